What follows belongs to an exercise in optimizing a design on an open flow for small area; a production flow would make more cautious choices. Where RTL was checked, it was by simulation tests only, not by an equivalence proof against the original. Runs are listed by start time; runs that overlapped did not see each other's results, and the first one shown may already differ from the original design. The series may have gaps, and a smaller design here may also do less where the tests do not look. No functional check of the RTL was part of runs 9 to 11. Power figures rest on the tool's default switching activity, not on a simulated workload.

==> flow/design.v <==
package fetch_pkg;
  localparam int unsigned DEF_DATA_W  = 32;
  localparam int unsigned DEF_DEPTH   = 8;
  localparam int unsigned DEF_FETCH_W = 2;
  localparam int unsigned DEF_ISSUE_W = 2;
  localparam logic [DEF_DATA_W-1:0] NOP = '0;
endpackage
import fetch_pkg::*;
module fetch_queue_rotate
#(
  parameter int unsigned DATA_W  = DEF_DATA_W,
  parameter int unsigned DEPTH   = DEF_DEPTH,
  parameter int unsigned ISSUE_W = DEF_ISSUE_W
) (
  input  logic [DEPTH-1:0][DATA_W-1:0] i_instr,
  input  logic [DEPTH-1:0][DATA_W-1:0] i_pc,
  input  logic [((DEPTH > 1) ? $clog2(DEPTH) : 1)-1:0]      i_head,
  input  logic [$clog2(DEPTH + 1)-1:0]      i_count,
  output logic [ISSUE_W-1:0]           o_valid,
  output logic [ISSUE_W*DATA_W-1:0]    o_instr,
  output logic [ISSUE_W*DATA_W-1:0]    o_pc
);
  localparam int unsigned PTR_W = ((DEPTH > 1) ? $clog2(DEPTH) : 1);
  localparam int unsigned CNT_W = $clog2(DEPTH + 1);
  logic [ISSUE_W-1:0][PTR_W-1:0] w_rd_idx;
  always_comb begin
    for (int i = 0; i < int'(ISSUE_W); i++) w_rd_idx[i] = i_head + PTR_W'(i);
  end
  always_comb begin
    o_valid = '0;
    o_instr = {ISSUE_W{DATA_W'(NOP)}};
    o_pc    = '0;
    for (int i = 0; i < int'(ISSUE_W); i++) begin
      if (i_count > CNT_W'(i)) begin
        o_valid[i]                 = 1'b1;
        o_instr[i*DATA_W +: DATA_W] = i_instr[w_rd_idx[i]];
        o_pc[i*DATA_W +: DATA_W]    = i_pc[w_rd_idx[i]];
      end
    end
  end
endmodule
import fetch_pkg::*;
module fetch_queue
#(
  parameter int unsigned DATA_W  = DEF_DATA_W,
  parameter int unsigned DEPTH   = DEF_DEPTH,
  parameter int unsigned FETCH_W = DEF_FETCH_W,
  parameter int unsigned ISSUE_W = DEF_ISSUE_W
) (
  input  logic                      CLK,
  input  logic                      RESET,
  input  logic                      FREEZE,
  input  logic                      flush,
  input  logic [FETCH_W-1:0]        fq_in_valid,
  input  logic [FETCH_W*DATA_W-1:0] fq_in_instr,
  input  logic [FETCH_W*DATA_W-1:0] fq_in_pc,
  output logic                      fq_in_ready,
  output logic [ISSUE_W-1:0]        fq_out_valid,
  output logic [ISSUE_W*DATA_W-1:0] fq_out_instr,
  output logic [ISSUE_W*DATA_W-1:0] fq_out_pc,
  input  logic [$clog2(ISSUE_W + 1)-1:0] fq_out_take,
  output logic [$clog2(DEPTH + 1)-1:0]   fq_count
);
  localparam int unsigned PTR_W  = ((DEPTH > 1) ? $clog2(DEPTH) : 1);
  localparam int unsigned CNT_W  = $clog2(DEPTH + 1);
  localparam int unsigned LANE_W = $clog2(FETCH_W + 1);
  logic [DEPTH-1:0][DATA_W-1:0] r_instr;
  logic [DEPTH-1:0][DATA_W-1:0] r_pc;
  logic [PTR_W-1:0]             r_head;
  logic [PTR_W-1:0]             r_tail;
  logic [CNT_W-1:0]             r_count;
  logic [LANE_W-1:0] w_prefix;
  logic [LANE_W-1:0] w_push_n;
  logic              w_run;
  logic              w_ready;
  logic [CNT_W-1:0]  w_space;
  logic [CNT_W-1:0]  w_avail;
  logic [CNT_W-1:0]  w_take;
  logic [CNT_W-1:0]  w_pop_n;
  always_comb begin
    w_prefix = '0;
    w_run    = 1'b1;
    for (int i = 0; i < int'(FETCH_W); i++) begin
      w_run = w_run & fq_in_valid[i];
      if (w_run) w_prefix = w_prefix + LANE_W'(1);
    end
  end
  assign w_space  = CNT_W'(DEPTH) - r_count;
  assign w_ready  = RESET & ~FREEZE & ~flush & (w_space >= CNT_W'(FETCH_W));
  assign w_push_n = w_ready ? w_prefix : '0;
  assign w_avail = (r_count < CNT_W'(ISSUE_W)) ? r_count : CNT_W'(ISSUE_W);
  assign w_take  = CNT_W'(fq_out_take);
  assign w_pop_n = (FREEZE | flush) ? '0 : ((w_take < w_avail) ? w_take : w_avail);
  always_ff @(posedge CLK or negedge RESET) begin
    if (!RESET) begin
      r_head  <= '0;
      r_tail  <= '0;
      r_count <= '0;
    end else if (flush) begin
      r_head  <= '0;
      r_tail  <= '0;
      r_count <= '0;
    end else if (!FREEZE) begin
      r_head  <= r_head + PTR_W'(w_pop_n);
      r_tail  <= r_tail + PTR_W'(w_push_n);
      r_count <= r_count + CNT_W'(w_push_n) - w_pop_n;
    end
  end
  logic [FETCH_W-1:0][PTR_W-1:0] w_wr_idx;
  always_comb begin
    for (int i = 0; i < int'(FETCH_W); i++) w_wr_idx[i] = r_tail + PTR_W'(i);
  end
  always_ff @(posedge CLK) begin
    for (int i = 0; i < int'(FETCH_W); i++) begin
      if (LANE_W'(i) < w_push_n) begin
        r_instr[w_wr_idx[i]] <= fq_in_instr[i*DATA_W +: DATA_W];
        r_pc[w_wr_idx[i]]    <= fq_in_pc[i*DATA_W +: DATA_W];
      end
    end
  end
  fetch_queue_rotate #(
    .DATA_W  (DATA_W),
    .DEPTH   (DEPTH),
    .ISSUE_W (ISSUE_W)
  ) u_rotate (
    .i_instr (r_instr),
    .i_pc    (r_pc),
    .i_head  (r_head),
    .i_count (r_count),
    .o_valid (fq_out_valid),
    .o_instr (fq_out_instr),
    .o_pc    (fq_out_pc)
  );
  assign fq_in_ready = w_ready;
  assign fq_count    = r_count;
endmodule
==> flow/run.sh <==
#!/bin/bash
# synth_recipe.tcl (not shown) runs the flow's synth.tcl, then flattens the netlist and writes it again
# the make line also repeats each setting of config.mk as NAME=value (left out here)
make -C /OpenROAD-flow-scripts/flow DESIGN_CONFIG=/design/flow/config.mk WORK_HOME=/design/flow/orfs CLKGATE_MAP_FILE= SYNTH_SCRIPT=/design/flow/synth_recipe.tcl finish
==> flow/config.mk <==
export PLATFORM = sky130hd
export DESIGN_NAME = fetch_queue
export DESIGN_NICKNAME = fetch_queue
export VERILOG_FILES = /design/flow/design.v
export SDC_FILE = /design/flow/constraint.sdc
export NUM_CORES = 4
export LEC_CHECK = 0
export CAP_MARGIN = 20
export CORE_MARGIN = 2
export CORE_UTILIZATION = 40
export SLEW_MARGIN = 20
==> flow/constraint.sdc <==
create_clock -name core_clock -period 5.0 [get_ports {CLK}]
set_input_delay 1.0000 -clock core_clock [delete_from_list [all_inputs] [get_ports {CLK}]]
set_output_delay 1.0000 -clock core_clock [all_outputs]
set_load 0.01 [all_outputs]
==> run_results.csv, run 1 <==
group,metric,value,unit
floorplanning,pin_count,271,
logic_synthesis,seq_area_frac_synth,35.0,%
power_and_ir_drop,ir_drop,0.000317,V
timing,worstMarginPinSlew,1.05,ns
logic_synthesis,synth_seq_cells,522,
floorplanning,die_x,278,um
logic_synthesis,synth_edf_count,0,
placed_design,portBuffers,270,
timing,drv_slew,0,
logic_synthesis,syn-instance-count,2913,
logic_synthesis,synthMuxAreaShare,22.4,%
logic_synthesis,synth_comb_area_leader,"multiplexers",
power_and_ir_drop,seq_power_share,34.9,%
power_and_ir_drop,power_frac_comb,34.7,%
floorplanning,rows,100,
cts,cts_tree,"done",
detailed_routing,firstDrtPassIters,6,
critical_path,cp_slowest_cell,"clkdlybuf4s50_1",
logic_synthesis,ys_dominant_reg_cell,"dfxtp_1",
logic_synthesis,synthSimpleGateAreaFrac,15.2,%
logic_synthesis,synth_top_cells_by_area,"dfxtp_1 (34%), mux4_2 (19%), a221o_1 (11%)",
floorplanning,die_area,77300,sq um
power_and_ir_drop,power_leakage,13.6,nW
critical_path,path_buf_inv,2,
logic_synthesis,postSynthAreaPerCell,10.3,sq um
critical_path,timing.rr.start,"r_count[1]",
logic_synthesis,synthAdderAreaFrac,1.31,%
cts,postCtsSetupRepairBufs,0,
global_routing,antenna_found_initial,9,
cts,ctsRootBufferMaster,"clkbuf_16",
floorplanning,core-area,74400,sq um
cts,numCtsBuffers,58,
cells_and_area,layout-drive-gt1-share,15.7,%
timing,hold_viol_final,0,
logic_synthesis,synth_top_area_share,34.1,%
global_routing,grt_usage,30.2,%
critical_path,end_kind,"primary output",
detailed_routing,vias,27700,
logic_synthesis,synth_area_leader_cell,"dfxtp_1",
detailed_routing,vias_per_cell,6.84,
logic_synthesis,synth-xor-area-share,0.283,%
cts,cts_sinks,522,
critical_path,critPathArrivalTime,3.85,ns
detailed_routing,drc,0,
power_and_ir_drop,pwr-share-clk,30.4,%
detailed_routing,drt-wirelength-per-cell,29.9,um
cts,cts_max_level,2,
timing,post-route-min-period,4.85,ns
critical_path,worst-setup-path-type,"reg2out",
cts,clk_pin_slew,0.06,ns
floorplanning,start_util,40.4,%
critical_path,worstPathMaxFanout,146,
timing,rsz0062_at_grt,"false",
logic_synthesis,synth_warnings,2,
critical_path,crit_chain,"buf_16, mux4_2, nand2_1, a21oi_1, clkdlybuf4s50_1",
critical_path,r2r_slack,0.87,ns
timing,final.setup_skew,0.0225,ns
global_routing,grt_pass1_wl,179000,um
critical_path,crit_required,4.00,ns
critical_path,cpPeakStageDelay,0.67,ns
min_path,hold_end,"r_instr[227]",
global_routing,grt_start_max_net_pins,147,
timing,slew_headroom,29.7,%
power_and_ir_drop,powerDensity,409,nW/um^2
cells_and_area,syn2layout_area_growth,19.4,%
floorplanning,fp.dieH,278,um
timing,setup_tns,0,ns
job,max-cap-violations,0,
critical_path,worstRegToRegCells,9,
timing,setup_viol,0,
placed_design,gp_congestion,0.867,
power_and_ir_drop,switchingPower,0.00479,W
min_path,whs_path_depth,2,
logic_synthesis,synth_compound_area_share,21.1,%
power_and_ir_drop,swShare,32.7,%
detailed_routing,drt_iter0_markers,3968,
cts,hold_buffers,0,
power_and_ir_drop,power,0.0147,W
critical_path,reg2reg_to,"r_instr[105]",
global_routing,grt_pass1_vias,28100,
min_path,min_path_type,"reg2reg",
timing,max_freq,0.206,GHz
global_routing,overflow,0,
min_path,min_from,"r_instr[227]",
detailed_routing,totalWireLength,121000,um
cts,clockBufferDepth,3,
detailed_routing,ant_nets,0,
critical_path,crit_family,"buffers and inverters",
cts,clk_latency,0.63,ns
logic_synthesis,synth-async-reset-ratio,1.92,%
logic_synthesis,syn_area,30000,sq um
critical_path,critPathLaunchType,"flip-flop",
power_and_ir_drop,p_int,0.00987,W
placed_design,dp_hpwl,69300,um
cells_and_area,fin_nets,3192,
timing,fin_crit_sh,97.1,%
status,outcome,"finished clean",
logic_synthesis,yosysUniqueCellTypes,60,
==> what timing repair did <==
item / 4_1_cts / 5_1_grt
hold endpoints to repair: 0 / 0
endpoints found under the setup margin: 0 / 1
resized for setup: 0 / 1
==> per-layer routing <==
metal	GRT usage (%)	wire (um)	vias up
met5	0	53	-
li1	-	-	11400
met1	39.2	46500	13900
met4	14.5	5760	8
met3	6.75	13600	404
met2	47.9	55200	1959
==> layout make-up <==
type	instances	area, sq um
antenna	7	17.5
clock buffer	86	1760
clock inverter	22	215
fill	6649	38600
inverter	53	199
multi-input combinational	2035	18400
sequential	522	10500
tap	969	1210
timing repair buffer	357	3610
==> how the worst max path moves through the flow <==
stage / endpoint / depth (start not counted) / slack, ns / startpoint
final: fq_out_pc[32] / 5 / 0.15 / r_head[0]
after global routing: fq_out_pc[32] / 5 / 0.07 / r_head[0]
after CTS: fq_out_pc[32] / 5 / 0.23 / r_head[0]
after detailed placement: r_count[3] / 14 / 0.67 / fq_out_take[1]
after global placement: r_count[3] / 14 / 0.67 / fq_out_take[1]
after floorplan: r_count[3] / 12 / 1.24 / FREEZE
==> registers in the layout, indices dropped and copies added, names as in the netlist <==
signal   count
r_count      4
r_head       3
r_instr    256
r_pc       256
r_tail       3
==> through the flow <==
stage	instance area [sq um]	setup WS (ns)	hold WS (ns)	util, %	cells
4_1_cts	35800	0.234	0.488	48.1	4044
2_1_floorplan	30000	1.24	0.444	-	2913
3_3_place_gp	33900	0.667	0.454	45.5	3936
3_5_place_dp	33900	0.672	0.473	45.5	3936
6_report	35900	0.146	0.490	48.2	4051
5_1_grt	35900	0.0690	0.508	48.2	4049
==> placed cells by master, fill, tap and decap left out, types with 8 or more instances in the layout <==
master             n
a21o_1            32
a21oi_1           72
a221o_1          318
a22o_1            31
a22oi_1           68
a2bb2oi_1         19
a32oi_1           28
and2b_1            8
and3_1            47
buf_12            19
buf_4             67
clkbuf_1           8
clkbuf_16         58
clkbuf_8          20
clkdlybuf4s50_1  270
clkinv_2          16
dfxtp_1          512
ha_1              23
inv_1             53
mux2i_1           97
mux4_2           256
nand2_1          269
nand2b_1          39
nor2_1           144
nor2b_1          333
o211ai_1          67
o21ai_0           82
o221ai_1          19
==> power by group through the flow <==
stage | sequential [W] | combinational [W] | clock [W]
2_1_floorplan | 0.00502 | 0.00305 | 0
3_3_place_gp | 0.00512 | 0.00494 | 0
3_5_place_dp | 0.00516 | 0.00501 | 0
4_1_cts | 0.00509 | 0.00504 | 0.00448
5_1_grt | 0.00516 | 0.00539 | 0.00465
6_report | 0.00512 | 0.00508 | 0.00446
==> worst min-delay path: stages, from the launching register on <==
cell,delay [ns]
dfxtp_1,0.34
nand2_1,0.06
o221ai_1,0.06
==> synthesized netlist by cell type, types with 32 or more instances <==
cell type / instances
dfxtp_1: 512
nor2b_1: 334
a221o_1: 318
nand2_1: 269
mux4_2: 256
clkbuf_1: 203
nor2_1: 145
mux2i_1: 97
o21ai_0: 82
a21oi_1: 73
a22oi_1: 68
o211ai_1: 67
buf_1: 61
inv_1: 53
and3_1: 48
nand2b_1: 39
buf_2: 33
a21o_1: 32
a22o_1: 32
==> kinds of logic after synthesis <==
| kind of cell | after synthesis |
|---|---|
| multiplexers | 353 |
| XOR/XNOR | 8 |
| AO/OA/AOI/OAI | 762 |
| AND/OR/NAND/NOR | 883 |
| flip-flops | 522 |
| adder cells (fa/ha/maj) | 29 |
| buffers and inverters | 356 |
==> inputs of run 2 (changes only) <==
==> flow/design.v (replaced) <==
package fetch_pkg;
  localparam int unsigned DEF_DATA_W  = 32;
  localparam int unsigned DEF_DEPTH   = 8;
  localparam int unsigned DEF_FETCH_W = 2;
  localparam int unsigned DEF_ISSUE_W = 2;
  localparam logic [DEF_DATA_W-1:0] NOP = '0;
endpackage
import fetch_pkg::*;
module fetch_queue_rotate
#(
  parameter int unsigned DATA_W = DEF_DATA_W
) (
  input  logic [3:0][2*DATA_W-1:0] i_bank0,
  input  logic [3:0][2*DATA_W-1:0] i_bank1,
  input  logic [2:0]               i_head,
  input  logic [3:0]               i_count,
  output logic [1:0]               o_valid,
  output logic [2*DATA_W-1:0]      o_instr,
  output logic [2*DATA_W-1:0]      o_pc
);
  localparam int unsigned W = 2 * DATA_W;
  logic [1:0]   w_row0, w_row1;
  logic [W-1:0] w_b0, w_b1, w_l0, w_l1;
  assign w_row1 = i_head[2:1];
  assign w_row0 = i_head[2:1] + {1'b0, i_head[0]};
  assign w_b0   = i_bank0[w_row0];
  assign w_b1   = i_bank1[w_row1];
  assign o_valid[0] = (i_count != 4'd0);
  assign o_valid[1] = (i_count > 4'd1);
  assign w_l0 = {W{o_valid[0]}} & (i_head[0] ? w_b1 : w_b0);
  assign w_l1 = {W{o_valid[1]}} & (i_head[0] ? w_b0 : w_b1);
  assign o_instr = {w_l1[DATA_W-1:0], w_l0[DATA_W-1:0]};
  assign o_pc    = {w_l1[W-1:DATA_W], w_l0[W-1:DATA_W]};
endmodule
import fetch_pkg::*;
module fetch_queue
#(
  parameter int unsigned DATA_W  = DEF_DATA_W,
  parameter int unsigned DEPTH   = DEF_DEPTH,
  parameter int unsigned FETCH_W = DEF_FETCH_W,
  parameter int unsigned ISSUE_W = DEF_ISSUE_W
) (
  input  logic                      CLK,
  input  logic                      RESET,
  input  logic                      FREEZE,
  input  logic                      flush,
  input  logic [FETCH_W-1:0]        fq_in_valid,
  input  logic [FETCH_W*DATA_W-1:0] fq_in_instr,
  input  logic [FETCH_W*DATA_W-1:0] fq_in_pc,
  output logic                      fq_in_ready,
  output logic [ISSUE_W-1:0]        fq_out_valid,
  output logic [ISSUE_W*DATA_W-1:0] fq_out_instr,
  output logic [ISSUE_W*DATA_W-1:0] fq_out_pc,
  input  logic [$clog2(ISSUE_W + 1)-1:0] fq_out_take,
  output logic [$clog2(DEPTH + 1)-1:0]   fq_count
);
  localparam int unsigned W = 2 * DATA_W;    
  logic [3:0][W-1:0] r_bank0;    
  logic [3:0][W-1:0] r_bank1;    
  logic [2:0]        r_head;
  logic [2:0]        r_tail;
  logic [3:0]        r_count;
  logic       w_ready;
  logic       w_push1, w_push2;    
  logic       w_pop1,  w_pop2;     
  logic [1:0] w_push_n, w_pop_n;
  assign w_ready  = RESET & ~FREEZE & ~flush & ~(r_count[3] | (&r_count[2:0]));
  assign w_push1  = w_ready & fq_in_valid[0];
  assign w_push2  = w_push1 & fq_in_valid[1];
  assign w_push_n = {w_push2, w_push1 & ~w_push2};
  assign w_pop2  = fq_out_take[1] & (r_count > 4'd1);
  assign w_pop1  = ~w_pop2 & (fq_out_take != 2'd0) & (r_count != 4'd0);
  assign w_pop_n = {w_pop2, w_pop1};
  always_ff @(posedge CLK or negedge RESET) begin
    if (!RESET) begin
      r_head  <= '0;
      r_tail  <= '0;
      r_count <= '0;
    end else if (flush) begin
      r_head  <= '0;
      r_tail  <= '0;
      r_count <= '0;
    end else if (!FREEZE) begin
      r_head  <= r_head + {1'b0, w_pop_n};
      r_tail  <= r_tail + {1'b0, w_push_n};
      r_count <= r_count + {2'b0, w_push_n} - {2'b0, w_pop_n};
    end
  end
  logic [W-1:0] w_in0, w_in1, w_bus0, w_bus1;
  assign w_in0  = {fq_in_pc[DATA_W-1:0],      fq_in_instr[DATA_W-1:0]};
  assign w_in1  = {fq_in_pc[2*DATA_W-1:DATA_W], fq_in_instr[2*DATA_W-1:DATA_W]};
  assign w_bus0 = r_tail[0] ? w_in1 : w_in0;
  assign w_bus1 = r_tail[0] ? w_in0 : w_in1;
  logic [2:0] w_tail1;
  logic [7:0] w_we;
  assign w_tail1 = r_tail + 3'd1;
  always_comb begin
    for (int p = 0; p < 8; p++)
      w_we[p] = (w_push1 & (r_tail == 3'(p))) | (w_push2 & (w_tail1 == 3'(p)));
  end
  always_ff @(posedge CLK) begin
    for (int r = 0; r < 4; r++) begin
      if (w_we[2*r])   r_bank0[r] <= w_bus0;
      if (w_we[2*r+1]) r_bank1[r] <= w_bus1;
    end
  end
  fetch_queue_rotate #(
    .DATA_W  (DATA_W)
  ) u_rotate (
    .i_bank0 (r_bank0),
    .i_bank1 (r_bank1),
    .i_head  (r_head),
    .i_count (r_count),
    .o_valid (fq_out_valid),
    .o_instr (fq_out_instr),
    .o_pc    (fq_out_pc)
  );
  assign fq_in_ready = w_ready;
  assign fq_count    = r_count;
endmodule
==> run_results.csv, run 2 <==
group,metric,value,unit
floorplanning,rows,86,
placed_design,dp_cells,2017,
cells_and_area,antenna_cells,0,
critical_path,crit_required,4.00,ns
global_routing,grt_pass1_wl,77200,um
global_routing,grt_start_max_net_pins,76,
detailed_routing,ant_nets,0,
timing,rsz0062_at_grt,"false",
logic_synthesis,synth_top_cells_by_area,"edfxtp_1 (70%), mux4_2 (13%), mux2_2 (6.5%)",
timing,slew_headroom,32.0,%
floorplanning,die_x,239,um
cells_and_area,finalNonFillerCells,2110,
logic_synthesis,synth-async-reset-ratio,1.92,%
power_and_ir_drop,power_leakage,8.66,nW
global_routing,antenna_found_initial,2,
status,outcome,"finished clean",
logic_synthesis,synth_seq_cells,522,
cells_and_area,final_area,27500,sq um
timing,fin_crit_sh,87.4,%
logic_synthesis,yosysMostFrequentCell,"edfxtp_1",
floorplanning,pin_count,271,
cts,cts_sinks,522,
placed_design,placed_area,25900,sq um
cells_and_area,syn2layout_area_growth,24.5,%
logic_synthesis,syn-instance-count,1080,
logic_synthesis,ys_dominant_reg_cell,"edfxtp_1",
global_routing,grt_pass1_vias,12400,
cts,cts_resized,0,
floorplanning,core-area,54900,sq um
power_and_ir_drop,ir_drop,0.000413,V
cts,numCtsBuffers,52,
detailed_routing,firstDrtPassIters,5,
cells_and_area,layout-drive-gt1-share,26.7,%
detailed_routing,drt_iter0_markers,812,
min_path,min_path_type,"reg2reg",
cells_and_area,layout_common_cells,"edfxtp_1 (512), clkdlybuf4s50_1 (270), mux4_2 (128), a22o_1 (128), mux2_2 (128)",
power_and_ir_drop,powerDensity,491,nW/um^2
cts,postCtsSetupRepairBufs,0,
critical_path,crit_chain,"ha_4, buf_12, mux4_2, a22o_1, clkdlybuf4s50_1",
cts,ctsRootBufferMaster,"clkbuf_16",
cts,clk_pin_slew,0.06,ns
placed_design,place_ws,0.718,ns
global_routing,grt_usage,18.3,%
timing,setup_viol,0,
critical_path,cp_slowest_cell,"mux4_2",
detailed_routing,drt-wirelength-per-cell,24.6,um
timing,setup_tns,0,ns
critical_path,critPathLaunchType,"flip-flop",
cells_and_area,final_core_util,50.1,%
detailed_routing,totalWireLength,52000,um
timing,post-route-min-period,4.37,ns
timing,setup_slack,0.632,ns
critical_path,end_kind,"primary output",
logic_synthesis,postSynthAreaPerCell,20.5,sq um
critical_path,critPathArrivalTime,3.37,ns
cts,cts_tree,"done",
logic_synthesis,syn_area,22100,sq um
logic_synthesis,synth_edf_count,512,
logic_synthesis,synth_warnings,1,
timing,worstMarginPinSlew,1.02,ns
placed_design,dp_hpwl,32200,um
floorplanning,fp.dieH,239,um
detailed_routing,vias_per_cell,5.58,
floorplanning,start_util,40.3,%
critical_path,worst-setup-path-type,"reg2out",
cts,clockBufferDepth,3,
critical_path,cpPeakStageDelay,0.60,ns
placed_design,gp_congestion,0.719,
logic_synthesis,synth_top_area_share,69.5,%
job,max-cap-violations,0,
floorplanning,die_area,57200,sq um
global_routing,overflow,0,
critical_path,worstPathMaxFanout,29,
cts,cts_max_level,2,
logic_synthesis,synth_area_leader_cell,"edfxtp_1",
cells_and_area,fin_nets,1518,
timing,final.setup_skew,0.0202,ns
timing,max_freq,0.229,GHz
timing,drv_slew,0,
detailed_routing,drc,0,
placed_design,portBuffers,270,
detailed_routing,vias,11800,
cts,hold_buffers,0,
cts,clk_latency,0.59,ns
logic_synthesis,yosysUniqueCellTypes,39,
cells_and_area,mostFrequentLayoutCell,"edfxtp_1",
timing,hold_viol_final,0,
logic_synthesis,synthTopCellsByCount,"edfxtp_1 (512), a22o_1 (128), mux2_2 (128), mux4_2 (128), clkbuf_1 (44)",
logic_synthesis,seq_area_frac_synth,70.7,%
-- run 2: final timing paths --
| check | from | endpoint | slack (ns) | depth (start not counted) |
|---|---|---|---|---|
| worst max-delay path | r_head[0] | fq_out_pc[14] | 0.63 | 5 |
| worst min-delay path | r_count[3] | r_count[3] | 0.66 | 2 |
| worst max register to register | r_tail[0] | r_bank0[209] | 1.72 | 6 |
| worst min register to register | r_count[3] | r_count[3] | 0.66 | 2 |
| max in group asynchronous | RESET | r_head[2] | 4.12 | 2 |
| min in group asynchronous | RESET | r_count[0] | 0.71 | 2 |
-- run 2: logic make-up after synthesis --
| kind of cell | count (synthesis) | synth area share, % |
|---|---|---|
| AND/OR/NAND/NOR | 42 | 0.990 |
| adder cells (fa/ha/maj) | 15 | 0.985 |
| XOR/XNOR | 2 | 0.113 |
| AO/OA/AOI/OAI | 151 | 5.71 |
| buffers and inverters | 87 | 1.74 |
| multiplexers | 261 | 19.8 |
| flip-flops | 522 | 70.7 |
-- run 2: metal layers --
layer	global-route usage [%]	vias up	routed length [um]
met5	0	-	30
met4	3.96	4	794
met3	3.29	72	2450
met2	31.6	332	26400
met1	24.4	6213	22300
li1	-	5149	-
-- run 2: per-stage QoR --
step / total power, W / hold WS, ns
floorplan: 0.00753 / 0.589
global placement: 0.00995 / 0.640
detailed placement: 0.00995 / 0.654
CTS: 0.0137 / 0.664
global route: 0.0141 / 0.713
finish: 0.0135 / 0.659
-- run 2: worst max-delay path, delay by kind of cell (launching register included) --
family / cells / cell delay (ns)
flops: 1 / 0.52
mux: 1 / 0.60
compound gates: 1 / 0.27
fa+ha+maj: 1 / 0.54
buf+inv: 2 / 0.83
-- run 2: final cells by class --
type | instances | area (sq um)
clock buffers | 72 | 1420
clock inverters | 21 | 183
fillers | 4535 | 27400
inverters | 14 | 52.6
multi-input cells | 471 | 6230
flip-flops and latches | 522 | 15600
well taps | 704 | 881
repair buffers | 306 | 3110
-- run 2: report_power, final --
part | total (W) | internal (W) | switching [W]
clock network | 0.00369 | 0.00213 | 0.00157
logic | 0.00489 | 0.00260 | 0.00229
registers | 0.00491 | 0.00486 | 0.0000532
==> inputs of run 3 (changes only) <==
--- a/flow/design.v
+++ b/flow/design.v
@@ -29,4 +29,4 @@
   assign o_valid[1] = (i_count > 4'd1);
-  assign w_l0 = {W{o_valid[0]}} & (i_head[0] ? w_b1 : w_b0);
-  assign w_l1 = {W{o_valid[1]}} & (i_head[0] ? w_b0 : w_b1);
+  assign w_l0 = {W{o_valid[0]}} & ~(i_head[0] ? w_b1 : w_b0);
+  assign w_l1 = {W{o_valid[1]}} & ~(i_head[0] ? w_b0 : w_b1);
   assign o_instr = {w_l1[DATA_W-1:0], w_l0[DATA_W-1:0]};
@@ -91,4 +91,4 @@
   assign w_in1  = {fq_in_pc[2*DATA_W-1:DATA_W], fq_in_instr[2*DATA_W-1:DATA_W]};
-  assign w_bus0 = r_tail[0] ? w_in1 : w_in0;
-  assign w_bus1 = r_tail[0] ? w_in0 : w_in1;
+  assign w_bus0 = ~(r_tail[0] ? w_in1 : w_in0);
+  assign w_bus1 = ~(r_tail[0] ? w_in0 : w_in1);
   logic [2:0] w_tail1;
==> run_results.csv, run 3 <==
group,metric,value,unit
status,outcome,"finished clean",
cts,cts_resized,0,
detailed_routing,drt-met1-wl,23600,um
logic_synthesis,synth_top_cells_by_area,"edfxtp_1 (71%), mux4_2 (13%), mux2i_1 (6.1%)",
critical_path,worst-setup-path-type,"reg2out",
cts,clockBufferDepth,3,
cells_and_area,layout-drive-gt1-share,18.3,%
critical_path,cp-endpoint,"fq_out_instr[38]",
critical_path,end_kind,"primary output",
placed_design,dp_hpwl,32800,um
floorplanning,start_util,40.3,%
detailed_routing,wl_met2,25100,um
critical_path,reg2reg_to,"r_bank0[231]",
global_routing,grt_usage,18.8,%
min_path,min_from,"r_count[3]",
logic_synthesis,synth-async-reset-ratio,1.92,%
detailed_routing,drc,0,
detailed_routing,drt_iter0_markers,938,
timing,final.setup_skew,0.0116,ns
cts,clk_latency,0.59,ns
timing,hold_slack,0.658,ns
logic_synthesis,synth_area_leader_cell,"edfxtp_1",
logic_synthesis,synth_edf_count,512,
cells_and_area,fillers,4352,
detailed_routing,drt-wirelength-per-cell,25.0,um
logic_synthesis,synth_seq_cells,522,
cells_and_area,antenna_cells,0,
timing,max_freq,0.218,GHz
logic_synthesis,ys_dominant_reg_cell,"edfxtp_1",
detailed_routing,totalWireLength,52600,um
floorplanning,die_area,56000,sq um
global_routing,grt_start_max_net_pins,65,
critical_path,worstPathMaxFanout,27,
cells_and_area,layout_common_cells,"edfxtp_1 (512), clkdlybuf4s50_1 (270), mux2i_1 (133), mux4_2 (128), o22ai_1 (128)",
power_and_ir_drop,ir_drop,0.000459,V
global_routing,antenna_found_initial,7,
detailed_routing,wl_met3,3100,um
logic_synthesis,synthTopCellsByCount,"edfxtp_1 (512), mux2i_1 (133), mux4_2 (128), o22ai_1 (128), buf_2 (46)",
min_path,whs_path_depth,2,
cts,postCtsSetupRepairBufs,0,
global_routing,overflow,0,
cts,cts_max_level,2,
job,max-cap-violations,0,
detailed_routing,vias,11800,
critical_path,crit_start,"r_head[1]",
cells_and_area,fin_nets,1515,
cts,cts_tree,"done",
timing,drv_slew,0,
critical_path,worstRegToRegCells,6,
logic_synthesis,seq_area_frac_synth,72.1,%
placed_design,gp_congestion,0.731,
floorplanning,pin_count,271,
timing,fin_crit_sh,91.5,%
timing,worstMarginPinSlew,1.05,ns
global_routing,grt_pass1_vias,12000,
logic_synthesis,synth_warnings,1,
timing,setup_viol,0,
detailed_routing,highest_layer,"met5",
cells_and_area,final_area,27100,sq um
detailed_routing,firstDrtPassIters,5,
cts,cts_sinks,522,
floorplanning,fp.dieH,237,um
cells_and_area,syn2layout_area_growth,25.2,%
placed_design,placed_area,25400,sq um
critical_path,critPathArrivalTime,3.58,ns
critical_path,critPathLaunchType,"flip-flop",
power_and_ir_drop,powerDensity,492,nW/um^2
cts,ctsRootBufferMaster,"clkbuf_16",
logic_synthesis,postSynthAreaPerCell,20.0,sq um
detailed_routing,vias_per_cell,5.60,
floorplanning,rows,85,
logic_synthesis,syn-instance-count,1081,
placed_design,portBuffers,270,
timing,slew_headroom,30.3,%
floorplanning,die_x,237,um
critical_path,timing.rr.start,"r_tail[0]",
critical_path,crit_required,4.00,ns
logic_synthesis,yosysMostFrequentCell,"edfxtp_1",
cts,clk_pin_slew,0.06,ns
cts,numCtsBuffers,53,
power_and_ir_drop,power_leakage,8.16,nW
timing,rsz0062_at_grt,"false",
logic_synthesis,synth_top_area_share,71.0,%
cts,hold_buffers,0,
min_path,min_path_type,"reg2reg",
global_routing,grt_pass1_wl,77800,um
timing,hold_viol_final,0,
floorplanning,core-area,53700,sq um
critical_path,r2r_slack,1.79,ns
logic_synthesis,syn_area,21700,sq um
detailed_routing,ant_nets,0,
timing,post-route-min-period,4.58,ns
cells_and_area,mostFrequentLayoutCell,"edfxtp_1",
logic_synthesis,yosysUniqueCellTypes,40,
[run 3: cell types whose count changed after synthesis, moves of 2 or more]
cell | previous run | this run
buf_2 | 15 | 46
o22ai_1 | 0 | 128
nand2_1 | 5 | 2
nand3_1 | 4 | 2
clkbuf_1 | 44 | 25
a22o_1 | 128 | 0
mux2i_1 | 5 | 133
mux2_2 | 128 | 0
a21oi_1 | 11 | 9
buf_4 | 6 | 0
buf_1 | 5 | 2
[run 3: worst min path at each step]
stage | end | slack [ns]
final | r_count[3] | 0.66
after global routing | r_count[2] | 0.72
after detailed placement | r_count[3] | 0.65
after global placement | r_count[3] | 0.67
after CTS | r_count[3] | 0.67
after floorplan | r_head[0] | 0.59
[run 3: through the flow]
stage / utilization (%) / TNS [ns] / std cells / setup WS (ns) / total power [W]
detailed placement: 47.3 / 0 / 2005 / 0.757 / 0.00957
floorplan: - / -72.84 / 1081 / -0.216 / 0.00733
finish: 50.5 / 0 / 2104 / 0.423 / 0.0133
CTS: 50.5 / 0 / 2104 / 0.312 / 0.0135
global route: 50.5 / 0 / 2104 / 0.202 / 0.0139
global placement: 47.3 / 0 / 2005 / 0.803 / 0.00953
[run 3: cell type report]
type	count	area (sq um)	area share [%]
Clock buffer	64	1400	5.16
Tap cell	696	871	3.21
Multi-Input combinational cell	471	5770	21.3
Timing Repair Buffer	303	3060	11.3
Sequential cell	522	15600	57.7
Clock inverter	35	337	1.24
Inverter	13	48.8	0.180
[run 3: worst max-delay path, stage by stage, from the launching register on]
cell and delay (ns):
dfrtp_4 0.65, ha_4 0.60, buf_12 0.33, mux4_2 0.59
o22ai_1 0.23, clkdlybuf4s50_1 0.58
[run 3: logic make-up after synthesis]
group	count (synthesis)	synth area share, %
AOI/OAI and AO/OA	151	4.35
xor gates and xnor gates	2	0.116
muxes	261	19.5
adders and majority gates	15	1.00
DFF	522	72.1
buffers and inverters	88	1.86
and+or+nand+nor	42	1.09
[run 3: power by group]
part / switching, W / internal, W / leakage [nW]
sequential: 0.0000661 / 0.00486 / 4.74
clock: 0.00161 / 0.00230 / 0.837
combinational: 0.00217 / 0.00233 / 2.59
total: 0.00385 / 0.00949 / 8.16
[run 3: routing by layer]
metal  GRT usage, %  vias to the layer above
li1               -                     5170
met2           30.1                      368
met1           27.0                     6168
met4           3.59                       14
met3           3.92                       62
met5              0                        -
==> inputs of run 4 (changes only) <==
==> flow/flow/run.sh (new file) <==
#!/bin/bash
# Standard layout, but with the smallest buffer on every input and output port.
cp standard.sh standard_sh_copy.log
export BUFFER_PORTS_ARGS="-buffer_cell sky130_fd_sc_hd__buf_1"
bash standard.sh > standard.log 2>&1
==> flow/standard.sh (new file) <==
#!/bin/bash
# synth_recipe.tcl (not shown) runs the flow's synth.tcl, then flattens the netlist and writes it again
# the make line also repeats each setting of config.mk as NAME=value (left out here)
make -C /OpenROAD-flow-scripts/flow DESIGN_CONFIG=/design/flow/config.mk WORK_HOME=/design/flow/orfs CLKGATE_MAP_FILE= SYNTH_SCRIPT=/design/flow/synth_recipe.tcl "${@:-finish}"
removed: flow/run.sh
==> run_results.csv, run 4 <==
group,metric,value,unit
status,outcome,"finished clean",
timing,post-route-min-period,4.20,ns
detailed_routing,drt_iter0_markers,914,
cells_and_area,mostFrequentLayoutCell,"edfxtp_1",
placed_design,dp_hpwl,32500,um
cts,cts_tree,"done",
logic_synthesis,synth_edf_count,512,
power_and_ir_drop,powerDensity,485,nW/um^2
detailed_routing,drc,0,
global_routing,grt_pass1_vias,12000,
logic_synthesis,syn_area,21700,sq um
cts,numCtsBuffers,54,
critical_path,end_kind,"primary output",
global_routing,grt_start_max_net_pins,98,
timing,setup_viol,0,
timing,slew_headroom,33.6,%
critical_path,worst-setup-path-type,"reg2out",
cells_and_area,syn2layout_area_growth,17.0,%
power_and_ir_drop,power_leakage,7.44,nW
cells_and_area,layout_common_cells,"edfxtp_1 (512), buf_1 (270), mux2i_1 (133), mux4_2 (128), o22ai_1 (128)",
min_path,min_path_type,"in2async",
logic_synthesis,synthTopCellsByCount,"edfxtp_1 (512), mux2i_1 (133), mux4_2 (128), o22ai_1 (128), buf_2 (46)",
critical_path,r2r_slack,1.72,ns
global_routing,busiest_layer,"met2",
cts,cts_max_level,2,
logic_synthesis,synth_top_cells_by_area,"edfxtp_1 (71%), mux4_2 (13%), mux2i_1 (6.1%)",
cells_and_area,fillers,4546,
cts,hold_buffers,0,
timing,hold_slack,0.344,ns
cells_and_area,fin_nets,1521,
detailed_routing,drt-wirelength-per-cell,24.4,um
cts,postCtsSetupRepairBufs,0,
cells_and_area,layout-drive-gt1-share,18.1,%
logic_synthesis,synth_area_leader_cell,"edfxtp_1",
placed_design,dp_cells,2010,
logic_synthesis,syn-instance-count,1081,
cells_and_area,ff_latch_area,15600,sq um
timing,fin_crit_sh,83.9,%
critical_path,crit_required,4.00,ns
cts,cts_sinks,522,
placed_design,placed_area,23700,sq um
detailed_routing,vias,11900,
global_routing,gr-usage-met2,29.2,%
global_routing,grt_usage,18.4,%
logic_synthesis,synth_warnings,1,
logic_synthesis,synth_top_area_share,71.0,%
cts,cts_resized,0,
timing,hold_viol_final,0,
cts,clockBufferDepth,3,
floorplanning,fp.dieH,237,um
logic_synthesis,yosysMostFrequentCell,"edfxtp_1",
logic_synthesis,postSynthAreaPerCell,20.0,sq um
logic_synthesis,seq_area_frac_synth,72.1,%
logic_synthesis,synthMuxAreaShare,19.5,%
logic_synthesis,synthSimpleGateAreaFrac,1.09,%
floorplanning,pin_count,271,
cts,clk_latency,0.59,ns
critical_path,critPathArrivalTime,3.20,ns
cells_and_area,antenna_cells,0,
global_routing,antenna_found_initial,6,
floorplanning,die_x,237,um
global_routing,grt_util_met1,26.4,%
logic_synthesis,synth_seq_cells,522,
floorplanning,die_area,56000,sq um
floorplanning,start_util,40.3,%
critical_path,worstPathMaxFanout,64,
global_routing,overflow,0,
job,max-cap-violations,0,
logic_synthesis,synth-xor-area-share,0.116,%
logic_synthesis,yosysUniqueCellTypes,40,
logic_synthesis,synthAdderAreaFrac,1.00,%
detailed_routing,vias_per_cell,5.64,
logic_synthesis,synth_compound_area_share,4.35,%
logic_synthesis,synth_comb_area_leader,"multiplexers",
critical_path,critPathLaunchType,"flip-flop",
detailed_routing,firstDrtPassIters,6,
cts,ctsRootBufferMaster,"clkbuf_16",
logic_synthesis,synth-async-reset-ratio,1.92,%
global_routing,grt_use_met3,3.38,%
detailed_routing,totalWireLength,51500,um
logic_synthesis,ys_dominant_reg_cell,"edfxtp_1",
detailed_routing,ant_nets,0,
global_routing,grt_pass1_wl,76000,um
cells_and_area,final_area,25300,sq um
timing,rsz0062_at_grt,"false",
floorplanning,rows,85,
floorplanning,core-area,53700,sq um
cells_and_area,multi_input_area,5770,sq um
cells_and_area,finalNonFillerCells,2110,
timing,drv_slew,0,
cts,clk_pin_slew,0.06,ns
placed_design,gp_congestion,0.722,
placed_design,portBuffers,270,
power_and_ir_drop,ir_drop,0.000467,V
timing,worstMarginPinSlew,0.996,ns
timing,max_freq,0.238,GHz
timing,final.setup_skew,0.0156,ns
==> run 4: area by class of cell <==
class | instances | share of cell area [%]
clock buffers | 67 | 5.61
clock inverters | 33 | 0.918
multi-input cells | 471 | 22.8
repair buffers | 308 | 5.37
well taps | 696 | 3.44
flip-flops and latches | 522 | 61.7
inverters | 13 | 0.193
==> run 4: power by group <==
group | switching [W] | total (W) | internal (W)
registers | 0.0000510 | 0.00491 | 0.00486
logic | 0.00223 | 0.00360 | 0.00137
clock network | 0.00161 | 0.00377 | 0.00216
total | 0.00389 | 0.0123 | 0.00839
==> run 4: critical path, stage by stage, from the launching register on <==
cell	delay, ns
dfrtp_1	0.41
inv_1	0.16
ha_1	0.20
or3b_2	0.55
nand2b_4	0.76
o22ai_1	0.28
buf_1	0.21
==> run 4: path summary, 6_finish.rpt <==
kind / endpoint / from / cells after the start
min in group core_clock: r_count[3] / r_count[3] / 2
setup / recovery: fq_out_pc[5] / r_count[2] / 6
hold / removal: r_count[3] / RESET / 2
setup reg to reg: r_bank0[164] / r_tail[0] / 6
max in group asynchronous: r_tail[0] / RESET / 2
hold reg to reg: r_count[3] / r_count[3] / 2
==> run 4: metrics by stage <==
step	util (%)	worst slack [ns]	total power, W	setup TNS (ns)
after global routing	47.2	0.599	0.0128	0
after floorplan	-	-0.216	0.00733	-72.84
after global placement	44.1	0.989	0.00860	0
after CTS	47.2	0.735	0.0124	0
final	47.2	0.803	0.0123	0
after detailed placement	44.1	0.950	0.00864	0
==> run 4: routing by layer <==
layer / vias up / routed length, um
met5: - / 83
met4: 12 / 885
met3: 73 / 3440
met2: 410 / 24400
met1: 6204 / 22700
li1: 5194 / -
==> run 4: cell families (layout without fill, tap and decap cells) <==
kind of cell / count (synthesis) / after routing
simple gates: 42 / 42
mux: 261 / 261
xor+xnor: 2 / 2
buf+inv: 88 / 421
flops: 522 / 522
compound gates: 151 / 151
fa+ha+maj: 15 / 15
==> inputs of run 5 (changes only) <==
==> flow/flow/run.sh (replaced) <==
#!/bin/bash
export BUFFER_PORTS_ARGS="-buffer_cell sky130_fd_sc_hd__buf_1"
bash standard.sh > standard.log 2>&1
--- a/flow/config.mk
+++ b/flow/config.mk
@@ -9,3 +9,4 @@
 export CORE_MARGIN = 2
-export CORE_UTILIZATION = 40
+export CORE_UTILIZATION = 60
+export CTS_BUF_LIST = sky130_fd_sc_hd__clkbuf_8
 export SLEW_MARGIN = 20
==> run_results.csv, run 5 <==
group,metric,value,unit
timing,setup_viol,0,
logic_synthesis,synth_area_leader_cell,"edfxtp_1",
cells_and_area,fin_nets,1550,
logic_synthesis,seq_area_frac_synth,72.1,%
cts,cts_tree,"done",
cts,clk_pin_slew,0.07,ns
cts,cts_max_level,3,
timing,final.setup_skew,0.0264,ns
placed_design,dp_hpwl,29800,um
critical_path,reg2reg_to,"r_tail[2]",
placed_design,place_ws,0.912,ns
global_routing,grt_start_max_net_pins,65,
logic_synthesis,ys_dominant_reg_cell,"edfxtp_1",
cts,numCtsBuffers,83,
cells_and_area,mostFrequentLayoutCell,"edfxtp_1",
logic_synthesis,yosysUniqueCellTypes,40,
power_and_ir_drop,power_frac_comb,30.3,%
timing,fin_crit_sh,89.3,%
timing,post-route-min-period,4.47,ns
timing,max_freq,0.224,GHz
global_routing,antenna_found_initial,5,
detailed_routing,drt_iter0_markers,929,
power_and_ir_drop,pwr-share-clk,28.1,%
timing,hold_viol_final,0,
critical_path,worstRegToRegCells,7,
cts,postCtsSetupRepairBufs,0,
placed_design,portBuffers,270,
cells_and_area,ff_latch_area,15600,sq um
floorplanning,core-area,35600,sq um
cells_and_area,final_core_util,69.9,%
logic_synthesis,syn-instance-count,1081,
detailed_routing,totalWireLength,49500,um
critical_path,timing.rr.start,"r_tail[0]",
logic_synthesis,synth_edf_count,512,
floorplanning,die_area,37600,sq um
floorplanning,pin_count,271,
detailed_routing,drc,0,
logic_synthesis,synth_top_area_share,71.0,%
cts,cts_resized,0,
logic_synthesis,synth-async-reset-ratio,1.92,%
timing,hold_slack,0.273,ns
floorplanning,rows,69,
job,max-cap-violations,0,
cells_and_area,fillers,2376,
critical_path,worst-setup-path-type,"reg2out",
logic_synthesis,synth_warnings,1,
timing,rsz0062_at_grt,"false",
cts,clockBufferDepth,3,
power_and_ir_drop,ir_drop,0.000320,V
status,outcome,"finished clean",
detailed_routing,vias_per_cell,6.29,
power_and_ir_drop,seq_power_share,41.6,%
critical_path,r2r_slack,1.74,ns
min_path,min_path_type,"in2async",
detailed_routing,firstDrtPassIters,5,
logic_synthesis,yosysMostFrequentCell,"edfxtp_1",
global_routing,overflow,0,
critical_path,critPathArrivalTime,3.47,ns
floorplanning,start_util,60.9,%
timing,worstMarginPinSlew,1.04,ns
timing,setup_slack,0.533,ns
placed_design,gp_congestion,0.785,
logic_synthesis,synthTopCellsByCount,"edfxtp_1 (512), mux2i_1 (133), mux4_2 (128), o22ai_1 (128), buf_2 (46)",
global_routing,grt_pass1_wl,74100,um
cts,hold_buffers,0,
cells_and_area,layout_common_cells,"edfxtp_1 (512), buf_1 (270), mux2i_1 (133), mux4_2 (128), o22ai_1 (128)",
power_and_ir_drop,switchingPower,0.00386,W
timing,slew_headroom,30.9,%
detailed_routing,ant_nets,0,
logic_synthesis,postSynthAreaPerCell,20.0,sq um
cts,clk_latency,0.63,ns
power_and_ir_drop,p_int,0.00799,W
power_and_ir_drop,powerDensity,476,nW/um^2
power_and_ir_drop,power,0.0119,W
detailed_routing,vias,12100,
cells_and_area,layout-drive-gt1-share,20.0,%
floorplanning,die_x,194,um
global_routing,grt_pass1_vias,12500,
logic_synthesis,synth_seq_cells,522,
logic_synthesis,synth_top_cells_by_area,"edfxtp_1 (71%), mux4_2 (13%), mux2i_1 (6.1%)",
critical_path,crit_required,4.00,ns
cts,ctsRootBufferMaster,"clkbuf_8",
power_and_ir_drop,power_leakage,7.47,nW
power_and_ir_drop,swShare,32.6,%
critical_path,critPathLaunchType,"flip-flop",
critical_path,worstPathMaxFanout,22,
global_routing,grt_usage,26.7,%
critical_path,end_kind,"primary output",
detailed_routing,drt-wirelength-per-cell,25.7,um
timing,drv_slew,0,
cells_and_area,multi_input_area,5760,sq um
cells_and_area,syn2layout_area_growth,14.8,%
floorplanning,fp.dieH,194,um
cts,cts_sinks,522,
logic_synthesis,syn_area,21700,sq um
## run 5: cell counts after synthesis
No cell type changed its count.
## run 5: logic make-up (layout without fill, tap and decap cells)
kind of cell             count (synthesis)  count (layout)  share of synthesized area, %
XOR/XNOR                                 2               2                         0.116
flip-flops                             522             522                          72.1
other                                    0               3                             0
multiplexers                           261             261                          19.5
AO/OA/AOI/OAI                          151             151                          4.35
adder cells (fa/ha/maj)                 15              15                          1.00
buffers and inverters                   88             466                          1.86
AND/OR/NAND/NOR                         42              42                          1.09
## run 5: stage by stage
stage / area [sq um] / cells / setup TNS [ns]
2_1_floorplan: 21700 / 1081 / -72.84
3_3_place_gp: 23400 / 1775 / 0
3_5_place_dp: 23400 / 1775 / 0
4_1_cts: 24900 / 1920 / 0
5_1_grt: 24900 / 1920 / 0
6_report: 24900 / 1923 / 0
## run 5: area by class of cell
cell class,count,share of cell area (%)
sequential,522,62.8
multi-input combinational,471,23.1
timing repair buffer,308,5.42
clock buffer,87,4.81
tap,461,2.32
clock inverter,58,1.23
inverter,13,0.196
antenna,3,0.0302
## run 5: power by group through the flow
| stage | clock network (W) | logic, W | registers [W] |
|---|---|---|---|
| 2_1_floorplan | 0 | 0.00235 | 0.00498 |
| 3_3_place_gp | 0 | 0.00359 | 0.00502 |
| 3_5_place_dp | 0 | 0.00361 | 0.00502 |
| 4_1_cts | 0.00341 | 0.00363 | 0.00493 |
| 5_1_grt | 0.00360 | 0.00388 | 0.00494 |
| 6_report | 0.00333 | 0.00359 | 0.00493 |
## run 5: routing by layer
metal / part of all wire, % / track usage, % / vias up
met1: 39 / 35.6 / 6230
met5: 0.081 / 0 / -
met4: 2.8 / 10.5 / 6
met2: 49 / 43.0 / 531
li1: - / - / 5249
met3: 8.6 / 6.64 / 88
## run 5: worst max-delay path, cell delays in order, from the launching register on
cell and delay (ns):
dfrtp_4 0.75, ha_4 0.23, xor2_4 0.64, buf_4 0.37, mux4_2 0.34, o22ai_1 0.30
buf_1 0.19
## run 5: worst max-delay path by stage
stage | slack (ns) | to | depth (start not counted) | startpoint
floorplan | -0.22 | r_bank0[0] | 5 | FREEZE
global placement | 1.02 | r_count[2] | 12 | flush
detailed placement | 0.91 | r_count[2] | 12 | flush
CTS | 0.45 | fq_out_pc[58] | 6 | r_head[1]
global route | 0.34 | fq_out_pc[44] | 5 | r_head[1]
finish | 0.53 | fq_out_pc[44] | 6 | r_head[1]
==> inputs of run 6 (changes only) <==
==> flow/flow/run.sh (replaced) <==
#!/bin/bash
export BUFFER_PORTS_ARGS="-buffer_cell sky130_fd_sc_hd__buf_1"
export CTS_ARGS="-sink_clustering_enable -repair_clock_nets -dont_use_dummy_load -buf_list sky130_fd_sc_hd__clkbuf_4"
bash standard.sh > standard.log 2>&1
--- a/flow/config.mk
+++ b/flow/config.mk
@@ -7,6 +7,5 @@
 export LEC_CHECK = 0
-export CAP_MARGIN = 20
+export CAP_MARGIN = 0
 export CORE_MARGIN = 2
-export CORE_UTILIZATION = 60
-export CTS_BUF_LIST = sky130_fd_sc_hd__clkbuf_8
-export SLEW_MARGIN = 20
+export CORE_UTILIZATION = 40
+export SLEW_MARGIN = 0
==> run_results.csv, run 6 <==
group,metric,value,unit
timing,fin_crit_sh,90.2,%
detailed_routing,totalWireLength,51900,um
global_routing,grt_use_met3,5.49,%
global_routing,grt_pass1_wl,76500,um
cells_and_area,layout-drive-gt1-share,22.4,%
power_and_ir_drop,power,0.0112,W
cts,clockBufferDepth,3,
logic_synthesis,synth_edf_count,512,
cts,clk_pin_slew,0.06,ns
timing,slew_headroom,34.8,%
logic_synthesis,synth_top_cells_by_area,"edfxtp_1 (71%), mux4_2 (13%), mux2i_1 (6.1%)",
critical_path,worst-setup-path-type,"reg2out",
logic_synthesis,synth-async-reset-ratio,1.92,%
cells_and_area,finalNonFillerCells,2153,
critical_path,worstPathMaxFanout,64,
power_and_ir_drop,ir_drop,0.000433,V
job,max-cap-violations,0,
timing,setup_slack,0.489,ns
global_routing,overflow,0,
detailed_routing,vias_per_cell,5.68,
logic_synthesis,postSynthAreaPerCell,20.0,sq um
logic_synthesis,synth_comb_area_leader,"multiplexers",
global_routing,grt_usage,18.8,%
cts,cts_sinks,522,
timing,rsz0062_at_grt,"false",
logic_synthesis,synthMuxAreaShare,19.5,%
cells_and_area,syn2layout_area_growth,14.2,%
cts,cts_max_level,4,
critical_path,end_kind,"primary output",
detailed_routing,firstDrtPassIters,5,
cells_and_area,final_area,24700,sq um
logic_synthesis,synth_top_area_share,71.0,%
logic_synthesis,synthTopCellsByCount,"edfxtp_1 (512), mux2i_1 (133), mux4_2 (128), o22ai_1 (128), buf_2 (46)",
status,outcome,"finished clean",
placed_design,gp_congestion,0.722,
critical_path,critPathArrivalTime,3.51,ns
cts,cts_tree,"done",
cts,postCtsSetupRepairBufs,0,
timing,worstMarginPinSlew,0.979,ns
placed_design,place_ws,0.950,ns
power_and_ir_drop,power_leakage,7.28,nW
timing,max_freq,0.222,GHz
logic_synthesis,synth_compound_area_share,4.35,%
critical_path,crit_required,4.00,ns
detailed_routing,vias,12200,
logic_synthesis,synth_area_leader_cell,"edfxtp_1",
min_path,min_path_type,"in2reg",
logic_synthesis,synth-xor-area-share,0.116,%
placed_design,placed_area,23700,sq um
floorplanning,die_area,56000,sq um
floorplanning,die_x,237,um
floorplanning,start_util,40.3,%
global_routing,busiest_layer,"met2",
placed_design,dp_cells,2010,
logic_synthesis,syn-instance-count,1081,
logic_synthesis,yosysUniqueCellTypes,40,
logic_synthesis,seq_area_frac_synth,72.1,%
global_routing,grt_util_met1,25.5,%
placed_design,portBuffers,270,
logic_synthesis,synth_seq_cells,522,
floorplanning,rows,85,
detailed_routing,drt_iter0_markers,887,
logic_synthesis,synthSimpleGateAreaFrac,1.09,%
timing,final.setup_skew,0.0688,ns
cts,numCtsBuffers,139,
cells_and_area,mostFrequentLayoutCell,"edfxtp_1",
detailed_routing,drt-wirelength-per-cell,24.1,um
timing,post-route-min-period,4.51,ns
timing,drv_slew,0,
floorplanning,fp.dieH,237,um
timing,hold_viol_final,0,
critical_path,r2r_slack,1.71,ns
cts,clk_latency,0.92,ns
power_and_ir_drop,powerDensity,453,nW/um^2
logic_synthesis,ys_dominant_reg_cell,"edfxtp_1",
placed_design,dp_hpwl,32500,um
global_routing,gr-usage-met2,29.2,%
detailed_routing,ant_nets,0,
detailed_routing,drc,0,
cells_and_area,layout_common_cells,"edfxtp_1 (512), buf_1 (270), clkbuf_4 (139), mux2i_1 (133)",
global_routing,antenna_found_initial,8,
cts,ctsRootBufferMaster,"clkbuf_4",
floorplanning,pin_count,271,
cells_and_area,fin_nets,1607,
critical_path,critPathLaunchType,"flip-flop",
global_routing,grt_pass1_vias,12600,
timing,setup_viol,0,
floorplanning,core-area,53700,sq um
logic_synthesis,yosysMostFrequentCell,"edfxtp_1",
logic_synthesis,synth_warnings,1,
logic_synthesis,synthAdderAreaFrac,1.00,%
global_routing,grt_start_max_net_pins,98,
logic_synthesis,syn_area,21700,sq um
==> run 6: cell counts after synthesis <==
Identical to the previous run, type by type.
==> run 6: logic make-up (layout without fill, tap and decap cells) <==
family | count (synthesis) | count (layout)
AOI/OAI and AO/OA | 151 | 151
xor gates and xnor gates | 2 | 2
adders and majority gates | 15 | 15
buffers and inverters | 88 | 461
DFF | 522 | 522
muxes | 261 | 261
other | 0 | 3
and+or+nand+nor | 42 | 42
==> run 6: final timing paths <==
path,from,cells after the start,endpoint
hold / removal,fq_in_instr[34],2,r_bank1[130]
setup / recovery,r_count[2],6,fq_out_pc[5]
setup reg to reg,r_tail[0],6,r_bank0[234]
max in group asynchronous,RESET,3,r_head[2]
min in group asynchronous,RESET,3,r_head[0]
hold reg to reg,r_count[3],2,r_count[3]
==> run 6: final cells by class <==
class                           instances  area (sq um)
Antenna cell                            3          7.51
Clock buffer                          139          1040
Fill cell                            4649         29000
Inverter                               13          48.8
Multi-Input combinational cell        471          5770
Sequential cell                       522         15600
Tap cell                              696           871
Timing Repair Buffer                  309          1370
==> run 6: repair_timing <==
item / CTS / global route
gates resized for setup: 0 / 0
hold buffers: 1 / 0
endpoints found under the setup margin: 0 / 0
endpoints found under the hold margin: 10 / 0
==> run 6: report_power, final <==
part | leakage (nW) | internal (W) | switching, W | total (W)
logic | 1.91 | 0.00137 | 0.00222 | 0.00359
clock network | 0.640 | 0.00126 | 0.00145 | 0.00271
registers | 4.74 | 0.00486 | 0.0000516 | 0.00492
==> run 6: layer usage <==
| layer | wire length [um] | part of all wire [%] | up-vias |
|---|---|---|---|
| met2 | 24600 | 47 | 449 |
| met1 | 22500 | 43 | 6335 |
| met5 | 86 | 0.17 | - |
| met3 | 3780 | 7.3 | 79 |
| li1 | - | - | 5358 |
| met4 | 926 | 1.8 | 12 |
==> run 6: metrics by stage <==
step	hold slack (ns)	setup TNS (ns)	utilization, %
floorplan	0.588	-72.84	-
global placement	0.679	0	44.1
detailed placement	0.673	0	44.1
CTS	0.329	0	46.1
global route	0.385	0	46.1
finish	0.483	0	46.1
==> run 6: worst max-delay path, stage by stage (launching register included) <==
cell and delay, ns:
dfrtp_1 0.41, inv_1 0.16, ha_1 0.20, or3b_2 0.55, nand2b_4 0.75, o22ai_1 0.31
buf_1 0.21
==> inputs of run 7 (changes only) <==
--- a/flow/design.v
+++ b/flow/design.v
@@ -62,2 +62,3 @@
   logic [3:0]        r_count;
+  logic              r_tail_even;   
   logic       w_ready;
@@ -78,2 +79,3 @@
       r_count <= '0;
+      r_tail_even <= 1'b1;
     end else if (flush) begin
@@ -82,3 +84,5 @@
       r_count <= '0;
+      r_tail_even <= 1'b1;
     end else if (!FREEZE) begin
+      r_tail_even <= r_tail_even ^ w_push_n[0];
       r_head  <= r_head + {1'b0, w_pop_n};
@@ -91,4 +95,7 @@
   assign w_in1  = {fq_in_pc[2*DATA_W-1:DATA_W], fq_in_instr[2*DATA_W-1:DATA_W]};
-  assign w_bus0 = ~(r_tail[0] ? w_in1 : w_in0);
-  assign w_bus1 = ~(r_tail[0] ? w_in0 : w_in1);
+  logic w_t0, w_t1;    
+  assign w_t0   = r_tail_even;
+  assign w_t1   = r_tail[0];
+  assign w_bus0 = ~((w_in0 & {W{w_t0}}) | (w_in1 & {W{w_t1}}));
+  assign w_bus1 = ~((w_in1 & {W{w_t0}}) | (w_in0 & {W{w_t1}}));
   logic [2:0] w_tail1;
==> flow/flow/run.sh (replaced) <==
#!/bin/bash
export BUFFER_PORTS_ARGS="-buffer_cell sky130_fd_sc_hd__buf_1"
export CTS_ARGS="-sink_clustering_enable -repair_clock_nets -dont_use_dummy_load -buf_list sky130_fd_sc_hd__clkbuf_8 -sink_clustering_size 20 -sink_clustering_max_diameter 80"
bash standard.sh > standard.log 2>&1
==> run_results.csv, run 7 <==
group,metric,value,unit
power_and_ir_drop,pwr-share-clk,17.1,%
cells_and_area,fin_nets,1491,
cts,cts_sinks,523,
logic_synthesis,synthTopCellsByCount,"edfxtp_1 (512), a22oi_1 (129), mux4_2 (128), o22ai_1 (128), clkbuf_1 (50)",
logic_synthesis,syn_area,21400,sq um
power_and_ir_drop,power_leakage,7.01,nW
status,outcome,"finished clean",
critical_path,cp_slowest_cell,"dfrtp_4",
power_and_ir_drop,power_frac_comb,35.0,%
logic_synthesis,synth-async-reset-ratio,2.10,%
cts,postCtsSetupRepairBufs,0,
detailed_routing,drt_iter0_markers,1047,
power_and_ir_drop,ir_drop,0.000253,V
cells_and_area,layout-drive-gt1-share,15.5,%
critical_path,critPathArrivalTime,3.29,ns
logic_synthesis,seq_area_frac_synth,73.1,%
logic_synthesis,yosysMostFrequentCell,"edfxtp_1",
detailed_routing,firstDrtPassIters,5,
critical_path,worstPathMaxFanout,31,
logic_synthesis,postSynthAreaPerCell,19.5,sq um
power_and_ir_drop,p_int,0.00684,W
cells_and_area,final_core_util,45.0,%
logic_synthesis,synth_seq_cells,523,
critical_path,crit_family,"flip-flops",
timing,max_freq,0.233,GHz
cells_and_area,layout_common_cells,"edfxtp_1 (512), buf_1 (270), a22oi_1 (129), mux4_2 (128), o22ai_1 (128)",
floorplanning,die_area,55400,sq um
critical_path,end_kind,"primary output",
power_and_ir_drop,switchingPower,0.00351,W
cts,clockBufferDepth,3,
placed_design,dp_hpwl,33200,um
floorplanning,fp.dieH,235,um
min_path,min_path_type,"in2async",
power_and_ir_drop,seq_power_share,47.9,%
timing,setup_viol,0,
floorplanning,rows,84,
floorplanning,core-area,52800,sq um
logic_synthesis,ys_dominant_reg_cell,"edfxtp_1",
placed_design,placed_area,23300,sq um
logic_synthesis,synth_area_leader_cell,"edfxtp_1",
cells_and_area,mostFrequentLayoutCell,"edfxtp_1",
logic_synthesis,yosysUniqueCellTypes,39,
timing,hold_viol_final,0,
detailed_routing,vias,11900,
logic_synthesis,synth_top_area_share,71.9,%
cells_and_area,antenna_cells,0,
cts,hold_buffers,0,
cts,clk_latency,0.64,ns
cts,numCtsBuffers,31,
floorplanning,die_x,235,um
timing,final.setup_skew,0.0259,ns
floorplanning,start_util,40.6,%
global_routing,antenna_found_initial,0,
cells_and_area,final_area,23800,sq um
global_routing,grt_start_max_net_pins,87,
cells_and_area,syn2layout_area_growth,11.0,%
detailed_routing,drt-wirelength-per-cell,25.9,um
timing,post-route-min-period,4.29,ns
power_and_ir_drop,powerDensity,436,nW/um^2
logic_synthesis,synth_warnings,1,
timing,fin_crit_sh,85.9,%
cts,clk_pin_slew,0.11,ns
timing,worstMarginPinSlew,0.926,ns
detailed_routing,totalWireLength,52400,um
timing,rsz0062_at_grt,"false",
critical_path,crit_chain,"xor2_4, buf_12, mux4_2, o22ai_1, buf_1",
timing,setup_tns,0,ns
timing,drv_slew,0,
logic_synthesis,synth_top_cells_by_area,"edfxtp_1 (72%), mux4_2 (13%), a22oi_1 (4.5%)",
job,max-cap-violations,0,
placed_design,gp_congestion,0.734,
cts,cts_tree,"done",
critical_path,path_buf_inv,2,
detailed_routing,ant_nets,0,
critical_path,worst-setup-path-type,"reg2out",
logic_synthesis,synth_edf_count,512,
timing,setup_slack,0.706,ns
cells_and_area,ff_latch_area,15700,sq um
critical_path,crit_required,4.00,ns
global_routing,grt_pass1_vias,12000,
global_routing,grt_usage,18.6,%
power_and_ir_drop,swShare,33.9,%
critical_path,critPathLaunchType,"flip-flop",
placed_design,portBuffers,270,
cells_and_area,fillers,4571,
critical_path,cpPeakStageDelay,0.81,ns
global_routing,overflow,0,
placed_design,place_ws,0.980,ns
cts,ctsRootBufferMaster,"clkbuf_8",
cells_and_area,multi_input_area,5440,sq um
cts,cts_resized,0,
floorplanning,pin_count,271,
logic_synthesis,syn-instance-count,1096,
timing,slew_headroom,38.3,%
detailed_routing,drc,0,
global_routing,grt_pass1_wl,77400,um
detailed_routing,vias_per_cell,5.88,
cts,cts_max_level,1,
run 7: cell types whose count changed after synthesis, sizes merged, moves of 2 or more:
cell    previous run  this run
a22oi              0       129
a31oi              4         2
buf               50        37
clkbuf            25        50
mux2i            133         6
nand2              2         4
nand3              2         5
run 7: final cells by class:
class / instances / share of cell area [%]
clock buffer: 31 / 1.80
inverter: 13 / 0.205
multi-input combinational: 473 / 22.9
sequential: 523 / 66.0
tap: 688 / 3.62
timing repair buffer: 298 / 5.52
run 7: logic make-up after synthesis:
family          Yosys count  synth area share (%)
simple gates             45                  1.13
flops                   523                  73.1
compound gates          277                  8.81
xor+xnor                  2                 0.117
buf+inv                 100                  2.02
mux                     134                  13.8
fa+ha+maj                15                  1.02
run 7: through the flow:
| step | hold WS (ns) | power (W) | cells |
|---|---|---|---|
| after CTS | 0.216 | 0.0105 | 2026 |
| after floorplan | 0.588 | 0.00741 | 1096 |
| after global routing | 0.232 | 0.0109 | 2026 |
| after global placement | 0.645 | 0.00871 | 1995 |
| final | 0.271 | 0.0103 | 2026 |
| after detailed placement | 0.643 | 0.00874 | 1995 |
run 7: path summary, 6_finish.rpt:
path	from	end	slack, ns	depth (start not counted)
worst min register to register	r_tail[2]	r_tail[2]	0.65	2
worst max register to register	r_count[2]	r_count[3]	1.81	11
max in group asynchronous	RESET	r_tail_even	4.50	2
min in group core_clock	r_tail[2]	r_tail[2]	0.65	2
worst min-delay path	RESET	r_count[1]	0.27	2
worst max-delay path	r_head[2]	fq_out_instr[59]	0.71	5
run 7: layer usage:
metal	vias to the layer above	part of all wire, %	global-route usage [%]
li1	5175	-	-
met1	6275	43	26.1
met2	404	50	31.9
met3	50	5.5	2.22
met4	0	1.6	3.36
met5	-	0	0
run 7: power groups by stage:
| stage | Clock (W) | Sequential (W) | Combinational, W |
|---|---|---|---|
| final | 0.00177 | 0.00495 | 0.00363 |
| after global routing | 0.00197 | 0.00496 | 0.00394 |
| after CTS | 0.00184 | 0.00495 | 0.00370 |
| after detailed placement | 0 | 0.00505 | 0.00369 |
| after global placement | 0 | 0.00505 | 0.00366 |
| after floorplan | 0 | 0.00502 | 0.00239 |
==> inputs of run 8 (changes only) <==
--- a/flow/flow/run.sh
+++ b/flow/flow/run.sh
@@ -1,2 +1,5 @@
 #!/bin/bash
+# Standard layout (standard.sh) with three changes:
+#  - every input and output port gets the smallest buffer, buf_1;
+#  - clock tree: clkbuf_8 only, sinks clustered 20 per buffer, no dummy loads.
 export BUFFER_PORTS_ARGS="-buffer_cell sky130_fd_sc_hd__buf_1"
==> run_results.csv, run 8 <==
group,metric,value,unit
global_routing,overflow,0,
detailed_routing,ant_nets,0,
timing,max_freq,0.233,GHz
detailed_routing,totalWireLength,52400,um
power_and_ir_drop,ir_drop,0.000253,V
global_routing,grt_pass1_wl,77400,um
cells_and_area,final_core_util,45.0,%
logic_synthesis,yosysUniqueCellTypes,39,
cts,hold_buffers,0,
critical_path,worstRegToRegCells,11,
global_routing,grt_usage,18.6,%
placed_design,dp_hpwl,33200,um
critical_path,timing.rr.start,"r_count[2]",
global_routing,gr-usage-met2,31.9,%
timing,setup_viol,0,
critical_path,critPathLaunchType,"flip-flop",
logic_synthesis,ys_dominant_reg_cell,"edfxtp_1",
timing,fin_crit_sh,85.9,%
global_routing,grt_start_max_net_pins,87,
critical_path,worst-setup-path-type,"reg2out",
cts,cts_tree,"done",
critical_path,critPathArrivalTime,3.29,ns
critical_path,worstPathMaxFanout,31,
placed_design,portBuffers,270,
logic_synthesis,synth_compound_area_share,8.81,%
placed_design,place_ws,0.980,ns
min_path,min_path_type,"in2async",
critical_path,end_kind,"primary output",
logic_synthesis,synth-async-reset-ratio,2.10,%
logic_synthesis,synth_warnings,1,
timing,hold_viol_final,0,
cells_and_area,layout_common_cells,"edfxtp_1 (512), buf_1 (270), a22oi_1 (129), mux4_2 (128), o22ai_1 (128)",
power_and_ir_drop,powerDensity,436,nW/um^2
cells_and_area,syn2layout_area_growth,11.0,%
timing,rsz0062_at_grt,"false",
cts,ctsRootBufferMaster,"clkbuf_8",
timing,worstMarginPinSlew,0.926,ns
logic_synthesis,synthAdderAreaFrac,1.02,%
placed_design,gp_congestion,0.734,
cells_and_area,fillers,4571,
floorplanning,pin_count,271,
logic_synthesis,postSynthAreaPerCell,19.5,sq um
cts,clk_latency,0.64,ns
detailed_routing,firstDrtPassIters,5,
cells_and_area,mostFrequentLayoutCell,"edfxtp_1",
logic_synthesis,seq_area_frac_synth,73.1,%
logic_synthesis,synth_area_leader_cell,"edfxtp_1",
logic_synthesis,syn_area,21400,sq um
logic_synthesis,synth_comb_area_leader,"multiplexers",
cts,clk_pin_slew,0.11,ns
logic_synthesis,synth_top_cells_by_area,"edfxtp_1 (72%), mux4_2 (13%), a22oi_1 (4.5%)",
cts,numCtsBuffers,31,
timing,final.setup_skew,0.0259,ns
detailed_routing,vias,11900,
critical_path,reg2reg_to,"r_count[3]",
cells_and_area,fin_nets,1491,
logic_synthesis,syn-instance-count,1096,
power_and_ir_drop,power_leakage,7.01,nW
timing,setup_tns,0,ns
global_routing,grt_util_met1,26.1,%
critical_path,crit_required,4.00,ns
floorplanning,start_util,40.6,%
cells_and_area,antenna_cells,0,
cells_and_area,final_area,23800,sq um
global_routing,grt_pass1_vias,12000,
cts,clockBufferDepth,3,
timing,setup_slack,0.706,ns
floorplanning,die_area,55400,sq um
logic_synthesis,synth-xor-area-share,0.117,%
global_routing,grt_use_met3,2.22,%
detailed_routing,vias_per_cell,5.88,
critical_path,crit_start,"r_head[2]",
cts,cts_resized,0,
detailed_routing,drc,0,
detailed_routing,drt-wirelength-per-cell,25.9,um
floorplanning,die_x,235,um
floorplanning,rows,84,
placed_design,placed_area,23300,sq um
timing,post-route-min-period,4.29,ns
floorplanning,fp.dieH,235,um
logic_synthesis,synth_top_area_share,71.9,%
job,max-cap-violations,0,
timing,slew_headroom,38.3,%
detailed_routing,drt_iter0_markers,1047,
logic_synthesis,synthSimpleGateAreaFrac,1.13,%
cts,cts_sinks,523,
global_routing,busiest_layer,"met2",
logic_synthesis,synthTopCellsByCount,"edfxtp_1 (512), a22oi_1 (129), mux4_2 (128), o22ai_1 (128), clkbuf_1 (50)",
global_routing,antenna_found_initial,0,
status,outcome,"finished clean",
timing,drv_slew,0,
logic_synthesis,synth_seq_cells,523,
cts,postCtsSetupRepairBufs,0,
cts,cts_max_level,1,
floorplanning,core-area,52800,sq um
timing,hold_slack,0.271,ns
logic_synthesis,yosysMostFrequentCell,"edfxtp_1",
logic_synthesis,synth_edf_count,512,
cells_and_area,layout-drive-gt1-share,15.5,%
logic_synthesis,synthMuxAreaShare,13.8,%
critical_path,r2r_slack,1.81,ns
==> run 8: cell counts after synthesis <==
Identical to the previous run, type by type.
==> run 8: final cells by class <==
type | instances | area [sq um] | share of cell area (%)
Sequential cell | 523 | 15700 | 66.0
Multi-Input combinational cell | 473 | 5440 | 22.9
Timing Repair Buffer | 298 | 1310 | 5.52
Tap cell | 688 | 861 | 3.62
Clock buffer | 31 | 427 | 1.80
Inverter | 13 | 48.8 | 0.205
==> run 8: how the worst max path moves through the flow <==
stage	to	slack [ns]
after floorplan	r_bank1[128]	-1.83
after global placement	r_bank1[32]	1.17
after detailed placement	r_count[3]	0.98
after CTS	fq_out_instr[59]	0.55
after global routing	fq_out_pc[19]	0.48
final	fq_out_instr[59]	0.71
==> run 8: report_power, final <==
part / internal, W / switching (W) / leakage, nW
Sequential: 0.00489 / 0.0000590 / 4.74
Clock: 0.000556 / 0.00121 / 0.223
Combinational: 0.00139 / 0.00224 / 2.05
==> run 8: metrics by stage <==
step | total power, W | std cells
2_1_floorplan | 0.00741 | 1096
6_report | 0.0103 | 2026
5_1_grt | 0.0109 | 2026
3_5_place_dp | 0.00874 | 1995
3_3_place_gp | 0.00871 | 1995
4_1_cts | 0.0105 | 2026
==> run 8: kinds of logic (layout without fill, tap and decap cells) <==
group / after synthesis / in the layout
and+or+nand+nor: 45 / 45
adders and majority gates: 15 / 15
DFF: 523 / 523
xor gates and xnor gates: 2 / 2
AOI/OAI and AO/OA: 277 / 277
buffers and inverters: 100 / 342
muxes: 134 / 134
==> run 8: critical path: stages (launching register included) <==
cell and delay, ns:
dfrtp_4 0.81, xor2_4 0.73, buf_12 0.30, mux4_2 0.34, o22ai_1 0.28, buf_1 0.20
==> run 8: layer usage <==
metal | share of wire (%) | vias to the layer above | wire [um]
li1 | - | 5175 | -
met1 | 43 | 6275 | 22400
met2 | 50 | 404 | 26300
met3 | 5.5 | 50 | 2880
met4 | 1.6 | 0 | 821
met5 | 0 | - | 0
==> inputs of run 9 (changes only) <==
--- a/flow/design.v
+++ b/flow/design.v
@@ -21,14 +21,48 @@
   localparam int unsigned W = 2 * DATA_W;
-  logic [1:0]   w_row0, w_row1;
-  logic [W-1:0] w_b0, w_b1, w_l0, w_l1;
+  logic [1:0] w_row0, w_row1;
+  logic [3:0] w_sel0, w_sel1;
   assign w_row1 = i_head[2:1];
   assign w_row0 = i_head[2:1] + {1'b0, i_head[0]};
-  assign w_b0   = i_bank0[w_row0];
-  assign w_b1   = i_bank1[w_row1];
+  always_comb begin
+    for (int r = 0; r < 4; r++) begin
+      w_sel0[r] = (w_row0 == 2'(r));
+      w_sel1[r] = (w_row1 == 2'(r));
+    end
+  end
+  logic [W-1:0] w_nb0, w_nb1, w_l0, w_l1;
+  fetch_queue_rowsel #(.W(W)) u_rs0 (.i_d(i_bank0), .i_sel(w_sel0), .o_y(w_nb0));
+  fetch_queue_rowsel #(.W(W)) u_rs1 (.i_d(i_bank1), .i_sel(w_sel1), .o_y(w_nb1));
   assign o_valid[0] = (i_count != 4'd0);
   assign o_valid[1] = (i_count > 4'd1);
-  assign w_l0 = {W{o_valid[0]}} & ~(i_head[0] ? w_b1 : w_b0);
-  assign w_l1 = {W{o_valid[1]}} & ~(i_head[0] ? w_b0 : w_b1);
+  fetch_queue_lane #(.W(W)) u_l0 (.i_nb0(w_nb0), .i_nb1(w_nb1),
+    .i_e(o_valid[0] & ~i_head[0]), .i_o(o_valid[0] & i_head[0]), .o_y(w_l0));
+  fetch_queue_lane #(.W(W)) u_l1 (.i_nb0(w_nb0), .i_nb1(w_nb1),
+    .i_e(o_valid[1] & i_head[0]), .i_o(o_valid[1] & ~i_head[0]), .o_y(w_l1));
   assign o_instr = {w_l1[DATA_W-1:0], w_l0[DATA_W-1:0]};
   assign o_pc    = {w_l1[W-1:DATA_W], w_l0[W-1:DATA_W]};
+endmodule
+module fetch_queue_rowsel
+#(
+  parameter int unsigned W = 64
+) (
+  input  logic [3:0][W-1:0] i_d,
+  input  logic [3:0]        i_sel,
+  output logic [W-1:0]      o_y
+);
+  always_comb begin
+    o_y = '0;
+    for (int r = 0; r < 4; r++) o_y = o_y | (i_d[r] & {W{i_sel[r]}});
+  end
+endmodule
+module fetch_queue_lane
+#(
+  parameter int unsigned W = 64
+) (
+  input  logic [W-1:0] i_nb0,
+  input  logic [W-1:0] i_nb1,
+  input  logic         i_e,      
+  input  logic         i_o,      
+  output logic [W-1:0] o_y
+);
+  assign o_y = (~i_nb0 & {W{i_e}}) | (~i_nb1 & {W{i_o}});
 endmodule
@@ -107,7 +141,14 @@
   end
+  logic [7:0]        w_hold;
+  logic [3:0][W-1:0] w_d0, w_d1;
+  assign w_hold = ~w_we;
+  for (genvar r = 0; r < 4; r++) begin : g_row
+    fetch_queue_load #(.W(W)) u_ld0 (.i_bus(w_bus0), .i_q(r_bank0[r]),
+      .i_load(w_we[2*r]),   .i_hold(w_hold[2*r]),   .o_d(w_d0[r]));
+    fetch_queue_load #(.W(W)) u_ld1 (.i_bus(w_bus1), .i_q(r_bank1[r]),
+      .i_load(w_we[2*r+1]), .i_hold(w_hold[2*r+1]), .o_d(w_d1[r]));
+  end
   always_ff @(posedge CLK) begin
-    for (int r = 0; r < 4; r++) begin
-      if (w_we[2*r])   r_bank0[r] <= w_bus0;
-      if (w_we[2*r+1]) r_bank1[r] <= w_bus1;
-    end
+    r_bank0 <= w_d0;
+    r_bank1 <= w_d1;
   end
@@ -127 +168,13 @@
 endmodule
+module fetch_queue_load
+#(
+  parameter int unsigned W = 64
+) (
+  input  logic [W-1:0] i_bus,
+  input  logic [W-1:0] i_q,
+  input  logic         i_load,
+  input  logic         i_hold,    
+  output logic [W-1:0] o_d
+);
+  assign o_d = (i_bus & {W{i_load}}) | (i_q & {W{i_hold}});
+endmodule
==> flow/flow/run.sh (replaced) <==
#!/bin/bash
# Standard layout (standard.sh) with these changes:
#  - buffers that synthesis (ABC) put on high-fanout nets are removed at
#    floorplan, and repair_design rebuffers those nets;
#  - every input and output port gets the smallest buffer, buf_1;
#  - clock tree: clkbuf_8 only, small sink clusters, no dummy loads.
export REMOVE_ABC_BUFFERS=1
export BUFFER_PORTS_ARGS="-buffer_cell sky130_fd_sc_hd__buf_1"
export CTS_ARGS="-sink_clustering_enable -repair_clock_nets -dont_use_dummy_load -buf_list sky130_fd_sc_hd__clkbuf_8 -sink_clustering_size 18 -sink_clustering_max_diameter 70"
bash standard.sh > standard.log 2>&1
--- a/flow/config.mk
+++ b/flow/config.mk
@@ -11 +11,3 @@
 export SLEW_MARGIN = 0
+export SYNTH_HIERARCHICAL = 1
+export SYNTH_MINIMUM_KEEP_SIZE = 0
==> run_results.csv, run 9 <==
group,metric,value,unit
status,outcome,"finished clean",
critical_path,worstPathMaxFanout,19,
logic_synthesis,synth_top_area_share,46.0,%
detailed_routing,vias,18900,
timing,hold_viol_final,0,
floorplanning,start_util,40.5,%
critical_path,crit_start,"r_head[1]",
critical_path,critPathArrivalTime,3.29,ns
power_and_ir_drop,power_leakage,9.04,nW
logic_synthesis,syn-instance-count,2026,
global_routing,grt_start_max_net_pins,106,
critical_path,r2r_slack,1.76,ns
logic_synthesis,synth_warnings,9,
critical_path,crit_family,"simple AND/OR/NAND/NOR gates",
logic_synthesis,postSynthAreaPerCell,11.0,sq um
cts,ctsRootBufferMaster,"clkbuf_8",
critical_path,cp-endpoint,"fq_out_pc[31]",
floorplanning,core-area,55100,sq um
critical_path,worst-setup-path-type,"reg2out",
critical_path,timing.rr.start,"r_tail[1]",
logic_synthesis,seq_area_frac_synth,47.2,%
cts,postCtsSetupRepairBufs,0,
cts,cts_tree,"done",
job,max-cap-violations,0,
cts,cts_resized,0,
cells_and_area,mostFrequentLayoutCell,"dfxtp_1",
floorplanning,die_x,240,um
cts,numCtsBuffers,37,
critical_path,end_kind,"primary output",
placed_design,gp_congestion,0.807,
timing,worstMarginPinSlew,1.07,ns
min_path,min_path_type,"in2async",
global_routing,grt_pass1_vias,17800,
critical_path,cp.depth,8,
detailed_routing,vias_per_cell,6.50,
timing,slew_headroom,28.5,%
detailed_routing,drt-wirelength-per-cell,25.5,um
cts,cts_max_level,2,
logic_synthesis,synth_area_leader_cell,"dfxtp_1",
placed_design,dp_cells,2865,
global_routing,grt_usage,24.5,%
critical_path,cpPeakStageDelay,0.60,ns
timing,fin_crit_sh,85.7,%
power_and_ir_drop,ir_drop,0.000343,V
cells_and_area,fin_nets,2306,
logic_synthesis,synth_edf_count,0,
cells_and_area,finalNonFillerCells,2902,
cts,clockBufferDepth,3,
critical_path,path_buf_inv,2,
cells_and_area,layout_common_cells,"dfxtp_1 (512), a22o_1 (480), a22oi_1 (384), buf_1 (270), nand2_1 (136)",
placed_design,dp_hpwl,43800,um
timing,hold_slack,0.274,ns
cts,clk_pin_slew,0.12,ns
critical_path,reg2reg_to,"r_bank0[196]",
global_routing,antenna_found_initial,0,
cts,hold_buffers,0,
timing,setup_viol,0,
critical_path,crit_required,4.00,ns
timing,drv_slew,0,
logic_synthesis,yosysUniqueCellTypes,43,
detailed_routing,totalWireLength,74000,um
floorplanning,pin_count,271,
logic_synthesis,synth_seq_cells,523,
timing,final.setup_skew,0.0439,ns
cts,cts_sinks,523,
detailed_routing,firstDrtPassIters,6,
logic_synthesis,synth_top_cells_by_area,"dfxtp_1 (46%), a22o_1 (19%), a22oi_1 (13%)",
critical_path,cp_slowest_cell,"and2_2",
critical_path,critPathLaunchType,"flip-flop",
critical_path,crit_chain,"ha_1, xnor2_1, and2_2, buf_4, a22oi_1, nand2_1, o22ai_1, buf_1",
floorplanning,die_area,57600,sq um
logic_synthesis,syn_area,22300,sq um
logic_synthesis,yosysMostFrequentCell,"dfxtp_1",
detailed_routing,drt_iter0_markers,1857,
timing,post-route-min-period,4.29,ns
global_routing,grt_pass1_wl,109000,um
detailed_routing,drc,0,
floorplanning,fp.dieH,240,um
timing,rsz0062_at_grt,"false",
logic_synthesis,synthTopCellsByCount,"dfxtp_1 (512), a22o_1 (480), a22oi_1 (384), buf_6 (181), nand2_1 (137)",
cells_and_area,syn2layout_area_growth,3.83,%
detailed_routing,ant_nets,0,
timing,max_freq,0.233,GHz
floorplanning,rows,86,
logic_synthesis,ys_dominant_reg_cell,"dfxtp_1",
cells_and_area,antenna_cells,0,
cells_and_area,layout-drive-gt1-share,6.96,%
placed_design,portBuffers,270,
logic_synthesis,synth-async-reset-ratio,2.10,%
power_and_ir_drop,powerDensity,528,nW/um^2
cts,clk_latency,0.64,ns
global_routing,overflow,0,
critical_path,worstRegToRegCells,6,
-- run 9: layout make-up --
cell class | count | area, sq um
Multi-Input combinational cell | 1256 | 9600
Fill cell | 5320 | 31900
Tap cell | 748 | 936
Timing Repair Buffer | 317 | 1490
Inverter | 21 | 78.8
Clock buffer | 37 | 509
Sequential cell | 523 | 10500
-- run 9: kinds of logic (layout without fill, tap and decap cells) --
| family | count (synthesis) | after routing | synth area share (%) |
|---|---|---|---|
| adders and majority gates | 14 | 14 | 0.920 |
| muxes | 5 | 5 | 0.225 |
| and+or+nand+nor | 187 | 187 | 3.61 |
| xor gates and xnor gates | 3 | 3 | 0.118 |
| buffers and inverters | 247 | 375 | 10.4 |
| DFF | 523 | 523 | 47.2 |
| AOI/OAI and AO/OA | 1047 | 1047 | 37.5 |
-- run 9: per-stage QoR --
| stage | power (W) | instance area (sq um) | setup WS, ns | utilization, % | TNS, ns |
|---|---|---|---|---|---|
| floorplan | 0.00810 | 20100 | -2.33 | - | -565.58 |
| finish | 0.0122 | 23100 | 0.713 | 42.0 | 0 |
| detailed placement | 0.0103 | 22600 | 0.970 | 41.1 | 0 |
| global route | 0.0128 | 23100 | 0.573 | 42.0 | 0 |
| global placement | 0.0102 | 22600 | 1.06 | 41.1 | 0 |
| CTS | 0.0122 | 23100 | 0.714 | 42.0 | 0 |
-- run 9: worst min-delay path by stage --
stage | start | endpoint | slack (ns) | depth (start not counted)
global placement | r_bank1[86] | r_bank1[86] | 0.45 | 1
detailed placement | r_bank0[99] | r_bank0[99] | 0.45 | 1
finish | RESET | r_head[2] | 0.27 | 2
CTS | RESET | r_head[2] | 0.24 | 2
global route | RESET | r_head[2] | 0.26 | 2
floorplan | r_bank0[100] | r_bank0[100] | 0.44 | 1
-- run 9: per-layer routing --
| layer | share of wire [%] | wire, um | track usage (%) | vias to the layer above |
|---|---|---|---|---|
| met5 | 0 | 0 | 0 | - |
| met1 | 44 | 32600 | 34.2 | 9686 |
| li1 | - | - | - | 8255 |
| met3 | 6.9 | 5080 | 3.08 | 88 |
| met2 | 47 | 34900 | 39.9 | 838 |
| met4 | 2.0 | 1480 | 6.68 | 0 |
-- run 9: power by group --
group	internal, W	switching, W
clock	0.000671	0.00132
combinational	0.00184	0.00339
sequential	0.00468	0.000322
==> inputs of run 10 (changes only) <==
--- a/flow/flow/run.sh
+++ b/flow/flow/run.sh
@@ -8,3 +8,3 @@
 export BUFFER_PORTS_ARGS="-buffer_cell sky130_fd_sc_hd__buf_1"
-export CTS_ARGS="-sink_clustering_enable -repair_clock_nets -dont_use_dummy_load -buf_list sky130_fd_sc_hd__clkbuf_8 -sink_clustering_size 18 -sink_clustering_max_diameter 70"
+export CTS_ARGS="-sink_clustering_enable -repair_clock_nets -dont_use_dummy_load -buf_list sky130_fd_sc_hd__clkbuf_8 -sink_clustering_size 16 -sink_clustering_max_diameter 50"
 bash standard.sh > standard.log 2>&1
==> run_results.csv, run 10 <==
group,metric,value,unit
floorplanning,fp.dieH,240,um
logic_synthesis,synth_area_leader_cell,"dfxtp_1",
power_and_ir_drop,pwr-share-clk,18.3,%
cts,clockBufferDepth,3,
logic_synthesis,synth_top_cells_by_area,"dfxtp_1 (46%), a22o_1 (19%), a22oi_1 (13%)",
logic_synthesis,postSynthAreaPerCell,11.0,sq um
cts,ctsRootBufferMaster,"clkbuf_8",
power_and_ir_drop,seq_power_share,39.9,%
timing,hold_viol_final,0,
cells_and_area,final_core_util,42.4,%
logic_synthesis,synth_top_area_share,46.0,%
detailed_routing,drt-wirelength-per-cell,25.4,um
floorplanning,pin_count,271,
power_and_ir_drop,p_int,0.00743,W
timing,post-route-min-period,4.30,ns
placed_design,gp_congestion,0.807,
floorplanning,die_x,240,um
timing,drv_slew,0,
global_routing,gr-usage-met2,40.2,%
cells_and_area,antenna_cells,0,
critical_path,cpPeakStageDelay,0.60,ns
global_routing,grt_use_met3,2.99,%
timing,slew_headroom,28.1,%
power_and_ir_drop,power,0.0125,W
cells_and_area,fillers,5320,
logic_synthesis,synth_warnings,9,
floorplanning,start_util,40.5,%
timing,final.setup_skew,0.0543,ns
critical_path,critPathLaunchType,"flip-flop",
detailed_routing,vias,19000,
logic_synthesis,synth_edf_count,0,
critical_path,worstRegToRegCells,6,
cells_and_area,multi_input_area,9600,sq um
critical_path,cp_slowest_cell,"and2_2",
timing,rsz0062_at_grt,"false",
status,outcome,"finished clean",
cells_and_area,ff_latch_area,10500,sq um
placed_design,dp_hpwl,43800,um
logic_synthesis,ys_dominant_reg_cell,"dfxtp_1",
cells_and_area,mostFrequentLayoutCell,"dfxtp_1",
min_path,min_path_type,"in2async",
detailed_routing,ant_nets,0,
power_and_ir_drop,ir_drop,0.000309,V
power_and_ir_drop,swShare,40.7,%
global_routing,overflow,0,
power_and_ir_drop,switchingPower,0.00510,W
placed_design,placed_area,22600,sq um
cts,clk_latency,0.66,ns
logic_synthesis,yosysMostFrequentCell,"dfxtp_1",
logic_synthesis,synth_seq_cells,523,
timing,hold_slack,0.296,ns
timing,setup_viol,0,
global_routing,busiest_layer,"met2",
placed_design,portBuffers,270,
detailed_routing,vias_per_cell,6.50,
floorplanning,die_area,57600,sq um
timing,max_freq,0.233,GHz
critical_path,critPathArrivalTime,3.30,ns
logic_synthesis,yosysUniqueCellTypes,43,
logic_synthesis,seq_area_frac_synth,47.2,%
critical_path,crit_family,"simple AND/OR/NAND/NOR gates",
power_and_ir_drop,powerDensity,537,nW/um^2
global_routing,grt_pass1_wl,110000,um
job,max-cap-violations,0,
cts,clk_pin_slew,0.06,ns
global_routing,grt_start_max_net_pins,106,
critical_path,crit_required,4.00,ns
power_and_ir_drop,power_frac_comb,41.8,%
cts,cts_sinks,523,
logic_synthesis,syn_area,22300,sq um
critical_path,worst-setup-path-type,"reg2out",
timing,worstMarginPinSlew,1.08,ns
logic_synthesis,synth-async-reset-ratio,2.10,%
cells_and_area,layout-drive-gt1-share,7.56,%
global_routing,grt_util_met1,34.0,%
global_routing,grt_pass1_vias,18000,
timing,fin_crit_sh,86.0,%
global_routing,antenna_found_initial,0,
cells_and_area,final_area,23300,sq um
critical_path,worstPathMaxFanout,19,
detailed_routing,totalWireLength,74200,um
cts,cts_resized,0,
cells_and_area,syn2layout_area_growth,4.70,%
critical_path,crit_chain,"ha_1, xnor2_1, and2_2, buf_4, a22oi_1, nand2_1, o22ai_1, buf_1",
cts,postCtsSetupRepairBufs,0,
logic_synthesis,syn-instance-count,2026,
cts,cts_tree,"done",
cells_and_area,fin_nets,2320,
detailed_routing,drc,0,
global_routing,grt_usage,24.6,%
cells_and_area,layout_common_cells,"dfxtp_1 (512), a22o_1 (480), a22oi_1 (384), buf_1 (270), nand2_1 (136)",
cts,cts_max_level,2,
detailed_routing,firstDrtPassIters,6,
cts,hold_buffers,0,
logic_synthesis,synthTopCellsByCount,"dfxtp_1 (512), a22o_1 (480), a22oi_1 (384), buf_6 (181), nand2_1 (137)",
critical_path,cp.depth,8,
critical_path,path_buf_inv,2,
power_and_ir_drop,power_leakage,9.14,nW
detailed_routing,drt_iter0_markers,1775,
critical_path,end_kind,"primary output",
cts,numCtsBuffers,51,
floorplanning,core-area,55100,sq um
floorplanning,rows,86,
## run 10: cell count changes in the layout (fill, tap and decap cells not counted)
cell      previous run  this run
clkbuf_8            37        51
## run 10: cell families (layout without fill, tap and decap cells)
logic type	Yosys count	in the layout	share of synthesized area (%)
AO/OA/AOI/OAI	1047	1047	37.5
flip-flops	523	523	47.2
buffers and inverters	247	389	10.4
AND/OR/NAND/NOR	187	187	3.61
adder cells (fa/ha/maj)	14	14	0.920
multiplexers	5	5	0.225
XOR/XNOR	3	3	0.118
## run 10: per-stage QoR
stage / setup TNS (ns) / std cells / setup slack [ns]
2_1_floorplan: -565.58 / 1800 / -2.33
3_3_place_gp: 0 / 2865 / 1.06
3_5_place_dp: 0 / 2865 / 0.970
4_1_cts: 0 / 2916 / 0.705
5_1_grt: 0 / 2916 / 0.597
6_report: 0 / 2916 / 0.702
## run 10: power by group through the flow
stage                     Clock [W]  Combinational (W)  Sequential [W]
after floorplan                   0            0.00310         0.00500
after global placement            0            0.00512         0.00505
after detailed placement          0            0.00519         0.00507
after CTS                   0.00235            0.00520         0.00499
after global routing        0.00248            0.00562         0.00506
final                       0.00229            0.00523         0.00500
## run 10: final cells by class
type	count	area share, %
inverter	21	0.338
sequential	523	45.1
timing repair buffer	317	6.39
tap	748	4.01
multi-input combinational	1256	41.1
clock buffer	51	3.01
## run 10: layer usage
metal | part of all wire, % | vias to the layer above
met5 | 0 | -
met4 | 2.2 | 0
met3 | 7.5 | 111
met2 | 47 | 926
met1 | 43 | 9649
li1 | - | 8277
## run 10: worst paths after layout
check / from / end / slack [ns]
max: r_head[1] / fq_out_pc[31] / 0.70
min in group core_clock: r_bank1[72] / r_bank1[72] / 0.47
max in group asynchronous: RESET / r_tail_even / 4.47
min reg2reg: r_bank1[72] / r_bank1[72] / 0.47
max reg2reg: r_tail[1] / r_bank0[197] / 1.77
min: RESET / r_count[0] / 0.30
==> inputs of run 11 (changes only) <==
--- a/flow/flow/run.sh
+++ b/flow/flow/run.sh
@@ -8,3 +8,3 @@
 export BUFFER_PORTS_ARGS="-buffer_cell sky130_fd_sc_hd__buf_1"
-export CTS_ARGS="-sink_clustering_enable -repair_clock_nets -dont_use_dummy_load -buf_list sky130_fd_sc_hd__clkbuf_8 -sink_clustering_size 16 -sink_clustering_max_diameter 50"
+export CTS_ARGS="-sink_clustering_enable -repair_clock_nets -dont_use_dummy_load -buf_list sky130_fd_sc_hd__clkbuf_16 -sink_clustering_size 30 -sink_clustering_max_diameter 60"
 bash standard.sh > standard.log 2>&1
==> run_results.csv, run 11 <==
group,metric,value,unit
job,max-cap-violations,0,
global_routing,antenna_found_initial,0,
timing,slew_headroom,27.6,%
logic_synthesis,synth_comb_area_leader,"compound AO/OA/AOI/OAI gates",
detailed_routing,ant_nets,0,
power_and_ir_drop,swShare,39.5,%
timing,drv_slew,0,
logic_synthesis,synth_area_leader_cell,"dfxtp_1",
cells_and_area,layout_common_cells,"dfxtp_1 (512), a22o_1 (480), a22oi_1 (384), buf_1 (270), nand2_1 (136)",
placed_design,dp_hpwl,43800,um
power_and_ir_drop,seq_power_share,38.5,%
timing,setup_slack,0.745,ns
power_and_ir_drop,p_int,0.00787,W
cts,clockBufferDepth,3,
critical_path,timing.rr.start,"r_tail[1]",
detailed_routing,vias_per_cell,6.49,
logic_synthesis,synth_top_cells_by_area,"dfxtp_1 (46%), a22o_1 (19%), a22oi_1 (13%)",
power_and_ir_drop,power_leakage,9.24,nW
logic_synthesis,synthMuxAreaShare,0.225,%
min_path,min_path_type,"in2async",
logic_synthesis,synth_top_area_share,46.0,%
logic_synthesis,synth-async-reset-ratio,2.10,%
critical_path,worstPathMaxFanout,19,
cts,numCtsBuffers,38,
cells_and_area,finalNonFillerCells,2903,
cells_and_area,final_area,23600,sq um
timing,hold_viol_final,0,
critical_path,reg2reg_to,"r_bank0[245]",
logic_synthesis,synthTopCellsByCount,"dfxtp_1 (512), a22o_1 (480), a22oi_1 (384), buf_6 (181), nand2_1 (137)",
floorplanning,die_area,57600,sq um
power_and_ir_drop,power_frac_comb,40.3,%
logic_synthesis,seq_area_frac_synth,47.2,%
logic_synthesis,postSynthAreaPerCell,11.0,sq um
critical_path,end_kind,"primary output",
floorplanning,fp.dieH,240,um
critical_path,r2r_slack,1.78,ns
power_and_ir_drop,switchingPower,0.00513,W
floorplanning,pin_count,271,
critical_path,crit_required,4.00,ns
cells_and_area,mostFrequentLayoutCell,"dfxtp_1",
floorplanning,start_util,40.5,%
placed_design,gp_congestion,0.807,
cells_and_area,fillers,5281,
detailed_routing,firstDrtPassIters,5,
logic_synthesis,synth-xor-area-share,0.118,%
cts,cts_tree,"done",
detailed_routing,drt-wirelength-per-cell,25.4,um
logic_synthesis,synth_edf_count,0,
logic_synthesis,ys_dominant_reg_cell,"dfxtp_1",
timing,worstMarginPinSlew,1.09,ns
cts,ctsRootBufferMaster,"clkbuf_16",
global_routing,grt_usage,24.6,%
placed_design,dp_cells,2865,
floorplanning,die_x,240,um
placed_design,placed_area,22600,sq um
cts,cts_sinks,523,
cts,clk_latency,0.58,ns
placed_design,portBuffers,270,
critical_path,crit_start,"r_head[1]",
global_routing,overflow,0,
cts,cts_resized,0,
logic_synthesis,syn_area,22300,sq um
critical_path,critPathArrivalTime,3.25,ns
placed_design,place_ws,0.970,ns
cts,clk_pin_slew,0.08,ns
logic_synthesis,yosysUniqueCellTypes,43,
power_and_ir_drop,ir_drop,0.000340,V
cells_and_area,antenna_cells,0,
floorplanning,rows,86,
status,outcome,"finished clean",
cells_and_area,fin_nets,2307,
critical_path,critPathLaunchType,"flip-flop",
logic_synthesis,synthAdderAreaFrac,0.920,%
logic_synthesis,syn-instance-count,2026,
detailed_routing,drc,0,
timing,final.setup_skew,0.0472,ns
cts,hold_buffers,0,
logic_synthesis,synth_compound_area_share,37.5,%
cts,postCtsSetupRepairBufs,0,
power_and_ir_drop,pwr-share-clk,21.2,%
logic_synthesis,synthSimpleGateAreaFrac,3.61,%
critical_path,worstRegToRegCells,6,
logic_synthesis,synth_seq_cells,523,
timing,post-route-min-period,4.25,ns
timing,setup_viol,0,
critical_path,worst-setup-path-type,"reg2out",
cells_and_area,ff_latch_area,10500,sq um
cells_and_area,multi_input_area,9600,sq um
global_routing,grt_pass1_wl,109000,um
detailed_routing,drt_iter0_markers,1758,
cells_and_area,layout-drive-gt1-share,7.01,%
floorplanning,core-area,55100,sq um
detailed_routing,totalWireLength,73800,um
global_routing,grt_pass1_vias,17800,
cells_and_area,syn2layout_area_growth,5.81,%
timing,fin_crit_sh,85.1,%
timing,max_freq,0.235,GHz
timing,rsz0062_at_grt,"false",
detailed_routing,vias,18800,
logic_synthesis,synth_warnings,9,
cts,cts_max_level,2,
logic_synthesis,yosysMostFrequentCell,"dfxtp_1",
power_and_ir_drop,powerDensity,551,nW/um^2
global_routing,grt_start_max_net_pins,106,
==> run 11: cell types whose count changed in the layout (fill, tap and decap cells not counted) <==
cell and change:
clkbuf_8 -51, clkbuf_16 +38
==> run 11: cell families after synthesis <==
family,Yosys count
AO/OA/AOI/OAI,1047
buffers and inverters,247
AND/OR/NAND/NOR,187
flip-flops,523
adder cells (fa/ha/maj),14
XOR/XNOR,3
multiplexers,5
==> run 11: worst max-delay path: stages (launching register included) <==
cell     delay, ns
dfrtp_1       0.50
ha_1          0.27
xnor2_1       0.30
and2_2        0.60
buf_4         0.41
a22oi_1       0.12
nand2_1       0.20
o22ai_1       0.11
buf_1         0.16
==> run 11: cell type report <==
type                       count  area share (%)
sequential                   523            44.7
clock buffer                  38            4.03
timing repair buffer         317            6.32
multi-input combinational   1256            40.7
inverter                      21           0.334
tap                          748            3.97
==> run 11: metal layers <==
layer	track usage [%]	wire length, um	up-vias
li1	-	-	8249
met1	34.1	32200	9586
met2	39.9	34300	910
met3	3.35	5560	99
met4	7.00	1670	0
met5	0	0	-
==> run 11: power by group through the flow <==
stage | Combinational, W | Clock (W) | Sequential (W)
floorplan | 0.00310 | 0 | 0.00500
global placement | 0.00512 | 0 | 0.00505
detailed placement | 0.00519 | 0 | 0.00507
CTS | 0.00521 | 0.00282 | 0.00499
global route | 0.00562 | 0.00296 | 0.00506
finish | 0.00523 | 0.00276 | 0.00500
==> run 11: per-stage QoR <==
| stage | total power (W) | hold WS, ns | util, % | setup TNS [ns] |
|---|---|---|---|---|
| final | 0.0130 | 0.344 | 42.8 | 0 |
| after global routing | 0.0136 | 0.335 | 42.8 | 0 |
| after CTS | 0.0130 | 0.313 | 42.8 | 0 |
| after detailed placement | 0.0103 | 0.453 | 41.1 | 0 |
| after global placement | 0.0102 | 0.452 | 41.1 | 0 |
| after floorplan | 0.00810 | 0.440 | - | -565.58 |
==> run 11: how the worst max path moves through the flow <==
stage / endpoint / cells after the start
finish: fq_out_pc[31] / 8
floorplan: r_bank1[128] / 6
CTS: fq_out_pc[31] / 8
detailed placement: r_count[3] / 10
global route: fq_out_pc[31] / 8
global placement: r_count[3] / 10
==> inputs of run 12 (changes only) <==
--- a/flow/design.v
+++ b/flow/design.v
@@ -51,6 +51,26 @@
 );
-  always_comb begin
-    o_y = '0;
-    for (int r = 0; r < 4; r++) o_y = o_y | (i_d[r] & {W{i_sel[r]}});
-  end
+  logic [W-1:0] w_n012, w_n3;
+  fetch_queue_nor3sel #(.W(W)) u_n012 (.i_d(i_d[2:0]), .i_sel(i_sel[2:0]), .o_n(w_n012));
+  fetch_queue_nand    #(.W(W)) u_n3   (.i_a(i_d[3]), .i_b({W{i_sel[3]}}), .o_n(w_n3));
+  fetch_queue_nand    #(.W(W)) u_y    (.i_a(w_n012), .i_b(w_n3), .o_n(o_y));
+endmodule
+module fetch_queue_nor3sel
+#(
+  parameter int unsigned W = 64
+) (
+  input  logic [2:0][W-1:0] i_d,
+  input  logic [2:0]        i_sel,
+  output logic [W-1:0]      o_n
+);
+  assign o_n = ~((i_d[0] & {W{i_sel[0]}}) | (i_d[1] & {W{i_sel[1]}}) | (i_d[2] & {W{i_sel[2]}}));
+endmodule
+module fetch_queue_nand
+#(
+  parameter int unsigned W = 64
+) (
+  input  logic [W-1:0] i_a,
+  input  logic [W-1:0] i_b,
+  output logic [W-1:0] o_n
+);
+  assign o_n = ~(i_a & i_b);
 endmodule
@@ -94,5 +114,5 @@
   logic [2:0]        r_head;
-  logic [2:0]        r_tail;
   logic [3:0]        r_count;
-  logic              r_tail_even;   
+  logic              r_todd;     
+  logic              r_teven;    
   logic       w_ready;
@@ -111,14 +131,14 @@
       r_head  <= '0;
-      r_tail  <= '0;
       r_count <= '0;
-      r_tail_even <= 1'b1;
+      r_todd  <= 1'b0;
+      r_teven <= 1'b1;
     end else if (flush) begin
       r_head  <= '0;
-      r_tail  <= '0;
       r_count <= '0;
-      r_tail_even <= 1'b1;
+      r_todd  <= 1'b0;
+      r_teven <= 1'b1;
     end else if (!FREEZE) begin
-      r_tail_even <= r_tail_even ^ w_push_n[0];
       r_head  <= r_head + {1'b0, w_pop_n};
-      r_tail  <= r_tail + {1'b0, w_push_n};
+      r_todd  <= r_todd  ^ w_push_n[0];
+      r_teven <= r_teven ^ w_push_n[0];
       r_count <= r_count + {2'b0, w_push_n} - {2'b0, w_pop_n};
@@ -126,16 +146,14 @@
   end
+  logic [2:0] w_tail, w_tail1;
+  assign w_tail  = {r_head[2:1] + r_count[2:1] + {1'b0, r_head[0] & r_count[0]}, r_todd};
+  assign w_tail1 = w_tail + 3'd1;
   logic [W-1:0] w_in0, w_in1, w_bus0, w_bus1;
-  assign w_in0  = {fq_in_pc[DATA_W-1:0],      fq_in_instr[DATA_W-1:0]};
-  assign w_in1  = {fq_in_pc[2*DATA_W-1:DATA_W], fq_in_instr[2*DATA_W-1:DATA_W]};
-  logic w_t0, w_t1;    
-  assign w_t0   = r_tail_even;
-  assign w_t1   = r_tail[0];
-  assign w_bus0 = ~((w_in0 & {W{w_t0}}) | (w_in1 & {W{w_t1}}));
-  assign w_bus1 = ~((w_in1 & {W{w_t0}}) | (w_in0 & {W{w_t1}}));
-  logic [2:0] w_tail1;
+  assign w_in0 = {fq_in_pc[DATA_W-1:0],        fq_in_instr[DATA_W-1:0]};
+  assign w_in1 = {fq_in_pc[2*DATA_W-1:DATA_W], fq_in_instr[2*DATA_W-1:DATA_W]};
+  assign w_bus0 = ~((w_in0 & {W{r_teven}}) | (w_in1 & {W{r_todd}}));
+  assign w_bus1 = ~((w_in1 & {W{r_teven}}) | (w_in0 & {W{r_todd}}));
   logic [7:0] w_we;
-  assign w_tail1 = r_tail + 3'd1;
   always_comb begin
     for (int p = 0; p < 8; p++)
-      w_we[p] = (w_push1 & (r_tail == 3'(p))) | (w_push2 & (w_tail1 == 3'(p)));
+      w_we[p] = (w_push1 & (w_tail == 3'(p))) | (w_push2 & (w_tail1 == 3'(p)));
   end
--- a/flow/flow/run.sh
+++ b/flow/flow/run.sh
@@ -8,3 +8,3 @@
 export BUFFER_PORTS_ARGS="-buffer_cell sky130_fd_sc_hd__buf_1"
-export CTS_ARGS="-sink_clustering_enable -repair_clock_nets -dont_use_dummy_load -buf_list sky130_fd_sc_hd__clkbuf_16 -sink_clustering_size 30 -sink_clustering_max_diameter 60"
+export CTS_ARGS="-sink_clustering_enable -repair_clock_nets -dont_use_dummy_load -buf_list sky130_fd_sc_hd__clkbuf_8 -sink_clustering_size 16 -sink_clustering_max_diameter 60"
 bash standard.sh > standard.log 2>&1
--- a/flow/config.mk
+++ b/flow/config.mk
@@ -9,3 +9,3 @@
 export CORE_MARGIN = 2
-export CORE_UTILIZATION = 40
+export CORE_UTILIZATION = 60
 export SLEW_MARGIN = 0
==> run_results.csv, run 12 <==
group,metric,value,unit
global_routing,grt_start_max_net_pins,101,
logic_synthesis,synth_edf_count,0,
critical_path,timing.rr.start,"r_head[0]",
critical_path,critPathArrivalTime,3.33,ns
global_routing,grt_usage,34.6,%
logic_synthesis,synth_top_area_share,47.0,%
logic_synthesis,ys_dominant_reg_cell,"dfxtp_1",
critical_path,crit_start,"r_head[1]",
logic_synthesis,seq_area_frac_synth,48.0,%
logic_synthesis,synth_warnings,8,
floorplanning,start_util,61.2,%
placed_design,dp_cells,2564,
cts,cts_resized,0,
timing,setup_viol,0,
critical_path,reg2reg_to,"r_bank1[8]",
cts,cts_max_level,2,
logic_synthesis,synth_area_leader_cell,"dfxtp_1",
timing,worstMarginPinSlew,1.16,ns
detailed_routing,vias,18700,
critical_path,worst-setup-path-type,"reg2out",
global_routing,grt_pass1_vias,17800,
critical_path,worstRegToRegCells,10,
floorplanning,die_area,37900,sq um
cts,clockBufferDepth,3,
power_and_ir_drop,powerDensity,688,nW/um^2
timing,final.setup_skew,0.0606,ns
status,outcome,"finished clean",
logic_synthesis,synth-async-reset-ratio,1.73,%
floorplanning,die_x,195,um
timing,slew_headroom,22.5,%
timing,drv_slew,0,
critical_path,worstPathMaxFanout,33,
critical_path,cp-endpoint,"fq_out_pc[63]",
timing,fin_crit_sh,86.5,%
cts,hold_buffers,0,
detailed_routing,drt_iter0_markers,2642,
detailed_routing,vias_per_cell,7.18,
detailed_routing,totalWireLength,68900,um
timing,rsz0062_at_grt,"false",
timing,setup_tns,0,ns
cts,clk_pin_slew,0.10,ns
critical_path,end_kind,"primary output",
min_path,min_path_type,"in2async",
timing,post-route-min-period,4.33,ns
cells_and_area,mostFrequentLayoutCell,"dfxtp_1",
cells_and_area,finalNonFillerCells,2607,
job,max-cap-violations,0,
logic_synthesis,synth_top_cells_by_area,"dfxtp_1 (47%), a22o_1 (19%), buf_6 (8.0%)",
floorplanning,rows,69,
cts,postCtsSetupRepairBufs,0,
cts,ctsRootBufferMaster,"clkbuf_8",
critical_path,crit_required,4.00,ns
timing,hold_viol_final,0,
logic_synthesis,yosysMostFrequentCell,"dfxtp_1",
floorplanning,fp.dieH,195,um
timing,max_freq,0.231,GHz
cts,numCtsBuffers,40,
detailed_routing,firstDrtPassIters,10,
detailed_routing,drc,0,
floorplanning,pin_count,271,
cts,clk_latency,0.60,ns
floorplanning,core-area,35700,sq um
critical_path,critPathLaunchType,"flip-flop",
detailed_routing,ant_nets,0,
global_routing,antenna_found_initial,3,
critical_path,r2r_slack,1.08,ns
logic_synthesis,synth_seq_cells,521,
global_routing,grt_pass1_wl,104000,um
placed_design,dp_hpwl,40100,um
power_and_ir_drop,power_leakage,9.23,nW
detailed_routing,drt-wirelength-per-cell,26.4,um
placed_design,portBuffers,270,
cells_and_area,layout_common_cells,"dfxtp_1 (512), a22o_1 (480), buf_1 (270), nand2_1 (261), o22ai_1 (133)",
cells_and_area,syn2layout_area_growth,3.40,%
power_and_ir_drop,ir_drop,0.000336,V
power_and_ir_drop,power,0.0155,W
logic_synthesis,postSynthAreaPerCell,10.9,sq um
logic_synthesis,syn_area,21800,sq um
cts,cts_tree,"done",
logic_synthesis,yosysUniqueCellTypes,45,
cells_and_area,fin_nets,2294,
cells_and_area,layout-drive-gt1-share,7.33,%
placed_design,gp_congestion,0.836,
logic_synthesis,synthTopCellsByCount,"dfxtp_1 (512), a22o_1 (480), nand2_1 (265), buf_6 (154), o22ai_1 (133)",
logic_synthesis,syn-instance-count,1998,
global_routing,overflow,0,
cts,cts_sinks,521,
run 12: cell count changes after synthesis, sizes merged, moves of 2 or more:
| cell | change |
|---|---|
| a222oi | +128 |
| nor2 | -6 |
| clkbuf | +2 |
| and2 | +3 |
| a22oi | -256 |
| or2 | +3 |
| dfrtp | -2 |
| o22ai | +3 |
| inv | -4 |
| buf | -18 |
| a21oi | -3 |
| nand2 | +129 |
| nand2b | -2 |
run 12: metrics by stage:
step                setup slack, ns  cell area, sq um  hold WS, ns  utilization [%]
finish                        0.673             22600        0.356             63.2
detailed placement             1.10             22000        0.452             61.7
global route                  0.513             22500        0.393             63.2
global placement               1.15             22000        0.451             61.7
CTS                           0.688             22500        0.367             63.2
floorplan                     -2.62             19800        0.439                -
run 12: report_power, final:
part / internal (W) / switching [W]
logic: 0.00288 / 0.00388
registers: 0.00580 / 0.000927
clock network: 0.000722 / 0.00131
run 12: cell type report:
cell class                 count  area, sq um
timing repair buffer         315         1480
sequential                   521        10500
multi-input combinational   1250         9390
clock buffer                  40          551
inverter                      17         66.3
fill                        3035        13100
antenna                        3         7.51
tap                          461          577
run 12: routing by layer:
metal  up-vias  GRT usage, %  share of wire, %
met5         -             0             0.019
met4         2          10.5               2.2
met3       116          4.51               9.9
met2      1143          54.7                45
met1      9234          49.5                43
li1       8215             -                 -
run 12: worst min-delay path by stage:
stage	endpoint	cells past startpoint
2_1_floorplan	r_bank0[100]	1
3_3_place_gp	r_bank1[60]	1
3_5_place_dp	r_bank1[120]	1
4_1_cts	r_head[2]	1
5_1_grt	r_head[2]	1
6_report	r_head[2]	1
run 12: cells by family after synthesis:
group,after synthesis,share of synthesized area [%]
and+or+nand+nor,312,5.90
xor gates and xnor gates,4,0.235
adders and majority gates,13,0.883
buffers and inverters,227,9.41
DFF,521,48.0
muxes,5,0.229
AOI/OAI and AO/OA,916,35.3
run 12: worst max-delay path, cell delays in order, from the launching register on:
cell,delay [ns]
dfrtp_1,0.56
ha_1,0.27
xor2_1,0.27
and2_2,0.79
buf_12,0.31
nand2_1,0.08
nand2_1,0.11
o22ai_1,0.15
buf_1,0.18
==> inputs of run 13 (changes only) <==
--- a/flow/flow/run.sh
+++ b/flow/flow/run.sh
@@ -8,3 +8,3 @@
 export BUFFER_PORTS_ARGS="-buffer_cell sky130_fd_sc_hd__buf_1"
-export CTS_ARGS="-sink_clustering_enable -repair_clock_nets -dont_use_dummy_load -buf_list sky130_fd_sc_hd__clkbuf_8 -sink_clustering_size 16 -sink_clustering_max_diameter 60"
+export CTS_ARGS="-sink_clustering_enable -repair_clock_nets -dont_use_dummy_load -buf_list sky130_fd_sc_hd__clkbuf_16 -sink_clustering_size 30 -sink_clustering_max_diameter 100"
 bash standard.sh > standard.log 2>&1
==> run_results.csv, run 13 <==
group,metric,value,unit
min_path,min_path_type,"in2async",
logic_synthesis,syn_area,21800,sq um
floorplanning,core-area,35700,sq um
floorplanning,rows,69,
placed_design,place_ws,1.10,ns
cts,clk_latency,0.56,ns
timing,worstMarginPinSlew,1.17,ns
detailed_routing,drc,0,
floorplanning,die_area,37900,sq um
timing,hold_slack,0.380,ns
cells_and_area,final_core_util,63.2,%
detailed_routing,drt_iter0_markers,2692,
placed_design,portBuffers,270,
global_routing,grt_start_max_net_pins,101,
timing,post-route-min-period,4.30,ns
critical_path,critPathArrivalTime,3.30,ns
global_routing,grt_pass1_vias,17700,
logic_synthesis,seq_area_frac_synth,48.0,%
detailed_routing,totalWireLength,68400,um
cts,ctsRootBufferMaster,"clkbuf_16",
detailed_routing,firstDrtPassIters,10,
cts,clockBufferDepth,3,
floorplanning,fp.dieH,195,um
placed_design,placed_area,22000,sq um
timing,final.setup_skew,0.0407,ns
status,outcome,"finished clean",
critical_path,worstPathMaxFanout,33,
detailed_routing,drt-wirelength-per-cell,26.4,um
global_routing,antenna_found_initial,4,
global_routing,overflow,0,
logic_synthesis,synthTopCellsByCount,"dfxtp_1 (512), a22o_1 (480), nand2_1 (265), buf_6 (154), o22ai_1 (133)",
cells_and_area,layout-drive-gt1-share,6.50,%
timing,fin_crit_sh,86.0,%
cts,postCtsSetupRepairBufs,0,
timing,setup_slack,0.702,ns
logic_synthesis,yosysUniqueCellTypes,45,
floorplanning,die_x,195,um
placed_design,dp_hpwl,40100,um
logic_synthesis,ys_dominant_reg_cell,"dfxtp_1",
cells_and_area,mostFrequentLayoutCell,"dfxtp_1",
cts,cts_max_level,1,
global_routing,grt_usage,34.3,%
cts,clk_pin_slew,0.10,ns
critical_path,worst-setup-path-type,"reg2out",
cells_and_area,fin_nets,2275,
power_and_ir_drop,powerDensity,688,nW/um^2
cells_and_area,syn2layout_area_growth,3.29,%
power_and_ir_drop,power,0.0155,W
logic_synthesis,syn-instance-count,1998,
critical_path,critPathLaunchType,"flip-flop",
job,max-cap-violations,0,
logic_synthesis,synth_top_area_share,47.0,%
timing,hold_viol_final,0,
critical_path,end_kind,"primary output",
power_and_ir_drop,power_leakage,9.20,nW
power_and_ir_drop,ir_drop,0.000356,V
detailed_routing,vias,18700,
critical_path,crit_required,4.00,ns
floorplanning,start_util,61.2,%
cts,cts_sinks,521,
cells_and_area,fillers,3017,
cells_and_area,ff_latch_area,10500,sq um
logic_synthesis,yosysMostFrequentCell,"dfxtp_1",
logic_synthesis,postSynthAreaPerCell,10.9,sq um
logic_synthesis,synth_edf_count,0,
cells_and_area,multi_input_area,9390,sq um
placed_design,gp_congestion,0.836,
timing,drv_slew,0,
cts,numCtsBuffers,21,
cts,cts_resized,0,
logic_synthesis,synth_seq_cells,521,
cells_and_area,final_area,22500,sq um
detailed_routing,ant_nets,0,
logic_synthesis,synth_warnings,8,
timing,slew_headroom,21.7,%
cts,cts_tree,"done",
timing,max_freq,0.233,GHz
cells_and_area,layout_common_cells,"dfxtp_1 (512), a22o_1 (480), buf_1 (270), nand2_1 (261), o22ai_1 (133)",
floorplanning,pin_count,271,
logic_synthesis,synth_area_leader_cell,"dfxtp_1",
logic_synthesis,synth-async-reset-ratio,1.73,%
global_routing,grt_pass1_wl,104000,um
timing,setup_viol,0,
cts,hold_buffers,0,
logic_synthesis,synth_top_cells_by_area,"dfxtp_1 (47%), a22o_1 (19%), buf_6 (8.0%)",
timing,rsz0062_at_grt,"false",
detailed_routing,vias_per_cell,7.22,
## run 13: changes by cell type in the layout (fill, tap and decap cells not counted)
| cell | previous run | this run |
|---|---|---|
| clkbuf_8 | 40 | 0 |
| diode_2 | 3 | 4 |
| clkbuf_16 | 0 | 21 |
## run 13: power by group
group / switching [W] / internal [W]
registers: 0.000924 / 0.00580
clock network: 0.00126 / 0.000762
logic: 0.00388 / 0.00288
## run 13: final timing paths
kind	from	endpoint	slack, ns	cells after the start
worst max register to register	r_head[0]	r_bank1[2]	1.06	10
max in group asynchronous	RESET	r_teven	4.22	1
min in group core_clock	r_bank1[234]	r_bank1[234]	0.47	1
worst max-delay path	r_head[1]	fq_out_pc[63]	0.70	8
worst min-delay path	RESET	r_head[0]	0.38	1
worst min register to register	r_bank1[234]	r_bank1[234]	0.47	1
## run 13: metrics by stage
| stage | instances | TNS [ns] |
|---|---|---|
| finish | 2589 | 0 |
| global route | 2585 | 0 |
| CTS | 2585 | 0 |
| detailed placement | 2564 | 0 |
| global placement | 2564 | 0 |
| floorplan | 1788 | -553.55 |
## run 13: worst max-delay path, cell delays in order (launching register included)
cell and delay, ns:
dfrtp_1 0.57, ha_1 0.27, xor2_1 0.28, and2_2 0.79, buf_12 0.31, nand2_1 0.08
nand2_1 0.10, o22ai_1 0.14, buf_1 0.18
## run 13: cells by family after synthesis
logic type	after synthesis	share of synthesized area, %
XOR/XNOR	4	0.235
buffers and inverters	227	9.41
AND/OR/NAND/NOR	312	5.90
multiplexers	5	0.229
adder cells (fa/ha/maj)	13	0.883
AO/OA/AOI/OAI	916	35.3
flip-flops	521	48.0
## run 13: final cells by class
| cell class | instances | share of cell area, % |
|---|---|---|
| multi-input combinational | 1250 | 41.7 |
| inverter | 17 | 0.294 |
| timing repair buffer | 315 | 6.55 |
| antenna | 4 | 0.0444 |
| sequential | 521 | 46.5 |
| tap | 461 | 2.56 |
| clock buffer | 21 | 2.33 |
## run 13: routing by layer
layer,vias up,track usage (%),wire length [um]
met5,-,0,13
met4,2,10.1,1610
met3,94,3.37,6180
met2,1085,54.9,30900
met1,9321,49.2,29700
li1,8183,-,-
==> inputs of run 14 (changes only) <==
--- a/flow/config.mk
+++ b/flow/config.mk
@@ -10,2 +10,4 @@
 export CORE_UTILIZATION = 60
+export GPL_ROUTABILITY_DRIVEN = 0
+export GPL_TIMING_DRIVEN = 0
 export SLEW_MARGIN = 0
==> run_results.csv, run 14 <==
group,metric,value,unit
status,outcome,"finished clean",
cts,cts_resized,0,
min_path,min_path_type,"in2async",
cells_and_area,layout-drive-gt1-share,6.14,%
cts,hold_buffers,0,
critical_path,crit_top_cell,"buf_12",
detailed_routing,vias,18700,
logic_synthesis,synth_seq_cells,521,
power_and_ir_drop,swShare,39.4,%
global_routing,grt_pass1_wl,104000,um
job,max-cap-violations,0,
timing,hold_viol_final,0,
timing,setup_tns,0,ns
timing,post-route-min-period,4.35,ns
detailed_routing,drt-wirelength-per-cell,26.7,um
timing,drv_slew,0,
cells_and_area,mostFrequentLayoutCell,"dfxtp_1",
critical_path,worst-setup-path-type,"reg2out",
power_and_ir_drop,powerDensity,684,nW/um^2
power_and_ir_drop,seq_power_share,42.8,%
critical_path,cpPeakStageDelay,0.59,ns
cells_and_area,final_area,23000,sq um
power_and_ir_drop,ir_drop,0.000673,V
critical_path,crit_chain,"ha_1, xor2_1, nor2_4, buf_12, buf_12, a222oi_1, nand2_1, o22ai_1, buf_1",
logic_synthesis,synth_area_leader_cell,"dfxtp_1",
cells_and_area,syn2layout_area_growth,5.26,%
power_and_ir_drop,switchingPower,0.00619,W
global_routing,grt_start_max_net_pins,91,
cts,cts_sinks,521,
detailed_routing,ant_nets,0,
critical_path,crit_required,4.00,ns
cells_and_area,fillers,2959,
floorplanning,die_area,37900,sq um
detailed_routing,totalWireLength,69000,um
global_routing,grt_pass1_vias,18000,
power_and_ir_drop,pwr-share-clk,12.8,%
floorplanning,die_x,195,um
cts,clk_pin_slew,0.12,ns
timing,fin_crit_sh,86.9,%
critical_path,path_buf_inv,3,
timing,rsz0062_at_grt,"false",
power_and_ir_drop,power_frac_comb,44.4,%
logic_synthesis,syn-instance-count,1998,
cts,cts_tree,"done",
detailed_routing,drt_iter0_markers,2461,
floorplanning,core-area,35700,sq um
global_routing,grt_usage,34.4,%
power_and_ir_drop,power_leakage,9.38,nW
critical_path,r2r_slack,1.11,ns
logic_synthesis,synth_warnings,8,
timing,hold_slack,0.399,ns
logic_synthesis,ys_dominant_reg_cell,"dfxtp_1",
floorplanning,start_util,61.2,%
critical_path,critPathArrivalTime,3.35,ns
timing,max_freq,0.230,GHz
cells_and_area,layout_common_cells,"dfxtp_1 (512), a22o_1 (480), buf_1 (270), nand2_1 (261), o22ai_1 (133)",
logic_synthesis,synthTopCellsByCount,"dfxtp_1 (512), a22o_1 (480), nand2_1 (265), buf_6 (154), o22ai_1 (133)",
cts,postCtsSetupRepairBufs,0,
logic_synthesis,synth_edf_count,0,
logic_synthesis,seq_area_frac_synth,48.0,%
detailed_routing,firstDrtPassIters,10,
logic_synthesis,syn_area,21800,sq um
timing,setup_viol,0,
global_routing,overflow,0,
critical_path,worstPathMaxFanout,31,
timing,final.setup_skew,0.0495,ns
timing,slew_headroom,34.6,%
cts,clk_latency,0.55,ns
logic_synthesis,yosysUniqueCellTypes,45,
floorplanning,rows,69,
floorplanning,pin_count,271,
timing,worstMarginPinSlew,0.981,ns
detailed_routing,vias_per_cell,7.25,
cts,ctsRootBufferMaster,"clkbuf_16",
detailed_routing,drc,0,
cts,clockBufferDepth,3,
logic_synthesis,postSynthAreaPerCell,10.9,sq um
floorplanning,fp.dieH,195,um
power_and_ir_drop,p_int,0.00952,W
critical_path,cp_slowest_cell,"dfrtp_1",
placed_design,placed_area,22400,sq um
logic_synthesis,synth-async-reset-ratio,1.73,%
placed_design,portBuffers,270,
critical_path,end_kind,"primary output",
logic_synthesis,yosysMostFrequentCell,"dfxtp_1",
cells_and_area,fin_nets,2267,
cts,numCtsBuffers,21,
logic_synthesis,synth_top_cells_by_area,"dfxtp_1 (47%), a22o_1 (19%), buf_6 (8.0%)",
placed_design,dp_hpwl,39400,um
cts,cts_max_level,1,
global_routing,antenna_found_initial,5,
logic_synthesis,synth_top_area_share,47.0,%
critical_path,critPathLaunchType,"flip-flop",
critical_path,crit_family,"compound AO/OA/AOI/OAI gates",
-- run 14: kinds of logic after synthesis --
group / share of synthesized area (%)
multiplexers: 0.229
flip-flops: 48.0
XOR/XNOR: 0.235
adder cells (fa/ha/maj): 0.883
AO/OA/AOI/OAI: 35.3
AND/OR/NAND/NOR: 5.90
buffers and inverters: 9.41
-- run 14: worst paths after layout --
path                                  start               to  cells past startpoint
worst min register to register  r_bank1[53]      r_bank1[53]                      1
max in group asynchronous             RESET           r_todd                      1
worst min-delay path                  RESET        r_head[2]                      1
worst max-delay path              r_head[1]  fq_out_instr[3]                      9
worst max register to register    r_head[0]       r_bank1[2]                      9
min in group core_clock         r_bank1[53]      r_bank1[53]                      1
-- run 14: layer usage --
| layer | global-route usage (%) | vias up | wire [um] |
|---|---|---|---|
| met4 | 13.8 | 6 | 2230 |
| met3 | 6.06 | 143 | 7070 |
| met1 | 47.1 | 9234 | 28600 |
| met5 | 0 | - | 46 |
| met2 | 54.3 | 1144 | 31000 |
| li1 | - | 8180 | - |
-- run 14: layout make-up --
class	instances	area, sq um	area share [%]
flip-flops and latches	521	10500	45.7
multi-input cells	1250	9450	41.1
repair buffers	307	1840	8.03
well taps	461	577	2.51
clock buffers	21	526	2.29
inverters	17	73.8	0.322
diodes	3	7.51	0.0327
-- run 14: power groups by stage --
stage          clock (W)  combinational (W)  sequential (W)
2_1_floorplan          0            0.00441         0.00654
3_3_place_gp           0            0.00636         0.00671
3_5_place_dp           0            0.00681         0.00675
4_1_cts          0.00203            0.00684         0.00669
5_1_grt          0.00217            0.00742         0.00688
6_report         0.00201            0.00697         0.00673
-- run 14: through the flow --
step	instances	utilization, %	setup WS, ns	power (W)
4_1_cts	2577	64.4	0.699	0.0156
3_3_place_gp	2519	60.1	-8.66	0.0131
5_1_grt	2579	64.4	0.552	0.0165
2_1_floorplan	1788	-	-2.62	0.0110
6_report	2580	64.4	0.653	0.0157
3_5_place_dp	2556	62.9	1.01	0.0136
-- run 14: worst reg2reg max path: stages, from the launching register on --
cell     delay [ns]
dfrtp_1        0.49
and2_1         0.22
fa_1           0.77
nand2_1        0.16
inv_1          0.15
ha_1           0.27
or2b_1         0.30
or2_2          0.34
a211o_4        0.68
a22o_2         0.41
==> inputs of run 15 (changes only) <==
--- a/flow/flow/run.sh
+++ b/flow/flow/run.sh
@@ -8,3 +8,3 @@
 export BUFFER_PORTS_ARGS="-buffer_cell sky130_fd_sc_hd__buf_1"
-export CTS_ARGS="-sink_clustering_enable -repair_clock_nets -dont_use_dummy_load -buf_list sky130_fd_sc_hd__clkbuf_16 -sink_clustering_size 30 -sink_clustering_max_diameter 100"
+export CTS_ARGS="-sink_clustering_enable -repair_clock_nets -dont_use_dummy_load -buf_list sky130_fd_sc_hd__clkbuf_8 -sink_clustering_size 18 -sink_clustering_max_diameter 80"
 bash standard.sh > standard.log 2>&1
--- a/flow/config.mk
+++ b/flow/config.mk
@@ -10,4 +10,2 @@
 export CORE_UTILIZATION = 60
-export GPL_ROUTABILITY_DRIVEN = 0
-export GPL_TIMING_DRIVEN = 0
 export SLEW_MARGIN = 0
==> run_results.csv, run 15 <==
group,metric,value,unit
status,outcome,"finished clean",
critical_path,end_kind,"primary output",
cells_and_area,fillers,3018,
detailed_routing,drt-wirelength-per-cell,26.6,um
critical_path,cp_slowest_cell,"and2_2",
critical_path,worstPathMaxFanout,33,
logic_synthesis,syn_area,21800,sq um
placed_design,placed_area,22000,sq um
cts,cts_resized,0,
logic_synthesis,ys_dominant_reg_cell,"dfxtp_1",
floorplanning,core-area,35700,sq um
power_and_ir_drop,seq_power_share,43.6,%
detailed_routing,totalWireLength,69100,um
critical_path,crit_top_cell,"nand2_1",
placed_design,dp_hpwl,40100,um
global_routing,grt_pass1_vias,17700,
critical_path,path_buf_inv,2,
cts,cts_tree,"done",
timing,fin_crit_sh,88.2,%
detailed_routing,vias,18700,
power_and_ir_drop,power_leakage,9.20,nW
timing,max_freq,0.227,GHz
logic_synthesis,synth_top_cells_by_area,"dfxtp_1 (47%), a22o_1 (19%), buf_6 (8.0%)",
global_routing,antenna_found_initial,4,
cts,cts_sinks,521,
placed_design,portBuffers,270,
cells_and_area,layout_common_cells,"dfxtp_1 (512), a22o_1 (480), buf_1 (270), nand2_1 (261), o22ai_1 (133)",
logic_synthesis,postSynthAreaPerCell,10.9,sq um
critical_path,cpPeakStageDelay,0.79,ns
cells_and_area,final_area,22500,sq um
cells_and_area,layout-drive-gt1-share,7.11,%
global_routing,overflow,0,
detailed_routing,vias_per_cell,7.19,
logic_synthesis,synth-async-reset-ratio,1.73,%
cells_and_area,syn2layout_area_growth,3.09,%
critical_path,crit_start,"r_head[1]",
power_and_ir_drop,p_int,0.00932,W
logic_synthesis,synth_warnings,8,
cts,postCtsSetupRepairBufs,0,
cts,clockBufferDepth,3,
logic_synthesis,synth_area_leader_cell,"dfxtp_1",
critical_path,crit_family,"simple AND/OR/NAND/NOR gates",
detailed_routing,ant_nets,0,
global_routing,grt_pass1_wl,104000,um
logic_synthesis,synth_top_area_share,47.0,%
timing,setup_viol,0,
timing,post-route-min-period,4.41,ns
floorplanning,fp.dieH,195,um
logic_synthesis,yosysMostFrequentCell,"dfxtp_1",
cts,clk_pin_slew,0.11,ns
timing,drv_slew,0,
logic_synthesis,synth_edf_count,0,
cts,ctsRootBufferMaster,"clkbuf_8",
floorplanning,pin_count,271,
floorplanning,die_area,37900,sq um
cts,clk_latency,0.62,ns
critical_path,timing.rr.start,"r_head[0]",
min_path,min_path_type,"in2async",
job,max-cap-violations,0,
global_routing,grt_start_max_net_pins,101,
power_and_ir_drop,ir_drop,0.000371,V
critical_path,cp.depth,8,
cells_and_area,mostFrequentLayoutCell,"dfxtp_1",
timing,slew_headroom,22.3,%
critical_path,critPathArrivalTime,3.41,ns
critical_path,r2r_slack,1.08,ns
power_and_ir_drop,swShare,39.6,%
cells_and_area,fin_nets,2289,
critical_path,critPathLaunchType,"flip-flop",
floorplanning,die_x,195,um
power_and_ir_drop,powerDensity,686,nW/um^2
cts,numCtsBuffers,35,
detailed_routing,drt_iter0_markers,2656,
logic_synthesis,seq_area_frac_synth,48.0,%
timing,final.setup_skew,0.0796,ns
timing,rsz0062_at_grt,"false",
detailed_routing,drc,0,
critical_path,reg2reg_to,"r_bank1[2]",
critical_path,worst-setup-path-type,"reg2out",
cts,cts_max_level,2,
critical_path,crit_chain,"ha_1, xor2_1, and2_2, buf_12, nand2_1, nand2_1, o22ai_1, buf_1",
logic_synthesis,synthTopCellsByCount,"dfxtp_1 (512), a22o_1 (480), nand2_1 (265), buf_6 (154), o22ai_1 (133)",
floorplanning,start_util,61.2,%
power_and_ir_drop,power_frac_comb,43.9,%
logic_synthesis,synth_seq_cells,521,
logic_synthesis,yosysUniqueCellTypes,45,
detailed_routing,firstDrtPassIters,9,
critical_path,worstRegToRegCells,10,
timing,hold_viol_final,0,
power_and_ir_drop,switchingPower,0.00612,W
critical_path,cp-endpoint,"fq_out_pc[63]",
floorplanning,rows,69,
power_and_ir_drop,pwr-share-clk,12.5,%
timing,worstMarginPinSlew,1.17,ns
critical_path,crit_required,4.00,ns
placed_design,gp_congestion,0.836,
cells_and_area,final_core_util,63.1,%
global_routing,grt_usage,34.7,%
cts,hold_buffers,0,
logic_synthesis,syn-instance-count,1998,
## run 15: logic make-up after synthesis
kind of cell	after synthesis	share of synthesized area [%]
multiplexers	5	0.229
AO/OA/AOI/OAI	916	35.3
XOR/XNOR	4	0.235
flip-flops	521	48.0
AND/OR/NAND/NOR	312	5.90
buffers and inverters	227	9.41
adder cells (fa/ha/maj)	13	0.883
## run 15: worst reg2reg max path: cells and delay by family, from the launching register on
family / cells / cell delay, ns
simple gates: 4 / 0.95
fa+ha+maj: 2 / 0.96
buf+inv: 2 / 0.56
flops: 1 / 0.46
compound gates: 2 / 0.91
## run 15: cell type report
class	count	area (sq um)	area share (%)
repair buffers	315	1480	6.57
multi-input cells	1250	9390	41.8
diodes	4	10.0	0.0445
well taps	461	577	2.57
inverters	17	66.3	0.295
clock buffers	35	482	2.14
flip-flops and latches	521	10500	46.6
## run 15: power by group through the flow
stage,logic (W),registers (W),clock network [W]
after floorplan,0.00441,0.00654,0
after global placement,0.00648,0.00672,0
after detailed placement,0.00662,0.00675,0
after CTS,0.00664,0.00668,0.00195
after global routing,0.00723,0.00688,0.00209
final,0.00677,0.00673,0.00194
## run 15: worst min path at each step
stage                      start            to  slack (ns)  depth (start not counted)
CTS                        RESET    r_count[3]        0.31                          1
finish                     RESET    r_count[3]        0.31                          1
global placement     r_bank1[60]   r_bank1[60]        0.45                          1
detailed placement  r_bank1[120]  r_bank1[120]        0.45                          1
global route               RESET    r_count[3]        0.34                          1
floorplan           r_bank0[100]  r_bank0[100]        0.44                          1
## run 15: per-layer routing
layer  share of wire, %  GRT usage, %  up-vias
met1                 43          49.3     9264
met3                9.8          5.19       96
met4                2.2          10.3        2
met2                 45          54.7     1134
met5              0.019             0        -
li1                   -             -     8211
## run 15: through the flow
stage / power [W] / TNS, ns / hold WS, ns / instances / setup WS, ns
3_3_place_gp: 0.0132 / 0 / 0.451 / 2564 / 1.15
6_report: 0.0154 / 0 / 0.311 / 2603 / 0.590
4_1_cts: 0.0153 / 0 / 0.312 / 2599 / 0.588
2_1_floorplan: 0.0110 / -553.55 / 0.439 / 1788 / -2.62
3_5_place_dp: 0.0134 / 0 / 0.452 / 2564 / 1.10
5_1_grt: 0.0162 / 0 / 0.338 / 2599 / 0.402
==> inputs of run 16 (changes only) <==
--- a/flow/flow/run.sh
+++ b/flow/flow/run.sh
@@ -8,3 +8,3 @@
 export BUFFER_PORTS_ARGS="-buffer_cell sky130_fd_sc_hd__buf_1"
-export CTS_ARGS="-sink_clustering_enable -repair_clock_nets -dont_use_dummy_load -buf_list sky130_fd_sc_hd__clkbuf_8 -sink_clustering_size 18 -sink_clustering_max_diameter 80"
+export CTS_ARGS="-sink_clustering_enable -repair_clock_nets -dont_use_dummy_load -buf_list sky130_fd_sc_hd__clkbuf_8 -sink_clustering_size 16 -sink_clustering_max_diameter 70"
 bash standard.sh > standard.log 2>&1
--- a/flow/config.mk
+++ b/flow/config.mk
@@ -9,3 +9,3 @@
 export CORE_MARGIN = 2
-export CORE_UTILIZATION = 60
+export CORE_UTILIZATION = 75
 export SLEW_MARGIN = 0
==> run_results.csv, run 16 <==
group,metric,value,unit
logic_synthesis,yosysUniqueCellTypes,45,
critical_path,path_buf_inv,2,
critical_path,timing.rr.start,"r_head[0]",
logic_synthesis,synth-async-reset-ratio,1.73,%
cts,clockBufferDepth,3,
timing,hold_viol_final,0,
detailed_routing,ant_nets,0,
status,outcome,"finished clean",
critical_path,r2r_slack,1.15,ns
floorplanning,die_area,30500,sq um
logic_synthesis,synth_warnings,8,
timing,hold_slack,0.318,ns
critical_path,crit_start,"r_head[1]",
detailed_routing,vias,19200,
power_and_ir_drop,powerDensity,688,nW/um^2
global_routing,grt_pass1_vias,18700,
critical_path,cp_slowest_cell,"and2_2",
critical_path,cpPeakStageDelay,0.73,ns
cts,clk_latency,0.59,ns
timing,rsz0062_at_grt,"false",
floorplanning,fp.dieH,175,um
logic_synthesis,synth_area_leader_cell,"dfxtp_1",
cts,hold_buffers,0,
global_routing,antenna_found_initial,2,
critical_path,worst-setup-path-type,"reg2out",
logic_synthesis,postSynthAreaPerCell,10.9,sq um
placed_design,portBuffers,270,
logic_synthesis,synth_edf_count,0,
cells_and_area,syn2layout_area_growth,2.52,%
timing,worstMarginPinSlew,1.01,ns
timing,slew_headroom,33.0,%
detailed_routing,drt-wirelength-per-cell,25.6,um
cells_and_area,mostFrequentLayoutCell,"dfxtp_1",
critical_path,crit_required,4.00,ns
cells_and_area,fin_nets,2287,
logic_synthesis,syn_area,21800,sq um
min_path,min_path_type,"in2async",
logic_synthesis,yosysMostFrequentCell,"dfxtp_1",
timing,max_freq,0.228,GHz
timing,final.setup_skew,0.0446,ns
critical_path,worstRegToRegCells,10,
critical_path,critPathLaunchType,"flip-flop",
critical_path,worstPathMaxFanout,40,
cts,postCtsSetupRepairBufs,0,
logic_synthesis,synthTopCellsByCount,"dfxtp_1 (512), a22o_1 (480), nand2_1 (265), buf_6 (154), o22ai_1 (133)",
timing,post-route-min-period,4.39,ns
detailed_routing,firstDrtPassIters,8,
power_and_ir_drop,ir_drop,0.000485,V
critical_path,crit_chain,"ha_1, xnor2_1, and2_2, buf_12, a222oi_1, nand2_1, o22ai_1, buf_1",
logic_synthesis,ys_dominant_reg_cell,"dfxtp_1",
critical_path,cp-endpoint,"fq_out_instr[5]",
global_routing,grt_usage,40.5,%
floorplanning,die_x,175,um
logic_synthesis,syn-instance-count,1998,
power_and_ir_drop,power_leakage,9.18,nW
timing,setup_viol,0,
logic_synthesis,synth_seq_cells,521,
global_routing,grt_start_max_net_pins,91,
logic_synthesis,seq_area_frac_synth,48.0,%
floorplanning,start_util,76.0,%
detailed_routing,drc,0,
detailed_routing,drt_iter0_markers,3189,
cts,numCtsBuffers,38,
cts,cts_tree,"done",
cts,cts_max_level,2,
placed_design,gp_congestion,0.840,
placed_design,dp_hpwl,37400,um
floorplanning,pin_count,271,
critical_path,cp.depth,8,
cts,cts_sinks,521,
cts,clk_pin_slew,0.10,ns
cells_and_area,layout-drive-gt1-share,7.02,%
critical_path,critPathArrivalTime,3.39,ns
critical_path,crit_family,"simple AND/OR/NAND/NOR gates",
cts,ctsRootBufferMaster,"clkbuf_8",
global_routing,grt_pass1_wl,100000,um
power_and_ir_drop,power,0.0154,W
global_routing,overflow,0,
detailed_routing,vias_per_cell,7.61,
floorplanning,core-area,28700,sq um
critical_path,end_kind,"primary output",
cts,cts_resized,0,
logic_synthesis,synth_top_area_share,47.0,%
critical_path,reg2reg_to,"r_bank0[22]",
job,max-cap-violations,0,
detailed_routing,totalWireLength,64400,um
cells_and_area,layout_common_cells,"dfxtp_1 (512), a22o_1 (480), buf_1 (270), nand2_1 (261), o22ai_1 (133)",
timing,drv_slew,0,
logic_synthesis,synth_top_cells_by_area,"dfxtp_1 (47%), a22o_1 (19%), buf_6 (8.0%)",
timing,fin_crit_sh,87.9,%
floorplanning,rows,62,
-- run 16: cell families (layout without fill, tap and decap cells) --
group / after synthesis / count (layout) / share of synthesized area [%]
DFF: 521 / 521 / 48.0
and+or+nand+nor: 312 / 312 / 5.90
other: 0 / 1 / 0
AOI/OAI and AO/OA: 916 / 916 / 35.3
adders and majority gates: 13 / 13 / 0.883
xor gates and xnor gates: 4 / 4 / 0.235
buffers and inverters: 227 / 365 / 9.41
muxes: 5 / 5 / 0.229
-- run 16: cell type report --
type                       instances  area, sq um
sequential                       521        10500
multi-input combinational       1250         9390
fill                            1985         6340
timing repair buffer             310         1410
clock buffer                      38          523
tap                              384          480
inverter                          17         66.3
antenna                            1         2.50
-- run 16: metal layers --
layer  wire length (um)  GRT usage [%]
met1              25100           54.0
met2              29500           65.9
met3               8000           7.11
met4               1830           15.7
met5                 14              0
-- run 16: worst min-delay path by stage --
stage | start | to | slack, ns | depth (start not counted)
floorplan | r_bank0[100] | r_bank0[100] | 0.44 | 1
global route | RESET | r_head[1] | 0.35 | 2
detailed placement | r_bank1[152] | r_bank1[152] | 0.45 | 1
CTS | RESET | r_count[2] | 0.30 | 2
finish | RESET | r_head[1] | 0.32 | 2
global placement | r_bank0[43] | r_bank0[43] | 0.45 | 1
-- run 16: power breakdown --
part / leakage, nW / total [W] / internal (W) / switching [W]
registers: 4.33 / 0.00678 / 0.00580 / 0.000974
logic: 4.58 / 0.00666 / 0.00285 / 0.00381
clock network: 0.273 / 0.00195 / 0.000688 / 0.00126
total: 9.18 / 0.0154 / 0.00934 / 0.00605
-- run 16: stage by stage --
stage | cell area [sq um] | TNS [ns] | worst slack, ns | cells | utilization (%)
finish | 22400 | 0 | 0.606 | 2521 | 77.9
global route | 22400 | 0 | 0.490 | 2520 | 77.9
CTS | 22400 | 0 | 0.679 | 2520 | 77.9
detailed placement | 21800 | 0 | 1.18 | 2482 | 76.1
global placement | 21800 | 0 | 1.33 | 2482 | 76.1
floorplan | 19800 | -553.55 | -2.62 | 1788 | -
==> inputs of run 17 (changes only) <==
--- a/flow/design.v
+++ b/flow/design.v
@@ -118,2 +118,3 @@
   logic       w_ready;
+  logic       w_gt1, w_ne0;        
   logic       w_push1, w_push2;    
@@ -121,2 +122,4 @@
   logic [1:0] w_push_n, w_pop_n;
+  assign w_gt1    = r_count[3] | r_count[2] | r_count[1];
+  assign w_ne0    = w_gt1 | r_count[0];
   assign w_ready  = RESET & ~FREEZE & ~flush & ~(r_count[3] | (&r_count[2:0]));
@@ -125,4 +128,4 @@
   assign w_push_n = {w_push2, w_push1 & ~w_push2};
-  assign w_pop2  = fq_out_take[1] & (r_count > 4'd1);
-  assign w_pop1  = ~w_pop2 & (fq_out_take != 2'd0) & (r_count != 4'd0);
+  assign w_pop2  = fq_out_take[1] & w_gt1;
+  assign w_pop1  = ~w_pop2 & (fq_out_take[1] | fq_out_take[0]) & w_ne0;
   assign w_pop_n = {w_pop2, w_pop1};
@@ -146,8 +149,11 @@
   end
-  logic [2:0] w_tail, w_tail1;
-  assign w_tail  = {r_head[2:1] + r_count[2:1] + {1'b0, r_head[0] & r_count[0]}, r_todd};
-  assign w_tail1 = w_tail + 3'd1;
+  logic [1:0] w_trow1, w_trow0;
+  logic       w_wr0, w_wr1;
+  assign w_trow1 = r_head[2:1] + r_count[2:1] + {1'b0, r_head[0] & r_count[0]};
+  assign w_trow0 = w_trow1 + {1'b0, r_todd};
+  assign w_wr1   = w_push1 & (r_todd  | fq_in_valid[1]);
+  assign w_wr0   = w_push1 & (r_teven | fq_in_valid[1]);
   logic [W-1:0] w_in0, w_in1, w_bus0, w_bus1;
-  assign w_in0 = {fq_in_pc[DATA_W-1:0],        fq_in_instr[DATA_W-1:0]};
-  assign w_in1 = {fq_in_pc[2*DATA_W-1:DATA_W], fq_in_instr[2*DATA_W-1:DATA_W]};
+  assign w_in0  = {fq_in_pc[DATA_W-1:0],        fq_in_instr[DATA_W-1:0]};
+  assign w_in1  = {fq_in_pc[2*DATA_W-1:DATA_W], fq_in_instr[2*DATA_W-1:DATA_W]};
   assign w_bus0 = ~((w_in0 & {W{r_teven}}) | (w_in1 & {W{r_todd}}));
@@ -156,4 +162,6 @@
   always_comb begin
-    for (int p = 0; p < 8; p++)
-      w_we[p] = (w_push1 & (w_tail == 3'(p))) | (w_push2 & (w_tail1 == 3'(p)));
+    for (int r = 0; r < 4; r++) begin
+      w_we[2*r]   = w_wr0 & (w_trow0 == 2'(r));
+      w_we[2*r+1] = w_wr1 & (w_trow1 == 2'(r));
+    end
   end
--- a/flow/flow/run.sh
+++ b/flow/flow/run.sh
@@ -1,3 +1,3 @@
 #!/bin/bash
-# Standard layout (standard.sh) with these changes:
+# Standard layout (standard.sh, synthesis unchanged) with these changes:
 #  - buffers that synthesis (ABC) put on high-fanout nets are removed at
@@ -5,3 +5,6 @@
 #  - every input and output port gets the smallest buffer, buf_1;
-#  - clock tree: clkbuf_8 only, small sink clusters, no dummy loads.
+#  - clock tree: clkbuf_8 only, sink clusters of at most 16 within 70 um,
+#    no dummy loads.
+# All of make's output goes to standard.log; ORFS keeps each step's log
+# under orfs/logs/.
 export REMOVE_ABC_BUFFERS=1
==> run_results.csv, run 17 <==
group,metric,value,unit
timing,worstMarginPinSlew,1.09,ns
timing,rsz0062_at_grt,"false",
cells_and_area,layout_common_cells,"dfxtp_1 (512), a22o_1 (480), buf_1 (270), nand2_1 (256), o22ai_1 (129)",
floorplanning,die_x,174,um
timing,max_freq,0.214,GHz
cells_and_area,final_core_util,77.8,%
timing,setup_viol,0,
critical_path,end_kind,"primary output",
cts,clk_latency,0.57,ns
cells_and_area,layout-drive-gt1-share,6.79,%
power_and_ir_drop,ir_drop,0.000426,V
cells_and_area,fin_nets,2271,
power_and_ir_drop,powerDensity,719,nW/um^2
cells_and_area,mostFrequentLayoutCell,"dfxtp_1",
detailed_routing,vias_per_cell,7.55,
global_routing,grt_start_max_net_pins,70,
timing,final.setup_skew,0.0341,ns
logic_synthesis,synth_seq_cells,521,
critical_path,crit_chain,"ha_1, xnor2_1, and2_2, buf_4, a222oi_1, nand2_1, o22ai_1, buf_1",
min_path,min_path_type,"in2async",
cts,hold_buffers,0,
cts,cts_tree,"done",
timing,fin_crit_sh,93.4,%
timing,post-route-min-period,4.67,ns
critical_path,cpPeakStageDelay,0.79,ns
cts,clockBufferDepth,3,
timing,setup_tns,0,ns
status,outcome,"finished clean",
detailed_routing,drc,0,
cts,cts_resized,0,
placed_design,portBuffers,270,
cts,ctsRootBufferMaster,"clkbuf_8",
timing,hold_slack,0.351,ns
floorplanning,core-area,28600,sq um
timing,drv_slew,0,
placed_design,place_ws,0.944,ns
cts,numCtsBuffers,38,
global_routing,grt_pass1_wl,98100,um
logic_synthesis,synth_warnings,8,
cts,clk_pin_slew,0.09,ns
logic_synthesis,synthTopCellsByCount,"dfxtp_1 (512), a22o_1 (480), nand2_1 (256), buf_6 (153), o22ai_1 (129)",
logic_synthesis,syn_area,21700,sq um
placed_design,gp_congestion,0.788,
global_routing,grt_usage,39.5,%
global_routing,grt_pass1_vias,18500,
cts,cts_max_level,2,
timing,setup_slack,0.332,ns
logic_synthesis,synth_top_cells_by_area,"dfxtp_1 (47%), a22o_1 (19%), buf_6 (7.9%)",
cts,cts_sinks,521,
detailed_routing,drt_iter0_markers,3359,
cells_and_area,syn2layout_area_growth,2.46,%
logic_synthesis,yosysUniqueCellTypes,41,
cts,postCtsSetupRepairBufs,0,
logic_synthesis,synth_area_leader_cell,"dfxtp_1",
global_routing,overflow,0,
floorplanning,die_area,30300,sq um
critical_path,worst-setup-path-type,"reg2out",
logic_synthesis,synth_edf_count,0,
floorplanning,rows,62,
timing,hold_viol_final,0,
critical_path,critPathLaunchType,"flip-flop",
floorplanning,pin_count,271,
logic_synthesis,postSynthAreaPerCell,11.0,sq um
detailed_routing,vias,18900,
placed_design,dp_hpwl,37700,um
critical_path,worstPathMaxFanout,36,
floorplanning,fp.dieH,174,um
floorplanning,start_util,75.9,%
logic_synthesis,synth-async-reset-ratio,1.73,%
critical_path,critPathArrivalTime,3.67,ns
placed_design,dp_cells,2467,
power_and_ir_drop,power_leakage,9.12,nW
timing,slew_headroom,27.3,%
logic_synthesis,seq_area_frac_synth,48.2,%
logic_synthesis,yosysMostFrequentCell,"dfxtp_1",
detailed_routing,drt-wirelength-per-cell,25.1,um
detailed_routing,totalWireLength,63000,um
cells_and_area,finalNonFillerCells,2507,
logic_synthesis,synth_top_area_share,47.2,%
job,max-cap-violations,0,
critical_path,crit_required,4.00,ns
logic_synthesis,ys_dominant_reg_cell,"dfxtp_1",
detailed_routing,firstDrtPassIters,9,
detailed_routing,ant_nets,0,
logic_synthesis,syn-instance-count,1983,
global_routing,antenna_found_initial,2,
critical_path,cp_slowest_cell,"and2_2",
-- run 17: cell count changes after synthesis, sizes merged, moves of 3 or more --
cell	before	now
nand2	266	256
and2	10	7
nand3	3	8
or2	3	0
xnor2	1	5
nor3	0	6
clkbuf	24	30
buf	186	180
inv	17	13
o22ai	133	129
-- run 17: metrics by stage --
stage	cell area, sq um	power (W)
after floorplan	19800	0.0114
after global placement	21700	0.0136
after detailed placement	21700	0.0139
after CTS	22300	0.0158
after global routing	22300	0.0168
final	22300	0.0160
-- run 17: path summary, 6_finish.rpt --
path	slack, ns	cells after the start	from	to
min in group core_clock	0.48	1	r_bank0[208]	r_bank0[208]
max	0.33	8	r_head[1]	fq_out_pc[20]
max reg2reg	1.25	7	r_head[0]	r_bank0[12]
max in group asynchronous	4.43	2	RESET	r_teven
min	0.35	2	RESET	r_count[3]
min reg2reg	0.48	1	r_bank0[208]	r_bank0[208]
-- run 17: report_power, final --
group | internal [W] | switching [W]
logic | 0.00301 | 0.00404
registers | 0.00596 | 0.00104
clock network | 0.000688 | 0.00126
-- run 17: worst max-delay path, delay by kind of cell (launching register included) --
family / cells / cell delay [ns]
fa+ha+maj: 1 / 0.30
flops: 1 / 0.55
compound gates: 2 / 0.25
buf+inv: 2 / 0.68
simple gates: 2 / 1.01
xor+xnor: 1 / 0.30
-- run 17: cell families (layout without fill, tap and decap cells) --
family | count (synthesis) | in the layout | share of synthesized area (%)
AOI/OAI and AO/OA | 904 | 904 | 35.1
other | 0 | 2 | 0
adders and majority gates | 12 | 12 | 0.829
xor gates and xnor gates | 9 | 9 | 0.432
DFF | 521 | 521 | 48.2
buffers and inverters | 223 | 361 | 9.29
muxes | 6 | 6 | 0.276
and+or+nand+nor | 308 | 308 | 5.85
-- run 17: final cells by class --
| cell class | instances | area (sq um) |
|---|---|---|
| flip-flops and latches | 521 | 10500 |
| multi-input cells | 1239 | 9370 |
| fillers | 1985 | 6360 |
| repair buffers | 310 | 1350 |
| clock buffers | 38 | 523 |
| well taps | 384 | 480 |
| inverters | 13 | 48.8 |
| diodes | 2 | 5.00 |
-- run 17: layer usage --
metal,part of all wire [%],up-vias,global-route usage (%)
met3,11,174,6.61
li1,-,8174,-
met5,0,-,0
met2,46,1425,63.8
met1,40,9166,53.0
met4,3.2,0,15.9
==> inputs of run 18 (changes only) <==
--- a/flow/flow/run.sh
+++ b/flow/flow/run.sh
@@ -11,3 +11,3 @@
 export BUFFER_PORTS_ARGS="-buffer_cell sky130_fd_sc_hd__buf_1"
-export CTS_ARGS="-sink_clustering_enable -repair_clock_nets -dont_use_dummy_load -buf_list sky130_fd_sc_hd__clkbuf_8 -sink_clustering_size 16 -sink_clustering_max_diameter 70"
+export CTS_ARGS="-sink_clustering_enable -repair_clock_nets -dont_use_dummy_load -buf_list {sky130_fd_sc_hd__clkbuf_4 sky130_fd_sc_hd__clkbuf_8} -sink_clustering_size 12 -sink_clustering_max_diameter 60"
 bash standard.sh > standard.log 2>&1
==> run_results.csv, run 18 <==
group,metric,value,unit
cells_and_area,fin_nets,2282,
logic_synthesis,synth_edf_count,0,
critical_path,worstRegToRegCells,7,
cells_and_area,layout-drive-gt1-share,7.27,%
critical_path,crit_required,4.00,ns
placed_design,gp_congestion,0.788,
cts,clk_latency,0.59,ns
timing,fin_crit_sh,93.4,%
global_routing,grt_usage,39.7,%
floorplanning,die_x,174,um
cells_and_area,layout_common_cells,"dfxtp_1 (512), a22o_1 (480), buf_1 (270), nand2_1 (256), o22ai_1 (129)",
cts,clockBufferDepth,3,
critical_path,crit_family,"simple AND/OR/NAND/NOR gates",
logic_synthesis,synth-async-reset-ratio,1.73,%
critical_path,timing.rr.start,"r_head[0]",
cts,clk_pin_slew,0.08,ns
status,outcome,"finished clean",
critical_path,critPathLaunchType,"flip-flop",
cts,postCtsSetupRepairBufs,0,
critical_path,critPathArrivalTime,3.67,ns
cts,numCtsBuffers,49,
critical_path,path_buf_inv,2,
timing,slew_headroom,26.8,%
floorplanning,rows,62,
critical_path,worstPathMaxFanout,36,
placed_design,dp_cells,2467,
cts,hold_buffers,0,
critical_path,crit_chain,"ha_1, xnor2_1, and2_2, buf_4, a222oi_1, nand2_1, o22ai_1, buf_1",
detailed_routing,vias_per_cell,7.55,
cells_and_area,final_core_util,78.3,%
min_path,min_path_type,"in2async",
logic_synthesis,yosysUniqueCellTypes,41,
detailed_routing,totalWireLength,63300,um
cells_and_area,multi_input_area,9370,sq um
placed_design,portBuffers,270,
timing,setup_tns,0,ns
cts,cts_resized,0,
global_routing,grt_pass1_wl,98800,um
timing,max_freq,0.214,GHz
floorplanning,fp.dieH,174,um
power_and_ir_drop,ir_drop,0.000424,V
critical_path,worst-setup-path-type,"reg2out",
global_routing,grt_pass1_vias,18700,
critical_path,cpPeakStageDelay,0.78,ns
floorplanning,pin_count,271,
critical_path,reg2reg_to,"r_bank0[153]",
detailed_routing,drt-wirelength-per-cell,25.1,um
global_routing,antenna_found_initial,2,
cts,ctsRootBufferMaster,"clkbuf_8",
cts,cts_tree,"done",
critical_path,cp.depth,8,
timing,post-route-min-period,4.67,ns
critical_path,crit_start,"r_head[1]",
cells_and_area,fillers,1953,
cells_and_area,finalNonFillerCells,2518,
floorplanning,start_util,75.9,%
logic_synthesis,synth_top_area_share,47.2,%
critical_path,cp_slowest_cell,"and2_2",
logic_synthesis,synth_top_cells_by_area,"dfxtp_1 (47%), a22o_1 (19%), buf_6 (7.9%)",
power_and_ir_drop,power_leakage,9.20,nW
logic_synthesis,synthTopCellsByCount,"dfxtp_1 (512), a22o_1 (480), nand2_1 (256), buf_6 (153), o22ai_1 (129)",
power_and_ir_drop,power,0.0163,W
timing,setup_viol,0,
critical_path,r2r_slack,1.25,ns
logic_synthesis,yosysMostFrequentCell,"dfxtp_1",
timing,worstMarginPinSlew,1.10,ns
logic_synthesis,synth_area_leader_cell,"dfxtp_1",
critical_path,end_kind,"primary output",
global_routing,overflow,0,
logic_synthesis,syn_area,21700,sq um
detailed_routing,ant_nets,0,
logic_synthesis,synth_seq_cells,521,
cells_and_area,syn2layout_area_growth,3.16,%
timing,drv_slew,0,
global_routing,grt_start_max_net_pins,70,
cts,cts_sinks,521,
cts,cts_max_level,2,
floorplanning,core-area,28600,sq um
cells_and_area,ff_latch_area,10500,sq um
placed_design,dp_hpwl,37700,um
logic_synthesis,ys_dominant_reg_cell,"dfxtp_1",
logic_synthesis,postSynthAreaPerCell,11.0,sq um
timing,rsz0062_at_grt,"false",
detailed_routing,firstDrtPassIters,9,
detailed_routing,drt_iter0_markers,3225,
timing,final.setup_skew,0.0321,ns
cells_and_area,mostFrequentLayoutCell,"dfxtp_1",
logic_synthesis,seq_area_frac_synth,48.2,%
detailed_routing,drc,0,
detailed_routing,vias,19000,
timing,hold_viol_final,0,
logic_synthesis,synth_warnings,8,
logic_synthesis,syn-instance-count,1983,
floorplanning,die_area,30300,sq um
job,max-cap-violations,0,
power_and_ir_drop,powerDensity,725,nW/um^2
==> run 18: cell counts after synthesis <==
Identical to the previous run, type by type.
==> run 18: how the worst max path moves through the flow <==
stage and endpoint:
2_1_floorplan r_bank0[0], 3_5_place_dp r_bank0[153], 3_3_place_gp fq_out_pc[4], 5_1_grt fq_out_pc[52], 4_1_cts fq_out_pc[4], 6_report fq_out_pc[20]
==> run 18: stage by stage <==
stage | setup slack (ns) | instance area (sq um) | hold slack [ns]
after global placement | 1.04 | 21700 | 0.451
after floorplan | -3.00 | 19800 | 0.439
after global routing | 0.200 | 22400 | 0.345
after detailed placement | 0.944 | 21700 | 0.452
after CTS | 0.411 | 22400 | 0.294
final | 0.328 | 22400 | 0.311
==> run 18: layout make-up <==
type / instances / share of cell area (%)
sequential: 521 / 46.8
inverter: 13 / 0.218
clock buffer: 49 / 3.01
timing repair buffer: 310 / 6.03
tap: 384 / 2.14
antenna: 2 / 0.0223
multi-input combinational: 1239 / 41.8
==> run 18: where the power goes <==
part | switching [W] | internal [W] | leakage (nW)
registers | 0.00105 | 0.00597 | 4.33
clock network | 0.00132 | 0.000874 | 0.352
logic | 0.00404 | 0.00301 | 4.52
total | 0.00640 | 0.00986 | 9.20
==> run 18: per-layer routing <==
layer / track usage (%) / up-vias / routed length, um
li1: - / 8186 / -
met5: 0 / - / 0
met4: 17.5 / 0 / 2060
met1: 52.8 / 9216 / 25100
met2: 63.7 / 1432 / 29000
met3: 7.13 / 170 / 7060
==> run 18: logic make-up (layout without fill, tap and decap cells) <==
family,count (synthesis),count (layout),synth area share (%)
flops,521,521,48.2
xor+xnor,9,9,0.432
other cells,0,2,0
compound gates,904,904,35.1
buf+inv,223,372,9.29
simple gates,308,308,5.85
mux,6,6,0.276
fa+ha+maj,12,12,0.829
==> inputs of run 19 (changes only) <==
--- a/flow/flow/run.sh
+++ b/flow/flow/run.sh
@@ -11,3 +11,3 @@
 export BUFFER_PORTS_ARGS="-buffer_cell sky130_fd_sc_hd__buf_1"
-export CTS_ARGS="-sink_clustering_enable -repair_clock_nets -dont_use_dummy_load -buf_list {sky130_fd_sc_hd__clkbuf_4 sky130_fd_sc_hd__clkbuf_8} -sink_clustering_size 12 -sink_clustering_max_diameter 60"
+export CTS_ARGS="-sink_clustering_enable -repair_clock_nets -dont_use_dummy_load -buf_list sky130_fd_sc_hd__clkbuf_4 -sink_clustering_size 10 -sink_clustering_max_diameter 50"
 bash standard.sh > standard.log 2>&1
==> run_results.csv, run 19 <==
group,metric,value,unit
status,outcome,"finished clean",
global_routing,grt_pass1_wl,98600,um
placed_design,placed_area,21700,sq um
logic_synthesis,synth-async-reset-ratio,1.73,%
logic_synthesis,seq_area_frac_synth,48.2,%
timing,slew_headroom,27.1,%
timing,hold_viol_final,0,
floorplanning,fp.dieH,174,um
power_and_ir_drop,powerDensity,716,nW/um^2
cells_and_area,syn2layout_area_growth,2.07,%
critical_path,crit_start,"r_head[1]",
global_routing,overflow,0,
logic_synthesis,synth_seq_cells,521,
placed_design,dp_hpwl,37700,um
critical_path,critPathArrivalTime,3.58,ns
cts,cts_tree,"done",
logic_synthesis,synth_top_cells_by_area,"dfxtp_1 (47%), a22o_1 (19%), buf_6 (7.9%)",
detailed_routing,vias_per_cell,7.55,
cts,postCtsSetupRepairBufs,0,
cts,clk_latency,0.76,ns
timing,worstMarginPinSlew,1.09,ns
floorplanning,start_util,75.9,%
floorplanning,die_area,30300,sq um
cts,clk_pin_slew,0.09,ns
floorplanning,core-area,28600,sq um
floorplanning,pin_count,271,
detailed_routing,vias,19100,
cells_and_area,final_area,22200,sq um
floorplanning,die_x,174,um
detailed_routing,drt_iter0_markers,3099,
critical_path,critPathLaunchType,"flip-flop",
global_routing,grt_usage,39.7,%
min_path,min_path_type,"in2async",
detailed_routing,drt-wirelength-per-cell,25.0,um
timing,setup_viol,0,
timing,setup_slack,0.418,ns
placed_design,place_ws,0.944,ns
timing,hold_slack,0.157,ns
critical_path,timing.rr.start,"r_head[0]",
logic_synthesis,synth_warnings,8,
global_routing,grt_pass1_vias,18600,
cts,numCtsBuffers,58,
critical_path,end_kind,"primary output",
timing,final.setup_skew,0.0361,ns
cells_and_area,mostFrequentLayoutCell,"dfxtp_1",
placed_design,gp_congestion,0.788,
cells_and_area,fin_nets,2291,
global_routing,grt_start_max_net_pins,70,
cells_and_area,layout_common_cells,"dfxtp_1 (512), a22o_1 (480), buf_1 (270), nand2_1 (256), o22ai_1 (129)",
timing,drv_slew,0,
logic_synthesis,synth_top_area_share,47.2,%
cts,cts_sinks,521,
placed_design,portBuffers,270,
detailed_routing,ant_nets,0,
critical_path,worst-setup-path-type,"reg2out",
timing,max_freq,0.218,GHz
detailed_routing,drc,0,
cells_and_area,finalNonFillerCells,2528,
logic_synthesis,synth_edf_count,0,
cells_and_area,layout-drive-gt1-share,7.66,%
job,max-cap-violations,0,
logic_synthesis,ys_dominant_reg_cell,"dfxtp_1",
power_and_ir_drop,power,0.0159,W
logic_synthesis,syn_area,21700,sq um
logic_synthesis,yosysMostFrequentCell,"dfxtp_1",
logic_synthesis,yosysUniqueCellTypes,41,
floorplanning,rows,62,
critical_path,worstPathMaxFanout,36,
cts,clockBufferDepth,3,
timing,rsz0062_at_grt,"false",
cells_and_area,fillers,1988,
timing,post-route-min-period,4.58,ns
detailed_routing,firstDrtPassIters,9,
detailed_routing,totalWireLength,63200,um
logic_synthesis,synthTopCellsByCount,"dfxtp_1 (512), a22o_1 (480), nand2_1 (256), buf_6 (153), o22ai_1 (129)",
global_routing,antenna_found_initial,3,
logic_synthesis,postSynthAreaPerCell,11.0,sq um
power_and_ir_drop,ir_drop,0.000421,V
critical_path,crit_required,4.00,ns
logic_synthesis,syn-instance-count,1983,
power_and_ir_drop,power_leakage,9.12,nW
cts,cts_max_level,2,
placed_design,dp_cells,2467,
cts,ctsRootBufferMaster,"clkbuf_4",
logic_synthesis,synth_area_leader_cell,"dfxtp_1",
timing,fin_crit_sh,91.6,%
[run 19: cell count changes in the layout (fill, tap and decap cells not counted), sizes merged]
| cell | previous run | this run |
|---|---|---|
| clkbuf | 49 | 58 |
| diode | 2 | 3 |
[run 19: kinds of logic (layout without fill, tap and decap cells)]
logic type / count (synthesis) / in the layout / synth area share (%)
flops: 521 / 521 / 48.2
simple gates: 308 / 308 / 5.85
fa+ha+maj: 12 / 12 / 0.829
mux: 6 / 6 / 0.276
other cells: 0 / 3 / 0
xor+xnor: 9 / 9 / 0.432
compound gates: 904 / 904 / 35.1
buf+inv: 223 / 381 / 9.29
[run 19: final cells by class]
type / instances / area, sq um / share of cell area, %
flip-flops and latches: 521 / 10500 / 47.3
multi-input cells: 1239 / 9370 / 42.3
repair buffers: 310 / 1350 / 6.09
well taps: 384 / 480 / 2.17
clock buffers: 58 / 435 / 1.96
inverters: 13 / 48.8 / 0.220
diodes: 3 / 7.51 / 0.0338
[run 19: timing repair]
action | 4_1_cts | 5_1_grt
resized for setup | 0 | 1
hold endpoints to repair | 0 | 0
hold buffers | 0 | 0
setup endpoints to repair | 0 | 1
[run 19: final timing paths]
check	endpoint	slack [ns]	cells after the start
worst max register to register	r_bank0[12]	1.24	7
worst min register to register	r_bank1[237]	0.48	1
max in group asynchronous	r_teven	4.62	2
worst min-delay path	r_todd	0.16	2
min in group core_clock	r_bank1[237]	0.48	1
worst max-delay path	fq_out_pc[20]	0.42	8
[run 19: metrics by stage]
stage / util [%] / TNS [ns]
CTS: 77.5 / 0
detailed placement: 75.9 / 0
global placement: 75.9 / 0
global route: 77.5 / 0
finish: 77.5 / 0
floorplan: - / -929.62
[run 19: routing by layer]
metal,vias up,track usage [%],part of all wire [%]
li1,8222,-,-
met1,9266,53.0,40
met2,1420,63.3,46
met3,181,7.76,11
met4,0,17.1,3.3
met5,-,0,0
[run 19: worst max-delay path, stage by stage, from the launching register on]
cell	delay [ns]
dfrtp_1	0.55
ha_1	0.30
xnor2_1	0.31
and2_4	0.53
buf_4	0.47
a222oi_1	0.16
nand2_1	0.22
o22ai_1	0.10
buf_1	0.17
[run 19: where the power goes]
part           internal [W]  switching [W]
clock network      0.000531        0.00128
registers           0.00596        0.00105
logic               0.00302        0.00404
==> inputs of run 20 (changes only) <==
--- a/flow/flow/run.sh
+++ b/flow/flow/run.sh
@@ -5,3 +5,3 @@
 #  - every input and output port gets the smallest buffer, buf_1;
-#  - clock tree: clkbuf_8 only, sink clusters of at most 16 within 70 um,
+#  - clock tree: clkbuf_4 only, sink clusters of at most 10 within 50 um,
 #    no dummy loads.
==> run_results.csv, run 20 <==
group,metric,value,unit
logic_synthesis,yosysUniqueCellTypes,41,
floorplanning,fp.dieH,174,um
detailed_routing,drc,0,
timing,max_freq,0.218,GHz
logic_synthesis,synth_seq_cells,521,
timing,worstMarginPinSlew,1.09,ns
timing,rsz0062_at_grt,"false",
floorplanning,die_area,30300,sq um
timing,drv_slew,0,
cts,postCtsSetupRepairBufs,0,
critical_path,cp_slowest_cell,"dfrtp_1",
timing,slew_headroom,27.1,%
logic_synthesis,synth_top_cells_by_area,"dfxtp_1 (47%), a22o_1 (19%), buf_6 (7.9%)",
timing,post-route-min-period,4.58,ns
critical_path,worst-setup-path-type,"reg2out",
floorplanning,pin_count,271,
logic_synthesis,ys_dominant_reg_cell,"dfxtp_1",
logic_synthesis,synth_top_area_share,47.2,%
cts,cts_max_level,2,
critical_path,r2r_slack,1.24,ns
floorplanning,start_util,75.9,%
global_routing,grt_pass1_vias,18600,
critical_path,reg2reg_to,"r_bank0[12]",
global_routing,antenna_found_initial,3,
detailed_routing,drt_iter0_markers,3099,
timing,final.setup_skew,0.0361,ns
timing,setup_slack,0.418,ns
job,max-cap-violations,0,
placed_design,portBuffers,270,
cts,cts_sinks,521,
critical_path,end_kind,"primary output",
detailed_routing,ant_nets,0,
critical_path,path_buf_inv,2,
timing,hold_viol_final,0,
logic_synthesis,synth_warnings,8,
critical_path,cpPeakStageDelay,0.55,ns
cts,cts_tree,"done",
status,outcome,"finished clean",
cts,numCtsBuffers,58,
cts,clockBufferDepth,3,
logic_synthesis,synth-async-reset-ratio,1.73,%
cells_and_area,mostFrequentLayoutCell,"dfxtp_1",
logic_synthesis,seq_area_frac_synth,48.2,%
timing,fin_crit_sh,91.6,%
critical_path,critPathLaunchType,"flip-flop",
critical_path,worstPathMaxFanout,36,
logic_synthesis,yosysMostFrequentCell,"dfxtp_1",
detailed_routing,vias,19100,
cells_and_area,fillers,1988,
global_routing,grt_start_max_net_pins,70,
logic_synthesis,synthTopCellsByCount,"dfxtp_1 (512), a22o_1 (480), nand2_1 (256), buf_6 (153), o22ai_1 (129)",
cts,clk_pin_slew,0.09,ns
global_routing,grt_pass1_wl,98600,um
cells_and_area,syn2layout_area_growth,2.07,%
critical_path,crit_family,"simple AND/OR/NAND/NOR gates",
min_path,min_path_type,"in2async",
logic_synthesis,syn-instance-count,1983,
placed_design,place_ws,0.944,ns
cells_and_area,fin_nets,2291,
global_routing,grt_usage,39.7,%
floorplanning,rows,62,
power_and_ir_drop,power,0.0159,W
floorplanning,die_x,174,um
power_and_ir_drop,powerDensity,716,nW/um^2
detailed_routing,vias_per_cell,7.55,
detailed_routing,firstDrtPassIters,9,
critical_path,worstRegToRegCells,7,
critical_path,timing.rr.start,"r_head[0]",
timing,setup_viol,0,
placed_design,gp_congestion,0.788,
critical_path,crit_required,4.00,ns
detailed_routing,totalWireLength,63200,um
cts,clk_latency,0.76,ns
cells_and_area,layout-drive-gt1-share,7.66,%
global_routing,overflow,0,
critical_path,cp.depth,8,
critical_path,crit_chain,"ha_1, xnor2_1, and2_4, buf_4, a222oi_1, nand2_1, o22ai_1, buf_1",
logic_synthesis,postSynthAreaPerCell,11.0,sq um
logic_synthesis,syn_area,21700,sq um
floorplanning,core-area,28600,sq um
detailed_routing,drt-wirelength-per-cell,25.0,um
critical_path,critPathArrivalTime,3.58,ns
placed_design,dp_hpwl,37700,um
power_and_ir_drop,power_leakage,9.12,nW
logic_synthesis,synth_edf_count,0,
cells_and_area,layout_common_cells,"dfxtp_1 (512), a22o_1 (480), buf_1 (270), nand2_1 (256), o22ai_1 (129)",
cts,ctsRootBufferMaster,"clkbuf_4",
cts,hold_buffers,0,
power_and_ir_drop,ir_drop,0.000421,V
cts,cts_resized,0,
logic_synthesis,synth_area_leader_cell,"dfxtp_1",
-- run 20: cell counts after synthesis --
No cell type changed its count.
-- run 20: through the flow --
stage,cells,setup TNS [ns],hold WS [ns],utilization [%],area [sq um]
3_5_place_dp,2467,0,0.452,75.9,21700
3_3_place_gp,2467,0,0.451,75.9,21700
4_1_cts,2525,0,0.138,77.5,22200
2_1_floorplan,1773,-929.62,0.439,-,19800
6_report,2528,0,0.157,77.5,22200
5_1_grt,2526,0,0.157,77.5,22200
-- run 20: power by group --
| part | switching (W) | internal (W) | leakage (nW) |
|---|---|---|---|
| clock | 0.00128 | 0.000531 | 0.267 |
| sequential | 0.00105 | 0.00596 | 4.33 |
| combinational | 0.00404 | 0.00302 | 4.52 |
| total | 0.00637 | 0.00951 | 9.12 |
-- run 20: cell families after synthesis --
kind of cell	synth area share, %
compound gates	35.1
xor+xnor	0.432
fa+ha+maj	0.829
buf+inv	9.29
flops	48.2
mux	0.276
simple gates	5.85
-- run 20: layout make-up --
type | count | area [sq um] | area share, %
inverters | 13 | 48.8 | 0.220
clock buffers | 58 | 435 | 1.96
repair buffers | 310 | 1350 | 6.09
flip-flops and latches | 521 | 10500 | 47.3
well taps | 384 | 480 | 2.17
multi-input cells | 1239 | 9370 | 42.3
diodes | 3 | 7.51 | 0.0338
-- run 20: worst reg2reg max path: cells and delay by family (launching register included) --
family | cells | cell delay, ns
compound gates | 1 | 0.24
xor+xnor | 2 | 0.73
flops | 1 | 0.48
simple gates | 2 | 1.36
fa+ha+maj | 1 | 0.42
buf+inv | 1 | 0.44
-- run 20: per-layer routing --
metal  vias up  track usage (%)  part of all wire [%]  routed length [um]
li1       8222                -                     -                   -
met1      9266             53.0                    40               25200
met2      1420             63.3                    46               28900
met3       181             7.76                    11                7080
met4         0             17.1                   3.3                2070
met5         -                0                     0                   0
-- run 20: worst max path at each step --
stage / from / slack, ns / to
3_5_place_dp: FREEZE / 0.94 / r_bank0[153]
5_1_grt: r_head[1] / 0.28 / fq_out_pc[52]
6_report: r_head[1] / 0.42 / fq_out_pc[20]
4_1_cts: r_head[1] / 0.23 / fq_out_pc[4]
2_1_floorplan: r_todd / -3.00 / r_bank0[0]
3_3_place_gp: r_head[1] / 1.04 / fq_out_pc[4]
==> inputs of run 21 (changes only) <==
--- a/flow/config.mk
+++ b/flow/config.mk
@@ -9,3 +9,3 @@
 export CORE_MARGIN = 2
-export CORE_UTILIZATION = 75
+export CORE_UTILIZATION = 82
 export SLEW_MARGIN = 0
==> run_results.csv, run 21 <==
group,metric,value,unit
floorplanning,die_area,27800,sq um
global_routing,grt_pass1_wl,99400,um
global_routing,overflow,0,
logic_synthesis,synth_area_leader_cell,"dfxtp_1",
timing,setup_viol,0,
logic_synthesis,yosysMostFrequentCell,"dfxtp_1",
timing,slew_headroom,19.6,%
cts,ctsRootBufferMaster,"clkbuf_4",
cts,postCtsSetupRepairBufs,0,
status,outcome,"finished clean",
logic_synthesis,syn_area,21700,sq um
floorplanning,die_x,167,um
logic_synthesis,yosysUniqueCellTypes,41,
cts,clockBufferDepth,3,
cells_and_area,finalNonFillerCells,2479,
global_routing,grt_start_max_net_pins,72,
cells_and_area,fin_nets,2293,
logic_synthesis,ys_dominant_reg_cell,"dfxtp_1",
timing,fin_crit_sh,92.3,%
timing,drv_slew,0,
floorplanning,rows,59,
cells_and_area,syn2layout_area_growth,1.76,%
detailed_routing,drc,0,
timing,max_freq,0.217,GHz
timing,worstMarginPinSlew,1.20,ns
global_routing,grt_pass1_vias,19200,
global_routing,grt_usage,43.4,%
cts,clk_latency,0.74,ns
cts,clk_pin_slew,0.12,ns
floorplanning,start_util,83.4,%
critical_path,end_kind,"primary output",
logic_synthesis,synth_top_cells_by_area,"dfxtp_1 (47%), a22o_1 (19%), buf_6 (7.9%)",
logic_synthesis,seq_area_frac_synth,48.2,%
cts,numCtsBuffers,58,
cts,cts_sinks,521,
logic_synthesis,synth_edf_count,0,
cells_and_area,layout-drive-gt1-share,7.75,%
detailed_routing,vias_per_cell,7.87,
job,max-cap-violations,0,
cts,cts_resized,0,
power_and_ir_drop,ir_drop,0.000651,V
power_and_ir_drop,powerDensity,722,nW/um^2
critical_path,worstPathMaxFanout,34,
placed_design,portBuffers,270,
power_and_ir_drop,power_leakage,9.13,nW
placed_design,dp_cells,2420,
cts,hold_buffers,0,
detailed_routing,vias,19500,
critical_path,critPathLaunchType,"flip-flop",
cts,cts_max_level,2,
cells_and_area,mostFrequentLayoutCell,"dfxtp_1",
detailed_routing,drt-wirelength-per-cell,25.7,um
floorplanning,pin_count,271,
timing,hold_viol_final,0,
critical_path,worst-setup-path-type,"reg2out",
logic_synthesis,syn-instance-count,1983,
placed_design,dp_hpwl,37900,um
cells_and_area,layout_common_cells,"dfxtp_1 (512), a22o_1 (480), buf_1 (270), nand2_1 (256), o22ai_1 (129)",
timing,post-route-min-period,4.61,ns
detailed_routing,firstDrtPassIters,10,
placed_design,placed_area,21700,sq um
floorplanning,core-area,26100,sq um
placed_design,gp_congestion,0.830,
global_routing,antenna_found_initial,1,
floorplanning,fp.dieH,167,um
critical_path,critPathArrivalTime,3.61,ns
logic_synthesis,synth-async-reset-ratio,1.73,%
logic_synthesis,synth_warnings,8,
detailed_routing,drt_iter0_markers,3687,
cts,cts_tree,"done",
logic_synthesis,synth_top_area_share,47.2,%
min_path,min_path_type,"in2async",
cells_and_area,final_area,22100,sq um
logic_synthesis,postSynthAreaPerCell,11.0,sq um
detailed_routing,totalWireLength,63700,um
detailed_routing,ant_nets,0,
logic_synthesis,synthTopCellsByCount,"dfxtp_1 (512), a22o_1 (480), nand2_1 (256), buf_6 (153), o22ai_1 (129)",
timing,rsz0062_at_grt,"false",
timing,final.setup_skew,0.0427,ns
logic_synthesis,synth_seq_cells,521,
critical_path,crit_required,4.00,ns
-- run 21: path summary, 6_finish.rpt --
| path | start | endpoint | slack [ns] | cells past startpoint |
|---|---|---|---|---|
| min | RESET | r_count[3] | 0.14 | 2 |
| min reg2reg | r_bank0[214] | r_bank0[214] | 0.48 | 1 |
| min in group core_clock | r_bank0[214] | r_bank0[214] | 0.48 | 1 |
| max in group asynchronous | RESET | r_teven | 4.65 | 2 |
| max | r_head[1] | fq_out_pc[42] | 0.39 | 8 |
| max reg2reg | r_head[0] | r_bank0[80] | 1.31 | 7 |
-- run 21: cell type report --
type | count | area (sq um)
sequential | 521 | 10500
multi-input combinational | 1239 | 9340
fill | 1576 | 3950
timing repair buffer | 312 | 1380
clock buffer | 58 | 435
tap | 335 | 419
inverter | 13 | 48.8
antenna | 1 | 2.50
-- run 21: metrics by stage --
| stage | hold slack, ns | TNS (ns) | setup slack, ns | power [W] | utilization [%] |
|---|---|---|---|---|---|
| floorplan | 0.439 | -929.62 | -3.00 | 0.0114 | - |
| global placement | 0.451 | 0 | 1.29 | 0.0135 | 83.2 |
| detailed placement | 0.452 | 0 | 1.18 | 0.0139 | 83.2 |
| CTS | 0.122 | 0 | 0.441 | 0.0157 | 84.8 |
| global route | 0.164 | 0 | 0.281 | 0.0167 | 84.8 |
| finish | 0.137 | 0 | 0.386 | 0.0160 | 84.8 |
-- run 21: worst max-delay path, cell delays in order, from the launching register on --
cell      delay, ns
dfrtp_1        0.56
ha_1           0.30
xnor2_1        0.31
and2_2         0.74
buf_12         0.31
a222oi_1       0.14
nand2_1        0.23
o22ai_1        0.10
buf_1          0.16
-- run 21: kinds of logic after synthesis --
logic type / after synthesis / share of synthesized area [%]
AOI/OAI and AO/OA: 904 / 35.1
muxes: 6 / 0.276
buffers and inverters: 223 / 9.29
and+or+nand+nor: 308 / 5.85
adders and majority gates: 12 / 0.829
DFF: 521 / 48.2
xor gates and xnor gates: 9 / 0.432
-- run 21: power by group --
part	internal (W)	switching [W]	leakage (nW)
Sequential	0.00596	0.00110	4.33
Combinational	0.00305	0.00403	4.53
Clock	0.000531	0.00129	0.267
-- run 21: metal layers --
metal  vias up  share of wire [%]  GRT usage [%]
met1      9189                 37           56.2
li1       8213                  -              -
met3       252                 14           9.89
met4         0                3.8           19.8
met5         -                  0              0
met2      1857                 45           69.9

==> static timing again, ports no longer ideal <==
Ports are ideal in the flow. The routed layouts listed here were re-timed in OpenROAD.
Step 1 (the two cells are an assumption about what drives the block):
set clk [get_ports {CLK}]
set_driving_cell -lib_cell sky130_fd_sc_hd__clkbuf_16 $clk
set_driving_cell -lib_cell sky130_fd_sc_hd__buf_2 [delete_from_list [all_inputs] $clk]
Step 2, shift: input delay + t, output delay - t, t = (earliest + latest rising clock arrival at the registers) / 2. This alone moves slack from input paths to output paths.
Three values: ideal, step 1, step 2; two values: the first two.
run	t, ns	slack for setup (ns)	worst hold slack (ns)
run 1	0.688	0.146 / 0.081 / 0.670	0.490 / 0.490 / 0.490
run 2	0.634	0.632 / 0.578 / 0.709	0.659 / 0.659 / 0.659
run 3	0.637	0.423 / 0.368 / 0.714	0.658 / 0.658 / 0.658
run 4	0.640	0.803 / 0.749 / 0.934	0.344 / 0.319 / 0.664
run 5	0.669	0.533 / 0.482 / 0.929	0.273 / 0.244 / 0.665
run 6	0.933	0.489 / 0.439 / 0.445	0.483 / 0.456 / 0.665
run 7	0.684	0.706 / 0.656 / 0.905	0.271 / 0.243 / 0.648
run 8	0.684	0.706 / 0.656 / 0.905	0.271 / 0.243 / 0.648
run 9	0.658	0.713 / 0.654 / 1.013	0.274 / 0.238 / 0.473
run 10	0.690	0.702 / 0.645 / 0.982	0.296 / 0.261 / 0.469
run 11	0.611	0.745 / 0.684 / 0.966	0.344 / 0.304 / 0.472
run 12	0.629	0.673 / 0.617 / 1.079	0.356 / 0.323 / 0.477
run 13	0.597	0.702 / 0.643 / 1.063	0.380 / 0.345 / 0.474
run 14	0.587	0.653 / 0.596 / 1.088	0.399 / 0.368 / 0.476
run 15	0.639	0.590 / 0.536 / 1.081	0.311 / 0.278 / 0.482
run 16	0.625	0.606 / 0.551 / 1.139	0.318 / 0.287 / 0.476
run 17	0.601	0.332 / 0.281 / 0.882	0.351 / 0.329 / 0.480
run 18	0.627	0.328 / 0.277 / 0.889	0.311 / 0.288 / 0.476
run 19	0.793	0.418 / 0.364 / 0.888	0.157 / 0.133 / 0.479
run 20	0.793	0.418 / 0.364 / 0.888	0.157 / 0.133 / 0.479
run 21	0.771	0.386 / 0.339 / 1.093	0.137 / 0.121 / 0.480
After both steps every run listed still meets setup and hold. The setup slack of run 6, which loses most, moves by -0.050 ns with the drivers and by -0.044 ns with both steps.
